Background: an optimization exercise with open tools, aiming at small area, a short achievable clock period and few clock cycles per item. Do not read the settings as production practice.
In this exercise RTL edits were held to simulation tests only and were not proved equivalent to the original.
Runs are listed by start time; runs that overlapped did not see each other's results, and the first one shown may already differ from the original design.
Not every run is shown, and edits may drop behaviour that the tests do not exercise.

[flow/run.sh]
#!/bin/bash
# synth_recipe.tcl (not shown) runs the flow's synth.tcl, then flattens the netlist and writes it again
# the make line also repeats each setting of config.mk as NAME=value (left out here)
make -C /OpenROAD-flow-scripts/flow DESIGN_CONFIG=/design/flow/config.mk WORK_HOME=/design/flow/orfs CLKGATE_MAP_FILE= SYNTH_SCRIPT=/design/flow/synth_recipe.tcl finish
[flow/config.mk]
export PLATFORM = sky130hd
export DESIGN_NAME = matrix_multiplier
export DESIGN_NICKNAME = matrix_multiplier
export VERILOG_FILES = /design/flow/design.v
export SDC_FILE = /design/flow/constraint.sdc
export NUM_CORES = 4
export LEC_CHECK = 0
export CAP_MARGIN = 20
export CORE_MARGIN = 2
export CORE_UTILIZATION = 40
export SLEW_MARGIN = 20
[flow/constraint.sdc]
create_clock -name core_clock -period 12.5 [get_ports {clk}]
set_input_delay 2.5000 -clock core_clock [delete_from_list [all_inputs] [get_ports {clk}]]
set_output_delay 2.5000 -clock core_clock [all_outputs]
set_load 0.01 [all_outputs]
[flow/design.v]
package mm_pkg;
    typedef logic [9-1:0] elem_t;
    typedef logic [3-1:0] dim_t;
    typedef logic [$clog2(25)-1:0] idx_t;
    typedef logic [25-1:0][9-1:0] grid_t;
endpackage
`timescale 1ns/10ps
module matrix_pack (
    input  logic          clk,
    input  logic          reset_n,
    input  logic          load,
    input  mm_pkg::dim_t  r,
    input  mm_pkg::dim_t  c,
    input  mm_pkg::grid_t data_in,
    output mm_pkg::grid_t grid
);
    mm_pkg::grid_t grid_next;
    logic [25*9-1:0] data_flat;
    logic [25*9-1:0] next_flat;
    assign data_flat = data_in;
    assign grid_next = next_flat;
    always_comb begin
        next_flat = '0;
        for (int cc = 1; cc <= 5; cc++) begin
            if (int'(c) == cc) begin
                for (int row = 0; row < 5; row++) begin
                    for (int col = 0; col < cc; col++) begin
                        if (row < int'(r)) begin
                            next_flat[(row * 5 + col) * 9 +: 9] =
                                data_flat[(row * cc + col) * 9 +: 9];
                        end
                    end
                end
            end
        end
    end
    always_ff @(posedge clk or negedge reset_n) begin
        if (!reset_n) begin
            grid <= '0;
        end else if (load) begin
            grid <= grid_next;
        end
    end
endmodule
`timescale 1ns/10ps
module mm_sequencer (
    input  logic         clk,
    input  logic         reset_n,
    input  logic         en,
    input  mm_pkg::dim_t r1,
    input  mm_pkg::dim_t c1,
    input  mm_pkg::dim_t r2,
    input  mm_pkg::dim_t c2,
    output logic         load,
    output mm_pkg::dim_t row_idx,
    output mm_pkg::dim_t col_idx,
    output logic         wr_en,
    output mm_pkg::idx_t wr_idx,
    output logic         store,
    output logic         clear,
    output mm_pkg::dim_t r_out,
    output mm_pkg::dim_t c_out,
    output logic         busy,
    output logic         is_valid,
    output logic         done
);
    typedef enum logic [2:0] {
        ST_IDLE,
        ST_LOAD,
        ST_CHECK,
        ST_COMPUTE,
        ST_FINISH,
        ST_HOLD,
        ST_MISMATCH
    } state_t;
    localparam mm_pkg::idx_t LAST_IDX = mm_pkg::idx_t'(25 - 1);
    state_t       state;
    mm_pkg::idx_t cnt;
    assign load    = (state == ST_LOAD);
    assign wr_en   = (state == ST_COMPUTE);
    assign store   = (state == ST_FINISH);
    assign wr_idx  = cnt;
    assign row_idx = mm_pkg::dim_t'(cnt / 5);
    assign col_idx = mm_pkg::dim_t'(cnt % 5);
    always_ff @(posedge clk or negedge reset_n) begin
        if (!reset_n) begin
            state    <= ST_IDLE;
            cnt      <= '0;
            clear    <= 1'b0;
            r_out    <= '0;
            c_out    <= '0;
            busy     <= 1'b0;
            is_valid <= 1'b1;
            done     <= 1'b0;
        end else begin
            clear <= 1'b0;
            if (!en) begin
                clear    <= (state != ST_IDLE);
                state    <= ST_IDLE;
                cnt      <= '0;
                r_out    <= '0;
                c_out    <= '0;
                busy     <= 1'b0;
                is_valid <= 1'b1;
                done     <= 1'b0;
            end else begin
                case (state)
                    ST_IDLE: begin
                        busy  <= 1'b1;
                        state <= ST_LOAD;
                    end
                    ST_LOAD: state <= ST_CHECK;
                    ST_CHECK: begin
                        if (c1 == r2) begin
                            r_out <= r1;
                            c_out <= c2;
                            cnt   <= '0;
                            state <= ST_COMPUTE;
                        end else begin
                            busy     <= 1'b0;
                            is_valid <= 1'b0;
                            state    <= ST_MISMATCH;
                        end
                    end
                    ST_COMPUTE: begin
                        if (cnt == LAST_IDX) begin
                            cnt   <= '0;
                            state <= ST_FINISH;
                        end else begin
                            cnt <= cnt + 1'b1;
                        end
                    end
                    ST_FINISH: begin
                        done  <= 1'b1;
                        busy  <= 1'b0;
                        state <= ST_HOLD;
                    end
                    default: state <= state;
                endcase
            end
        end
    end
endmodule
`timescale 1ns/10ps
module dot_product_unit (
    input  mm_pkg::grid_t a_grid,
    input  mm_pkg::grid_t b_grid,
    input  mm_pkg::dim_t  row_idx,
    input  mm_pkg::dim_t  col_idx,
    output mm_pkg::elem_t sum
);
    mm_pkg::elem_t a_row [5];
    mm_pkg::elem_t b_col [5];
    mm_pkg::elem_t prod  [5];
    logic [25*9-1:0] a_flat;
    logic [25*9-1:0] b_flat;
    assign a_flat = a_grid;
    assign b_flat = b_grid;
    always_comb begin
        for (int i = 0; i < 5; i++) begin
            a_row[i] = '0;
            b_col[i] = '0;
            for (int k = 0; k < 5; k++) begin
                if (int'(row_idx) == k) begin
                    a_row[i] = a_flat[(k * 5 + i) * 9 +: 9];
                end
                if (int'(col_idx) == k) begin
                    b_col[i] = b_flat[(i * 5 + k) * 9 +: 9];
                end
            end
            prod[i]  = a_row[i] * b_col[i];
        end
    end
    always_comb begin
        sum = '0;
        for (int i = 0; i < 5; i++) begin
            sum = sum + prod[i];
        end
    end
endmodule
`timescale 1ns/10ps
module result_buffer (
    input  logic          clk,
    input  logic          reset_n,
    input  logic          wr_en,
    input  mm_pkg::idx_t  wr_idx,
    input  mm_pkg::elem_t wr_data,
    input  logic          clear,
    output mm_pkg::grid_t grid
);
    logic [25*9-1:0] grid_flat;
    assign grid = grid_flat;
    always_ff @(posedge clk or negedge reset_n) begin
        if (!reset_n) begin
            grid_flat <= '0;
        end else if (clear) begin
            grid_flat <= '0;
        end else if (wr_en) begin
            for (int i = 0; i < 25; i++) begin
                if (int'(wr_idx) == i) begin
                    grid_flat[i * 9 +: 9] <= wr_data;
                end
            end
        end
    end
endmodule
`timescale 1ns/10ps
module matrix_unpack (
    input  logic          clk,
    input  logic          reset_n,
    input  logic          store,
    input  logic          clear,
    input  mm_pkg::dim_t  r,
    input  mm_pkg::dim_t  c,
    input  mm_pkg::grid_t grid,
    output mm_pkg::grid_t data_out
);
    mm_pkg::grid_t dense;
    logic [25*9-1:0] grid_flat;
    logic [25*9-1:0] dense_flat;
    assign grid_flat = grid;
    assign dense     = dense_flat;
    always_comb begin
        dense_flat = '0;
        for (int cc = 1; cc <= 5; cc++) begin
            if (int'(c) == cc) begin
                for (int row = 0; row < 5; row++) begin
                    for (int col = 0; col < cc; col++) begin
                        if (row < int'(r)) begin
                            dense_flat[(row * cc + col) * 9 +: 9] =
                                grid_flat[(row * 5 + col) * 9 +: 9];
                        end
                    end
                end
            end
        end
    end
    always_ff @(posedge clk or negedge reset_n) begin
        if (!reset_n) begin
            data_out <= '0;
        end else if (clear) begin
            data_out <= '0;
        end else if (store) begin
            data_out <= dense;
        end
    end
endmodule
`timescale 1ns/10ps
module matrix_multiplier (
    input  logic          clk,
    input  logic          reset_n,
    input  logic          en,
    input  mm_pkg::dim_t  r1,
    input  mm_pkg::dim_t  c1,
    input  mm_pkg::grid_t a_data,
    input  mm_pkg::dim_t  r2,
    input  mm_pkg::dim_t  c2,
    input  mm_pkg::grid_t b_data,
    output logic          busy,
    output logic          is_valid,
    output logic          done,
    output mm_pkg::dim_t  r_out,
    output mm_pkg::dim_t  c_out,
    output mm_pkg::grid_t data_out
);
    logic          load;
    logic          wr_en;
    logic          store;
    logic          clear;
    mm_pkg::dim_t  row_idx;
    mm_pkg::dim_t  col_idx;
    mm_pkg::idx_t  wr_idx;
    mm_pkg::elem_t sum;
    mm_pkg::grid_t a_grid;
    mm_pkg::grid_t b_grid;
    mm_pkg::grid_t result_grid;
    matrix_pack u_pack_a (
        .clk     (clk),
        .reset_n (reset_n),
        .load    (load),
        .r       (r1),
        .c       (c1),
        .data_in (a_data),
        .grid    (a_grid)
    );
    matrix_pack u_pack_b (
        .clk     (clk),
        .reset_n (reset_n),
        .load    (load),
        .r       (r2),
        .c       (c2),
        .data_in (b_data),
        .grid    (b_grid)
    );
    mm_sequencer u_sequencer (
        .clk      (clk),
        .reset_n  (reset_n),
        .en       (en),
        .r1       (r1),
        .c1       (c1),
        .r2       (r2),
        .c2       (c2),
        .load     (load),
        .row_idx  (row_idx),
        .col_idx  (col_idx),
        .wr_en    (wr_en),
        .wr_idx   (wr_idx),
        .store    (store),
        .clear    (clear),
        .r_out    (r_out),
        .c_out    (c_out),
        .busy     (busy),
        .is_valid (is_valid),
        .done     (done)
    );
    dot_product_unit u_dot (
        .a_grid  (a_grid),
        .b_grid  (b_grid),
        .row_idx (row_idx),
        .col_idx (col_idx),
        .sum     (sum)
    );
    result_buffer u_buffer (
        .clk     (clk),
        .reset_n (reset_n),
        .wr_en   (wr_en),
        .wr_idx  (wr_idx),
        .wr_data (sum),
        .clear   (clear),
        .grid    (result_grid)
    );
    matrix_unpack u_unpack (
        .clk      (clk),
        .reset_n  (reset_n),
        .store    (store),
        .clear    (clear),
        .r        (r_out),
        .c        (c_out),
        .grid     (result_grid),
        .data_out (data_out)
    );
endmodule
==> run notes, run 1 <==
Avg Cell Area, Syn=8.95 um2; Initial DRC Count=8,345; first-pass GRT wire length=375,000 um; number of cells produced by synthesis=6,015; vias in the first global route=51,200; Routed WL per cell=31.3 um; Die Y-Extent=371 um; Final Wtd Congestion=1.02; count of different cell masters after synthesis=103; Slew HR=20.9%; DRC violations left=0; ys async rst share=100%; ranking of synthesized cells by area=dfrtp_1 43%, nand2_1 6.5%, fa_1 4.6%, o21ai_0 4.6%, nor2_1 4.4%; synthesized flop and latch total=918; part of the cycle the worst path needs=97.3%; CP max stage cell=fa_1; maxcap violations=0; DRT antenna net count=0; # hold bufs at CTS=0; TritonCTS clock tree=built; clock sink total=918; Finished Layout Cells=8,429; critical path's largest stage delay=0.54 ns; arrival time worst endpoint=12.80 ns; TritonCTS Buffers=102; via count=53,800; Fin. Hold Viols=0; status=timing/DRC/antenna clean; syn_nets=6,702; YS warnings=8; Port Buffers=698; Crit path top cell by count=fa_1; clock skew=0.0402 ns; worst-margin pin slew=1.18 ns; worst hold path type=flip-flop to flip-flop; Net count, final=7,263; crit path max fanout=16; Via density=6.38; Syn Std Cell Area=53,800 um2; DPL Wire Length=199,000 um; Longest Clk Path Bufs=3; delay-heaviest family, CP=adder cells; Die X=371 um; DIE AREA=138,000 um2; Overflow after GRT=0; final WL=264,000 um; # IOs=699; Min Clock Period, post-route=12.16 ns; clk slew on worst S/H paths=0.06 ns; top cells by instance count after synthesis=936 x nand2_1, 917 x dfrtp_1, 635 x nor2_1; crit start category=flip-flop; register area share after synthesis=42.7%; fin. max-slew vios=0; CP Data Required Time=13.15 ns; Synth top area share=42.6%; Total GRT Usage=37.4%; CP bufs+invs=9; Clock Tree Root=clkbuf_16; initial antenna violation count=13; area grow syn2layout=24.8%; most frequent cell after synthesis=nand2_1; Synth area leader=dfrtp_1; pin count of the biggest net entering global routing=157; Clk Latency, worst-skew pair=0.76 ns; Starting Density=40.3%; EDFF count, synth=0; share of post-route cells with drive strength above 1=9.51%; Crit. End Element=flip-flop; f_max=0.0823 GHz; critical path class=flip-flop to flip-flop; Synth Flop Type=dfrtp_1; core area=133,000 um2; CTS H-Tree Depth=3; # placed instances=8,208; row cnt=134; Final setup viols=0; Pre-Repair DR Iteration Count=14; setup TNS=0 ns
==> cell type report <==
class | count | area (um2)
fill | 12600 | 66300
tap | 1768 | 2210
clock buffer | 145 | 2950
clock inverter | 39 | 567
antenna | 5 | 12.5
sequential | 918 | 23000
inverter | 186 | 698
multi-input combinational | 4404 | 28600
timing repair buffer | 964 | 9190
==> metal layers <==
layer / part of all wire (%) / up-vias / track usage (%)
met4: 5.6 / 16 / 16.8
met1: 40 / 26600 / 50.8
met2: 44 / 3528 / 57.1
li1: - / 22900 / -
met5: 0.044 / - / 0
met3: 10 / 688 / 8.07
==> path summary, 6_finish.rpt <==
check | startpoint | to | slack (ns) | cells after the start
max in group asynchronous | reset_n | u_unpack.data_out[137]$_DFFE_PN0P_ | 8.53 | 3
min | u_unpack.data_out[87]$_DFFE_PN0P_ | u_unpack.data_out[87]$_DFFE_PN0P_ | 0.47 | 2
max | u_sequencer.cnt[2]$_DFFE_PN0P_ | u_buffer.grid_flat[179]$_DFFE_PN0P_ | 0.34 | 46
min reg2reg | u_unpack.data_out[87]$_DFFE_PN0P_ | u_unpack.data_out[87]$_DFFE_PN0P_ | 0.47 | 2
max reg2reg | u_sequencer.cnt[2]$_DFFE_PN0P_ | u_buffer.grid_flat[179]$_DFFE_PN0P_ | 0.34 | 46
min in group asynchronous | reset_n | u_unpack.data_out[42]$_DFFE_PN0P_ | 1.73 | 1
==> cells in the final DEF (no fill, tap or decap), types with 179 or more instances in the layout <==
cell type	count
a21oi_1	276
a22o_1	181
a22oi_1	185
buf_4	248
clkdlybuf4s50_1	693
dfrtp_1	911
inv_1	179
nand2_1	933
nand3_1	234
nor2_1	619
o21ai_0	489
==> metrics by stage <==
| stage | worst slack [ns] | utilization [%] | instance area [um2] | hold slack [ns] |
|---|---|---|---|---|
| after floorplan | 0.0286 | - | 53900 | 0.430 |
| after global placement | 0.220 | 47.3 | 63100 | 0.455 |
| after detailed placement | 0.00862 | 47.3 | 63100 | 0.459 |
| after CTS | 0.0153 | 49.9 | 66700 | 0.473 |
| after global routing | -0.0524 | 50.3 | 67200 | 0.492 |
| final | 0.343 | 50.3 | 67200 | 0.473 |
==> timing repair <==
action	CTS	global route
setup buffers	0	30
gates resized for setup	1	48
endpoints found under the setup margin	6	25
gates cloned	0	2
pin swaps	0	27
==> state kept, by name, summed over array words and instances (netlist names) <==
| signal | flops |
|---|---|
| u_buffer.grid_flat | 225 |
| u_pack_a.grid | 225 |
| u_pack_b.grid | 225 |
| u_unpack.data_out | 225 |
| u_sequencer.cnt | 5 |
| u_sequencer.c_out | 3 |
| u_sequencer.r_out | 3 |
| u_sequencer.state | 3 |
| u_sequencer.busy | 1 |
| u_sequencer.clear | 1 |
| u_sequencer.done | 1 |
| u_sequencer.is_valid | 1 |
==> worst reg2reg max path: cells and delay by family (launching register included) <==
kind,cells,cell delay (ns)
flops,1,0.44
mux,1,0.34
fa+ha+maj,12,5.05
simple gates,8,1.28
buf+inv,9,1.06
compound gates,9,2.04
xor+xnor,7,1.88
==> kinds of logic after synthesis <==
logic type / count (synthesis) / share of synthesized area (%)
buffers and inverters: 693 / 5.12
XOR/XNOR: 84 / 1.70
adder cells (fa/ha/maj): 223 / 6.92
AND/OR/NAND/NOR: 2050 / 16.0
AO/OA/AOI/OAI: 1895 / 24.6
flip-flops: 918 / 42.7
multiplexers: 152 / 2.97
Testbench counts, summed over its fixed seeds: cycles 14,392, items 480.
Power of run 1 is not shown: the default activity estimate is doubtful for this run.
==> run 2, diff against run 1 <==
==> flow/design.v (replaced) <==
module matrix_multiplier (
    input  logic         clk,
    input  logic         reset_n,
    input  logic         en,
    input  logic [2:0]   r1,
    input  logic [2:0]   c1,
    input  logic [224:0] a_data,
    input  logic [2:0]   r2,
    input  logic [2:0]   c2,
    input  logic [224:0] b_data,
    output logic         busy,
    output logic         is_valid,
    output logic         done,
    output logic [2:0]   r_out,
    output logic [2:0]   c_out,
    output logic [224:0] data_out
);
    logic       act;         
    logic [4:0] grp;         
    logic       match;
    assign match = (c1 == r2);
    logic [5:1] c1d, c2d;
    always_comb begin
        for (int c = 1; c <= 5; c++) begin
            c1d[c] = (int'(c1) == c);
            c2d[c] = (int'(c2) == c);
        end
    end
    logic [12:0] gd;
    always_comb for (int g = 0; g < 13; g++) gd[g] = (int'(grp) == g);
    logic [4:0] rd0, cd0;
    assign rd0[0] = (gd[0] & c2d[1]) | (gd[0] & c2d[2]) | (gd[0] & c2d[3]) | (gd[0] & c2d[4]) | (gd[0] & c2d[5]) | (gd[1] & c2d[3]) | (gd[1] & c2d[4]) | (gd[1] & c2d[5]) | (gd[2] & c2d[5]);
    assign rd0[1] = (gd[1] & c2d[2]) | (gd[2] & c2d[3]) | (gd[2] & c2d[4]) | (gd[3] & c2d[4]) | (gd[3] & c2d[5]) | (gd[4] & c2d[5]);
    assign rd0[2] = (gd[1] & c2d[1]) | (gd[2] & c2d[2]) | (gd[3] & c2d[3]) | (gd[4] & c2d[3]) | (gd[4] & c2d[4]) | (gd[5] & c2d[4]) | (gd[5] & c2d[5]) | (gd[6] & c2d[5]) | (gd[7] & c2d[5]);
    assign rd0[3] = (gd[3] & c2d[2]) | (gd[5] & c2d[3]) | (gd[6] & c2d[4]) | (gd[7] & c2d[4]) | (gd[8] & c2d[5]) | (gd[9] & c2d[5]);
    assign rd0[4] = (gd[2] & c2d[1]) | (gd[4] & c2d[2]) | (gd[6] & c2d[3]) | (gd[7] & c2d[3]) | (gd[8] & c2d[4]) | (gd[9] & c2d[4]) | (gd[10] & c2d[5]) | (gd[11] & c2d[5]) | (gd[12] & c2d[5]);
    assign cd0[0] = (gd[0] & c2d[1]) | (gd[0] & c2d[2]) | (gd[0] & c2d[3]) | (gd[0] & c2d[4]) | (gd[0] & c2d[5]) | (gd[1] & c2d[1]) | (gd[1] & c2d[2]) | (gd[2] & c2d[1]) | (gd[2] & c2d[2]) | (gd[2] & c2d[4]) | (gd[3] & c2d[2]) | (gd[3] & c2d[3]) | (gd[4] & c2d[2]) | (gd[4] & c2d[4]) | (gd[5] & c2d[5]) | (gd[6] & c2d[3]) | (gd[6] & c2d[4]) | (gd[8] & c2d[4]) | (gd[10] & c2d[5]);
    assign cd0[1] = (gd[2] & c2d[3]) | (gd[3] & c2d[5]) | (gd[5] & c2d[3]) | (gd[8] & c2d[5]);
    assign cd0[2] = (gd[1] & c2d[3]) | (gd[1] & c2d[4]) | (gd[1] & c2d[5]) | (gd[3] & c2d[4]) | (gd[4] & c2d[3]) | (gd[5] & c2d[4]) | (gd[6] & c2d[5]) | (gd[7] & c2d[3]) | (gd[7] & c2d[4]) | (gd[9] & c2d[4]) | (gd[11] & c2d[5]);
    assign cd0[3] = (gd[4] & c2d[5]) | (gd[9] & c2d[5]);
    assign cd0[4] = (gd[2] & c2d[5]) | (gd[7] & c2d[5]) | (gd[12] & c2d[5]);
    logic [4:0][8:0] as0, bs0;
    wire sa0_0_0 = (rd0[0] & c1d[1]) | (rd0[0] & c1d[2]) | (rd0[0] & c1d[3]) | (rd0[0] & c1d[4]) | (rd0[0] & c1d[5]);
    wire sa0_0_1 = (rd0[1] & c1d[1]);
    wire sa0_0_2 = (rd0[1] & c1d[2]) | (rd0[2] & c1d[1]);
    wire sa0_0_3 = (rd0[1] & c1d[3]) | (rd0[3] & c1d[1]);
    wire sa0_0_4 = (rd0[1] & c1d[4]) | (rd0[2] & c1d[2]) | (rd0[4] & c1d[1]);
    wire sa0_0_5 = (rd0[1] & c1d[5]);
    wire sa0_0_6 = (rd0[2] & c1d[3]) | (rd0[3] & c1d[2]);
    wire sa0_0_8 = (rd0[2] & c1d[4]) | (rd0[4] & c1d[2]);
    wire sa0_0_9 = (rd0[3] & c1d[3]);
    wire sa0_0_10 = (rd0[2] & c1d[5]);
    wire sa0_0_12 = (rd0[3] & c1d[4]) | (rd0[4] & c1d[3]);
    wire sa0_0_15 = (rd0[3] & c1d[5]);
    wire sa0_0_16 = (rd0[4] & c1d[4]);
    wire sa0_0_20 = (rd0[4] & c1d[5]);
    assign as0[0] = ({9{sa0_0_0}} & a_data[8:0])
        | ({9{sa0_0_1}} & a_data[17:9])
        | ({9{sa0_0_2}} & a_data[26:18])
        | ({9{sa0_0_3}} & a_data[35:27])
        | ({9{sa0_0_4}} & a_data[44:36])
        | ({9{sa0_0_5}} & a_data[53:45])
        | ({9{sa0_0_6}} & a_data[62:54])
        | ({9{sa0_0_8}} & a_data[80:72])
        | ({9{sa0_0_9}} & a_data[89:81])
        | ({9{sa0_0_10}} & a_data[98:90])
        | ({9{sa0_0_12}} & a_data[116:108])
        | ({9{sa0_0_15}} & a_data[143:135])
        | ({9{sa0_0_16}} & a_data[152:144])
        | ({9{sa0_0_20}} & a_data[188:180]);
    wire sa0_1_1 = (rd0[0] & c1d[2]) | (rd0[0] & c1d[3]) | (rd0[0] & c1d[4]) | (rd0[0] & c1d[5]);
    wire sa0_1_3 = (rd0[1] & c1d[2]);
    wire sa0_1_4 = (rd0[1] & c1d[3]);
    wire sa0_1_5 = (rd0[1] & c1d[4]) | (rd0[2] & c1d[2]);
    wire sa0_1_6 = (rd0[1] & c1d[5]);
    wire sa0_1_7 = (rd0[2] & c1d[3]) | (rd0[3] & c1d[2]);
    wire sa0_1_9 = (rd0[2] & c1d[4]) | (rd0[4] & c1d[2]);
    wire sa0_1_10 = (rd0[3] & c1d[3]);
    wire sa0_1_11 = (rd0[2] & c1d[5]);
    wire sa0_1_13 = (rd0[3] & c1d[4]) | (rd0[4] & c1d[3]);
    wire sa0_1_16 = (rd0[3] & c1d[5]);
    wire sa0_1_17 = (rd0[4] & c1d[4]);
    wire sa0_1_21 = (rd0[4] & c1d[5]);
    assign as0[1] = ({9{sa0_1_1}} & a_data[17:9])
        | ({9{sa0_1_3}} & a_data[35:27])
        | ({9{sa0_1_4}} & a_data[44:36])
        | ({9{sa0_1_5}} & a_data[53:45])
        | ({9{sa0_1_6}} & a_data[62:54])
        | ({9{sa0_1_7}} & a_data[71:63])
        | ({9{sa0_1_9}} & a_data[89:81])
        | ({9{sa0_1_10}} & a_data[98:90])
        | ({9{sa0_1_11}} & a_data[107:99])
        | ({9{sa0_1_13}} & a_data[125:117])
        | ({9{sa0_1_16}} & a_data[152:144])
        | ({9{sa0_1_17}} & a_data[161:153])
        | ({9{sa0_1_21}} & a_data[197:189]);
    wire sa0_2_2 = (rd0[0] & c1d[3]) | (rd0[0] & c1d[4]) | (rd0[0] & c1d[5]);
    wire sa0_2_5 = (rd0[1] & c1d[3]);
    wire sa0_2_6 = (rd0[1] & c1d[4]);
    wire sa0_2_7 = (rd0[1] & c1d[5]);
    wire sa0_2_8 = (rd0[2] & c1d[3]);
    wire sa0_2_10 = (rd0[2] & c1d[4]);
    wire sa0_2_11 = (rd0[3] & c1d[3]);
    wire sa0_2_12 = (rd0[2] & c1d[5]);
    wire sa0_2_14 = (rd0[3] & c1d[4]) | (rd0[4] & c1d[3]);
    wire sa0_2_17 = (rd0[3] & c1d[5]);
    wire sa0_2_18 = (rd0[4] & c1d[4]);
    wire sa0_2_22 = (rd0[4] & c1d[5]);
    assign as0[2] = ({9{sa0_2_2}} & a_data[26:18])
        | ({9{sa0_2_5}} & a_data[53:45])
        | ({9{sa0_2_6}} & a_data[62:54])
        | ({9{sa0_2_7}} & a_data[71:63])
        | ({9{sa0_2_8}} & a_data[80:72])
        | ({9{sa0_2_10}} & a_data[98:90])
        | ({9{sa0_2_11}} & a_data[107:99])
        | ({9{sa0_2_12}} & a_data[116:108])
        | ({9{sa0_2_14}} & a_data[134:126])
        | ({9{sa0_2_17}} & a_data[161:153])
        | ({9{sa0_2_18}} & a_data[170:162])
        | ({9{sa0_2_22}} & a_data[206:198]);
    wire sa0_3_3 = (rd0[0] & c1d[4]) | (rd0[0] & c1d[5]);
    wire sa0_3_7 = (rd0[1] & c1d[4]);
    wire sa0_3_8 = (rd0[1] & c1d[5]);
    wire sa0_3_11 = (rd0[2] & c1d[4]);
    wire sa0_3_13 = (rd0[2] & c1d[5]);
    wire sa0_3_15 = (rd0[3] & c1d[4]);
    wire sa0_3_18 = (rd0[3] & c1d[5]);
    wire sa0_3_19 = (rd0[4] & c1d[4]);
    wire sa0_3_23 = (rd0[4] & c1d[5]);
    assign as0[3] = ({9{sa0_3_3}} & a_data[35:27])
        | ({9{sa0_3_7}} & a_data[71:63])
        | ({9{sa0_3_8}} & a_data[80:72])
        | ({9{sa0_3_11}} & a_data[107:99])
        | ({9{sa0_3_13}} & a_data[125:117])
        | ({9{sa0_3_15}} & a_data[143:135])
        | ({9{sa0_3_18}} & a_data[170:162])
        | ({9{sa0_3_19}} & a_data[179:171])
        | ({9{sa0_3_23}} & a_data[215:207]);
    wire sa0_4_4 = (rd0[0] & c1d[5]);
    wire sa0_4_9 = (rd0[1] & c1d[5]);
    wire sa0_4_14 = (rd0[2] & c1d[5]);
    wire sa0_4_19 = (rd0[3] & c1d[5]);
    wire sa0_4_24 = (rd0[4] & c1d[5]);
    assign as0[4] = ({9{sa0_4_4}} & a_data[44:36])
        | ({9{sa0_4_9}} & a_data[89:81])
        | ({9{sa0_4_14}} & a_data[134:126])
        | ({9{sa0_4_19}} & a_data[179:171])
        | ({9{sa0_4_24}} & a_data[224:216]);
    wire sb0_0_0 = (cd0[0] & c2d[1]) | (cd0[0] & c2d[2]) | (cd0[0] & c2d[3]) | (cd0[0] & c2d[4]) | (cd0[0] & c2d[5]);
    wire sb0_0_1 = (cd0[1] & c2d[2]) | (cd0[1] & c2d[3]) | (cd0[1] & c2d[4]) | (cd0[1] & c2d[5]);
    wire sb0_0_2 = (cd0[2] & c2d[3]) | (cd0[2] & c2d[4]) | (cd0[2] & c2d[5]);
    wire sb0_0_3 = (cd0[3] & c2d[4]) | (cd0[3] & c2d[5]);
    wire sb0_0_4 = (cd0[4] & c2d[5]);
    assign bs0[0] = ({9{sb0_0_0}} & b_data[8:0])
        | ({9{sb0_0_1}} & b_data[17:9])
        | ({9{sb0_0_2}} & b_data[26:18])
        | ({9{sb0_0_3}} & b_data[35:27])
        | ({9{sb0_0_4}} & b_data[44:36]);
    wire sb0_1_1 = (cd0[0] & c2d[1]);
    wire sb0_1_2 = (cd0[0] & c2d[2]);
    wire sb0_1_3 = (cd0[1] & c2d[2]) | (cd0[0] & c2d[3]);
    wire sb0_1_4 = (cd0[1] & c2d[3]) | (cd0[0] & c2d[4]);
    wire sb0_1_5 = (cd0[2] & c2d[3]) | (cd0[1] & c2d[4]) | (cd0[0] & c2d[5]);
    wire sb0_1_6 = (cd0[2] & c2d[4]) | (cd0[1] & c2d[5]);
    wire sb0_1_7 = (cd0[3] & c2d[4]) | (cd0[2] & c2d[5]);
    wire sb0_1_8 = (cd0[3] & c2d[5]);
    wire sb0_1_9 = (cd0[4] & c2d[5]);
    assign bs0[1] = ({9{sb0_1_1}} & b_data[17:9])
        | ({9{sb0_1_2}} & b_data[26:18])
        | ({9{sb0_1_3}} & b_data[35:27])
        | ({9{sb0_1_4}} & b_data[44:36])
        | ({9{sb0_1_5}} & b_data[53:45])
        | ({9{sb0_1_6}} & b_data[62:54])
        | ({9{sb0_1_7}} & b_data[71:63])
        | ({9{sb0_1_8}} & b_data[80:72])
        | ({9{sb0_1_9}} & b_data[89:81]);
    wire sb0_2_2 = (cd0[0] & c2d[1]);
    wire sb0_2_4 = (cd0[0] & c2d[2]);
    wire sb0_2_5 = (cd0[1] & c2d[2]);
    wire sb0_2_6 = (cd0[0] & c2d[3]);
    wire sb0_2_7 = (cd0[1] & c2d[3]);
    wire sb0_2_8 = (cd0[2] & c2d[3]) | (cd0[0] & c2d[4]);
    wire sb0_2_9 = (cd0[1] & c2d[4]);
    wire sb0_2_10 = (cd0[2] & c2d[4]) | (cd0[0] & c2d[5]);
    wire sb0_2_11 = (cd0[3] & c2d[4]) | (cd0[1] & c2d[5]);
    wire sb0_2_12 = (cd0[2] & c2d[5]);
    wire sb0_2_13 = (cd0[3] & c2d[5]);
    wire sb0_2_14 = (cd0[4] & c2d[5]);
    assign bs0[2] = ({9{sb0_2_2}} & b_data[26:18])
        | ({9{sb0_2_4}} & b_data[44:36])
        | ({9{sb0_2_5}} & b_data[53:45])
        | ({9{sb0_2_6}} & b_data[62:54])
        | ({9{sb0_2_7}} & b_data[71:63])
        | ({9{sb0_2_8}} & b_data[80:72])
        | ({9{sb0_2_9}} & b_data[89:81])
        | ({9{sb0_2_10}} & b_data[98:90])
        | ({9{sb0_2_11}} & b_data[107:99])
        | ({9{sb0_2_12}} & b_data[116:108])
        | ({9{sb0_2_13}} & b_data[125:117])
        | ({9{sb0_2_14}} & b_data[134:126]);
    wire sb0_3_3 = (cd0[0] & c2d[1]);
    wire sb0_3_6 = (cd0[0] & c2d[2]);
    wire sb0_3_7 = (cd0[1] & c2d[2]);
    wire sb0_3_9 = (cd0[0] & c2d[3]);
    wire sb0_3_10 = (cd0[1] & c2d[3]);
    wire sb0_3_11 = (cd0[2] & c2d[3]);
    wire sb0_3_12 = (cd0[0] & c2d[4]);
    wire sb0_3_13 = (cd0[1] & c2d[4]);
    wire sb0_3_14 = (cd0[2] & c2d[4]);
    wire sb0_3_15 = (cd0[3] & c2d[4]) | (cd0[0] & c2d[5]);
    wire sb0_3_16 = (cd0[1] & c2d[5]);
    wire sb0_3_17 = (cd0[2] & c2d[5]);
    wire sb0_3_18 = (cd0[3] & c2d[5]);
    wire sb0_3_19 = (cd0[4] & c2d[5]);
    assign bs0[3] = ({9{sb0_3_3}} & b_data[35:27])
        | ({9{sb0_3_6}} & b_data[62:54])
        | ({9{sb0_3_7}} & b_data[71:63])
        | ({9{sb0_3_9}} & b_data[89:81])
        | ({9{sb0_3_10}} & b_data[98:90])
        | ({9{sb0_3_11}} & b_data[107:99])
        | ({9{sb0_3_12}} & b_data[116:108])
        | ({9{sb0_3_13}} & b_data[125:117])
        | ({9{sb0_3_14}} & b_data[134:126])
        | ({9{sb0_3_15}} & b_data[143:135])
        | ({9{sb0_3_16}} & b_data[152:144])
        | ({9{sb0_3_17}} & b_data[161:153])
        | ({9{sb0_3_18}} & b_data[170:162])
        | ({9{sb0_3_19}} & b_data[179:171]);
    wire sb0_4_4 = (cd0[0] & c2d[1]);
    wire sb0_4_8 = (cd0[0] & c2d[2]);
    wire sb0_4_9 = (cd0[1] & c2d[2]);
    wire sb0_4_12 = (cd0[0] & c2d[3]);
    wire sb0_4_13 = (cd0[1] & c2d[3]);
    wire sb0_4_14 = (cd0[2] & c2d[3]);
    wire sb0_4_16 = (cd0[0] & c2d[4]);
    wire sb0_4_17 = (cd0[1] & c2d[4]);
    wire sb0_4_18 = (cd0[2] & c2d[4]);
    wire sb0_4_19 = (cd0[3] & c2d[4]);
    wire sb0_4_20 = (cd0[0] & c2d[5]);
    wire sb0_4_21 = (cd0[1] & c2d[5]);
    wire sb0_4_22 = (cd0[2] & c2d[5]);
    wire sb0_4_23 = (cd0[3] & c2d[5]);
    wire sb0_4_24 = (cd0[4] & c2d[5]);
    assign bs0[4] = ({9{sb0_4_4}} & b_data[44:36])
        | ({9{sb0_4_8}} & b_data[80:72])
        | ({9{sb0_4_9}} & b_data[89:81])
        | ({9{sb0_4_12}} & b_data[116:108])
        | ({9{sb0_4_13}} & b_data[125:117])
        | ({9{sb0_4_14}} & b_data[134:126])
        | ({9{sb0_4_16}} & b_data[152:144])
        | ({9{sb0_4_17}} & b_data[161:153])
        | ({9{sb0_4_18}} & b_data[170:162])
        | ({9{sb0_4_19}} & b_data[179:171])
        | ({9{sb0_4_20}} & b_data[188:180])
        | ({9{sb0_4_21}} & b_data[197:189])
        | ({9{sb0_4_22}} & b_data[206:198])
        | ({9{sb0_4_23}} & b_data[215:207])
        | ({9{sb0_4_24}} & b_data[224:216]);
    logic [4:0][8:0] ao0, bo0;
    always_ff @(posedge clk) begin
        ao0 <= as0;
        bo0 <= bs0;
    end
    wire u0_1, u0_2;
    assign {u0_2, u0_1} = (ao0[0][0] & bo0[0][0]) + (ao0[1][0] & bo0[1][0]) + (ao0[2][0] & bo0[2][0]);
    wire u0_3, u0_4;
    assign {u0_4, u0_3} = (ao0[3][0] & bo0[3][0]) + (ao0[4][0] & bo0[4][0]);
    wire u0_5, u0_6;
    assign {u0_6, u0_5} = (ao0[0][0] & bo0[0][1]) + (ao0[0][1] & bo0[0][0]) + (ao0[1][0] & bo0[1][1]);
    wire u0_7, u0_8;
    assign {u0_8, u0_7} = (ao0[1][1] & bo0[1][0]) + (ao0[2][0] & bo0[2][1]) + (ao0[2][1] & bo0[2][0]);
    wire u0_9, u0_10;
    assign {u0_10, u0_9} = (ao0[3][0] & bo0[3][1]) + (ao0[3][1] & bo0[3][0]) + (ao0[4][0] & bo0[4][1]);
    wire u0_11, u0_12;
    assign {u0_12, u0_11} = (ao0[0][0] & bo0[0][2]) + (ao0[0][1] & bo0[0][1]) + (ao0[0][2] & bo0[0][0]);
    wire u0_13, u0_14;
    assign {u0_14, u0_13} = (ao0[1][0] & bo0[1][2]) + (ao0[1][1] & bo0[1][1]) + (ao0[1][2] & bo0[1][0]);
    wire u0_15, u0_16;
    assign {u0_16, u0_15} = (ao0[2][0] & bo0[2][2]) + (ao0[2][1] & bo0[2][1]) + (ao0[2][2] & bo0[2][0]);
    wire u0_17, u0_18;
    assign {u0_18, u0_17} = (ao0[3][0] & bo0[3][2]) + (ao0[3][1] & bo0[3][1]) + (ao0[3][2] & bo0[3][0]);
    wire u0_19, u0_20;
    assign {u0_20, u0_19} = (ao0[4][0] & bo0[4][2]) + (ao0[4][1] & bo0[4][1]) + (ao0[4][2] & bo0[4][0]);
    wire u0_21, u0_22;
    assign {u0_22, u0_21} = (ao0[0][0] & bo0[0][3]) + (ao0[0][1] & bo0[0][2]) + (ao0[0][2] & bo0[0][1]);
    wire u0_23, u0_24;
    assign {u0_24, u0_23} = (ao0[0][3] & bo0[0][0]) + (ao0[1][0] & bo0[1][3]) + (ao0[1][1] & bo0[1][2]);
    wire u0_25, u0_26;
    assign {u0_26, u0_25} = (ao0[1][2] & bo0[1][1]) + (ao0[1][3] & bo0[1][0]) + (ao0[2][0] & bo0[2][3]);
    wire u0_27, u0_28;
    assign {u0_28, u0_27} = (ao0[2][1] & bo0[2][2]) + (ao0[2][2] & bo0[2][1]) + (ao0[2][3] & bo0[2][0]);
    wire u0_29, u0_30;
    assign {u0_30, u0_29} = (ao0[3][0] & bo0[3][3]) + (ao0[3][1] & bo0[3][2]) + (ao0[3][2] & bo0[3][1]);
    wire u0_31, u0_32;
    assign {u0_32, u0_31} = (ao0[3][3] & bo0[3][0]) + (ao0[4][0] & bo0[4][3]) + (ao0[4][1] & bo0[4][2]);
    wire u0_33, u0_34;
    assign {u0_34, u0_33} = (ao0[4][2] & bo0[4][1]) + (ao0[4][3] & bo0[4][0]);
    wire u0_35, u0_36;
    assign {u0_36, u0_35} = (ao0[0][0] & bo0[0][4]) + (ao0[0][1] & bo0[0][3]) + (ao0[0][2] & bo0[0][2]);
    wire u0_37, u0_38;
    assign {u0_38, u0_37} = (ao0[0][3] & bo0[0][1]) + (ao0[0][4] & bo0[0][0]) + (ao0[1][0] & bo0[1][4]);
    wire u0_39, u0_40;
    assign {u0_40, u0_39} = (ao0[1][1] & bo0[1][3]) + (ao0[1][2] & bo0[1][2]) + (ao0[1][3] & bo0[1][1]);
    wire u0_41, u0_42;
    assign {u0_42, u0_41} = (ao0[1][4] & bo0[1][0]) + (ao0[2][0] & bo0[2][4]) + (ao0[2][1] & bo0[2][3]);
    wire u0_43, u0_44;
    assign {u0_44, u0_43} = (ao0[2][2] & bo0[2][2]) + (ao0[2][3] & bo0[2][1]) + (ao0[2][4] & bo0[2][0]);
    wire u0_45, u0_46;
    assign {u0_46, u0_45} = (ao0[3][0] & bo0[3][4]) + (ao0[3][1] & bo0[3][3]) + (ao0[3][2] & bo0[3][2]);
    wire u0_47, u0_48;
    assign {u0_48, u0_47} = (ao0[3][3] & bo0[3][1]) + (ao0[3][4] & bo0[3][0]) + (ao0[4][0] & bo0[4][4]);
    wire u0_49, u0_50;
    assign {u0_50, u0_49} = (ao0[4][1] & bo0[4][3]) + (ao0[4][2] & bo0[4][2]) + (ao0[4][3] & bo0[4][1]);
    wire u0_51, u0_52;
    assign {u0_52, u0_51} = (ao0[0][0] & bo0[0][5]) + (ao0[0][1] & bo0[0][4]) + (ao0[0][2] & bo0[0][3]);
    wire u0_53, u0_54;
    assign {u0_54, u0_53} = (ao0[0][3] & bo0[0][2]) + (ao0[0][4] & bo0[0][1]) + (ao0[0][5] & bo0[0][0]);
    wire u0_55, u0_56;
    assign {u0_56, u0_55} = (ao0[1][0] & bo0[1][5]) + (ao0[1][1] & bo0[1][4]) + (ao0[1][2] & bo0[1][3]);
    wire u0_57, u0_58;
    assign {u0_58, u0_57} = (ao0[1][3] & bo0[1][2]) + (ao0[1][4] & bo0[1][1]) + (ao0[1][5] & bo0[1][0]);
    wire u0_59, u0_60;
    assign {u0_60, u0_59} = (ao0[2][0] & bo0[2][5]) + (ao0[2][1] & bo0[2][4]) + (ao0[2][2] & bo0[2][3]);
    wire u0_61, u0_62;
    assign {u0_62, u0_61} = (ao0[2][3] & bo0[2][2]) + (ao0[2][4] & bo0[2][1]) + (ao0[2][5] & bo0[2][0]);
    wire u0_63, u0_64;
    assign {u0_64, u0_63} = (ao0[3][0] & bo0[3][5]) + (ao0[3][1] & bo0[3][4]) + (ao0[3][2] & bo0[3][3]);
    wire u0_65, u0_66;
    assign {u0_66, u0_65} = (ao0[3][3] & bo0[3][2]) + (ao0[3][4] & bo0[3][1]) + (ao0[3][5] & bo0[3][0]);
    wire u0_67, u0_68;
    assign {u0_68, u0_67} = (ao0[4][0] & bo0[4][5]) + (ao0[4][1] & bo0[4][4]) + (ao0[4][2] & bo0[4][3]);
    wire u0_69, u0_70;
    assign {u0_70, u0_69} = (ao0[4][3] & bo0[4][2]) + (ao0[4][4] & bo0[4][1]) + (ao0[4][5] & bo0[4][0]);
    wire u0_71, u0_72;
    assign {u0_72, u0_71} = (ao0[0][0] & bo0[0][6]) + (ao0[0][1] & bo0[0][5]) + (ao0[0][2] & bo0[0][4]);
    wire u0_73, u0_74;
    assign {u0_74, u0_73} = (ao0[0][3] & bo0[0][3]) + (ao0[0][4] & bo0[0][2]) + (ao0[0][5] & bo0[0][1]);
    wire u0_75, u0_76;
    assign {u0_76, u0_75} = (ao0[0][6] & bo0[0][0]) + (ao0[1][0] & bo0[1][6]) + (ao0[1][1] & bo0[1][5]);
    wire u0_77, u0_78;
    assign {u0_78, u0_77} = (ao0[1][2] & bo0[1][4]) + (ao0[1][3] & bo0[1][3]) + (ao0[1][4] & bo0[1][2]);
    wire u0_79, u0_80;
    assign {u0_80, u0_79} = (ao0[1][5] & bo0[1][1]) + (ao0[1][6] & bo0[1][0]) + (ao0[2][0] & bo0[2][6]);
    wire u0_81, u0_82;
    assign {u0_82, u0_81} = (ao0[2][1] & bo0[2][5]) + (ao0[2][2] & bo0[2][4]) + (ao0[2][3] & bo0[2][3]);
    wire u0_83, u0_84;
    assign {u0_84, u0_83} = (ao0[2][4] & bo0[2][2]) + (ao0[2][5] & bo0[2][1]) + (ao0[2][6] & bo0[2][0]);
    wire u0_85, u0_86;
    assign {u0_86, u0_85} = (ao0[3][0] & bo0[3][6]) + (ao0[3][1] & bo0[3][5]) + (ao0[3][2] & bo0[3][4]);
    wire u0_87, u0_88;
    assign {u0_88, u0_87} = (ao0[3][3] & bo0[3][3]) + (ao0[3][4] & bo0[3][2]) + (ao0[3][5] & bo0[3][1]);
    wire u0_89, u0_90;
    assign {u0_90, u0_89} = (ao0[3][6] & bo0[3][0]) + (ao0[4][0] & bo0[4][6]) + (ao0[4][1] & bo0[4][5]);
    wire u0_91, u0_92;
    assign {u0_92, u0_91} = (ao0[4][2] & bo0[4][4]) + (ao0[4][3] & bo0[4][3]) + (ao0[4][4] & bo0[4][2]);
    wire u0_93, u0_94;
    assign {u0_94, u0_93} = (ao0[4][5] & bo0[4][1]) + (ao0[4][6] & bo0[4][0]);
    wire u0_95, u0_96;
    assign {u0_96, u0_95} = (ao0[0][0] & bo0[0][7]) + (ao0[0][1] & bo0[0][6]) + (ao0[0][2] & bo0[0][5]);
    wire u0_97, u0_98;
    assign {u0_98, u0_97} = (ao0[0][3] & bo0[0][4]) + (ao0[0][4] & bo0[0][3]) + (ao0[0][5] & bo0[0][2]);
    wire u0_99, u0_100;
    assign {u0_100, u0_99} = (ao0[0][6] & bo0[0][1]) + (ao0[0][7] & bo0[0][0]) + (ao0[1][0] & bo0[1][7]);
    wire u0_101, u0_102;
    assign {u0_102, u0_101} = (ao0[1][1] & bo0[1][6]) + (ao0[1][2] & bo0[1][5]) + (ao0[1][3] & bo0[1][4]);
    wire u0_103, u0_104;
    assign {u0_104, u0_103} = (ao0[1][4] & bo0[1][3]) + (ao0[1][5] & bo0[1][2]) + (ao0[1][6] & bo0[1][1]);
    wire u0_105, u0_106;
    assign {u0_106, u0_105} = (ao0[1][7] & bo0[1][0]) + (ao0[2][0] & bo0[2][7]) + (ao0[2][1] & bo0[2][6]);
    wire u0_107, u0_108;
    assign {u0_108, u0_107} = (ao0[2][2] & bo0[2][5]) + (ao0[2][3] & bo0[2][4]) + (ao0[2][4] & bo0[2][3]);
    wire u0_109, u0_110;
    assign {u0_110, u0_109} = (ao0[2][5] & bo0[2][2]) + (ao0[2][6] & bo0[2][1]) + (ao0[2][7] & bo0[2][0]);
    wire u0_111, u0_112;
    assign {u0_112, u0_111} = (ao0[3][0] & bo0[3][7]) + (ao0[3][1] & bo0[3][6]) + (ao0[3][2] & bo0[3][5]);
    wire u0_113, u0_114;
    assign {u0_114, u0_113} = (ao0[3][3] & bo0[3][4]) + (ao0[3][4] & bo0[3][3]) + (ao0[3][5] & bo0[3][2]);
    wire u0_115, u0_116;
    assign {u0_116, u0_115} = (ao0[3][6] & bo0[3][1]) + (ao0[3][7] & bo0[3][0]) + (ao0[4][0] & bo0[4][7]);
    wire u0_117, u0_118;
    assign {u0_118, u0_117} = (ao0[4][1] & bo0[4][6]) + (ao0[4][2] & bo0[4][5]) + (ao0[4][3] & bo0[4][4]);
    wire u0_119, u0_120;
    assign {u0_120, u0_119} = (ao0[4][4] & bo0[4][3]) + (ao0[4][5] & bo0[4][2]) + (ao0[4][6] & bo0[4][1]);
    wire u0_121;
    assign u0_121 = (ao0[0][0] & bo0[0][8]) ^ (ao0[0][1] & bo0[0][7]) ^ (ao0[0][2] & bo0[0][6]);
    wire u0_122;
    assign u0_122 = (ao0[0][3] & bo0[0][5]) ^ (ao0[0][4] & bo0[0][4]) ^ (ao0[0][5] & bo0[0][3]);
    wire u0_123;
    assign u0_123 = (ao0[0][6] & bo0[0][2]) ^ (ao0[0][7] & bo0[0][1]) ^ (ao0[0][8] & bo0[0][0]);
    wire u0_124;
    assign u0_124 = (ao0[1][0] & bo0[1][8]) ^ (ao0[1][1] & bo0[1][7]) ^ (ao0[1][2] & bo0[1][6]);
    wire u0_125;
    assign u0_125 = (ao0[1][3] & bo0[1][5]) ^ (ao0[1][4] & bo0[1][4]) ^ (ao0[1][5] & bo0[1][3]);
    wire u0_126;
    assign u0_126 = (ao0[1][6] & bo0[1][2]) ^ (ao0[1][7] & bo0[1][1]) ^ (ao0[1][8] & bo0[1][0]);
    wire u0_127;
    assign u0_127 = (ao0[2][0] & bo0[2][8]) ^ (ao0[2][1] & bo0[2][7]) ^ (ao0[2][2] & bo0[2][6]);
    wire u0_128;
    assign u0_128 = (ao0[2][3] & bo0[2][5]) ^ (ao0[2][4] & bo0[2][4]) ^ (ao0[2][5] & bo0[2][3]);
    wire u0_129;
    assign u0_129 = (ao0[2][6] & bo0[2][2]) ^ (ao0[2][7] & bo0[2][1]) ^ (ao0[2][8] & bo0[2][0]);
    wire u0_130;
    assign u0_130 = (ao0[3][0] & bo0[3][8]) ^ (ao0[3][1] & bo0[3][7]) ^ (ao0[3][2] & bo0[3][6]);
    wire u0_131;
    assign u0_131 = (ao0[3][3] & bo0[3][5]) ^ (ao0[3][4] & bo0[3][4]) ^ (ao0[3][5] & bo0[3][3]);
    wire u0_132;
    assign u0_132 = (ao0[3][6] & bo0[3][2]) ^ (ao0[3][7] & bo0[3][1]) ^ (ao0[3][8] & bo0[3][0]);
    wire u0_133;
    assign u0_133 = (ao0[4][0] & bo0[4][8]) ^ (ao0[4][1] & bo0[4][7]) ^ (ao0[4][2] & bo0[4][6]);
    wire u0_134;
    assign u0_134 = (ao0[4][3] & bo0[4][5]) ^ (ao0[4][4] & bo0[4][4]) ^ (ao0[4][5] & bo0[4][3]);
    wire u0_135;
    assign u0_135 = (ao0[4][6] & bo0[4][2]) ^ (ao0[4][7] & bo0[4][1]) ^ (ao0[4][8] & bo0[4][0]);
    wire u0_136, u0_137;
    assign {u0_137, u0_136} = u0_2 + u0_4 + u0_5;
    wire u0_138, u0_139;
    assign {u0_139, u0_138} = u0_7 + u0_9 + (ao0[4][1] & bo0[4][0]);
    wire u0_140, u0_141;
    assign {u0_141, u0_140} = u0_6 + u0_8 + u0_10;
    wire u0_142, u0_143;
    assign {u0_143, u0_142} = u0_11 + u0_13 + u0_15;
    wire u0_144, u0_145;
    assign {u0_145, u0_144} = u0_17 + u0_19;
    wire u0_146, u0_147;
    assign {u0_147, u0_146} = u0_12 + u0_14 + u0_16;
    wire u0_148, u0_149;
    assign {u0_149, u0_148} = u0_18 + u0_20 + u0_21;
    wire u0_150, u0_151;
    assign {u0_151, u0_150} = u0_23 + u0_25 + u0_27;
    wire u0_152, u0_153;
    assign {u0_153, u0_152} = u0_29 + u0_31 + u0_33;
    wire u0_154, u0_155;
    assign {u0_155, u0_154} = u0_22 + u0_24 + u0_26;
    wire u0_156, u0_157;
    assign {u0_157, u0_156} = u0_28 + u0_30 + u0_32;
    wire u0_158, u0_159;
    assign {u0_159, u0_158} = u0_34 + u0_35 + u0_37;
    wire u0_160, u0_161;
    assign {u0_161, u0_160} = u0_39 + u0_41 + u0_43;
    wire u0_162, u0_163;
    assign {u0_163, u0_162} = u0_45 + u0_47 + u0_49;
    wire u0_164, u0_165;
    assign {u0_165, u0_164} = u0_36 + u0_38 + u0_40;
    wire u0_166, u0_167;
    assign {u0_167, u0_166} = u0_42 + u0_44 + u0_46;
    wire u0_168, u0_169;
    assign {u0_169, u0_168} = u0_48 + u0_50 + u0_51;
    wire u0_170, u0_171;
    assign {u0_171, u0_170} = u0_53 + u0_55 + u0_57;
    wire u0_172, u0_173;
    assign {u0_173, u0_172} = u0_59 + u0_61 + u0_63;
    wire u0_174, u0_175;
    assign {u0_175, u0_174} = u0_65 + u0_67 + u0_69;
    wire u0_176, u0_177;
    assign {u0_177, u0_176} = u0_52 + u0_54 + u0_56;
    wire u0_178, u0_179;
    assign {u0_179, u0_178} = u0_58 + u0_60 + u0_62;
    wire u0_180, u0_181;
    assign {u0_181, u0_180} = u0_64 + u0_66 + u0_68;
    wire u0_182, u0_183;
    assign {u0_183, u0_182} = u0_70 + u0_71 + u0_73;
    wire u0_184, u0_185;
    assign {u0_185, u0_184} = u0_75 + u0_77 + u0_79;
    wire u0_186, u0_187;
    assign {u0_187, u0_186} = u0_81 + u0_83 + u0_85;
    wire u0_188, u0_189;
    assign {u0_189, u0_188} = u0_87 + u0_89 + u0_91;
    wire u0_190, u0_191;
    assign {u0_191, u0_190} = u0_72 + u0_74 + u0_76;
    wire u0_192, u0_193;
    assign {u0_193, u0_192} = u0_78 + u0_80 + u0_82;
    wire u0_194, u0_195;
    assign {u0_195, u0_194} = u0_84 + u0_86 + u0_88;
    wire u0_196, u0_197;
    assign {u0_197, u0_196} = u0_90 + u0_92 + u0_94;
    wire u0_198, u0_199;
    assign {u0_199, u0_198} = u0_95 + u0_97 + u0_99;
    wire u0_200, u0_201;
    assign {u0_201, u0_200} = u0_101 + u0_103 + u0_105;
    wire u0_202, u0_203;
    assign {u0_203, u0_202} = u0_107 + u0_109 + u0_111;
    wire u0_204, u0_205;
    assign {u0_205, u0_204} = u0_113 + u0_115 + u0_117;
    wire u0_206, u0_207;
    assign {u0_207, u0_206} = u0_119 + (ao0[4][7] & bo0[4][0]);
    wire u0_208;
    assign u0_208 = u0_96 ^ u0_98 ^ u0_100;
    wire u0_209;
    assign u0_209 = u0_102 ^ u0_104 ^ u0_106;
    wire u0_210;
    assign u0_210 = u0_108 ^ u0_110 ^ u0_112;
    wire u0_211;
    assign u0_211 = u0_114 ^ u0_116 ^ u0_118;
    wire u0_212;
    assign u0_212 = u0_120 ^ u0_121 ^ u0_122;
    wire u0_213;
    assign u0_213 = u0_123 ^ u0_124 ^ u0_125;
    wire u0_214;
    assign u0_214 = u0_126 ^ u0_127 ^ u0_128;
    wire u0_215;
    assign u0_215 = u0_129 ^ u0_130 ^ u0_131;
    wire u0_216;
    assign u0_216 = u0_132 ^ u0_133 ^ u0_134;
    wire u0_217, u0_218;
    assign {u0_218, u0_217} = u0_137 + u0_139 + u0_140;
    wire u0_219, u0_220;
    assign {u0_220, u0_219} = u0_142 + u0_144;
    wire u0_221, u0_222;
    assign {u0_222, u0_221} = u0_141 + u0_143 + u0_145;
    wire u0_223, u0_224;
    assign {u0_224, u0_223} = u0_146 + u0_148 + u0_150;
    wire u0_225, u0_226;
    assign {u0_226, u0_225} = u0_147 + u0_149 + u0_151;
    wire u0_227, u0_228;
    assign {u0_228, u0_227} = u0_153 + u0_154 + u0_156;
    wire u0_229, u0_230;
    assign {u0_230, u0_229} = u0_158 + u0_160 + u0_162;
    wire u0_231, u0_232;
    assign {u0_232, u0_231} = u0_155 + u0_157 + u0_159;
    wire u0_233, u0_234;
    assign {u0_234, u0_233} = u0_161 + u0_163 + u0_164;
    wire u0_235, u0_236;
    assign {u0_236, u0_235} = u0_166 + u0_168 + u0_170;
    wire u0_237, u0_238;
    assign {u0_238, u0_237} = u0_172 + u0_174;
    wire u0_239, u0_240;
    assign {u0_240, u0_239} = u0_165 + u0_167 + u0_169;
    wire u0_241, u0_242;
    assign {u0_242, u0_241} = u0_171 + u0_173 + u0_175;
    wire u0_243, u0_244;
    assign {u0_244, u0_243} = u0_176 + u0_178 + u0_180;
    wire u0_245, u0_246;
    assign {u0_246, u0_245} = u0_182 + u0_184 + u0_186;
    wire u0_247, u0_248;
    assign {u0_248, u0_247} = u0_188 + u0_93;
    wire u0_249, u0_250;
    assign {u0_250, u0_249} = u0_177 + u0_179 + u0_181;
    wire u0_251, u0_252;
    assign {u0_252, u0_251} = u0_183 + u0_185 + u0_187;
    wire u0_253, u0_254;
    assign {u0_254, u0_253} = u0_189 + u0_190 + u0_192;
    wire u0_255, u0_256;
    assign {u0_256, u0_255} = u0_194 + u0_196 + u0_198;
    wire u0_257, u0_258;
    assign {u0_258, u0_257} = u0_200 + u0_202 + u0_204;
    wire u0_259;
    assign u0_259 = u0_191 ^ u0_193 ^ u0_195;
    wire u0_260;
    assign u0_260 = u0_197 ^ u0_199 ^ u0_201;
    wire u0_261;
    assign u0_261 = u0_203 ^ u0_205 ^ u0_207;
    wire u0_262;
    assign u0_262 = u0_208 ^ u0_209 ^ u0_210;
    wire u0_263;
    assign u0_263 = u0_211 ^ u0_212 ^ u0_213;
    wire u0_264;
    assign u0_264 = u0_214 ^ u0_215 ^ u0_216;
    wire u0_265, u0_266;
    assign {u0_266, u0_265} = u0_218 + u0_220 + u0_221;
    wire u0_267, u0_268;
    assign {u0_268, u0_267} = u0_223 + u0_152;
    wire u0_269, u0_270;
    assign {u0_270, u0_269} = u0_222 + u0_224 + u0_225;
    wire u0_271, u0_272;
    assign {u0_272, u0_271} = u0_227 + u0_229 + (ao0[4][4] & bo0[4][0]);
    wire u0_273, u0_274;
    assign {u0_274, u0_273} = u0_226 + u0_228 + u0_230;
    wire u0_275, u0_276;
    assign {u0_276, u0_275} = u0_231 + u0_233 + u0_235;
    wire u0_277, u0_278;
    assign {u0_278, u0_277} = u0_232 + u0_234 + u0_236;
    wire u0_279, u0_280;
    assign {u0_280, u0_279} = u0_238 + u0_239 + u0_241;
    wire u0_281, u0_282;
    assign {u0_282, u0_281} = u0_243 + u0_245 + u0_247;
    wire u0_283, u0_284;
    assign {u0_284, u0_283} = u0_240 + u0_242 + u0_244;
    wire u0_285, u0_286;
    assign {u0_286, u0_285} = u0_246 + u0_248 + u0_249;
    wire u0_287, u0_288;
    assign {u0_288, u0_287} = u0_251 + u0_253 + u0_255;
    wire u0_289, u0_290;
    assign {u0_290, u0_289} = u0_257 + u0_206;
    wire u0_291;
    assign u0_291 = u0_250 ^ u0_252 ^ u0_254;
    wire u0_292;
    assign u0_292 = u0_256 ^ u0_258 ^ u0_259;
    wire u0_293;
    assign u0_293 = u0_260 ^ u0_261 ^ u0_262;
    wire u0_294;
    assign u0_294 = u0_263 ^ u0_264 ^ u0_135;
    wire u0_295, u0_296;
    assign {u0_296, u0_295} = u0_266 + u0_268 + u0_269;
    wire u0_297, u0_298;
    assign {u0_298, u0_297} = u0_270 + u0_272 + u0_273;
    wire u0_299, u0_300;
    assign {u0_300, u0_299} = u0_275 + u0_237;
    wire u0_301, u0_302;
    assign {u0_302, u0_301} = u0_274 + u0_276 + u0_277;
    wire u0_303, u0_304;
    assign {u0_304, u0_303} = u0_279 + u0_281;
    wire u0_305, u0_306;
    assign {u0_306, u0_305} = u0_278 + u0_280 + u0_282;
    wire u0_307, u0_308;
    assign {u0_308, u0_307} = u0_283 + u0_285 + u0_287;
    wire u0_309;
    assign u0_309 = u0_284 ^ u0_286 ^ u0_288;
    wire u0_310;
    assign u0_310 = u0_290 ^ u0_291 ^ u0_292;
    wire u0_311;
    assign u0_311 = u0_293 ^ u0_294;
    wire u0_312, u0_313;
    assign {u0_313, u0_312} = u0_296 + u0_297 + u0_299;
    wire u0_314, u0_315;
    assign {u0_315, u0_314} = u0_298 + u0_300 + u0_301;
    wire u0_316, u0_317;
    assign {u0_317, u0_316} = u0_302 + u0_304 + u0_305;
    wire u0_318, u0_319;
    assign {u0_319, u0_318} = u0_307 + u0_289;
    wire u0_320;
    assign u0_320 = u0_306 ^ u0_308 ^ u0_309;
    wire u0_321;
    assign u0_321 = u0_310 ^ u0_311;
    wire u0_322, u0_323;
    assign {u0_323, u0_322} = u0_313 + u0_314 + u0_303;
    wire u0_324, u0_325;
    assign {u0_325, u0_324} = u0_315 + u0_316 + u0_318;
    wire u0_326;
    assign u0_326 = u0_317 ^ u0_319 ^ u0_320;
    wire u0_327;
    assign u0_327 = u0_325 ^ u0_326 ^ u0_321;
    wire [8:0] dot0;
    assign dot0 = {u0_327, u0_323, u0_322, u0_312, u0_295, u0_265, u0_217, u0_136, u0_1} + {1'b0, u0_324, 1'b0, 1'b0, u0_271, u0_267, u0_219, u0_138, u0_3};
    logic [4:0] rd1, cd1;
    assign rd1[0] = (gd[0] & c2d[2]) | (gd[0] & c2d[3]) | (gd[0] & c2d[4]) | (gd[0] & c2d[5]) | (gd[1] & c2d[4]) | (gd[1] & c2d[5]);
    assign rd1[1] = (gd[0] & c2d[1]) | (gd[1] & c2d[2]) | (gd[1] & c2d[3]) | (gd[2] & c2d[3]) | (gd[2] & c2d[4]) | (gd[2] & c2d[5]) | (gd[3] & c2d[4]) | (gd[3] & c2d[5]) | (gd[4] & c2d[5]);
    assign rd1[2] = (gd[2] & c2d[2]) | (gd[3] & c2d[3]) | (gd[4] & c2d[4]) | (gd[5] & c2d[4]) | (gd[5] & c2d[5]) | (gd[6] & c2d[5]);
    assign rd1[3] = (gd[1] & c2d[1]) | (gd[3] & c2d[2]) | (gd[4] & c2d[3]) | (gd[5] & c2d[3]) | (gd[6] & c2d[4]) | (gd[7] & c2d[4]) | (gd[7] & c2d[5]) | (gd[8] & c2d[5]) | (gd[9] & c2d[5]);
    assign rd1[4] = (gd[4] & c2d[2]) | (gd[6] & c2d[3]) | (gd[8] & c2d[4]) | (gd[9] & c2d[4]) | (gd[10] & c2d[5]) | (gd[11] & c2d[5]);
    assign cd1[0] = (gd[0] & c2d[1]) | (gd[1] & c2d[1]) | (gd[1] & c2d[3]) | (gd[2] & c2d[5]) | (gd[4] & c2d[3]) | (gd[7] & c2d[5]);
    assign cd1[1] = (gd[0] & c2d[2]) | (gd[0] & c2d[3]) | (gd[0] & c2d[4]) | (gd[0] & c2d[5]) | (gd[1] & c2d[2]) | (gd[2] & c2d[2]) | (gd[2] & c2d[4]) | (gd[3] & c2d[2]) | (gd[3] & c2d[3]) | (gd[4] & c2d[2]) | (gd[4] & c2d[4]) | (gd[5] & c2d[5]) | (gd[6] & c2d[3]) | (gd[6] & c2d[4]) | (gd[8] & c2d[4]) | (gd[10] & c2d[5]);
    assign cd1[2] = (gd[2] & c2d[3]) | (gd[3] & c2d[5]) | (gd[5] & c2d[3]) | (gd[8] & c2d[5]);
    assign cd1[3] = (gd[1] & c2d[4]) | (gd[1] & c2d[5]) | (gd[3] & c2d[4]) | (gd[5] & c2d[4]) | (gd[6] & c2d[5]) | (gd[7] & c2d[4]) | (gd[9] & c2d[4]) | (gd[11] & c2d[5]);
    assign cd1[4] = (gd[4] & c2d[5]) | (gd[9] & c2d[5]);
    logic [4:0][8:0] as1, bs1;
    wire sa1_0_0 = (rd1[0] & c1d[1]) | (rd1[0] & c1d[2]) | (rd1[0] & c1d[3]) | (rd1[0] & c1d[4]) | (rd1[0] & c1d[5]);
    wire sa1_0_1 = (rd1[1] & c1d[1]);
    wire sa1_0_2 = (rd1[1] & c1d[2]) | (rd1[2] & c1d[1]);
    wire sa1_0_3 = (rd1[1] & c1d[3]) | (rd1[3] & c1d[1]);
    wire sa1_0_4 = (rd1[1] & c1d[4]) | (rd1[2] & c1d[2]) | (rd1[4] & c1d[1]);
    wire sa1_0_5 = (rd1[1] & c1d[5]);
    wire sa1_0_6 = (rd1[2] & c1d[3]) | (rd1[3] & c1d[2]);
    wire sa1_0_8 = (rd1[2] & c1d[4]) | (rd1[4] & c1d[2]);
    wire sa1_0_9 = (rd1[3] & c1d[3]);
    wire sa1_0_10 = (rd1[2] & c1d[5]);
    wire sa1_0_12 = (rd1[3] & c1d[4]) | (rd1[4] & c1d[3]);
    wire sa1_0_15 = (rd1[3] & c1d[5]);
    wire sa1_0_16 = (rd1[4] & c1d[4]);
    wire sa1_0_20 = (rd1[4] & c1d[5]);
    assign as1[0] = ({9{sa1_0_0}} & a_data[8:0])
        | ({9{sa1_0_1}} & a_data[17:9])
        | ({9{sa1_0_2}} & a_data[26:18])
        | ({9{sa1_0_3}} & a_data[35:27])
        | ({9{sa1_0_4}} & a_data[44:36])
        | ({9{sa1_0_5}} & a_data[53:45])
        | ({9{sa1_0_6}} & a_data[62:54])
        | ({9{sa1_0_8}} & a_data[80:72])
        | ({9{sa1_0_9}} & a_data[89:81])
        | ({9{sa1_0_10}} & a_data[98:90])
        | ({9{sa1_0_12}} & a_data[116:108])
        | ({9{sa1_0_15}} & a_data[143:135])
        | ({9{sa1_0_16}} & a_data[152:144])
        | ({9{sa1_0_20}} & a_data[188:180]);
    wire sa1_1_1 = (rd1[0] & c1d[2]) | (rd1[0] & c1d[3]) | (rd1[0] & c1d[4]) | (rd1[0] & c1d[5]);
    wire sa1_1_3 = (rd1[1] & c1d[2]);
    wire sa1_1_4 = (rd1[1] & c1d[3]);
    wire sa1_1_5 = (rd1[1] & c1d[4]) | (rd1[2] & c1d[2]);
    wire sa1_1_6 = (rd1[1] & c1d[5]);
    wire sa1_1_7 = (rd1[2] & c1d[3]) | (rd1[3] & c1d[2]);
    wire sa1_1_9 = (rd1[2] & c1d[4]) | (rd1[4] & c1d[2]);
    wire sa1_1_10 = (rd1[3] & c1d[3]);
    wire sa1_1_11 = (rd1[2] & c1d[5]);
    wire sa1_1_13 = (rd1[3] & c1d[4]) | (rd1[4] & c1d[3]);
    wire sa1_1_16 = (rd1[3] & c1d[5]);
    wire sa1_1_17 = (rd1[4] & c1d[4]);
    wire sa1_1_21 = (rd1[4] & c1d[5]);
    assign as1[1] = ({9{sa1_1_1}} & a_data[17:9])
        | ({9{sa1_1_3}} & a_data[35:27])
        | ({9{sa1_1_4}} & a_data[44:36])
        | ({9{sa1_1_5}} & a_data[53:45])
        | ({9{sa1_1_6}} & a_data[62:54])
        | ({9{sa1_1_7}} & a_data[71:63])
        | ({9{sa1_1_9}} & a_data[89:81])
        | ({9{sa1_1_10}} & a_data[98:90])
        | ({9{sa1_1_11}} & a_data[107:99])
        | ({9{sa1_1_13}} & a_data[125:117])
        | ({9{sa1_1_16}} & a_data[152:144])
        | ({9{sa1_1_17}} & a_data[161:153])
        | ({9{sa1_1_21}} & a_data[197:189]);
    wire sa1_2_2 = (rd1[0] & c1d[3]) | (rd1[0] & c1d[4]) | (rd1[0] & c1d[5]);
    wire sa1_2_5 = (rd1[1] & c1d[3]);
    wire sa1_2_6 = (rd1[1] & c1d[4]);
    wire sa1_2_7 = (rd1[1] & c1d[5]);
    wire sa1_2_8 = (rd1[2] & c1d[3]);
    wire sa1_2_10 = (rd1[2] & c1d[4]);
    wire sa1_2_11 = (rd1[3] & c1d[3]);
    wire sa1_2_12 = (rd1[2] & c1d[5]);
    wire sa1_2_14 = (rd1[3] & c1d[4]) | (rd1[4] & c1d[3]);
    wire sa1_2_17 = (rd1[3] & c1d[5]);
    wire sa1_2_18 = (rd1[4] & c1d[4]);
    wire sa1_2_22 = (rd1[4] & c1d[5]);
    assign as1[2] = ({9{sa1_2_2}} & a_data[26:18])
        | ({9{sa1_2_5}} & a_data[53:45])
        | ({9{sa1_2_6}} & a_data[62:54])
        | ({9{sa1_2_7}} & a_data[71:63])
        | ({9{sa1_2_8}} & a_data[80:72])
        | ({9{sa1_2_10}} & a_data[98:90])
        | ({9{sa1_2_11}} & a_data[107:99])
        | ({9{sa1_2_12}} & a_data[116:108])
        | ({9{sa1_2_14}} & a_data[134:126])
        | ({9{sa1_2_17}} & a_data[161:153])
        | ({9{sa1_2_18}} & a_data[170:162])
        | ({9{sa1_2_22}} & a_data[206:198]);
    wire sa1_3_3 = (rd1[0] & c1d[4]) | (rd1[0] & c1d[5]);
    wire sa1_3_7 = (rd1[1] & c1d[4]);
    wire sa1_3_8 = (rd1[1] & c1d[5]);
    wire sa1_3_11 = (rd1[2] & c1d[4]);
    wire sa1_3_13 = (rd1[2] & c1d[5]);
    wire sa1_3_15 = (rd1[3] & c1d[4]);
    wire sa1_3_18 = (rd1[3] & c1d[5]);
    wire sa1_3_19 = (rd1[4] & c1d[4]);
    wire sa1_3_23 = (rd1[4] & c1d[5]);
    assign as1[3] = ({9{sa1_3_3}} & a_data[35:27])
        | ({9{sa1_3_7}} & a_data[71:63])
        | ({9{sa1_3_8}} & a_data[80:72])
        | ({9{sa1_3_11}} & a_data[107:99])
        | ({9{sa1_3_13}} & a_data[125:117])
        | ({9{sa1_3_15}} & a_data[143:135])
        | ({9{sa1_3_18}} & a_data[170:162])
        | ({9{sa1_3_19}} & a_data[179:171])
        | ({9{sa1_3_23}} & a_data[215:207]);
    wire sa1_4_4 = (rd1[0] & c1d[5]);
    wire sa1_4_9 = (rd1[1] & c1d[5]);
    wire sa1_4_14 = (rd1[2] & c1d[5]);
    wire sa1_4_19 = (rd1[3] & c1d[5]);
    wire sa1_4_24 = (rd1[4] & c1d[5]);
    assign as1[4] = ({9{sa1_4_4}} & a_data[44:36])
        | ({9{sa1_4_9}} & a_data[89:81])
        | ({9{sa1_4_14}} & a_data[134:126])
        | ({9{sa1_4_19}} & a_data[179:171])
        | ({9{sa1_4_24}} & a_data[224:216]);
    wire sb1_0_0 = (cd1[0] & c2d[1]) | (cd1[0] & c2d[2]) | (cd1[0] & c2d[3]) | (cd1[0] & c2d[4]) | (cd1[0] & c2d[5]);
    wire sb1_0_1 = (cd1[1] & c2d[2]) | (cd1[1] & c2d[3]) | (cd1[1] & c2d[4]) | (cd1[1] & c2d[5]);
    wire sb1_0_2 = (cd1[2] & c2d[3]) | (cd1[2] & c2d[4]) | (cd1[2] & c2d[5]);
    wire sb1_0_3 = (cd1[3] & c2d[4]) | (cd1[3] & c2d[5]);
    wire sb1_0_4 = (cd1[4] & c2d[5]);
    assign bs1[0] = ({9{sb1_0_0}} & b_data[8:0])
        | ({9{sb1_0_1}} & b_data[17:9])
        | ({9{sb1_0_2}} & b_data[26:18])
        | ({9{sb1_0_3}} & b_data[35:27])
        | ({9{sb1_0_4}} & b_data[44:36]);
    wire sb1_1_1 = (cd1[0] & c2d[1]);
    wire sb1_1_2 = (cd1[0] & c2d[2]);
    wire sb1_1_3 = (cd1[1] & c2d[2]) | (cd1[0] & c2d[3]);
    wire sb1_1_4 = (cd1[1] & c2d[3]) | (cd1[0] & c2d[4]);
    wire sb1_1_5 = (cd1[2] & c2d[3]) | (cd1[1] & c2d[4]) | (cd1[0] & c2d[5]);
    wire sb1_1_6 = (cd1[2] & c2d[4]) | (cd1[1] & c2d[5]);
    wire sb1_1_7 = (cd1[3] & c2d[4]) | (cd1[2] & c2d[5]);
    wire sb1_1_8 = (cd1[3] & c2d[5]);
    wire sb1_1_9 = (cd1[4] & c2d[5]);
    assign bs1[1] = ({9{sb1_1_1}} & b_data[17:9])
        | ({9{sb1_1_2}} & b_data[26:18])
        | ({9{sb1_1_3}} & b_data[35:27])
        | ({9{sb1_1_4}} & b_data[44:36])
        | ({9{sb1_1_5}} & b_data[53:45])
        | ({9{sb1_1_6}} & b_data[62:54])
        | ({9{sb1_1_7}} & b_data[71:63])
        | ({9{sb1_1_8}} & b_data[80:72])
        | ({9{sb1_1_9}} & b_data[89:81]);
    wire sb1_2_2 = (cd1[0] & c2d[1]);
    wire sb1_2_4 = (cd1[0] & c2d[2]);
    wire sb1_2_5 = (cd1[1] & c2d[2]);
    wire sb1_2_6 = (cd1[0] & c2d[3]);
    wire sb1_2_7 = (cd1[1] & c2d[3]);
    wire sb1_2_8 = (cd1[2] & c2d[3]) | (cd1[0] & c2d[4]);
    wire sb1_2_9 = (cd1[1] & c2d[4]);
    wire sb1_2_10 = (cd1[2] & c2d[4]) | (cd1[0] & c2d[5]);
    wire sb1_2_11 = (cd1[3] & c2d[4]) | (cd1[1] & c2d[5]);
    wire sb1_2_12 = (cd1[2] & c2d[5]);
    wire sb1_2_13 = (cd1[3] & c2d[5]);
    wire sb1_2_14 = (cd1[4] & c2d[5]);
    assign bs1[2] = ({9{sb1_2_2}} & b_data[26:18])
        | ({9{sb1_2_4}} & b_data[44:36])
        | ({9{sb1_2_5}} & b_data[53:45])
        | ({9{sb1_2_6}} & b_data[62:54])
        | ({9{sb1_2_7}} & b_data[71:63])
        | ({9{sb1_2_8}} & b_data[80:72])
        | ({9{sb1_2_9}} & b_data[89:81])
        | ({9{sb1_2_10}} & b_data[98:90])
        | ({9{sb1_2_11}} & b_data[107:99])
        | ({9{sb1_2_12}} & b_data[116:108])
        | ({9{sb1_2_13}} & b_data[125:117])
        | ({9{sb1_2_14}} & b_data[134:126]);
    wire sb1_3_3 = (cd1[0] & c2d[1]);
    wire sb1_3_6 = (cd1[0] & c2d[2]);
    wire sb1_3_7 = (cd1[1] & c2d[2]);
    wire sb1_3_9 = (cd1[0] & c2d[3]);
    wire sb1_3_10 = (cd1[1] & c2d[3]);
    wire sb1_3_11 = (cd1[2] & c2d[3]);
    wire sb1_3_12 = (cd1[0] & c2d[4]);
    wire sb1_3_13 = (cd1[1] & c2d[4]);
    wire sb1_3_14 = (cd1[2] & c2d[4]);
    wire sb1_3_15 = (cd1[3] & c2d[4]) | (cd1[0] & c2d[5]);
    wire sb1_3_16 = (cd1[1] & c2d[5]);
    wire sb1_3_17 = (cd1[2] & c2d[5]);
    wire sb1_3_18 = (cd1[3] & c2d[5]);
    wire sb1_3_19 = (cd1[4] & c2d[5]);
    assign bs1[3] = ({9{sb1_3_3}} & b_data[35:27])
        | ({9{sb1_3_6}} & b_data[62:54])
        | ({9{sb1_3_7}} & b_data[71:63])
        | ({9{sb1_3_9}} & b_data[89:81])
        | ({9{sb1_3_10}} & b_data[98:90])
        | ({9{sb1_3_11}} & b_data[107:99])
        | ({9{sb1_3_12}} & b_data[116:108])
        | ({9{sb1_3_13}} & b_data[125:117])
        | ({9{sb1_3_14}} & b_data[134:126])
        | ({9{sb1_3_15}} & b_data[143:135])
        | ({9{sb1_3_16}} & b_data[152:144])
        | ({9{sb1_3_17}} & b_data[161:153])
        | ({9{sb1_3_18}} & b_data[170:162])
        | ({9{sb1_3_19}} & b_data[179:171]);
    wire sb1_4_4 = (cd1[0] & c2d[1]);
    wire sb1_4_8 = (cd1[0] & c2d[2]);
    wire sb1_4_9 = (cd1[1] & c2d[2]);
    wire sb1_4_12 = (cd1[0] & c2d[3]);
    wire sb1_4_13 = (cd1[1] & c2d[3]);
    wire sb1_4_14 = (cd1[2] & c2d[3]);
    wire sb1_4_16 = (cd1[0] & c2d[4]);
    wire sb1_4_17 = (cd1[1] & c2d[4]);
    wire sb1_4_18 = (cd1[2] & c2d[4]);
    wire sb1_4_19 = (cd1[3] & c2d[4]);
    wire sb1_4_20 = (cd1[0] & c2d[5]);
    wire sb1_4_21 = (cd1[1] & c2d[5]);
    wire sb1_4_22 = (cd1[2] & c2d[5]);
    wire sb1_4_23 = (cd1[3] & c2d[5]);
    wire sb1_4_24 = (cd1[4] & c2d[5]);
    assign bs1[4] = ({9{sb1_4_4}} & b_data[44:36])
        | ({9{sb1_4_8}} & b_data[80:72])
        | ({9{sb1_4_9}} & b_data[89:81])
        | ({9{sb1_4_12}} & b_data[116:108])
        | ({9{sb1_4_13}} & b_data[125:117])
        | ({9{sb1_4_14}} & b_data[134:126])
        | ({9{sb1_4_16}} & b_data[152:144])
        | ({9{sb1_4_17}} & b_data[161:153])
        | ({9{sb1_4_18}} & b_data[170:162])
        | ({9{sb1_4_19}} & b_data[179:171])
        | ({9{sb1_4_20}} & b_data[188:180])
        | ({9{sb1_4_21}} & b_data[197:189])
        | ({9{sb1_4_22}} & b_data[206:198])
        | ({9{sb1_4_23}} & b_data[215:207])
        | ({9{sb1_4_24}} & b_data[224:216]);
    logic [4:0][8:0] ao1, bo1;
    always_ff @(posedge clk) begin
        ao1 <= as1;
        bo1 <= bs1;
    end
    wire u1_1, u1_2;
    assign {u1_2, u1_1} = (ao1[0][0] & bo1[0][0]) + (ao1[1][0] & bo1[1][0]) + (ao1[2][0] & bo1[2][0]);
    wire u1_3, u1_4;
    assign {u1_4, u1_3} = (ao1[3][0] & bo1[3][0]) + (ao1[4][0] & bo1[4][0]);
    wire u1_5, u1_6;
    assign {u1_6, u1_5} = (ao1[0][0] & bo1[0][1]) + (ao1[0][1] & bo1[0][0]) + (ao1[1][0] & bo1[1][1]);
    wire u1_7, u1_8;
    assign {u1_8, u1_7} = (ao1[1][1] & bo1[1][0]) + (ao1[2][0] & bo1[2][1]) + (ao1[2][1] & bo1[2][0]);
    wire u1_9, u1_10;
    assign {u1_10, u1_9} = (ao1[3][0] & bo1[3][1]) + (ao1[3][1] & bo1[3][0]) + (ao1[4][0] & bo1[4][1]);
    wire u1_11, u1_12;
    assign {u1_12, u1_11} = (ao1[0][0] & bo1[0][2]) + (ao1[0][1] & bo1[0][1]) + (ao1[0][2] & bo1[0][0]);
    wire u1_13, u1_14;
    assign {u1_14, u1_13} = (ao1[1][0] & bo1[1][2]) + (ao1[1][1] & bo1[1][1]) + (ao1[1][2] & bo1[1][0]);
    wire u1_15, u1_16;
    assign {u1_16, u1_15} = (ao1[2][0] & bo1[2][2]) + (ao1[2][1] & bo1[2][1]) + (ao1[2][2] & bo1[2][0]);
    wire u1_17, u1_18;
    assign {u1_18, u1_17} = (ao1[3][0] & bo1[3][2]) + (ao1[3][1] & bo1[3][1]) + (ao1[3][2] & bo1[3][0]);
    wire u1_19, u1_20;
    assign {u1_20, u1_19} = (ao1[4][0] & bo1[4][2]) + (ao1[4][1] & bo1[4][1]) + (ao1[4][2] & bo1[4][0]);
    wire u1_21, u1_22;
    assign {u1_22, u1_21} = (ao1[0][0] & bo1[0][3]) + (ao1[0][1] & bo1[0][2]) + (ao1[0][2] & bo1[0][1]);
    wire u1_23, u1_24;
    assign {u1_24, u1_23} = (ao1[0][3] & bo1[0][0]) + (ao1[1][0] & bo1[1][3]) + (ao1[1][1] & bo1[1][2]);
    wire u1_25, u1_26;
    assign {u1_26, u1_25} = (ao1[1][2] & bo1[1][1]) + (ao1[1][3] & bo1[1][0]) + (ao1[2][0] & bo1[2][3]);
    wire u1_27, u1_28;
    assign {u1_28, u1_27} = (ao1[2][1] & bo1[2][2]) + (ao1[2][2] & bo1[2][1]) + (ao1[2][3] & bo1[2][0]);
    wire u1_29, u1_30;
    assign {u1_30, u1_29} = (ao1[3][0] & bo1[3][3]) + (ao1[3][1] & bo1[3][2]) + (ao1[3][2] & bo1[3][1]);
    wire u1_31, u1_32;
    assign {u1_32, u1_31} = (ao1[3][3] & bo1[3][0]) + (ao1[4][0] & bo1[4][3]) + (ao1[4][1] & bo1[4][2]);
    wire u1_33, u1_34;
    assign {u1_34, u1_33} = (ao1[4][2] & bo1[4][1]) + (ao1[4][3] & bo1[4][0]);
    wire u1_35, u1_36;
    assign {u1_36, u1_35} = (ao1[0][0] & bo1[0][4]) + (ao1[0][1] & bo1[0][3]) + (ao1[0][2] & bo1[0][2]);
    wire u1_37, u1_38;
    assign {u1_38, u1_37} = (ao1[0][3] & bo1[0][1]) + (ao1[0][4] & bo1[0][0]) + (ao1[1][0] & bo1[1][4]);
    wire u1_39, u1_40;
    assign {u1_40, u1_39} = (ao1[1][1] & bo1[1][3]) + (ao1[1][2] & bo1[1][2]) + (ao1[1][3] & bo1[1][1]);
    wire u1_41, u1_42;
    assign {u1_42, u1_41} = (ao1[1][4] & bo1[1][0]) + (ao1[2][0] & bo1[2][4]) + (ao1[2][1] & bo1[2][3]);
    wire u1_43, u1_44;
    assign {u1_44, u1_43} = (ao1[2][2] & bo1[2][2]) + (ao1[2][3] & bo1[2][1]) + (ao1[2][4] & bo1[2][0]);
    wire u1_45, u1_46;
    assign {u1_46, u1_45} = (ao1[3][0] & bo1[3][4]) + (ao1[3][1] & bo1[3][3]) + (ao1[3][2] & bo1[3][2]);
    wire u1_47, u1_48;
    assign {u1_48, u1_47} = (ao1[3][3] & bo1[3][1]) + (ao1[3][4] & bo1[3][0]) + (ao1[4][0] & bo1[4][4]);
    wire u1_49, u1_50;
    assign {u1_50, u1_49} = (ao1[4][1] & bo1[4][3]) + (ao1[4][2] & bo1[4][2]) + (ao1[4][3] & bo1[4][1]);
    wire u1_51, u1_52;
    assign {u1_52, u1_51} = (ao1[0][0] & bo1[0][5]) + (ao1[0][1] & bo1[0][4]) + (ao1[0][2] & bo1[0][3]);
    wire u1_53, u1_54;
    assign {u1_54, u1_53} = (ao1[0][3] & bo1[0][2]) + (ao1[0][4] & bo1[0][1]) + (ao1[0][5] & bo1[0][0]);
    wire u1_55, u1_56;
    assign {u1_56, u1_55} = (ao1[1][0] & bo1[1][5]) + (ao1[1][1] & bo1[1][4]) + (ao1[1][2] & bo1[1][3]);
    wire u1_57, u1_58;
    assign {u1_58, u1_57} = (ao1[1][3] & bo1[1][2]) + (ao1[1][4] & bo1[1][1]) + (ao1[1][5] & bo1[1][0]);
    wire u1_59, u1_60;
    assign {u1_60, u1_59} = (ao1[2][0] & bo1[2][5]) + (ao1[2][1] & bo1[2][4]) + (ao1[2][2] & bo1[2][3]);
    wire u1_61, u1_62;
    assign {u1_62, u1_61} = (ao1[2][3] & bo1[2][2]) + (ao1[2][4] & bo1[2][1]) + (ao1[2][5] & bo1[2][0]);
    wire u1_63, u1_64;
    assign {u1_64, u1_63} = (ao1[3][0] & bo1[3][5]) + (ao1[3][1] & bo1[3][4]) + (ao1[3][2] & bo1[3][3]);
    wire u1_65, u1_66;
    assign {u1_66, u1_65} = (ao1[3][3] & bo1[3][2]) + (ao1[3][4] & bo1[3][1]) + (ao1[3][5] & bo1[3][0]);
    wire u1_67, u1_68;
    assign {u1_68, u1_67} = (ao1[4][0] & bo1[4][5]) + (ao1[4][1] & bo1[4][4]) + (ao1[4][2] & bo1[4][3]);
    wire u1_69, u1_70;
    assign {u1_70, u1_69} = (ao1[4][3] & bo1[4][2]) + (ao1[4][4] & bo1[4][1]) + (ao1[4][5] & bo1[4][0]);
    wire u1_71, u1_72;
    assign {u1_72, u1_71} = (ao1[0][0] & bo1[0][6]) + (ao1[0][1] & bo1[0][5]) + (ao1[0][2] & bo1[0][4]);
    wire u1_73, u1_74;
    assign {u1_74, u1_73} = (ao1[0][3] & bo1[0][3]) + (ao1[0][4] & bo1[0][2]) + (ao1[0][5] & bo1[0][1]);
    wire u1_75, u1_76;
    assign {u1_76, u1_75} = (ao1[0][6] & bo1[0][0]) + (ao1[1][0] & bo1[1][6]) + (ao1[1][1] & bo1[1][5]);
    wire u1_77, u1_78;
    assign {u1_78, u1_77} = (ao1[1][2] & bo1[1][4]) + (ao1[1][3] & bo1[1][3]) + (ao1[1][4] & bo1[1][2]);
    wire u1_79, u1_80;
    assign {u1_80, u1_79} = (ao1[1][5] & bo1[1][1]) + (ao1[1][6] & bo1[1][0]) + (ao1[2][0] & bo1[2][6]);
    wire u1_81, u1_82;
    assign {u1_82, u1_81} = (ao1[2][1] & bo1[2][5]) + (ao1[2][2] & bo1[2][4]) + (ao1[2][3] & bo1[2][3]);
    wire u1_83, u1_84;
    assign {u1_84, u1_83} = (ao1[2][4] & bo1[2][2]) + (ao1[2][5] & bo1[2][1]) + (ao1[2][6] & bo1[2][0]);
    wire u1_85, u1_86;
    assign {u1_86, u1_85} = (ao1[3][0] & bo1[3][6]) + (ao1[3][1] & bo1[3][5]) + (ao1[3][2] & bo1[3][4]);
    wire u1_87, u1_88;
    assign {u1_88, u1_87} = (ao1[3][3] & bo1[3][3]) + (ao1[3][4] & bo1[3][2]) + (ao1[3][5] & bo1[3][1]);
    wire u1_89, u1_90;
    assign {u1_90, u1_89} = (ao1[3][6] & bo1[3][0]) + (ao1[4][0] & bo1[4][6]) + (ao1[4][1] & bo1[4][5]);
    wire u1_91, u1_92;
    assign {u1_92, u1_91} = (ao1[4][2] & bo1[4][4]) + (ao1[4][3] & bo1[4][3]) + (ao1[4][4] & bo1[4][2]);
    wire u1_93, u1_94;
    assign {u1_94, u1_93} = (ao1[4][5] & bo1[4][1]) + (ao1[4][6] & bo1[4][0]);
    wire u1_95, u1_96;
    assign {u1_96, u1_95} = (ao1[0][0] & bo1[0][7]) + (ao1[0][1] & bo1[0][6]) + (ao1[0][2] & bo1[0][5]);
    wire u1_97, u1_98;
    assign {u1_98, u1_97} = (ao1[0][3] & bo1[0][4]) + (ao1[0][4] & bo1[0][3]) + (ao1[0][5] & bo1[0][2]);
    wire u1_99, u1_100;
    assign {u1_100, u1_99} = (ao1[0][6] & bo1[0][1]) + (ao1[0][7] & bo1[0][0]) + (ao1[1][0] & bo1[1][7]);
    wire u1_101, u1_102;
    assign {u1_102, u1_101} = (ao1[1][1] & bo1[1][6]) + (ao1[1][2] & bo1[1][5]) + (ao1[1][3] & bo1[1][4]);
    wire u1_103, u1_104;
    assign {u1_104, u1_103} = (ao1[1][4] & bo1[1][3]) + (ao1[1][5] & bo1[1][2]) + (ao1[1][6] & bo1[1][1]);
    wire u1_105, u1_106;
    assign {u1_106, u1_105} = (ao1[1][7] & bo1[1][0]) + (ao1[2][0] & bo1[2][7]) + (ao1[2][1] & bo1[2][6]);
    wire u1_107, u1_108;
    assign {u1_108, u1_107} = (ao1[2][2] & bo1[2][5]) + (ao1[2][3] & bo1[2][4]) + (ao1[2][4] & bo1[2][3]);
    wire u1_109, u1_110;
    assign {u1_110, u1_109} = (ao1[2][5] & bo1[2][2]) + (ao1[2][6] & bo1[2][1]) + (ao1[2][7] & bo1[2][0]);
    wire u1_111, u1_112;
    assign {u1_112, u1_111} = (ao1[3][0] & bo1[3][7]) + (ao1[3][1] & bo1[3][6]) + (ao1[3][2] & bo1[3][5]);
    wire u1_113, u1_114;
    assign {u1_114, u1_113} = (ao1[3][3] & bo1[3][4]) + (ao1[3][4] & bo1[3][3]) + (ao1[3][5] & bo1[3][2]);
    wire u1_115, u1_116;
    assign {u1_116, u1_115} = (ao1[3][6] & bo1[3][1]) + (ao1[3][7] & bo1[3][0]) + (ao1[4][0] & bo1[4][7]);
    wire u1_117, u1_118;
    assign {u1_118, u1_117} = (ao1[4][1] & bo1[4][6]) + (ao1[4][2] & bo1[4][5]) + (ao1[4][3] & bo1[4][4]);
    wire u1_119, u1_120;
    assign {u1_120, u1_119} = (ao1[4][4] & bo1[4][3]) + (ao1[4][5] & bo1[4][2]) + (ao1[4][6] & bo1[4][1]);
    wire u1_121;
    assign u1_121 = (ao1[0][0] & bo1[0][8]) ^ (ao1[0][1] & bo1[0][7]) ^ (ao1[0][2] & bo1[0][6]);
    wire u1_122;
    assign u1_122 = (ao1[0][3] & bo1[0][5]) ^ (ao1[0][4] & bo1[0][4]) ^ (ao1[0][5] & bo1[0][3]);
    wire u1_123;
    assign u1_123 = (ao1[0][6] & bo1[0][2]) ^ (ao1[0][7] & bo1[0][1]) ^ (ao1[0][8] & bo1[0][0]);
    wire u1_124;
    assign u1_124 = (ao1[1][0] & bo1[1][8]) ^ (ao1[1][1] & bo1[1][7]) ^ (ao1[1][2] & bo1[1][6]);
    wire u1_125;
    assign u1_125 = (ao1[1][3] & bo1[1][5]) ^ (ao1[1][4] & bo1[1][4]) ^ (ao1[1][5] & bo1[1][3]);
    wire u1_126;
    assign u1_126 = (ao1[1][6] & bo1[1][2]) ^ (ao1[1][7] & bo1[1][1]) ^ (ao1[1][8] & bo1[1][0]);
    wire u1_127;
    assign u1_127 = (ao1[2][0] & bo1[2][8]) ^ (ao1[2][1] & bo1[2][7]) ^ (ao1[2][2] & bo1[2][6]);
    wire u1_128;
    assign u1_128 = (ao1[2][3] & bo1[2][5]) ^ (ao1[2][4] & bo1[2][4]) ^ (ao1[2][5] & bo1[2][3]);
    wire u1_129;
    assign u1_129 = (ao1[2][6] & bo1[2][2]) ^ (ao1[2][7] & bo1[2][1]) ^ (ao1[2][8] & bo1[2][0]);
    wire u1_130;
    assign u1_130 = (ao1[3][0] & bo1[3][8]) ^ (ao1[3][1] & bo1[3][7]) ^ (ao1[3][2] & bo1[3][6]);
    wire u1_131;
    assign u1_131 = (ao1[3][3] & bo1[3][5]) ^ (ao1[3][4] & bo1[3][4]) ^ (ao1[3][5] & bo1[3][3]);
    wire u1_132;
    assign u1_132 = (ao1[3][6] & bo1[3][2]) ^ (ao1[3][7] & bo1[3][1]) ^ (ao1[3][8] & bo1[3][0]);
    wire u1_133;
    assign u1_133 = (ao1[4][0] & bo1[4][8]) ^ (ao1[4][1] & bo1[4][7]) ^ (ao1[4][2] & bo1[4][6]);
    wire u1_134;
    assign u1_134 = (ao1[4][3] & bo1[4][5]) ^ (ao1[4][4] & bo1[4][4]) ^ (ao1[4][5] & bo1[4][3]);
    wire u1_135;
    assign u1_135 = (ao1[4][6] & bo1[4][2]) ^ (ao1[4][7] & bo1[4][1]) ^ (ao1[4][8] & bo1[4][0]);
    wire u1_136, u1_137;
    assign {u1_137, u1_136} = u1_2 + u1_4 + u1_5;
    wire u1_138, u1_139;
    assign {u1_139, u1_138} = u1_7 + u1_9 + (ao1[4][1] & bo1[4][0]);
    wire u1_140, u1_141;
    assign {u1_141, u1_140} = u1_6 + u1_8 + u1_10;
    wire u1_142, u1_143;
    assign {u1_143, u1_142} = u1_11 + u1_13 + u1_15;
    wire u1_144, u1_145;
    assign {u1_145, u1_144} = u1_17 + u1_19;
    wire u1_146, u1_147;
    assign {u1_147, u1_146} = u1_12 + u1_14 + u1_16;
    wire u1_148, u1_149;
    assign {u1_149, u1_148} = u1_18 + u1_20 + u1_21;
    wire u1_150, u1_151;
    assign {u1_151, u1_150} = u1_23 + u1_25 + u1_27;
    wire u1_152, u1_153;
    assign {u1_153, u1_152} = u1_29 + u1_31 + u1_33;
    wire u1_154, u1_155;
    assign {u1_155, u1_154} = u1_22 + u1_24 + u1_26;
    wire u1_156, u1_157;
    assign {u1_157, u1_156} = u1_28 + u1_30 + u1_32;
    wire u1_158, u1_159;
    assign {u1_159, u1_158} = u1_34 + u1_35 + u1_37;
    wire u1_160, u1_161;
    assign {u1_161, u1_160} = u1_39 + u1_41 + u1_43;
    wire u1_162, u1_163;
    assign {u1_163, u1_162} = u1_45 + u1_47 + u1_49;
    wire u1_164, u1_165;
    assign {u1_165, u1_164} = u1_36 + u1_38 + u1_40;
    wire u1_166, u1_167;
    assign {u1_167, u1_166} = u1_42 + u1_44 + u1_46;
    wire u1_168, u1_169;
    assign {u1_169, u1_168} = u1_48 + u1_50 + u1_51;
    wire u1_170, u1_171;
    assign {u1_171, u1_170} = u1_53 + u1_55 + u1_57;
    wire u1_172, u1_173;
    assign {u1_173, u1_172} = u1_59 + u1_61 + u1_63;
    wire u1_174, u1_175;
    assign {u1_175, u1_174} = u1_65 + u1_67 + u1_69;
    wire u1_176, u1_177;
    assign {u1_177, u1_176} = u1_52 + u1_54 + u1_56;
    wire u1_178, u1_179;
    assign {u1_179, u1_178} = u1_58 + u1_60 + u1_62;
    wire u1_180, u1_181;
    assign {u1_181, u1_180} = u1_64 + u1_66 + u1_68;
    wire u1_182, u1_183;
    assign {u1_183, u1_182} = u1_70 + u1_71 + u1_73;
    wire u1_184, u1_185;
    assign {u1_185, u1_184} = u1_75 + u1_77 + u1_79;
    wire u1_186, u1_187;
    assign {u1_187, u1_186} = u1_81 + u1_83 + u1_85;
    wire u1_188, u1_189;
    assign {u1_189, u1_188} = u1_87 + u1_89 + u1_91;
    wire u1_190, u1_191;
    assign {u1_191, u1_190} = u1_72 + u1_74 + u1_76;
    wire u1_192, u1_193;
    assign {u1_193, u1_192} = u1_78 + u1_80 + u1_82;
    wire u1_194, u1_195;
    assign {u1_195, u1_194} = u1_84 + u1_86 + u1_88;
    wire u1_196, u1_197;
    assign {u1_197, u1_196} = u1_90 + u1_92 + u1_94;
    wire u1_198, u1_199;
    assign {u1_199, u1_198} = u1_95 + u1_97 + u1_99;
    wire u1_200, u1_201;
    assign {u1_201, u1_200} = u1_101 + u1_103 + u1_105;
    wire u1_202, u1_203;
    assign {u1_203, u1_202} = u1_107 + u1_109 + u1_111;
    wire u1_204, u1_205;
    assign {u1_205, u1_204} = u1_113 + u1_115 + u1_117;
    wire u1_206, u1_207;
    assign {u1_207, u1_206} = u1_119 + (ao1[4][7] & bo1[4][0]);
    wire u1_208;
    assign u1_208 = u1_96 ^ u1_98 ^ u1_100;
    wire u1_209;
    assign u1_209 = u1_102 ^ u1_104 ^ u1_106;
    wire u1_210;
    assign u1_210 = u1_108 ^ u1_110 ^ u1_112;
    wire u1_211;
    assign u1_211 = u1_114 ^ u1_116 ^ u1_118;
    wire u1_212;
    assign u1_212 = u1_120 ^ u1_121 ^ u1_122;
    wire u1_213;
    assign u1_213 = u1_123 ^ u1_124 ^ u1_125;
    wire u1_214;
    assign u1_214 = u1_126 ^ u1_127 ^ u1_128;
    wire u1_215;
    assign u1_215 = u1_129 ^ u1_130 ^ u1_131;
    wire u1_216;
    assign u1_216 = u1_132 ^ u1_133 ^ u1_134;
    wire u1_217, u1_218;
    assign {u1_218, u1_217} = u1_137 + u1_139 + u1_140;
    wire u1_219, u1_220;
    assign {u1_220, u1_219} = u1_142 + u1_144;
    wire u1_221, u1_222;
    assign {u1_222, u1_221} = u1_141 + u1_143 + u1_145;
    wire u1_223, u1_224;
    assign {u1_224, u1_223} = u1_146 + u1_148 + u1_150;
    wire u1_225, u1_226;
    assign {u1_226, u1_225} = u1_147 + u1_149 + u1_151;
    wire u1_227, u1_228;
    assign {u1_228, u1_227} = u1_153 + u1_154 + u1_156;
    wire u1_229, u1_230;
    assign {u1_230, u1_229} = u1_158 + u1_160 + u1_162;
    wire u1_231, u1_232;
    assign {u1_232, u1_231} = u1_155 + u1_157 + u1_159;
    wire u1_233, u1_234;
    assign {u1_234, u1_233} = u1_161 + u1_163 + u1_164;
    wire u1_235, u1_236;
    assign {u1_236, u1_235} = u1_166 + u1_168 + u1_170;
    wire u1_237, u1_238;
    assign {u1_238, u1_237} = u1_172 + u1_174;
    wire u1_239, u1_240;
    assign {u1_240, u1_239} = u1_165 + u1_167 + u1_169;
    wire u1_241, u1_242;
    assign {u1_242, u1_241} = u1_171 + u1_173 + u1_175;
    wire u1_243, u1_244;
    assign {u1_244, u1_243} = u1_176 + u1_178 + u1_180;
    wire u1_245, u1_246;
    assign {u1_246, u1_245} = u1_182 + u1_184 + u1_186;
    wire u1_247, u1_248;
    assign {u1_248, u1_247} = u1_188 + u1_93;
    wire u1_249, u1_250;
    assign {u1_250, u1_249} = u1_177 + u1_179 + u1_181;
    wire u1_251, u1_252;
    assign {u1_252, u1_251} = u1_183 + u1_185 + u1_187;
    wire u1_253, u1_254;
    assign {u1_254, u1_253} = u1_189 + u1_190 + u1_192;
    wire u1_255, u1_256;
    assign {u1_256, u1_255} = u1_194 + u1_196 + u1_198;
    wire u1_257, u1_258;
    assign {u1_258, u1_257} = u1_200 + u1_202 + u1_204;
    wire u1_259;
    assign u1_259 = u1_191 ^ u1_193 ^ u1_195;
    wire u1_260;
    assign u1_260 = u1_197 ^ u1_199 ^ u1_201;
    wire u1_261;
    assign u1_261 = u1_203 ^ u1_205 ^ u1_207;
    wire u1_262;
    assign u1_262 = u1_208 ^ u1_209 ^ u1_210;
    wire u1_263;
    assign u1_263 = u1_211 ^ u1_212 ^ u1_213;
    wire u1_264;
    assign u1_264 = u1_214 ^ u1_215 ^ u1_216;
    wire u1_265, u1_266;
    assign {u1_266, u1_265} = u1_218 + u1_220 + u1_221;
    wire u1_267, u1_268;
    assign {u1_268, u1_267} = u1_223 + u1_152;
    wire u1_269, u1_270;
    assign {u1_270, u1_269} = u1_222 + u1_224 + u1_225;
    wire u1_271, u1_272;
    assign {u1_272, u1_271} = u1_227 + u1_229 + (ao1[4][4] & bo1[4][0]);
    wire u1_273, u1_274;
    assign {u1_274, u1_273} = u1_226 + u1_228 + u1_230;
    wire u1_275, u1_276;
    assign {u1_276, u1_275} = u1_231 + u1_233 + u1_235;
    wire u1_277, u1_278;
    assign {u1_278, u1_277} = u1_232 + u1_234 + u1_236;
    wire u1_279, u1_280;
    assign {u1_280, u1_279} = u1_238 + u1_239 + u1_241;
    wire u1_281, u1_282;
    assign {u1_282, u1_281} = u1_243 + u1_245 + u1_247;
    wire u1_283, u1_284;
    assign {u1_284, u1_283} = u1_240 + u1_242 + u1_244;
    wire u1_285, u1_286;
    assign {u1_286, u1_285} = u1_246 + u1_248 + u1_249;
    wire u1_287, u1_288;
    assign {u1_288, u1_287} = u1_251 + u1_253 + u1_255;
    wire u1_289, u1_290;
    assign {u1_290, u1_289} = u1_257 + u1_206;
    wire u1_291;
    assign u1_291 = u1_250 ^ u1_252 ^ u1_254;
    wire u1_292;
    assign u1_292 = u1_256 ^ u1_258 ^ u1_259;
    wire u1_293;
    assign u1_293 = u1_260 ^ u1_261 ^ u1_262;
    wire u1_294;
    assign u1_294 = u1_263 ^ u1_264 ^ u1_135;
    wire u1_295, u1_296;
    assign {u1_296, u1_295} = u1_266 + u1_268 + u1_269;
    wire u1_297, u1_298;
    assign {u1_298, u1_297} = u1_270 + u1_272 + u1_273;
    wire u1_299, u1_300;
    assign {u1_300, u1_299} = u1_275 + u1_237;
    wire u1_301, u1_302;
    assign {u1_302, u1_301} = u1_274 + u1_276 + u1_277;
    wire u1_303, u1_304;
    assign {u1_304, u1_303} = u1_279 + u1_281;
    wire u1_305, u1_306;
    assign {u1_306, u1_305} = u1_278 + u1_280 + u1_282;
    wire u1_307, u1_308;
    assign {u1_308, u1_307} = u1_283 + u1_285 + u1_287;
    wire u1_309;
    assign u1_309 = u1_284 ^ u1_286 ^ u1_288;
    wire u1_310;
    assign u1_310 = u1_290 ^ u1_291 ^ u1_292;
    wire u1_311;
    assign u1_311 = u1_293 ^ u1_294;
    wire u1_312, u1_313;
    assign {u1_313, u1_312} = u1_296 + u1_297 + u1_299;
    wire u1_314, u1_315;
    assign {u1_315, u1_314} = u1_298 + u1_300 + u1_301;
    wire u1_316, u1_317;
    assign {u1_317, u1_316} = u1_302 + u1_304 + u1_305;
    wire u1_318, u1_319;
    assign {u1_319, u1_318} = u1_307 + u1_289;
    wire u1_320;
    assign u1_320 = u1_306 ^ u1_308 ^ u1_309;
    wire u1_321;
    assign u1_321 = u1_310 ^ u1_311;
    wire u1_322, u1_323;
    assign {u1_323, u1_322} = u1_313 + u1_314 + u1_303;
    wire u1_324, u1_325;
    assign {u1_325, u1_324} = u1_315 + u1_316 + u1_318;
    wire u1_326;
    assign u1_326 = u1_317 ^ u1_319 ^ u1_320;
    wire u1_327;
    assign u1_327 = u1_325 ^ u1_326 ^ u1_321;
    wire [8:0] dot1;
    assign dot1 = {u1_327, u1_323, u1_322, u1_312, u1_295, u1_265, u1_217, u1_136, u1_1} + {1'b0, u1_324, 1'b0, 1'b0, u1_271, u1_267, u1_219, u1_138, u1_3};
    logic [4:0] lastg;       
    logic [4:0] wgrp;        
    logic       wr;          
    logic       last;
    always_comb begin
        case ({r_out, c_out})
            6'd9: lastg = 5'd0;
            6'd10: lastg = 5'd0;
            6'd11: lastg = 5'd1;
            6'd12: lastg = 5'd1;
            6'd13: lastg = 5'd2;
            6'd17: lastg = 5'd0;
            6'd18: lastg = 5'd1;
            6'd19: lastg = 5'd2;
            6'd20: lastg = 5'd3;
            6'd21: lastg = 5'd4;
            6'd25: lastg = 5'd1;
            6'd26: lastg = 5'd2;
            6'd27: lastg = 5'd4;
            6'd28: lastg = 5'd5;
            6'd29: lastg = 5'd7;
            6'd33: lastg = 5'd1;
            6'd34: lastg = 5'd3;
            6'd35: lastg = 5'd5;
            6'd36: lastg = 5'd7;
            6'd37: lastg = 5'd9;
            6'd41: lastg = 5'd2;
            6'd42: lastg = 5'd4;
            6'd43: lastg = 5'd7;
            6'd44: lastg = 5'd9;
            6'd45: lastg = 5'd12;
            default: lastg = 5'd0;
        endcase
    end
    logic [1:1] vld;      
    assign wgrp = grp - 5'd1;
    assign wr   = act & vld[1];     
    assign last = (wgrp == lastg);
    always_ff @(posedge clk or negedge reset_n) begin
        if (!reset_n) begin
            act      <= 1'b0;
            busy     <= 1'b0;
            done     <= 1'b0;
            is_valid <= 1'b1;
            grp      <= 5'd0;
            r_out    <= 3'd0;
            c_out    <= 3'd0;
        end else if (!en) begin
            act      <= 1'b0;
            busy     <= 1'b0;
            done     <= 1'b0;
            is_valid <= 1'b1;
            grp      <= 5'd0;
            r_out    <= 3'd0;
            c_out    <= 3'd0;
        end else begin
            act <= 1'b1;
            if (!act) begin
                is_valid <= match;
                r_out    <= match ? r1 : 3'd0;
                c_out    <= match ? c2 : 3'd0;
                grp      <= 5'd1;
                busy     <= match;
            end else if (busy) begin
                grp <= grp + 5'd1;
                if (wr) begin
                    busy <= ~last;
                    done <= last;
                end
            end
        end
    end
    always_ff @(posedge clk or negedge reset_n) begin
        if (!reset_n) begin
            vld <= '0;
        end else begin
            vld[1] <= en & (act ? busy : match);
        end
    end
    logic [1:0][8:0] dot;
    assign dot[0] = dot0;
    assign dot[1] = dot1;
    logic [24:0][8:0] res_n;
    always_ff @(posedge clk) begin
        for (int t = 0; t < 25; t++) begin
            if (wr && int'(wgrp) == t / 2)
                res_n[t] <= ~dot[t % 2];
        end
    end
    logic [24:0] shown;
    always_comb begin
        case ({r_out, c_out})
            6'd9: shown = 25'h0000001;
            6'd10: shown = 25'h0000003;
            6'd11: shown = 25'h0000007;
            6'd12: shown = 25'h000000f;
            6'd13: shown = 25'h000001f;
            6'd17: shown = 25'h0000003;
            6'd18: shown = 25'h000000f;
            6'd19: shown = 25'h000003f;
            6'd20: shown = 25'h00000ff;
            6'd21: shown = 25'h00003ff;
            6'd25: shown = 25'h0000007;
            6'd26: shown = 25'h000003f;
            6'd27: shown = 25'h00001ff;
            6'd28: shown = 25'h0000fff;
            6'd29: shown = 25'h0007fff;
            6'd33: shown = 25'h000000f;
            6'd34: shown = 25'h00000ff;
            6'd35: shown = 25'h0000fff;
            6'd36: shown = 25'h000ffff;
            6'd37: shown = 25'h00fffff;
            6'd41: shown = 25'h000001f;
            6'd42: shown = 25'h00003ff;
            6'd43: shown = 25'h0007fff;
            6'd44: shown = 25'h00fffff;
            6'd45: shown = 25'h1ffffff;
            default: shown = 25'd0;
        endcase
        for (int t = 0; t < 25; t++)
            data_out[t * 9 +: 9] = ~(res_n[t] | {9{~(done & shown[t])}});
    end
endmodule
==> flow/flow/run.sh (new file) <==
#!/bin/bash
# Layout: the standard flow (standard synthesis included), with plain
# buf_1 cells as the input and output port buffers.
set -euo pipefail
cd "$(dirname "$0")/.."
export BUFFER_PORTS_ARGS="-buffer_cell sky130_fd_sc_hd__buf_1"
bash standard.sh > standard.log 2>&1
==> flow/standard.sh (new file) <==
#!/bin/bash
# synth_recipe.tcl (not shown) runs the flow's synth.tcl, then flattens the netlist and writes it again
# the make line also repeats each setting of config.mk as NAME=value (left out here)
make -C /OpenROAD-flow-scripts/flow DESIGN_CONFIG=/design/flow/config.mk WORK_HOME=/design/flow/orfs CLKGATE_MAP_FILE= SYNTH_SCRIPT=/design/flow/synth_recipe.tcl "${@:-finish}"
removed: flow/run.sh
==> run 2 against run 1 <==
  * Still clean on timing, DRC and antenna
  * Worst setup slack improved by 5.8 ns
  * Area after synthesis is 35% lower
  * Critical path depth is 36 lower
  * Global-route usage is 2.4 points higher
  * Die area is 34% lower
  * Clock skew shrank 0.011 ns
  * Final cell count is 34% lower
  * Via count shrank 32%
  * Count of clock-buffer cells in the layout fell by 91
  * Synthesized cell count is 38% lower
  * Worst hold slack better by 0.020 ns
  * Register-to-register slack better by 5.8 ns
  * Critical path type is now input port to flip-flop
==> run notes, run 2 <==
Die Y-Extent=301 um (was 371 um); register area share after synthesis=30.5% (was 42.7%); most frequent cell after synthesis=and2_1 (was nand2_1); critical path class=input port to flip-flop (was flip-flop to flip-flop); worst slack, placed=5.68 ns (was 0.00862 ns); vias in the first global route=34,700 (was 51,200); Synth top area share=19.2% (was 42.6%); crit start category=input port (was flip-flop); number of cells produced by synthesis=3,734 (was 6,015); syn_nets=4,506 (was 6,702); clock sink total=421 (was 918); post-cts sizing count=0 (was 1); # IOs=699 (unchanged); f_max=0.156 GHz (was 0.0823 GHz); # placed instances=5,458 (was 8,208); Overflow after GRT=0 (unchanged); CP Data Required Time=12.91 ns (was 13.15 ns); hold path startpoint=is_valid$_DFFE_PN1P_ (was u_unpack.data_out[87]$_DFFE_PN0P_); metal3 WL=24,800 um (was 27,400 um); Die X=301 um (was 371 um); EDFF count, synth=225 (was 0); Initial DRC Count=6,541 (was 8,345); clock skew=0.0293 ns (was 0.0402 ns); Syn Std Cell Area=35,200 um2 (was 53,800 um2); met2 routed WL=78,200 um (was 117,000 um); Fin. Hold Viols=0 (unchanged); Slew HR=22.6% (was 20.9%); Avg Cell Area, Syn=9.44 um2 (was 8.95 um2); post-route design area=40,700 um2 (was 67,200 um2); DRT antenna net count=0 (unchanged); area grow syn2layout=15.6% (was 24.8%); share of post-route cells with drive strength above 1=5.86% (was 9.51%); DRC violations left=0 (unchanged); initial antenna violation count=36 (was 13); pin count of the biggest net entering global routing=75 (was 157); Final setup viols=0 (unchanged); DPL Wire Length=145,000 um (was 199,000 um); arrival time worst endpoint=6.81 ns (was 12.80 ns); Area after DPL=39,100 um2 (was 63,100 um2); clk slew on worst S/H paths=0.07 ns (was 0.06 ns); Final Wtd Congestion=1.03 (was 1.02); Via density=6.54 (was 6.38); top cells by instance count after synthesis=372 x and2_1, 358 x nand2_1, 291 x inv_1 (was 936 x nand2_1, 917 x dfrtp_1, 635 x nor2_1); Pre-Repair DR Iteration Count=15 (was 14); reg2reg end=res_n[71]$_DFFE_PP_ (was u_buffer.grid_flat[179]$_DFFE_PN0P_); Longest Clk Path Bufs=3 (unchanged); Port Buffers=698 (unchanged); Multi-input gate area=22,600 um2 (was 28,600 um2); commonest cells after routing, fill and taps aside=695 x buf_1, 370 x and2_1, 357 x nand2_1 (was 933 x nand2_1, 911 x dfrtp_1, 693 x clkdlybuf4s50_1); max FFs per register=225; unrepaired setup endpoints after global routing=no; count of different cell masters after synthesis=97 (was 103); TritonCTS Buffers=46 (was 102); Finished Layout Cells=5,565 (was 8,429); commonest non-fill, non-tap cell in the layout=buf_1 (was nand2_1); first-pass GRT wire length=258,000 um (was 375,000 um); DIE AREA=90,500 um2 (was 138,000 um2); Synth area leader=edfxtp_1 (was dfrtp_1); final worst slack=6.10 ns (was 0.343 ns); Starting Density=40.5% (was 40.3%); synthesized flop and latch total=421 (was 918); highest routed layer=met5 (unchanged); slack of the worst reg-to-reg path=6.15 ns (was 0.34 ns); # hold bufs at CTS=0 (unchanged); Reg area=10,800 um2 (was 23,000 um2); core area=87,000 um2 (was 133,000 um2); Hold Path Stages=2 (unchanged); maxcap violations=0 (unchanged); part of the cycle the worst path needs=51.2% (was 97.3%); Routed met1 length=71,500 um (was 105,000 um); Synth Flop Type=edfxtp_1 (was dfrtp_1); Routed WL per cell=33.5 um (was 31.3 um); Crit. End Element=flip-flop (unchanged); TritonCTS clock tree=built (unchanged); final WL=187,000 um (was 264,000 um); ys async rst share=3.80% (was 100%); hold-critical path endpoint=is_valid$_DFFE_PN1P_ (was u_unpack.data_out[87]$_DFFE_PN0P_); ranking of synthesized cells by area=edfxtp_1 19%, fa_1 15%, dfxtp_1 10%, and2_1 6.6%, a222oi_1 6.0% (was dfrtp_1 43%, nand2_1 6.5%, fa_1 4.6%, o21ai_0 4.6%, nor2_1 4.4%); row cnt=108 (was 134); R2R Path Start=bo1[36]$_DFF_P_ (was u_sequencer.cnt[2]$_DFFE_PN0P_); CTS H-Tree Depth=2 (was 3); setup TNS=0 ns (unchanged); crit path max fanout=58 (was 16); worst-margin pin slew=1.16 ns (was 1.18 ns); reg2reg path depth=16 (was 46); status=timing/DRC/antenna clean (unchanged); Fillers=8,583 (was 12,600); Largest Register=res_n; via count=36,400 (was 53,800); Total GRT Usage=39.7% (was 37.4%); worst hold path type=flip-flop to flip-flop (unchanged); Net count, final=5,123 (was 7,263); YS warnings=1 (was 8); Clock Tree Root=clkbuf_16 (unchanged); fin. max-slew vios=0 (unchanged); postcts setup bufs=0 (unchanged); Clk Latency, worst-skew pair=0.60 ns (was 0.76 ns); Min Clock Period, post-route=6.40 ns (was 12.16 ns)
## run 2: cell count changes in the layout (fill, tap and decap cells not counted), sizes merged, moves of 111 or more
cell           delta
o21ai           -427
a222oi          +111
nand3           -119
a21oi           -179
clkdlybuf4s50   -693
fa              +137
dfxtp           +180
dfrtp           -902
buf             +505
nor2            -346
edfxtp          +225
and2            +351
nand2           -578
## run 2: per-stage QoR
step	utilization [%]	hold WS, ns
floorplan	-	0.498
global placement	44.9	0.491
detailed placement	45.0	0.489
CTS	46.7	0.499
global route	46.8	0.513
finish	46.8	0.492
## run 2: area by class of cell
type                    count  area share [%]
multi-input cells        2812            55.5
flip-flops and latches    421            26.4
repair buffers            777            7.92
well taps                1155            3.55
clock buffers              54            2.98
inverters                 293            2.70
clock inverters            30           0.765
diodes                     23           0.141
## run 2: worst max-delay path by stage
| stage | from | endpoint | slack (ns) |
|---|---|---|---|
| after detailed placement | c2[0] | bo0[39]$_DFF_P_ | 5.68 |
| final | c2[0] | bo0[40]$_DFF_P_ | 6.10 |
| after CTS | ao1[27]$_DFF_P_ | res_n[71]$_DFFE_PP_ | 6.18 |
| after global routing | ao1[5]$_DFF_P_ | res_n[125]$_DFFE_PP_ | 6.00 |
| after floorplan | ao0[3]$_DFF_P_ | res_n[116]$_DFFE_PP_ | 6.91 |
| after global placement | c2[0] | bo0[39]$_DFF_P_ | 5.71 |
## run 2: metal layers
layer  up-vias  track usage (%)
met5         -                0
met2      3044             58.9
met4        28             20.0
met1     17700             51.3
met3       633             13.8
li1      15000                -
## run 2: worst max-delay path, cell delays in order
cell and delay (ns):
clkbuf_2 0.07, buf_4 0.53, and3b_2 0.29, buf_4 0.59, a32oi_1 0.36, and2_1 0.29, and3_2 0.53, nor2_2 0.95
a22oi_1 0.14, nand3_1 0.49
## run 2: cell families after synthesis
family | synth area share, %
multiplexers | 1.57
buffers and inverters | 5.92
flip-flops | 30.5
XOR/XNOR | 4.68
adder cells (fa/ha/maj) | 16.5
AO/OA/AOI/OAI | 22.7
AND/OR/NAND/NOR | 18.1
Testbench counts for the RTL of run 2, summed over its fixed seeds: cycles 3,243, items 480.
Power of run 2 is not shown: the default activity estimate is doubtful for this run.
==> run 3, diff against run 2 <==
==> flow/design.v (replaced) <==
module matrix_multiplier (
    input  logic         clk,
    input  logic         reset_n,
    input  logic         en,
    input  logic [2:0]   r1,
    input  logic [2:0]   c1,
    input  logic [224:0] a_data,
    input  logic [2:0]   r2,
    input  logic [2:0]   c2,
    input  logic [224:0] b_data,
    output logic         busy,
    output logic         is_valid,
    output logic         done,
    output logic [2:0]   r_out,
    output logic [2:0]   c_out,
    output logic [224:0] data_out
);
    logic       act;         
    logic [4:0] grp;         
    logic       match;
    assign match = (c1 == r2);
    logic       g0;          
    assign g0 = ~act;
    logic [5:1] c1d, c2d;
    always_comb begin
        for (int c = 1; c <= 5; c++) begin
            c1d[c] = (int'(c1) == c);
            c2d[c] = (int'(c2) == c);
        end
    end
    logic [5:1] c1q, c2q;
    always_ff @(posedge clk) begin
        c1q <= c1d;
        c2q <= c2d;
    end
    logic [4:0] rq0, cq0, rn0, cn0;
    always_comb begin
        rn0 = 5'd0;
        cn0 = 5'd0;
        case (grp)
            5'd0: begin
                if (c2d[1]) begin rn0[2] = 1'b1; cn0[0] = 1'b1; end
                if (c2d[2]) begin rn0[1] = 1'b1; cn0[0] = 1'b1; end
                if (c2d[3]) begin rn0[0] = 1'b1; cn0[2] = 1'b1; end
                if (c2d[4]) begin rn0[0] = 1'b1; cn0[2] = 1'b1; end
                if (c2d[5]) begin rn0[0] = 1'b1; cn0[2] = 1'b1; end
            end
            5'd1: begin
                if (c2d[1]) begin rn0[4] = 1'b1; cn0[0] = 1'b1; end
                if (c2d[2]) begin rn0[2] = 1'b1; cn0[0] = 1'b1; end
                if (c2d[3]) begin rn0[1] = 1'b1; cn0[1] = 1'b1; end
                if (c2d[4]) begin rn0[1] = 1'b1; cn0[0] = 1'b1; end
                if (c2d[5]) begin rn0[0] = 1'b1; cn0[4] = 1'b1; end
            end
            5'd2: begin
                if (c2d[2]) begin rn0[3] = 1'b1; cn0[0] = 1'b1; end
                if (c2d[3]) begin rn0[2] = 1'b1; cn0[0] = 1'b1; end
                if (c2d[4]) begin rn0[1] = 1'b1; cn0[2] = 1'b1; end
                if (c2d[5]) begin rn0[1] = 1'b1; cn0[1] = 1'b1; end
            end
            5'd3: begin
                if (c2d[2]) begin rn0[4] = 1'b1; cn0[0] = 1'b1; end
                if (c2d[3]) begin rn0[2] = 1'b1; cn0[2] = 1'b1; end
                if (c2d[4]) begin rn0[2] = 1'b1; cn0[0] = 1'b1; end
                if (c2d[5]) begin rn0[1] = 1'b1; cn0[3] = 1'b1; end
            end
            5'd4: begin
                if (c2d[3]) begin rn0[3] = 1'b1; cn0[1] = 1'b1; end
                if (c2d[4]) begin rn0[2] = 1'b1; cn0[2] = 1'b1; end
                if (c2d[5]) begin rn0[2] = 1'b1; cn0[0] = 1'b1; end
            end
            5'd5: begin
                if (c2d[3]) begin rn0[4] = 1'b1; cn0[0] = 1'b1; end
                if (c2d[4]) begin rn0[3] = 1'b1; cn0[0] = 1'b1; end
                if (c2d[5]) begin rn0[2] = 1'b1; cn0[2] = 1'b1; end
            end
            5'd6: begin
                if (c2d[3]) begin rn0[4] = 1'b1; cn0[2] = 1'b1; end
                if (c2d[4]) begin rn0[3] = 1'b1; cn0[2] = 1'b1; end
                if (c2d[5]) begin rn0[2] = 1'b1; cn0[4] = 1'b1; end
            end
            5'd7: begin
                if (c2d[4]) begin rn0[4] = 1'b1; cn0[0] = 1'b1; end
                if (c2d[5]) begin rn0[3] = 1'b1; cn0[1] = 1'b1; end
            end
            5'd8: begin
                if (c2d[4]) begin rn0[4] = 1'b1; cn0[2] = 1'b1; end
                if (c2d[5]) begin rn0[3] = 1'b1; cn0[3] = 1'b1; end
            end
            5'd9: begin
                if (c2d[5]) begin rn0[4] = 1'b1; cn0[0] = 1'b1; end
            end
            5'd10: begin
                if (c2d[5]) begin rn0[4] = 1'b1; cn0[2] = 1'b1; end
            end
            5'd11: begin
                if (c2d[5]) begin rn0[4] = 1'b1; cn0[4] = 1'b1; end
            end
            default: ;
        endcase
    end
    always_ff @(posedge clk or negedge reset_n) begin
        if (!reset_n) begin
            rq0 <= 5'd0;
            cq0 <= 5'd0;
        end else begin
            rq0 <= en ? rn0 : 5'd0;
            cq0 <= en ? cn0 : 5'd0;
        end
    end
    logic [4:0][8:0] as0, bs0;
    wire sa0_0_0 = (rq0[0] & c1q[1]) | (rq0[0] & c1q[2]) | (rq0[0] & c1q[3]) | (rq0[0] & c1q[4]) | (rq0[0] & c1q[5]) | (g0 & c1d[1]) | (g0 & c1d[2]) | (g0 & c1d[3]) | (g0 & c1d[4]) | (g0 & c1d[5]);
    wire sa0_0_1 = (rq0[1] & c1q[1]);
    wire sa0_0_2 = (rq0[1] & c1q[2]) | (rq0[2] & c1q[1]);
    wire sa0_0_3 = (rq0[1] & c1q[3]) | (rq0[3] & c1q[1]);
    wire sa0_0_4 = (rq0[1] & c1q[4]) | (rq0[2] & c1q[2]) | (rq0[4] & c1q[1]);
    wire sa0_0_5 = (rq0[1] & c1q[5]);
    wire sa0_0_6 = (rq0[2] & c1q[3]) | (rq0[3] & c1q[2]);
    wire sa0_0_8 = (rq0[2] & c1q[4]) | (rq0[4] & c1q[2]);
    wire sa0_0_9 = (rq0[3] & c1q[3]);
    wire sa0_0_10 = (rq0[2] & c1q[5]);
    wire sa0_0_12 = (rq0[3] & c1q[4]) | (rq0[4] & c1q[3]);
    wire sa0_0_15 = (rq0[3] & c1q[5]);
    wire sa0_0_16 = (rq0[4] & c1q[4]);
    wire sa0_0_20 = (rq0[4] & c1q[5]);
    assign as0[0] = ({9{sa0_0_0}} & a_data[8:0])
        | ({9{sa0_0_1}} & a_data[17:9])
        | ({9{sa0_0_2}} & a_data[26:18])
        | ({9{sa0_0_3}} & a_data[35:27])
        | ({9{sa0_0_4}} & a_data[44:36])
        | ({9{sa0_0_5}} & a_data[53:45])
        | ({9{sa0_0_6}} & a_data[62:54])
        | ({9{sa0_0_8}} & a_data[80:72])
        | ({9{sa0_0_9}} & a_data[89:81])
        | ({9{sa0_0_10}} & a_data[98:90])
        | ({9{sa0_0_12}} & a_data[116:108])
        | ({9{sa0_0_15}} & a_data[143:135])
        | ({9{sa0_0_16}} & a_data[152:144])
        | ({9{sa0_0_20}} & a_data[188:180]);
    wire sa0_1_1 = (rq0[0] & c1q[2]) | (rq0[0] & c1q[3]) | (rq0[0] & c1q[4]) | (rq0[0] & c1q[5]) | (g0 & c1d[2]) | (g0 & c1d[3]) | (g0 & c1d[4]) | (g0 & c1d[5]);
    wire sa0_1_3 = (rq0[1] & c1q[2]);
    wire sa0_1_4 = (rq0[1] & c1q[3]);
    wire sa0_1_5 = (rq0[1] & c1q[4]) | (rq0[2] & c1q[2]);
    wire sa0_1_6 = (rq0[1] & c1q[5]);
    wire sa0_1_7 = (rq0[2] & c1q[3]) | (rq0[3] & c1q[2]);
    wire sa0_1_9 = (rq0[2] & c1q[4]) | (rq0[4] & c1q[2]);
    wire sa0_1_10 = (rq0[3] & c1q[3]);
    wire sa0_1_11 = (rq0[2] & c1q[5]);
    wire sa0_1_13 = (rq0[3] & c1q[4]) | (rq0[4] & c1q[3]);
    wire sa0_1_16 = (rq0[3] & c1q[5]);
    wire sa0_1_17 = (rq0[4] & c1q[4]);
    wire sa0_1_21 = (rq0[4] & c1q[5]);
    assign as0[1] = ({9{sa0_1_1}} & a_data[17:9])
        | ({9{sa0_1_3}} & a_data[35:27])
        | ({9{sa0_1_4}} & a_data[44:36])
        | ({9{sa0_1_5}} & a_data[53:45])
        | ({9{sa0_1_6}} & a_data[62:54])
        | ({9{sa0_1_7}} & a_data[71:63])
        | ({9{sa0_1_9}} & a_data[89:81])
        | ({9{sa0_1_10}} & a_data[98:90])
        | ({9{sa0_1_11}} & a_data[107:99])
        | ({9{sa0_1_13}} & a_data[125:117])
        | ({9{sa0_1_16}} & a_data[152:144])
        | ({9{sa0_1_17}} & a_data[161:153])
        | ({9{sa0_1_21}} & a_data[197:189]);
    wire sa0_2_2 = (rq0[0] & c1q[3]) | (rq0[0] & c1q[4]) | (rq0[0] & c1q[5]) | (g0 & c1d[3]) | (g0 & c1d[4]) | (g0 & c1d[5]);
    wire sa0_2_5 = (rq0[1] & c1q[3]);
    wire sa0_2_6 = (rq0[1] & c1q[4]);
    wire sa0_2_7 = (rq0[1] & c1q[5]);
    wire sa0_2_8 = (rq0[2] & c1q[3]);
    wire sa0_2_10 = (rq0[2] & c1q[4]);
    wire sa0_2_11 = (rq0[3] & c1q[3]);
    wire sa0_2_12 = (rq0[2] & c1q[5]);
    wire sa0_2_14 = (rq0[3] & c1q[4]) | (rq0[4] & c1q[3]);
    wire sa0_2_17 = (rq0[3] & c1q[5]);
    wire sa0_2_18 = (rq0[4] & c1q[4]);
    wire sa0_2_22 = (rq0[4] & c1q[5]);
    assign as0[2] = ({9{sa0_2_2}} & a_data[26:18])
        | ({9{sa0_2_5}} & a_data[53:45])
        | ({9{sa0_2_6}} & a_data[62:54])
        | ({9{sa0_2_7}} & a_data[71:63])
        | ({9{sa0_2_8}} & a_data[80:72])
        | ({9{sa0_2_10}} & a_data[98:90])
        | ({9{sa0_2_11}} & a_data[107:99])
        | ({9{sa0_2_12}} & a_data[116:108])
        | ({9{sa0_2_14}} & a_data[134:126])
        | ({9{sa0_2_17}} & a_data[161:153])
        | ({9{sa0_2_18}} & a_data[170:162])
        | ({9{sa0_2_22}} & a_data[206:198]);
    wire sa0_3_3 = (rq0[0] & c1q[4]) | (rq0[0] & c1q[5]) | (g0 & c1d[4]) | (g0 & c1d[5]);
    wire sa0_3_7 = (rq0[1] & c1q[4]);
    wire sa0_3_8 = (rq0[1] & c1q[5]);
    wire sa0_3_11 = (rq0[2] & c1q[4]);
    wire sa0_3_13 = (rq0[2] & c1q[5]);
    wire sa0_3_15 = (rq0[3] & c1q[4]);
    wire sa0_3_18 = (rq0[3] & c1q[5]);
    wire sa0_3_19 = (rq0[4] & c1q[4]);
    wire sa0_3_23 = (rq0[4] & c1q[5]);
    assign as0[3] = ({9{sa0_3_3}} & a_data[35:27])
        | ({9{sa0_3_7}} & a_data[71:63])
        | ({9{sa0_3_8}} & a_data[80:72])
        | ({9{sa0_3_11}} & a_data[107:99])
        | ({9{sa0_3_13}} & a_data[125:117])
        | ({9{sa0_3_15}} & a_data[143:135])
        | ({9{sa0_3_18}} & a_data[170:162])
        | ({9{sa0_3_19}} & a_data[179:171])
        | ({9{sa0_3_23}} & a_data[215:207]);
    wire sa0_4_4 = (rq0[0] & c1q[5]) | (g0 & c1d[5]);
    wire sa0_4_9 = (rq0[1] & c1q[5]);
    wire sa0_4_14 = (rq0[2] & c1q[5]);
    wire sa0_4_19 = (rq0[3] & c1q[5]);
    wire sa0_4_24 = (rq0[4] & c1q[5]);
    assign as0[4] = ({9{sa0_4_4}} & a_data[44:36])
        | ({9{sa0_4_9}} & a_data[89:81])
        | ({9{sa0_4_14}} & a_data[134:126])
        | ({9{sa0_4_19}} & a_data[179:171])
        | ({9{sa0_4_24}} & a_data[224:216]);
    wire sb0_0_0 = (cq0[0] & c2q[1]) | (cq0[0] & c2q[2]) | (cq0[0] & c2q[3]) | (cq0[0] & c2q[4]) | (cq0[0] & c2q[5]) | (g0 & c2d[1]) | (g0 & c2d[2]) | (g0 & c2d[3]) | (g0 & c2d[4]) | (g0 & c2d[5]);
    wire sb0_0_1 = (cq0[1] & c2q[2]) | (cq0[1] & c2q[3]) | (cq0[1] & c2q[4]) | (cq0[1] & c2q[5]);
    wire sb0_0_2 = (cq0[2] & c2q[3]) | (cq0[2] & c2q[4]) | (cq0[2] & c2q[5]);
    wire sb0_0_3 = (cq0[3] & c2q[4]) | (cq0[3] & c2q[5]);
    wire sb0_0_4 = (cq0[4] & c2q[5]);
    assign bs0[0] = ({9{sb0_0_0}} & b_data[8:0])
        | ({9{sb0_0_1}} & b_data[17:9])
        | ({9{sb0_0_2}} & b_data[26:18])
        | ({9{sb0_0_3}} & b_data[35:27])
        | ({9{sb0_0_4}} & b_data[44:36]);
    wire sb0_1_1 = (cq0[0] & c2q[1]) | (g0 & c2d[1]);
    wire sb0_1_2 = (cq0[0] & c2q[2]) | (g0 & c2d[2]);
    wire sb0_1_3 = (cq0[1] & c2q[2]) | (cq0[0] & c2q[3]) | (g0 & c2d[3]);
    wire sb0_1_4 = (cq0[1] & c2q[3]) | (cq0[0] & c2q[4]) | (g0 & c2d[4]);
    wire sb0_1_5 = (cq0[2] & c2q[3]) | (cq0[1] & c2q[4]) | (cq0[0] & c2q[5]) | (g0 & c2d[5]);
    wire sb0_1_6 = (cq0[2] & c2q[4]) | (cq0[1] & c2q[5]);
    wire sb0_1_7 = (cq0[3] & c2q[4]) | (cq0[2] & c2q[5]);
    wire sb0_1_8 = (cq0[3] & c2q[5]);
    wire sb0_1_9 = (cq0[4] & c2q[5]);
    assign bs0[1] = ({9{sb0_1_1}} & b_data[17:9])
        | ({9{sb0_1_2}} & b_data[26:18])
        | ({9{sb0_1_3}} & b_data[35:27])
        | ({9{sb0_1_4}} & b_data[44:36])
        | ({9{sb0_1_5}} & b_data[53:45])
        | ({9{sb0_1_6}} & b_data[62:54])
        | ({9{sb0_1_7}} & b_data[71:63])
        | ({9{sb0_1_8}} & b_data[80:72])
        | ({9{sb0_1_9}} & b_data[89:81]);
    wire sb0_2_2 = (cq0[0] & c2q[1]) | (g0 & c2d[1]);
    wire sb0_2_4 = (cq0[0] & c2q[2]) | (g0 & c2d[2]);
    wire sb0_2_5 = (cq0[1] & c2q[2]);
    wire sb0_2_6 = (cq0[0] & c2q[3]) | (g0 & c2d[3]);
    wire sb0_2_7 = (cq0[1] & c2q[3]);
    wire sb0_2_8 = (cq0[2] & c2q[3]) | (cq0[0] & c2q[4]) | (g0 & c2d[4]);
    wire sb0_2_9 = (cq0[1] & c2q[4]);
    wire sb0_2_10 = (cq0[2] & c2q[4]) | (cq0[0] & c2q[5]) | (g0 & c2d[5]);
    wire sb0_2_11 = (cq0[3] & c2q[4]) | (cq0[1] & c2q[5]);
    wire sb0_2_12 = (cq0[2] & c2q[5]);
    wire sb0_2_13 = (cq0[3] & c2q[5]);
    wire sb0_2_14 = (cq0[4] & c2q[5]);
    assign bs0[2] = ({9{sb0_2_2}} & b_data[26:18])
        | ({9{sb0_2_4}} & b_data[44:36])
        | ({9{sb0_2_5}} & b_data[53:45])
        | ({9{sb0_2_6}} & b_data[62:54])
        | ({9{sb0_2_7}} & b_data[71:63])
        | ({9{sb0_2_8}} & b_data[80:72])
        | ({9{sb0_2_9}} & b_data[89:81])
        | ({9{sb0_2_10}} & b_data[98:90])
        | ({9{sb0_2_11}} & b_data[107:99])
        | ({9{sb0_2_12}} & b_data[116:108])
        | ({9{sb0_2_13}} & b_data[125:117])
        | ({9{sb0_2_14}} & b_data[134:126]);
    wire sb0_3_3 = (cq0[0] & c2q[1]) | (g0 & c2d[1]);
    wire sb0_3_6 = (cq0[0] & c2q[2]) | (g0 & c2d[2]);
    wire sb0_3_7 = (cq0[1] & c2q[2]);
    wire sb0_3_9 = (cq0[0] & c2q[3]) | (g0 & c2d[3]);
    wire sb0_3_10 = (cq0[1] & c2q[3]);
    wire sb0_3_11 = (cq0[2] & c2q[3]);
    wire sb0_3_12 = (cq0[0] & c2q[4]) | (g0 & c2d[4]);
    wire sb0_3_13 = (cq0[1] & c2q[4]);
    wire sb0_3_14 = (cq0[2] & c2q[4]);
    wire sb0_3_15 = (cq0[3] & c2q[4]) | (cq0[0] & c2q[5]) | (g0 & c2d[5]);
    wire sb0_3_16 = (cq0[1] & c2q[5]);
    wire sb0_3_17 = (cq0[2] & c2q[5]);
    wire sb0_3_18 = (cq0[3] & c2q[5]);
    wire sb0_3_19 = (cq0[4] & c2q[5]);
    assign bs0[3] = ({9{sb0_3_3}} & b_data[35:27])
        | ({9{sb0_3_6}} & b_data[62:54])
        | ({9{sb0_3_7}} & b_data[71:63])
        | ({9{sb0_3_9}} & b_data[89:81])
        | ({9{sb0_3_10}} & b_data[98:90])
        | ({9{sb0_3_11}} & b_data[107:99])
        | ({9{sb0_3_12}} & b_data[116:108])
        | ({9{sb0_3_13}} & b_data[125:117])
        | ({9{sb0_3_14}} & b_data[134:126])
        | ({9{sb0_3_15}} & b_data[143:135])
        | ({9{sb0_3_16}} & b_data[152:144])
        | ({9{sb0_3_17}} & b_data[161:153])
        | ({9{sb0_3_18}} & b_data[170:162])
        | ({9{sb0_3_19}} & b_data[179:171]);
    wire sb0_4_4 = (cq0[0] & c2q[1]) | (g0 & c2d[1]);
    wire sb0_4_8 = (cq0[0] & c2q[2]) | (g0 & c2d[2]);
    wire sb0_4_9 = (cq0[1] & c2q[2]);
    wire sb0_4_12 = (cq0[0] & c2q[3]) | (g0 & c2d[3]);
    wire sb0_4_13 = (cq0[1] & c2q[3]);
    wire sb0_4_14 = (cq0[2] & c2q[3]);
    wire sb0_4_16 = (cq0[0] & c2q[4]) | (g0 & c2d[4]);
    wire sb0_4_17 = (cq0[1] & c2q[4]);
    wire sb0_4_18 = (cq0[2] & c2q[4]);
    wire sb0_4_19 = (cq0[3] & c2q[4]);
    wire sb0_4_20 = (cq0[0] & c2q[5]) | (g0 & c2d[5]);
    wire sb0_4_21 = (cq0[1] & c2q[5]);
    wire sb0_4_22 = (cq0[2] & c2q[5]);
    wire sb0_4_23 = (cq0[3] & c2q[5]);
    wire sb0_4_24 = (cq0[4] & c2q[5]);
    assign bs0[4] = ({9{sb0_4_4}} & b_data[44:36])
        | ({9{sb0_4_8}} & b_data[80:72])
        | ({9{sb0_4_9}} & b_data[89:81])
        | ({9{sb0_4_12}} & b_data[116:108])
        | ({9{sb0_4_13}} & b_data[125:117])
        | ({9{sb0_4_14}} & b_data[134:126])
        | ({9{sb0_4_16}} & b_data[152:144])
        | ({9{sb0_4_17}} & b_data[161:153])
        | ({9{sb0_4_18}} & b_data[170:162])
        | ({9{sb0_4_19}} & b_data[179:171])
        | ({9{sb0_4_20}} & b_data[188:180])
        | ({9{sb0_4_21}} & b_data[197:189])
        | ({9{sb0_4_22}} & b_data[206:198])
        | ({9{sb0_4_23}} & b_data[215:207])
        | ({9{sb0_4_24}} & b_data[224:216]);
    logic [4:0][8:0] ao0, bo0;
    always_ff @(posedge clk) begin
        ao0 <= as0;
        bo0 <= bs0;
    end
    wire u0_1, u0_2;
    assign {u0_2, u0_1} = {~(ao0[0][0] & bo0[0][0])} + {~(ao0[1][0] & bo0[1][0])} + {~(ao0[2][0] & bo0[2][0])};
    wire u0_3, u0_4;
    assign {u0_4, u0_3} = {~(ao0[3][0] & bo0[3][0])} + {~(ao0[4][0] & bo0[4][0])} + 1'b1;
    wire u0_5, u0_6;
    assign {u0_6, u0_5} = {~(ao0[0][0] & bo0[0][1])} + {~(ao0[0][1] & bo0[0][0])} + {~(ao0[1][0] & bo0[1][1])};
    wire u0_7, u0_8;
    assign {u0_8, u0_7} = {~(ao0[1][1] & bo0[1][0])} + {~(ao0[2][0] & bo0[2][1])} + {~(ao0[2][1] & bo0[2][0])};
    wire u0_9, u0_10;
    assign {u0_10, u0_9} = {~(ao0[3][0] & bo0[3][1])} + {~(ao0[3][1] & bo0[3][0])} + {~(ao0[4][0] & bo0[4][1])};
    wire u0_11, u0_12;
    assign {u0_12, u0_11} = {~(ao0[0][0] & bo0[0][2])} + {~(ao0[0][1] & bo0[0][1])} + {~(ao0[0][2] & bo0[0][0])};
    wire u0_13, u0_14;
    assign {u0_14, u0_13} = {~(ao0[1][0] & bo0[1][2])} + {~(ao0[1][1] & bo0[1][1])} + {~(ao0[1][2] & bo0[1][0])};
    wire u0_15, u0_16;
    assign {u0_16, u0_15} = {~(ao0[2][0] & bo0[2][2])} + {~(ao0[2][1] & bo0[2][1])} + {~(ao0[2][2] & bo0[2][0])};
    wire u0_17, u0_18;
    assign {u0_18, u0_17} = {~(ao0[3][0] & bo0[3][2])} + {~(ao0[3][1] & bo0[3][1])} + {~(ao0[3][2] & bo0[3][0])};
    wire u0_19, u0_20;
    assign {u0_20, u0_19} = {~(ao0[4][0] & bo0[4][2])} + {~(ao0[4][1] & bo0[4][1])} + {~(ao0[4][2] & bo0[4][0])};
    wire u0_21, u0_22;
    assign {u0_22, u0_21} = {~(ao0[0][0] & bo0[0][3])} + {~(ao0[0][1] & bo0[0][2])} + {~(ao0[0][2] & bo0[0][1])};
    wire u0_23, u0_24;
    assign {u0_24, u0_23} = {~(ao0[0][3] & bo0[0][0])} + {~(ao0[1][0] & bo0[1][3])} + {~(ao0[1][1] & bo0[1][2])};
    wire u0_25, u0_26;
    assign {u0_26, u0_25} = {~(ao0[1][2] & bo0[1][1])} + {~(ao0[1][3] & bo0[1][0])} + {~(ao0[2][0] & bo0[2][3])};
    wire u0_27, u0_28;
    assign {u0_28, u0_27} = {~(ao0[2][1] & bo0[2][2])} + {~(ao0[2][2] & bo0[2][1])} + {~(ao0[2][3] & bo0[2][0])};
    wire u0_29, u0_30;
    assign {u0_30, u0_29} = {~(ao0[3][0] & bo0[3][3])} + {~(ao0[3][1] & bo0[3][2])} + {~(ao0[3][2] & bo0[3][1])};
    wire u0_31, u0_32;
    assign {u0_32, u0_31} = {~(ao0[3][3] & bo0[3][0])} + {~(ao0[4][0] & bo0[4][3])} + {~(ao0[4][1] & bo0[4][2])};
    wire u0_33, u0_34;
    assign {u0_34, u0_33} = {~(ao0[4][2] & bo0[4][1])} + {~(ao0[4][3] & bo0[4][0])} + 1'b1;
    wire u0_35, u0_36;
    assign {u0_36, u0_35} = {~(ao0[0][0] & bo0[0][4])} + {~(ao0[0][1] & bo0[0][3])} + {~(ao0[0][2] & bo0[0][2])};
    wire u0_37, u0_38;
    assign {u0_38, u0_37} = {~(ao0[0][3] & bo0[0][1])} + {~(ao0[0][4] & bo0[0][0])} + {~(ao0[1][0] & bo0[1][4])};
    wire u0_39, u0_40;
    assign {u0_40, u0_39} = {~(ao0[1][1] & bo0[1][3])} + {~(ao0[1][2] & bo0[1][2])} + {~(ao0[1][3] & bo0[1][1])};
    wire u0_41, u0_42;
    assign {u0_42, u0_41} = {~(ao0[1][4] & bo0[1][0])} + {~(ao0[2][0] & bo0[2][4])} + {~(ao0[2][1] & bo0[2][3])};
    wire u0_43, u0_44;
    assign {u0_44, u0_43} = {~(ao0[2][2] & bo0[2][2])} + {~(ao0[2][3] & bo0[2][1])} + {~(ao0[2][4] & bo0[2][0])};
    wire u0_45, u0_46;
    assign {u0_46, u0_45} = {~(ao0[3][0] & bo0[3][4])} + {~(ao0[3][1] & bo0[3][3])} + {~(ao0[3][2] & bo0[3][2])};
    wire u0_47, u0_48;
    assign {u0_48, u0_47} = {~(ao0[3][3] & bo0[3][1])} + {~(ao0[3][4] & bo0[3][0])} + {~(ao0[4][0] & bo0[4][4])};
    wire u0_49, u0_50;
    assign {u0_50, u0_49} = {~(ao0[4][1] & bo0[4][3])} + {~(ao0[4][2] & bo0[4][2])} + {~(ao0[4][3] & bo0[4][1])};
    wire u0_51, u0_52;
    assign {u0_52, u0_51} = {~(ao0[0][0] & bo0[0][5])} + {~(ao0[0][1] & bo0[0][4])} + {~(ao0[0][2] & bo0[0][3])};
    wire u0_53, u0_54;
    assign {u0_54, u0_53} = {~(ao0[0][3] & bo0[0][2])} + {~(ao0[0][4] & bo0[0][1])} + {~(ao0[0][5] & bo0[0][0])};
    wire u0_55, u0_56;
    assign {u0_56, u0_55} = {~(ao0[1][0] & bo0[1][5])} + {~(ao0[1][1] & bo0[1][4])} + {~(ao0[1][2] & bo0[1][3])};
    wire u0_57, u0_58;
    assign {u0_58, u0_57} = {~(ao0[1][3] & bo0[1][2])} + {~(ao0[1][4] & bo0[1][1])} + {~(ao0[1][5] & bo0[1][0])};
    wire u0_59, u0_60;
    assign {u0_60, u0_59} = {~(ao0[2][0] & bo0[2][5])} + {~(ao0[2][1] & bo0[2][4])} + {~(ao0[2][2] & bo0[2][3])};
    wire u0_61, u0_62;
    assign {u0_62, u0_61} = {~(ao0[2][3] & bo0[2][2])} + {~(ao0[2][4] & bo0[2][1])} + {~(ao0[2][5] & bo0[2][0])};
    wire u0_63, u0_64;
    assign {u0_64, u0_63} = {~(ao0[3][0] & bo0[3][5])} + {~(ao0[3][1] & bo0[3][4])} + {~(ao0[3][2] & bo0[3][3])};
    wire u0_65, u0_66;
    assign {u0_66, u0_65} = {~(ao0[3][3] & bo0[3][2])} + {~(ao0[3][4] & bo0[3][1])} + {~(ao0[3][5] & bo0[3][0])};
    wire u0_67, u0_68;
    assign {u0_68, u0_67} = {~(ao0[4][0] & bo0[4][5])} + {~(ao0[4][1] & bo0[4][4])} + {~(ao0[4][2] & bo0[4][3])};
    wire u0_69, u0_70;
    assign {u0_70, u0_69} = {~(ao0[4][3] & bo0[4][2])} + {~(ao0[4][4] & bo0[4][1])} + {~(ao0[4][5] & bo0[4][0])};
    wire u0_71, u0_72;
    assign {u0_72, u0_71} = {~(ao0[0][0] & bo0[0][6])} + {~(ao0[0][1] & bo0[0][5])} + {~(ao0[0][2] & bo0[0][4])};
    wire u0_73, u0_74;
    assign {u0_74, u0_73} = {~(ao0[0][3] & bo0[0][3])} + {~(ao0[0][4] & bo0[0][2])} + {~(ao0[0][5] & bo0[0][1])};
    wire u0_75, u0_76;
    assign {u0_76, u0_75} = {~(ao0[0][6] & bo0[0][0])} + {~(ao0[1][0] & bo0[1][6])} + {~(ao0[1][1] & bo0[1][5])};
    wire u0_77, u0_78;
    assign {u0_78, u0_77} = {~(ao0[1][2] & bo0[1][4])} + {~(ao0[1][3] & bo0[1][3])} + {~(ao0[1][4] & bo0[1][2])};
    wire u0_79, u0_80;
    assign {u0_80, u0_79} = {~(ao0[1][5] & bo0[1][1])} + {~(ao0[1][6] & bo0[1][0])} + {~(ao0[2][0] & bo0[2][6])};
    wire u0_81, u0_82;
    assign {u0_82, u0_81} = {~(ao0[2][1] & bo0[2][5])} + {~(ao0[2][2] & bo0[2][4])} + {~(ao0[2][3] & bo0[2][3])};
    wire u0_83, u0_84;
    assign {u0_84, u0_83} = {~(ao0[2][4] & bo0[2][2])} + {~(ao0[2][5] & bo0[2][1])} + {~(ao0[2][6] & bo0[2][0])};
    wire u0_85, u0_86;
    assign {u0_86, u0_85} = {~(ao0[3][0] & bo0[3][6])} + {~(ao0[3][1] & bo0[3][5])} + {~(ao0[3][2] & bo0[3][4])};
    wire u0_87, u0_88;
    assign {u0_88, u0_87} = {~(ao0[3][3] & bo0[3][3])} + {~(ao0[3][4] & bo0[3][2])} + {~(ao0[3][5] & bo0[3][1])};
    wire u0_89, u0_90;
    assign {u0_90, u0_89} = {~(ao0[3][6] & bo0[3][0])} + {~(ao0[4][0] & bo0[4][6])} + {~(ao0[4][1] & bo0[4][5])};
    wire u0_91, u0_92;
    assign {u0_92, u0_91} = {~(ao0[4][2] & bo0[4][4])} + {~(ao0[4][3] & bo0[4][3])} + {~(ao0[4][4] & bo0[4][2])};
    wire u0_93, u0_94;
    assign {u0_94, u0_93} = {~(ao0[4][5] & bo0[4][1])} + {~(ao0[4][6] & bo0[4][0])} + 1'b1;
    wire u0_95, u0_96;
    assign {u0_96, u0_95} = {~(ao0[0][0] & bo0[0][7])} + {~(ao0[0][1] & bo0[0][6])} + {~(ao0[0][2] & bo0[0][5])};
    wire u0_97, u0_98;
    assign {u0_98, u0_97} = {~(ao0[0][3] & bo0[0][4])} + {~(ao0[0][4] & bo0[0][3])} + {~(ao0[0][5] & bo0[0][2])};
    wire u0_99, u0_100;
    assign {u0_100, u0_99} = {~(ao0[0][6] & bo0[0][1])} + {~(ao0[0][7] & bo0[0][0])} + {~(ao0[1][0] & bo0[1][7])};
    wire u0_101, u0_102;
    assign {u0_102, u0_101} = {~(ao0[1][1] & bo0[1][6])} + {~(ao0[1][2] & bo0[1][5])} + {~(ao0[1][3] & bo0[1][4])};
    wire u0_103, u0_104;
    assign {u0_104, u0_103} = {~(ao0[1][4] & bo0[1][3])} + {~(ao0[1][5] & bo0[1][2])} + {~(ao0[1][6] & bo0[1][1])};
    wire u0_105, u0_106;
    assign {u0_106, u0_105} = {~(ao0[1][7] & bo0[1][0])} + {~(ao0[2][0] & bo0[2][7])} + {~(ao0[2][1] & bo0[2][6])};
    wire u0_107, u0_108;
    assign {u0_108, u0_107} = {~(ao0[2][2] & bo0[2][5])} + {~(ao0[2][3] & bo0[2][4])} + {~(ao0[2][4] & bo0[2][3])};
    wire u0_109, u0_110;
    assign {u0_110, u0_109} = {~(ao0[2][5] & bo0[2][2])} + {~(ao0[2][6] & bo0[2][1])} + {~(ao0[2][7] & bo0[2][0])};
    wire u0_111, u0_112;
    assign {u0_112, u0_111} = {~(ao0[3][0] & bo0[3][7])} + {~(ao0[3][1] & bo0[3][6])} + {~(ao0[3][2] & bo0[3][5])};
    wire u0_113, u0_114;
    assign {u0_114, u0_113} = {~(ao0[3][3] & bo0[3][4])} + {~(ao0[3][4] & bo0[3][3])} + {~(ao0[3][5] & bo0[3][2])};
    wire u0_115, u0_116;
    assign {u0_116, u0_115} = {~(ao0[3][6] & bo0[3][1])} + {~(ao0[3][7] & bo0[3][0])} + {~(ao0[4][0] & bo0[4][7])};
    wire u0_117, u0_118;
    assign {u0_118, u0_117} = {~(ao0[4][1] & bo0[4][6])} + {~(ao0[4][2] & bo0[4][5])} + {~(ao0[4][3] & bo0[4][4])};
    wire u0_119, u0_120;
    assign {u0_120, u0_119} = {~(ao0[4][4] & bo0[4][3])} + {~(ao0[4][5] & bo0[4][2])} + {~(ao0[4][6] & bo0[4][1])};
    wire u0_121;
    assign u0_121 = ~(ao0[0][0] & bo0[0][8]) ^ ~(ao0[0][1] & bo0[0][7]) ^ ~(ao0[0][2] & bo0[0][6]);
    wire u0_122;
    assign u0_122 = ~(ao0[0][3] & bo0[0][5]) ^ ~(ao0[0][4] & bo0[0][4]) ^ ~(ao0[0][5] & bo0[0][3]);
    wire u0_123;
    assign u0_123 = ~(ao0[0][6] & bo0[0][2]) ^ ~(ao0[0][7] & bo0[0][1]) ^ ~(ao0[0][8] & bo0[0][0]);
    wire u0_124;
    assign u0_124 = ~(ao0[1][0] & bo0[1][8]) ^ ~(ao0[1][1] & bo0[1][7]) ^ ~(ao0[1][2] & bo0[1][6]);
    wire u0_125;
    assign u0_125 = ~(ao0[1][3] & bo0[1][5]) ^ ~(ao0[1][4] & bo0[1][4]) ^ ~(ao0[1][5] & bo0[1][3]);
    wire u0_126;
    assign u0_126 = ~(ao0[1][6] & bo0[1][2]) ^ ~(ao0[1][7] & bo0[1][1]) ^ ~(ao0[1][8] & bo0[1][0]);
    wire u0_127;
    assign u0_127 = ~(ao0[2][0] & bo0[2][8]) ^ ~(ao0[2][1] & bo0[2][7]) ^ ~(ao0[2][2] & bo0[2][6]);
    wire u0_128;
    assign u0_128 = ~(ao0[2][3] & bo0[2][5]) ^ ~(ao0[2][4] & bo0[2][4]) ^ ~(ao0[2][5] & bo0[2][3]);
    wire u0_129;
    assign u0_129 = ~(ao0[2][6] & bo0[2][2]) ^ ~(ao0[2][7] & bo0[2][1]) ^ ~(ao0[2][8] & bo0[2][0]);
    wire u0_130;
    assign u0_130 = ~(ao0[3][0] & bo0[3][8]) ^ ~(ao0[3][1] & bo0[3][7]) ^ ~(ao0[3][2] & bo0[3][6]);
    wire u0_131;
    assign u0_131 = ~(ao0[3][3] & bo0[3][5]) ^ ~(ao0[3][4] & bo0[3][4]) ^ ~(ao0[3][5] & bo0[3][3]);
    wire u0_132;
    assign u0_132 = ~(ao0[3][6] & bo0[3][2]) ^ ~(ao0[3][7] & bo0[3][1]) ^ ~(ao0[3][8] & bo0[3][0]);
    wire u0_133;
    assign u0_133 = ~(ao0[4][0] & bo0[4][8]) ^ ~(ao0[4][1] & bo0[4][7]) ^ ~(ao0[4][2] & bo0[4][6]);
    wire u0_134;
    assign u0_134 = ~(ao0[4][3] & bo0[4][5]) ^ ~(ao0[4][4] & bo0[4][4]) ^ ~(ao0[4][5] & bo0[4][3]);
    wire u0_135;
    assign u0_135 = ~(ao0[4][6] & bo0[4][2]) ^ ~(ao0[4][7] & bo0[4][1]) ^ ~(ao0[4][8] & bo0[4][0]);
    wire u0_136, u0_137;
    assign {u0_137, u0_136} = {u0_2} + {u0_4} + {u0_5};
    wire u0_138, u0_139;
    assign {u0_139, u0_138} = {u0_7} + {u0_9} + {~(ao0[4][1] & bo0[4][0])};
    wire u0_140, u0_141;
    assign {u0_141, u0_140} = {u0_6} + {u0_8} + {u0_10};
    wire u0_142, u0_143;
    assign {u0_143, u0_142} = {u0_11} + {u0_13} + {u0_15};
    wire u0_144, u0_145;
    assign {u0_145, u0_144} = {u0_17} + {u0_19} + 1'b1;
    wire u0_146, u0_147;
    assign {u0_147, u0_146} = {u0_12} + {u0_14} + {u0_16};
    wire u0_148, u0_149;
    assign {u0_149, u0_148} = {u0_18} + {u0_20} + {u0_21};
    wire u0_150, u0_151;
    assign {u0_151, u0_150} = {u0_23} + {u0_25} + {u0_27};
    wire u0_152, u0_153;
    assign {u0_153, u0_152} = {u0_29} + {u0_31} + {u0_33};
    wire u0_154, u0_155;
    assign {u0_155, u0_154} = {u0_22} + {u0_24} + {u0_26};
    wire u0_156, u0_157;
    assign {u0_157, u0_156} = {u0_28} + {u0_30} + {u0_32};
    wire u0_158, u0_159;
    assign {u0_159, u0_158} = {u0_34} + {u0_35} + {u0_37};
    wire u0_160, u0_161;
    assign {u0_161, u0_160} = {u0_39} + {u0_41} + {u0_43};
    wire u0_162, u0_163;
    assign {u0_163, u0_162} = {u0_45} + {u0_47} + {u0_49};
    wire u0_164, u0_165;
    assign {u0_165, u0_164} = {u0_36} + {u0_38} + {u0_40};
    wire u0_166, u0_167;
    assign {u0_167, u0_166} = {u0_42} + {u0_44} + {u0_46};
    wire u0_168, u0_169;
    assign {u0_169, u0_168} = {u0_48} + {u0_50} + {u0_51};
    wire u0_170, u0_171;
    assign {u0_171, u0_170} = {u0_53} + {u0_55} + {u0_57};
    wire u0_172, u0_173;
    assign {u0_173, u0_172} = {u0_59} + {u0_61} + {u0_63};
    wire u0_174, u0_175;
    assign {u0_175, u0_174} = {u0_65} + {u0_67} + {u0_69};
    wire u0_176, u0_177;
    assign {u0_177, u0_176} = {u0_52} + {u0_54} + {u0_56};
    wire u0_178, u0_179;
    assign {u0_179, u0_178} = {u0_58} + {u0_60} + {u0_62};
    wire u0_180, u0_181;
    assign {u0_181, u0_180} = {u0_64} + {u0_66} + {u0_68};
    wire u0_182, u0_183;
    assign {u0_183, u0_182} = {u0_70} + {u0_71} + {u0_73};
    wire u0_184, u0_185;
    assign {u0_185, u0_184} = {u0_75} + {u0_77} + {u0_79};
    wire u0_186, u0_187;
    assign {u0_187, u0_186} = {u0_81} + {u0_83} + {u0_85};
    wire u0_188, u0_189;
    assign {u0_189, u0_188} = {u0_87} + {u0_89} + {u0_91};
    wire u0_190, u0_191;
    assign {u0_191, u0_190} = {u0_72} + {u0_74} + {u0_76};
    wire u0_192, u0_193;
    assign {u0_193, u0_192} = {u0_78} + {u0_80} + {u0_82};
    wire u0_194, u0_195;
    assign {u0_195, u0_194} = {u0_84} + {u0_86} + {u0_88};
    wire u0_196, u0_197;
    assign {u0_197, u0_196} = {u0_90} + {u0_92} + {u0_94};
    wire u0_198, u0_199;
    assign {u0_199, u0_198} = {u0_95} + {u0_97} + {u0_99};
    wire u0_200, u0_201;
    assign {u0_201, u0_200} = {u0_101} + {u0_103} + {u0_105};
    wire u0_202, u0_203;
    assign {u0_203, u0_202} = {u0_107} + {u0_109} + {u0_111};
    wire u0_204, u0_205;
    assign {u0_205, u0_204} = {u0_113} + {u0_115} + {u0_117};
    wire u0_206, u0_207;
    assign {u0_207, u0_206} = {u0_119} + {~(ao0[4][7] & bo0[4][0])} + 1'b1;
    wire u0_208;
    assign u0_208 = u0_96 ^ u0_98 ^ u0_100;
    wire u0_209;
    assign u0_209 = u0_102 ^ u0_104 ^ u0_106;
    wire u0_210;
    assign u0_210 = u0_108 ^ u0_110 ^ u0_112;
    wire u0_211;
    assign u0_211 = u0_114 ^ u0_116 ^ u0_118;
    wire u0_212;
    assign u0_212 = u0_120 ^ u0_121 ^ u0_122;
    wire u0_213;
    assign u0_213 = u0_123 ^ u0_124 ^ u0_125;
    wire u0_214;
    assign u0_214 = u0_126 ^ u0_127 ^ u0_128;
    wire u0_215;
    assign u0_215 = u0_129 ^ u0_130 ^ u0_131;
    wire u0_216;
    assign u0_216 = u0_132 ^ u0_133 ^ u0_134;
    wire u0_217, u0_218;
    assign {u0_218, u0_217} = {u0_137} + {u0_139} + {u0_140};
    wire u0_219, u0_220;
    assign {u0_220, u0_219} = {u0_142} + {u0_144} + 1'b1;
    wire u0_221, u0_222;
    assign {u0_222, u0_221} = {u0_141} + {u0_143} + {u0_145};
    wire u0_223, u0_224;
    assign {u0_224, u0_223} = {u0_146} + {u0_148} + {u0_150};
    wire u0_225, u0_226;
    assign {u0_226, u0_225} = {u0_147} + {u0_149} + {u0_151};
    wire u0_227, u0_228;
    assign {u0_228, u0_227} = {u0_153} + {u0_154} + {u0_156};
    wire u0_229, u0_230;
    assign {u0_230, u0_229} = {u0_158} + {u0_160} + {u0_162};
    wire u0_231, u0_232;
    assign {u0_232, u0_231} = {u0_155} + {u0_157} + {u0_159};
    wire u0_233, u0_234;
    assign {u0_234, u0_233} = {u0_161} + {u0_163} + {u0_164};
    wire u0_235, u0_236;
    assign {u0_236, u0_235} = {u0_166} + {u0_168} + {u0_170};
    wire u0_237, u0_238;
    assign {u0_238, u0_237} = {u0_172} + {u0_174} + 1'b1;
    wire u0_239, u0_240;
    assign {u0_240, u0_239} = {u0_165} + {u0_167} + {u0_169};
    wire u0_241, u0_242;
    assign {u0_242, u0_241} = {u0_171} + {u0_173} + {u0_175};
    wire u0_243, u0_244;
    assign {u0_244, u0_243} = {u0_176} + {u0_178} + {u0_180};
    wire u0_245, u0_246;
    assign {u0_246, u0_245} = {u0_182} + {u0_184} + {u0_186};
    wire u0_247, u0_248;
    assign {u0_248, u0_247} = {u0_188} + {u0_93} + 1'b1;
    wire u0_249, u0_250;
    assign {u0_250, u0_249} = {u0_177} + {u0_179} + {u0_181};
    wire u0_251, u0_252;
    assign {u0_252, u0_251} = {u0_183} + {u0_185} + {u0_187};
    wire u0_253, u0_254;
    assign {u0_254, u0_253} = {u0_189} + {u0_190} + {u0_192};
    wire u0_255, u0_256;
    assign {u0_256, u0_255} = {u0_194} + {u0_196} + {u0_198};
    wire u0_257, u0_258;
    assign {u0_258, u0_257} = {u0_200} + {u0_202} + {u0_204};
    wire u0_259;
    assign u0_259 = u0_191 ^ u0_193 ^ u0_195;
    wire u0_260;
    assign u0_260 = u0_197 ^ u0_199 ^ u0_201;
    wire u0_261;
    assign u0_261 = u0_203 ^ u0_205 ^ u0_207;
    wire u0_262;
    assign u0_262 = u0_208 ^ u0_209 ^ u0_210;
    wire u0_263;
    assign u0_263 = u0_211 ^ u0_212 ^ u0_213;
    wire u0_264;
    assign u0_264 = u0_214 ^ u0_215 ^ u0_216;
    wire u0_265, u0_266;
    assign {u0_266, u0_265} = {u0_218} + {u0_220} + {u0_221};
    wire u0_267, u0_268;
    assign {u0_268, u0_267} = {u0_223} + {u0_152} + 1'b1;
    wire u0_269, u0_270;
    assign {u0_270, u0_269} = {u0_222} + {u0_224} + {u0_225};
    wire u0_271, u0_272;
    assign {u0_272, u0_271} = {u0_227} + {u0_229} + {~(ao0[4][4] & bo0[4][0])};
    wire u0_273, u0_274;
    assign {u0_274, u0_273} = {u0_226} + {u0_228} + {u0_230};
    wire u0_275, u0_276;
    assign {u0_276, u0_275} = {u0_231} + {u0_233} + {u0_235};
    wire u0_277, u0_278;
    assign {u0_278, u0_277} = {u0_232} + {u0_234} + {u0_236};
    wire u0_279, u0_280;
    assign {u0_280, u0_279} = {u0_238} + {u0_239} + {u0_241};
    wire u0_281, u0_282;
    assign {u0_282, u0_281} = {u0_243} + {u0_245} + {u0_247};
    wire u0_283, u0_284;
    assign {u0_284, u0_283} = {u0_240} + {u0_242} + {u0_244};
    wire u0_285, u0_286;
    assign {u0_286, u0_285} = {u0_246} + {u0_248} + {u0_249};
    wire u0_287, u0_288;
    assign {u0_288, u0_287} = {u0_251} + {u0_253} + {u0_255};
    wire u0_289, u0_290;
    assign {u0_290, u0_289} = {u0_257} + {u0_206} + 1'b1;
    wire u0_291;
    assign u0_291 = u0_250 ^ u0_252 ^ u0_254;
    wire u0_292;
    assign u0_292 = u0_256 ^ u0_258 ^ u0_259;
    wire u0_293;
    assign u0_293 = u0_260 ^ u0_261 ^ u0_262;
    wire u0_294;
    assign u0_294 = u0_263 ^ u0_264 ^ u0_135;
    wire u0_295, u0_296;
    assign {u0_296, u0_295} = {u0_266} + {u0_268} + {u0_269};
    wire u0_297, u0_298;
    assign {u0_298, u0_297} = {u0_270} + {u0_272} + {u0_273};
    wire u0_299, u0_300;
    assign {u0_300, u0_299} = {u0_275} + {u0_237} + 1'b1;
    wire u0_301, u0_302;
    assign {u0_302, u0_301} = {u0_274} + {u0_276} + {u0_277};
    wire u0_303, u0_304;
    assign {u0_304, u0_303} = {u0_279} + {u0_281} + 1'b1;
    wire u0_305, u0_306;
    assign {u0_306, u0_305} = {u0_278} + {u0_280} + {u0_282};
    wire u0_307, u0_308;
    assign {u0_308, u0_307} = {u0_283} + {u0_285} + {u0_287};
    wire u0_309;
    assign u0_309 = u0_284 ^ u0_286 ^ u0_288;
    wire u0_310;
    assign u0_310 = u0_290 ^ u0_291 ^ u0_292;
    wire u0_311;
    assign u0_311 = ~(u0_293 ^ u0_294);
    wire u0_312, u0_313;
    assign {u0_313, u0_312} = {u0_296} + {u0_297} + {u0_299};
    wire u0_314, u0_315;
    assign {u0_315, u0_314} = {u0_298} + {u0_300} + {u0_301};
    wire u0_316, u0_317;
    assign {u0_317, u0_316} = {u0_302} + {u0_304} + {u0_305};
    wire u0_318, u0_319;
    assign {u0_319, u0_318} = {u0_307} + {u0_289} + 1'b1;
    wire u0_320;
    assign u0_320 = u0_306 ^ u0_308 ^ u0_309;
    wire u0_321;
    assign u0_321 = ~(u0_310 ^ u0_311);
    logic [20:0] cs0_0;
    always_ff @(posedge clk) cs0_0 <= {u0_321, u0_320, u0_319, u0_317, u0_318, u0_316, u0_315, u0_303, u0_314, u0_313, u0_312, u0_271, u0_295, u0_267, u0_265, u0_219, u0_217, u0_138, u0_136, u0_3, u0_1};
    wire u0_322, u0_323;
    assign {u0_323, u0_322} = {cs0_0[11]} + {cs0_0[12]} + {cs0_0[13]};
    wire u0_324, u0_325;
    assign {u0_325, u0_324} = {cs0_0[14]} + {cs0_0[15]} + {cs0_0[16]};
    wire u0_326;
    assign u0_326 = cs0_0[17] ^ cs0_0[18] ^ cs0_0[19];
    wire u0_327;
    assign u0_327 = u0_325 ^ u0_326 ^ cs0_0[20];
    wire [8:0] dot0;
    assign dot0 = ~({u0_327, u0_323, u0_322, cs0_0[10], cs0_0[8], cs0_0[6], cs0_0[4], cs0_0[2], cs0_0[0]} + {1'b1, u0_324, 1'b1, 1'b1, cs0_0[9], cs0_0[7], cs0_0[5], cs0_0[3], cs0_0[1]} + 9'd1);
    logic [4:0] rq1, cq1, rn1, cn1;
    always_comb begin
        rn1 = 5'd0;
        cn1 = 5'd0;
        case (grp)
            5'd0: begin
                if (c2d[1]) begin rn1[3] = 1'b1; cn1[0] = 1'b1; end
                if (c2d[2]) begin rn1[1] = 1'b1; cn1[1] = 1'b1; end
                if (c2d[3]) begin rn1[1] = 1'b1; cn1[0] = 1'b1; end
                if (c2d[4]) begin rn1[0] = 1'b1; cn1[3] = 1'b1; end
                if (c2d[5]) begin rn1[0] = 1'b1; cn1[3] = 1'b1; end
            end
            5'd1: begin
                if (c2d[2]) begin rn1[2] = 1'b1; cn1[1] = 1'b1; end
                if (c2d[3]) begin rn1[1] = 1'b1; cn1[2] = 1'b1; end
                if (c2d[4]) begin rn1[1] = 1'b1; cn1[1] = 1'b1; end
                if (c2d[5]) begin rn1[1] = 1'b1; cn1[0] = 1'b1; end
            end
            5'd2: begin
                if (c2d[2]) begin rn1[3] = 1'b1; cn1[1] = 1'b1; end
                if (c2d[3]) begin rn1[2] = 1'b1; cn1[1] = 1'b1; end
                if (c2d[4]) begin rn1[1] = 1'b1; cn1[3] = 1'b1; end
                if (c2d[5]) begin rn1[1] = 1'b1; cn1[2] = 1'b1; end
            end
            5'd3: begin
                if (c2d[2]) begin rn1[4] = 1'b1; cn1[1] = 1'b1; end
                if (c2d[3]) begin rn1[3] = 1'b1; cn1[0] = 1'b1; end
                if (c2d[4]) begin rn1[2] = 1'b1; cn1[1] = 1'b1; end
                if (c2d[5]) begin rn1[1] = 1'b1; cn1[4] = 1'b1; end
            end
            5'd4: begin
                if (c2d[3]) begin rn1[3] = 1'b1; cn1[2] = 1'b1; end
                if (c2d[4]) begin rn1[2] = 1'b1; cn1[3] = 1'b1; end
                if (c2d[5]) begin rn1[2] = 1'b1; cn1[1] = 1'b1; end
            end
            5'd5: begin
                if (c2d[3]) begin rn1[4] = 1'b1; cn1[1] = 1'b1; end
                if (c2d[4]) begin rn1[3] = 1'b1; cn1[1] = 1'b1; end
                if (c2d[5]) begin rn1[2] = 1'b1; cn1[3] = 1'b1; end
            end
            5'd6: begin
                if (c2d[4]) begin rn1[3] = 1'b1; cn1[3] = 1'b1; end
                if (c2d[5]) begin rn1[3] = 1'b1; cn1[0] = 1'b1; end
            end
            5'd7: begin
                if (c2d[4]) begin rn1[4] = 1'b1; cn1[1] = 1'b1; end
                if (c2d[5]) begin rn1[3] = 1'b1; cn1[2] = 1'b1; end
            end
            5'd8: begin
                if (c2d[4]) begin rn1[4] = 1'b1; cn1[3] = 1'b1; end
                if (c2d[5]) begin rn1[3] = 1'b1; cn1[4] = 1'b1; end
            end
            5'd9: begin
                if (c2d[5]) begin rn1[4] = 1'b1; cn1[1] = 1'b1; end
            end
            5'd10: begin
                if (c2d[5]) begin rn1[4] = 1'b1; cn1[3] = 1'b1; end
            end
            5'd11: begin
            end
            default: ;
        endcase
    end
    always_ff @(posedge clk or negedge reset_n) begin
        if (!reset_n) begin
            rq1 <= 5'd0;
            cq1 <= 5'd0;
        end else begin
            rq1 <= en ? rn1 : 5'd0;
            cq1 <= en ? cn1 : 5'd0;
        end
    end
    logic [4:0][8:0] as1, bs1;
    wire sa1_0_0 = (rq1[0] & c1q[1]) | (rq1[0] & c1q[2]) | (rq1[0] & c1q[3]) | (rq1[0] & c1q[4]) | (rq1[0] & c1q[5]) | (g0 & c1d[1] & (c2d[2] | c2d[3] | c2d[4] | c2d[5])) | (g0 & c1d[2] & (c2d[2] | c2d[3] | c2d[4] | c2d[5])) | (g0 & c1d[3] & (c2d[2] | c2d[3] | c2d[4] | c2d[5])) | (g0 & c1d[4] & (c2d[2] | c2d[3] | c2d[4] | c2d[5])) | (g0 & c1d[5] & (c2d[2] | c2d[3] | c2d[4] | c2d[5]));
    wire sa1_0_1 = (rq1[1] & c1q[1]) | (g0 & c1d[1] & (c2d[1]));
    wire sa1_0_2 = (rq1[1] & c1q[2]) | (rq1[2] & c1q[1]) | (g0 & c1d[2] & (c2d[1]));
    wire sa1_0_3 = (rq1[1] & c1q[3]) | (rq1[3] & c1q[1]) | (g0 & c1d[3] & (c2d[1]));
    wire sa1_0_4 = (rq1[1] & c1q[4]) | (rq1[2] & c1q[2]) | (rq1[4] & c1q[1]) | (g0 & c1d[4] & (c2d[1]));
    wire sa1_0_5 = (rq1[1] & c1q[5]) | (g0 & c1d[5] & (c2d[1]));
    wire sa1_0_6 = (rq1[2] & c1q[3]) | (rq1[3] & c1q[2]);
    wire sa1_0_8 = (rq1[2] & c1q[4]) | (rq1[4] & c1q[2]);
    wire sa1_0_9 = (rq1[3] & c1q[3]);
    wire sa1_0_10 = (rq1[2] & c1q[5]);
    wire sa1_0_12 = (rq1[3] & c1q[4]) | (rq1[4] & c1q[3]);
    wire sa1_0_15 = (rq1[3] & c1q[5]);
    wire sa1_0_16 = (rq1[4] & c1q[4]);
    wire sa1_0_20 = (rq1[4] & c1q[5]);
    assign as1[0] = ({9{sa1_0_0}} & a_data[8:0])
        | ({9{sa1_0_1}} & a_data[17:9])
        | ({9{sa1_0_2}} & a_data[26:18])
        | ({9{sa1_0_3}} & a_data[35:27])
        | ({9{sa1_0_4}} & a_data[44:36])
        | ({9{sa1_0_5}} & a_data[53:45])
        | ({9{sa1_0_6}} & a_data[62:54])
        | ({9{sa1_0_8}} & a_data[80:72])
        | ({9{sa1_0_9}} & a_data[89:81])
        | ({9{sa1_0_10}} & a_data[98:90])
        | ({9{sa1_0_12}} & a_data[116:108])
        | ({9{sa1_0_15}} & a_data[143:135])
        | ({9{sa1_0_16}} & a_data[152:144])
        | ({9{sa1_0_20}} & a_data[188:180]);
    wire sa1_1_1 = (rq1[0] & c1q[2]) | (rq1[0] & c1q[3]) | (rq1[0] & c1q[4]) | (rq1[0] & c1q[5]) | (g0 & c1d[2] & (c2d[2] | c2d[3] | c2d[4] | c2d[5])) | (g0 & c1d[3] & (c2d[2] | c2d[3] | c2d[4] | c2d[5])) | (g0 & c1d[4] & (c2d[2] | c2d[3] | c2d[4] | c2d[5])) | (g0 & c1d[5] & (c2d[2] | c2d[3] | c2d[4] | c2d[5]));
    wire sa1_1_3 = (rq1[1] & c1q[2]) | (g0 & c1d[2] & (c2d[1]));
    wire sa1_1_4 = (rq1[1] & c1q[3]) | (g0 & c1d[3] & (c2d[1]));
    wire sa1_1_5 = (rq1[1] & c1q[4]) | (rq1[2] & c1q[2]) | (g0 & c1d[4] & (c2d[1]));
    wire sa1_1_6 = (rq1[1] & c1q[5]) | (g0 & c1d[5] & (c2d[1]));
    wire sa1_1_7 = (rq1[2] & c1q[3]) | (rq1[3] & c1q[2]);
    wire sa1_1_9 = (rq1[2] & c1q[4]) | (rq1[4] & c1q[2]);
    wire sa1_1_10 = (rq1[3] & c1q[3]);
    wire sa1_1_11 = (rq1[2] & c1q[5]);
    wire sa1_1_13 = (rq1[3] & c1q[4]) | (rq1[4] & c1q[3]);
    wire sa1_1_16 = (rq1[3] & c1q[5]);
    wire sa1_1_17 = (rq1[4] & c1q[4]);
    wire sa1_1_21 = (rq1[4] & c1q[5]);
    assign as1[1] = ({9{sa1_1_1}} & a_data[17:9])
        | ({9{sa1_1_3}} & a_data[35:27])
        | ({9{sa1_1_4}} & a_data[44:36])
        | ({9{sa1_1_5}} & a_data[53:45])
        | ({9{sa1_1_6}} & a_data[62:54])
        | ({9{sa1_1_7}} & a_data[71:63])
        | ({9{sa1_1_9}} & a_data[89:81])
        | ({9{sa1_1_10}} & a_data[98:90])
        | ({9{sa1_1_11}} & a_data[107:99])
        | ({9{sa1_1_13}} & a_data[125:117])
        | ({9{sa1_1_16}} & a_data[152:144])
        | ({9{sa1_1_17}} & a_data[161:153])
        | ({9{sa1_1_21}} & a_data[197:189]);
    wire sa1_2_2 = (rq1[0] & c1q[3]) | (rq1[0] & c1q[4]) | (rq1[0] & c1q[5]) | (g0 & c1d[3] & (c2d[2] | c2d[3] | c2d[4] | c2d[5])) | (g0 & c1d[4] & (c2d[2] | c2d[3] | c2d[4] | c2d[5])) | (g0 & c1d[5] & (c2d[2] | c2d[3] | c2d[4] | c2d[5]));
    wire sa1_2_5 = (rq1[1] & c1q[3]) | (g0 & c1d[3] & (c2d[1]));
    wire sa1_2_6 = (rq1[1] & c1q[4]) | (g0 & c1d[4] & (c2d[1]));
    wire sa1_2_7 = (rq1[1] & c1q[5]) | (g0 & c1d[5] & (c2d[1]));
    wire sa1_2_8 = (rq1[2] & c1q[3]);
    wire sa1_2_10 = (rq1[2] & c1q[4]);
    wire sa1_2_11 = (rq1[3] & c1q[3]);
    wire sa1_2_12 = (rq1[2] & c1q[5]);
    wire sa1_2_14 = (rq1[3] & c1q[4]) | (rq1[4] & c1q[3]);
    wire sa1_2_17 = (rq1[3] & c1q[5]);
    wire sa1_2_18 = (rq1[4] & c1q[4]);
    wire sa1_2_22 = (rq1[4] & c1q[5]);
    assign as1[2] = ({9{sa1_2_2}} & a_data[26:18])
        | ({9{sa1_2_5}} & a_data[53:45])
        | ({9{sa1_2_6}} & a_data[62:54])
        | ({9{sa1_2_7}} & a_data[71:63])
        | ({9{sa1_2_8}} & a_data[80:72])
        | ({9{sa1_2_10}} & a_data[98:90])
        | ({9{sa1_2_11}} & a_data[107:99])
        | ({9{sa1_2_12}} & a_data[116:108])
        | ({9{sa1_2_14}} & a_data[134:126])
        | ({9{sa1_2_17}} & a_data[161:153])
        | ({9{sa1_2_18}} & a_data[170:162])
        | ({9{sa1_2_22}} & a_data[206:198]);
    wire sa1_3_3 = (rq1[0] & c1q[4]) | (rq1[0] & c1q[5]) | (g0 & c1d[4] & (c2d[2] | c2d[3] | c2d[4] | c2d[5])) | (g0 & c1d[5] & (c2d[2] | c2d[3] | c2d[4] | c2d[5]));
    wire sa1_3_7 = (rq1[1] & c1q[4]) | (g0 & c1d[4] & (c2d[1]));
    wire sa1_3_8 = (rq1[1] & c1q[5]) | (g0 & c1d[5] & (c2d[1]));
    wire sa1_3_11 = (rq1[2] & c1q[4]);
    wire sa1_3_13 = (rq1[2] & c1q[5]);
    wire sa1_3_15 = (rq1[3] & c1q[4]);
    wire sa1_3_18 = (rq1[3] & c1q[5]);
    wire sa1_3_19 = (rq1[4] & c1q[4]);
    wire sa1_3_23 = (rq1[4] & c1q[5]);
    assign as1[3] = ({9{sa1_3_3}} & a_data[35:27])
        | ({9{sa1_3_7}} & a_data[71:63])
        | ({9{sa1_3_8}} & a_data[80:72])
        | ({9{sa1_3_11}} & a_data[107:99])
        | ({9{sa1_3_13}} & a_data[125:117])
        | ({9{sa1_3_15}} & a_data[143:135])
        | ({9{sa1_3_18}} & a_data[170:162])
        | ({9{sa1_3_19}} & a_data[179:171])
        | ({9{sa1_3_23}} & a_data[215:207]);
    wire sa1_4_4 = (rq1[0] & c1q[5]) | (g0 & c1d[5] & (c2d[2] | c2d[3] | c2d[4] | c2d[5]));
    wire sa1_4_9 = (rq1[1] & c1q[5]) | (g0 & c1d[5] & (c2d[1]));
    wire sa1_4_14 = (rq1[2] & c1q[5]);
    wire sa1_4_19 = (rq1[3] & c1q[5]);
    wire sa1_4_24 = (rq1[4] & c1q[5]);
    assign as1[4] = ({9{sa1_4_4}} & a_data[44:36])
        | ({9{sa1_4_9}} & a_data[89:81])
        | ({9{sa1_4_14}} & a_data[134:126])
        | ({9{sa1_4_19}} & a_data[179:171])
        | ({9{sa1_4_24}} & a_data[224:216]);
    wire sb1_0_0 = (cq1[0] & c2q[1]) | (cq1[0] & c2q[2]) | (cq1[0] & c2q[3]) | (cq1[0] & c2q[4]) | (cq1[0] & c2q[5]) | (g0 & c2d[1]);
    wire sb1_0_1 = (cq1[1] & c2q[2]) | (cq1[1] & c2q[3]) | (cq1[1] & c2q[4]) | (cq1[1] & c2q[5]) | (g0 & c2d[2]) | (g0 & c2d[3]) | (g0 & c2d[4]) | (g0 & c2d[5]);
    wire sb1_0_2 = (cq1[2] & c2q[3]) | (cq1[2] & c2q[4]) | (cq1[2] & c2q[5]);
    wire sb1_0_3 = (cq1[3] & c2q[4]) | (cq1[3] & c2q[5]);
    wire sb1_0_4 = (cq1[4] & c2q[5]);
    assign bs1[0] = ({9{sb1_0_0}} & b_data[8:0])
        | ({9{sb1_0_1}} & b_data[17:9])
        | ({9{sb1_0_2}} & b_data[26:18])
        | ({9{sb1_0_3}} & b_data[35:27])
        | ({9{sb1_0_4}} & b_data[44:36]);
    wire sb1_1_1 = (cq1[0] & c2q[1]) | (g0 & c2d[1]);
    wire sb1_1_2 = (cq1[0] & c2q[2]);
    wire sb1_1_3 = (cq1[1] & c2q[2]) | (cq1[0] & c2q[3]) | (g0 & c2d[2]);
    wire sb1_1_4 = (cq1[1] & c2q[3]) | (cq1[0] & c2q[4]) | (g0 & c2d[3]);
    wire sb1_1_5 = (cq1[2] & c2q[3]) | (cq1[1] & c2q[4]) | (cq1[0] & c2q[5]) | (g0 & c2d[4]);
    wire sb1_1_6 = (cq1[2] & c2q[4]) | (cq1[1] & c2q[5]) | (g0 & c2d[5]);
    wire sb1_1_7 = (cq1[3] & c2q[4]) | (cq1[2] & c2q[5]);
    wire sb1_1_8 = (cq1[3] & c2q[5]);
    wire sb1_1_9 = (cq1[4] & c2q[5]);
    assign bs1[1] = ({9{sb1_1_1}} & b_data[17:9])
        | ({9{sb1_1_2}} & b_data[26:18])
        | ({9{sb1_1_3}} & b_data[35:27])
        | ({9{sb1_1_4}} & b_data[44:36])
        | ({9{sb1_1_5}} & b_data[53:45])
        | ({9{sb1_1_6}} & b_data[62:54])
        | ({9{sb1_1_7}} & b_data[71:63])
        | ({9{sb1_1_8}} & b_data[80:72])
        | ({9{sb1_1_9}} & b_data[89:81]);
    wire sb1_2_2 = (cq1[0] & c2q[1]) | (g0 & c2d[1]);
    wire sb1_2_4 = (cq1[0] & c2q[2]);
    wire sb1_2_5 = (cq1[1] & c2q[2]) | (g0 & c2d[2]);
    wire sb1_2_6 = (cq1[0] & c2q[3]);
    wire sb1_2_7 = (cq1[1] & c2q[3]) | (g0 & c2d[3]);
    wire sb1_2_8 = (cq1[2] & c2q[3]) | (cq1[0] & c2q[4]);
    wire sb1_2_9 = (cq1[1] & c2q[4]) | (g0 & c2d[4]);
    wire sb1_2_10 = (cq1[2] & c2q[4]) | (cq1[0] & c2q[5]);
    wire sb1_2_11 = (cq1[3] & c2q[4]) | (cq1[1] & c2q[5]) | (g0 & c2d[5]);
    wire sb1_2_12 = (cq1[2] & c2q[5]);
    wire sb1_2_13 = (cq1[3] & c2q[5]);
    wire sb1_2_14 = (cq1[4] & c2q[5]);
    assign bs1[2] = ({9{sb1_2_2}} & b_data[26:18])
        | ({9{sb1_2_4}} & b_data[44:36])
        | ({9{sb1_2_5}} & b_data[53:45])
        | ({9{sb1_2_6}} & b_data[62:54])
        | ({9{sb1_2_7}} & b_data[71:63])
        | ({9{sb1_2_8}} & b_data[80:72])
        | ({9{sb1_2_9}} & b_data[89:81])
        | ({9{sb1_2_10}} & b_data[98:90])
        | ({9{sb1_2_11}} & b_data[107:99])
        | ({9{sb1_2_12}} & b_data[116:108])
        | ({9{sb1_2_13}} & b_data[125:117])
        | ({9{sb1_2_14}} & b_data[134:126]);
    wire sb1_3_3 = (cq1[0] & c2q[1]) | (g0 & c2d[1]);
    wire sb1_3_6 = (cq1[0] & c2q[2]);
    wire sb1_3_7 = (cq1[1] & c2q[2]) | (g0 & c2d[2]);
    wire sb1_3_9 = (cq1[0] & c2q[3]);
    wire sb1_3_10 = (cq1[1] & c2q[3]) | (g0 & c2d[3]);
    wire sb1_3_11 = (cq1[2] & c2q[3]);
    wire sb1_3_12 = (cq1[0] & c2q[4]);
    wire sb1_3_13 = (cq1[1] & c2q[4]) | (g0 & c2d[4]);
    wire sb1_3_14 = (cq1[2] & c2q[4]);
    wire sb1_3_15 = (cq1[3] & c2q[4]) | (cq1[0] & c2q[5]);
    wire sb1_3_16 = (cq1[1] & c2q[5]) | (g0 & c2d[5]);
    wire sb1_3_17 = (cq1[2] & c2q[5]);
    wire sb1_3_18 = (cq1[3] & c2q[5]);
    wire sb1_3_19 = (cq1[4] & c2q[5]);
    assign bs1[3] = ({9{sb1_3_3}} & b_data[35:27])
        | ({9{sb1_3_6}} & b_data[62:54])
        | ({9{sb1_3_7}} & b_data[71:63])
        | ({9{sb1_3_9}} & b_data[89:81])
        | ({9{sb1_3_10}} & b_data[98:90])
        | ({9{sb1_3_11}} & b_data[107:99])
        | ({9{sb1_3_12}} & b_data[116:108])
        | ({9{sb1_3_13}} & b_data[125:117])
        | ({9{sb1_3_14}} & b_data[134:126])
        | ({9{sb1_3_15}} & b_data[143:135])
        | ({9{sb1_3_16}} & b_data[152:144])
        | ({9{sb1_3_17}} & b_data[161:153])
        | ({9{sb1_3_18}} & b_data[170:162])
        | ({9{sb1_3_19}} & b_data[179:171]);
    wire sb1_4_4 = (cq1[0] & c2q[1]) | (g0 & c2d[1]);
    wire sb1_4_8 = (cq1[0] & c2q[2]);
    wire sb1_4_9 = (cq1[1] & c2q[2]) | (g0 & c2d[2]);
    wire sb1_4_12 = (cq1[0] & c2q[3]);
    wire sb1_4_13 = (cq1[1] & c2q[3]) | (g0 & c2d[3]);
    wire sb1_4_14 = (cq1[2] & c2q[3]);
    wire sb1_4_16 = (cq1[0] & c2q[4]);
    wire sb1_4_17 = (cq1[1] & c2q[4]) | (g0 & c2d[4]);
    wire sb1_4_18 = (cq1[2] & c2q[4]);
    wire sb1_4_19 = (cq1[3] & c2q[4]);
    wire sb1_4_20 = (cq1[0] & c2q[5]);
    wire sb1_4_21 = (cq1[1] & c2q[5]) | (g0 & c2d[5]);
    wire sb1_4_22 = (cq1[2] & c2q[5]);
    wire sb1_4_23 = (cq1[3] & c2q[5]);
    wire sb1_4_24 = (cq1[4] & c2q[5]);
    assign bs1[4] = ({9{sb1_4_4}} & b_data[44:36])
        | ({9{sb1_4_8}} & b_data[80:72])
        | ({9{sb1_4_9}} & b_data[89:81])
        | ({9{sb1_4_12}} & b_data[116:108])
        | ({9{sb1_4_13}} & b_data[125:117])
        | ({9{sb1_4_14}} & b_data[134:126])
        | ({9{sb1_4_16}} & b_data[152:144])
        | ({9{sb1_4_17}} & b_data[161:153])
        | ({9{sb1_4_18}} & b_data[170:162])
        | ({9{sb1_4_19}} & b_data[179:171])
        | ({9{sb1_4_20}} & b_data[188:180])
        | ({9{sb1_4_21}} & b_data[197:189])
        | ({9{sb1_4_22}} & b_data[206:198])
        | ({9{sb1_4_23}} & b_data[215:207])
        | ({9{sb1_4_24}} & b_data[224:216]);
    logic [4:0][8:0] ao1, bo1;
    always_ff @(posedge clk) begin
        ao1 <= as1;
        bo1 <= bs1;
    end
    wire u1_1, u1_2;
    assign {u1_2, u1_1} = {~(ao1[0][0] & bo1[0][0])} + {~(ao1[1][0] & bo1[1][0])} + {~(ao1[2][0] & bo1[2][0])};
    wire u1_3, u1_4;
    assign {u1_4, u1_3} = {~(ao1[3][0] & bo1[3][0])} + {~(ao1[4][0] & bo1[4][0])} + 1'b1;
    wire u1_5, u1_6;
    assign {u1_6, u1_5} = {~(ao1[0][0] & bo1[0][1])} + {~(ao1[0][1] & bo1[0][0])} + {~(ao1[1][0] & bo1[1][1])};
    wire u1_7, u1_8;
    assign {u1_8, u1_7} = {~(ao1[1][1] & bo1[1][0])} + {~(ao1[2][0] & bo1[2][1])} + {~(ao1[2][1] & bo1[2][0])};
    wire u1_9, u1_10;
    assign {u1_10, u1_9} = {~(ao1[3][0] & bo1[3][1])} + {~(ao1[3][1] & bo1[3][0])} + {~(ao1[4][0] & bo1[4][1])};
    wire u1_11, u1_12;
    assign {u1_12, u1_11} = {~(ao1[0][0] & bo1[0][2])} + {~(ao1[0][1] & bo1[0][1])} + {~(ao1[0][2] & bo1[0][0])};
    wire u1_13, u1_14;
    assign {u1_14, u1_13} = {~(ao1[1][0] & bo1[1][2])} + {~(ao1[1][1] & bo1[1][1])} + {~(ao1[1][2] & bo1[1][0])};
    wire u1_15, u1_16;
    assign {u1_16, u1_15} = {~(ao1[2][0] & bo1[2][2])} + {~(ao1[2][1] & bo1[2][1])} + {~(ao1[2][2] & bo1[2][0])};
    wire u1_17, u1_18;
    assign {u1_18, u1_17} = {~(ao1[3][0] & bo1[3][2])} + {~(ao1[3][1] & bo1[3][1])} + {~(ao1[3][2] & bo1[3][0])};
    wire u1_19, u1_20;
    assign {u1_20, u1_19} = {~(ao1[4][0] & bo1[4][2])} + {~(ao1[4][1] & bo1[4][1])} + {~(ao1[4][2] & bo1[4][0])};
    wire u1_21, u1_22;
    assign {u1_22, u1_21} = {~(ao1[0][0] & bo1[0][3])} + {~(ao1[0][1] & bo1[0][2])} + {~(ao1[0][2] & bo1[0][1])};
    wire u1_23, u1_24;
    assign {u1_24, u1_23} = {~(ao1[0][3] & bo1[0][0])} + {~(ao1[1][0] & bo1[1][3])} + {~(ao1[1][1] & bo1[1][2])};
    wire u1_25, u1_26;
    assign {u1_26, u1_25} = {~(ao1[1][2] & bo1[1][1])} + {~(ao1[1][3] & bo1[1][0])} + {~(ao1[2][0] & bo1[2][3])};
    wire u1_27, u1_28;
    assign {u1_28, u1_27} = {~(ao1[2][1] & bo1[2][2])} + {~(ao1[2][2] & bo1[2][1])} + {~(ao1[2][3] & bo1[2][0])};
    wire u1_29, u1_30;
    assign {u1_30, u1_29} = {~(ao1[3][0] & bo1[3][3])} + {~(ao1[3][1] & bo1[3][2])} + {~(ao1[3][2] & bo1[3][1])};
    wire u1_31, u1_32;
    assign {u1_32, u1_31} = {~(ao1[3][3] & bo1[3][0])} + {~(ao1[4][0] & bo1[4][3])} + {~(ao1[4][1] & bo1[4][2])};
    wire u1_33, u1_34;
    assign {u1_34, u1_33} = {~(ao1[4][2] & bo1[4][1])} + {~(ao1[4][3] & bo1[4][0])} + 1'b1;
    wire u1_35, u1_36;
    assign {u1_36, u1_35} = {~(ao1[0][0] & bo1[0][4])} + {~(ao1[0][1] & bo1[0][3])} + {~(ao1[0][2] & bo1[0][2])};
    wire u1_37, u1_38;
    assign {u1_38, u1_37} = {~(ao1[0][3] & bo1[0][1])} + {~(ao1[0][4] & bo1[0][0])} + {~(ao1[1][0] & bo1[1][4])};
    wire u1_39, u1_40;
    assign {u1_40, u1_39} = {~(ao1[1][1] & bo1[1][3])} + {~(ao1[1][2] & bo1[1][2])} + {~(ao1[1][3] & bo1[1][1])};
    wire u1_41, u1_42;
    assign {u1_42, u1_41} = {~(ao1[1][4] & bo1[1][0])} + {~(ao1[2][0] & bo1[2][4])} + {~(ao1[2][1] & bo1[2][3])};
    wire u1_43, u1_44;
    assign {u1_44, u1_43} = {~(ao1[2][2] & bo1[2][2])} + {~(ao1[2][3] & bo1[2][1])} + {~(ao1[2][4] & bo1[2][0])};
    wire u1_45, u1_46;
    assign {u1_46, u1_45} = {~(ao1[3][0] & bo1[3][4])} + {~(ao1[3][1] & bo1[3][3])} + {~(ao1[3][2] & bo1[3][2])};
    wire u1_47, u1_48;
    assign {u1_48, u1_47} = {~(ao1[3][3] & bo1[3][1])} + {~(ao1[3][4] & bo1[3][0])} + {~(ao1[4][0] & bo1[4][4])};
    wire u1_49, u1_50;
    assign {u1_50, u1_49} = {~(ao1[4][1] & bo1[4][3])} + {~(ao1[4][2] & bo1[4][2])} + {~(ao1[4][3] & bo1[4][1])};
    wire u1_51, u1_52;
    assign {u1_52, u1_51} = {~(ao1[0][0] & bo1[0][5])} + {~(ao1[0][1] & bo1[0][4])} + {~(ao1[0][2] & bo1[0][3])};
    wire u1_53, u1_54;
    assign {u1_54, u1_53} = {~(ao1[0][3] & bo1[0][2])} + {~(ao1[0][4] & bo1[0][1])} + {~(ao1[0][5] & bo1[0][0])};
    wire u1_55, u1_56;
    assign {u1_56, u1_55} = {~(ao1[1][0] & bo1[1][5])} + {~(ao1[1][1] & bo1[1][4])} + {~(ao1[1][2] & bo1[1][3])};
    wire u1_57, u1_58;
    assign {u1_58, u1_57} = {~(ao1[1][3] & bo1[1][2])} + {~(ao1[1][4] & bo1[1][1])} + {~(ao1[1][5] & bo1[1][0])};
    wire u1_59, u1_60;
    assign {u1_60, u1_59} = {~(ao1[2][0] & bo1[2][5])} + {~(ao1[2][1] & bo1[2][4])} + {~(ao1[2][2] & bo1[2][3])};
    wire u1_61, u1_62;
    assign {u1_62, u1_61} = {~(ao1[2][3] & bo1[2][2])} + {~(ao1[2][4] & bo1[2][1])} + {~(ao1[2][5] & bo1[2][0])};
    wire u1_63, u1_64;
    assign {u1_64, u1_63} = {~(ao1[3][0] & bo1[3][5])} + {~(ao1[3][1] & bo1[3][4])} + {~(ao1[3][2] & bo1[3][3])};
    wire u1_65, u1_66;
    assign {u1_66, u1_65} = {~(ao1[3][3] & bo1[3][2])} + {~(ao1[3][4] & bo1[3][1])} + {~(ao1[3][5] & bo1[3][0])};
    wire u1_67, u1_68;
    assign {u1_68, u1_67} = {~(ao1[4][0] & bo1[4][5])} + {~(ao1[4][1] & bo1[4][4])} + {~(ao1[4][2] & bo1[4][3])};
    wire u1_69, u1_70;
    assign {u1_70, u1_69} = {~(ao1[4][3] & bo1[4][2])} + {~(ao1[4][4] & bo1[4][1])} + {~(ao1[4][5] & bo1[4][0])};
    wire u1_71, u1_72;
    assign {u1_72, u1_71} = {~(ao1[0][0] & bo1[0][6])} + {~(ao1[0][1] & bo1[0][5])} + {~(ao1[0][2] & bo1[0][4])};
    wire u1_73, u1_74;
    assign {u1_74, u1_73} = {~(ao1[0][3] & bo1[0][3])} + {~(ao1[0][4] & bo1[0][2])} + {~(ao1[0][5] & bo1[0][1])};
    wire u1_75, u1_76;
    assign {u1_76, u1_75} = {~(ao1[0][6] & bo1[0][0])} + {~(ao1[1][0] & bo1[1][6])} + {~(ao1[1][1] & bo1[1][5])};
    wire u1_77, u1_78;
    assign {u1_78, u1_77} = {~(ao1[1][2] & bo1[1][4])} + {~(ao1[1][3] & bo1[1][3])} + {~(ao1[1][4] & bo1[1][2])};
    wire u1_79, u1_80;
    assign {u1_80, u1_79} = {~(ao1[1][5] & bo1[1][1])} + {~(ao1[1][6] & bo1[1][0])} + {~(ao1[2][0] & bo1[2][6])};
    wire u1_81, u1_82;
    assign {u1_82, u1_81} = {~(ao1[2][1] & bo1[2][5])} + {~(ao1[2][2] & bo1[2][4])} + {~(ao1[2][3] & bo1[2][3])};
    wire u1_83, u1_84;
    assign {u1_84, u1_83} = {~(ao1[2][4] & bo1[2][2])} + {~(ao1[2][5] & bo1[2][1])} + {~(ao1[2][6] & bo1[2][0])};
    wire u1_85, u1_86;
    assign {u1_86, u1_85} = {~(ao1[3][0] & bo1[3][6])} + {~(ao1[3][1] & bo1[3][5])} + {~(ao1[3][2] & bo1[3][4])};
    wire u1_87, u1_88;
    assign {u1_88, u1_87} = {~(ao1[3][3] & bo1[3][3])} + {~(ao1[3][4] & bo1[3][2])} + {~(ao1[3][5] & bo1[3][1])};
    wire u1_89, u1_90;
    assign {u1_90, u1_89} = {~(ao1[3][6] & bo1[3][0])} + {~(ao1[4][0] & bo1[4][6])} + {~(ao1[4][1] & bo1[4][5])};
    wire u1_91, u1_92;
    assign {u1_92, u1_91} = {~(ao1[4][2] & bo1[4][4])} + {~(ao1[4][3] & bo1[4][3])} + {~(ao1[4][4] & bo1[4][2])};
    wire u1_93, u1_94;
    assign {u1_94, u1_93} = {~(ao1[4][5] & bo1[4][1])} + {~(ao1[4][6] & bo1[4][0])} + 1'b1;
    wire u1_95, u1_96;
    assign {u1_96, u1_95} = {~(ao1[0][0] & bo1[0][7])} + {~(ao1[0][1] & bo1[0][6])} + {~(ao1[0][2] & bo1[0][5])};
    wire u1_97, u1_98;
    assign {u1_98, u1_97} = {~(ao1[0][3] & bo1[0][4])} + {~(ao1[0][4] & bo1[0][3])} + {~(ao1[0][5] & bo1[0][2])};
    wire u1_99, u1_100;
    assign {u1_100, u1_99} = {~(ao1[0][6] & bo1[0][1])} + {~(ao1[0][7] & bo1[0][0])} + {~(ao1[1][0] & bo1[1][7])};
    wire u1_101, u1_102;
    assign {u1_102, u1_101} = {~(ao1[1][1] & bo1[1][6])} + {~(ao1[1][2] & bo1[1][5])} + {~(ao1[1][3] & bo1[1][4])};
    wire u1_103, u1_104;
    assign {u1_104, u1_103} = {~(ao1[1][4] & bo1[1][3])} + {~(ao1[1][5] & bo1[1][2])} + {~(ao1[1][6] & bo1[1][1])};
    wire u1_105, u1_106;
    assign {u1_106, u1_105} = {~(ao1[1][7] & bo1[1][0])} + {~(ao1[2][0] & bo1[2][7])} + {~(ao1[2][1] & bo1[2][6])};
    wire u1_107, u1_108;
    assign {u1_108, u1_107} = {~(ao1[2][2] & bo1[2][5])} + {~(ao1[2][3] & bo1[2][4])} + {~(ao1[2][4] & bo1[2][3])};
    wire u1_109, u1_110;
    assign {u1_110, u1_109} = {~(ao1[2][5] & bo1[2][2])} + {~(ao1[2][6] & bo1[2][1])} + {~(ao1[2][7] & bo1[2][0])};
    wire u1_111, u1_112;
    assign {u1_112, u1_111} = {~(ao1[3][0] & bo1[3][7])} + {~(ao1[3][1] & bo1[3][6])} + {~(ao1[3][2] & bo1[3][5])};
    wire u1_113, u1_114;
    assign {u1_114, u1_113} = {~(ao1[3][3] & bo1[3][4])} + {~(ao1[3][4] & bo1[3][3])} + {~(ao1[3][5] & bo1[3][2])};
    wire u1_115, u1_116;
    assign {u1_116, u1_115} = {~(ao1[3][6] & bo1[3][1])} + {~(ao1[3][7] & bo1[3][0])} + {~(ao1[4][0] & bo1[4][7])};
    wire u1_117, u1_118;
    assign {u1_118, u1_117} = {~(ao1[4][1] & bo1[4][6])} + {~(ao1[4][2] & bo1[4][5])} + {~(ao1[4][3] & bo1[4][4])};
    wire u1_119, u1_120;
    assign {u1_120, u1_119} = {~(ao1[4][4] & bo1[4][3])} + {~(ao1[4][5] & bo1[4][2])} + {~(ao1[4][6] & bo1[4][1])};
    wire u1_121;
    assign u1_121 = ~(ao1[0][0] & bo1[0][8]) ^ ~(ao1[0][1] & bo1[0][7]) ^ ~(ao1[0][2] & bo1[0][6]);
    wire u1_122;
    assign u1_122 = ~(ao1[0][3] & bo1[0][5]) ^ ~(ao1[0][4] & bo1[0][4]) ^ ~(ao1[0][5] & bo1[0][3]);
    wire u1_123;
    assign u1_123 = ~(ao1[0][6] & bo1[0][2]) ^ ~(ao1[0][7] & bo1[0][1]) ^ ~(ao1[0][8] & bo1[0][0]);
    wire u1_124;
    assign u1_124 = ~(ao1[1][0] & bo1[1][8]) ^ ~(ao1[1][1] & bo1[1][7]) ^ ~(ao1[1][2] & bo1[1][6]);
    wire u1_125;
    assign u1_125 = ~(ao1[1][3] & bo1[1][5]) ^ ~(ao1[1][4] & bo1[1][4]) ^ ~(ao1[1][5] & bo1[1][3]);
    wire u1_126;
    assign u1_126 = ~(ao1[1][6] & bo1[1][2]) ^ ~(ao1[1][7] & bo1[1][1]) ^ ~(ao1[1][8] & bo1[1][0]);
    wire u1_127;
    assign u1_127 = ~(ao1[2][0] & bo1[2][8]) ^ ~(ao1[2][1] & bo1[2][7]) ^ ~(ao1[2][2] & bo1[2][6]);
    wire u1_128;
    assign u1_128 = ~(ao1[2][3] & bo1[2][5]) ^ ~(ao1[2][4] & bo1[2][4]) ^ ~(ao1[2][5] & bo1[2][3]);
    wire u1_129;
    assign u1_129 = ~(ao1[2][6] & bo1[2][2]) ^ ~(ao1[2][7] & bo1[2][1]) ^ ~(ao1[2][8] & bo1[2][0]);
    wire u1_130;
    assign u1_130 = ~(ao1[3][0] & bo1[3][8]) ^ ~(ao1[3][1] & bo1[3][7]) ^ ~(ao1[3][2] & bo1[3][6]);
    wire u1_131;
    assign u1_131 = ~(ao1[3][3] & bo1[3][5]) ^ ~(ao1[3][4] & bo1[3][4]) ^ ~(ao1[3][5] & bo1[3][3]);
    wire u1_132;
    assign u1_132 = ~(ao1[3][6] & bo1[3][2]) ^ ~(ao1[3][7] & bo1[3][1]) ^ ~(ao1[3][8] & bo1[3][0]);
    wire u1_133;
    assign u1_133 = ~(ao1[4][0] & bo1[4][8]) ^ ~(ao1[4][1] & bo1[4][7]) ^ ~(ao1[4][2] & bo1[4][6]);
    wire u1_134;
    assign u1_134 = ~(ao1[4][3] & bo1[4][5]) ^ ~(ao1[4][4] & bo1[4][4]) ^ ~(ao1[4][5] & bo1[4][3]);
    wire u1_135;
    assign u1_135 = ~(ao1[4][6] & bo1[4][2]) ^ ~(ao1[4][7] & bo1[4][1]) ^ ~(ao1[4][8] & bo1[4][0]);
    wire u1_136, u1_137;
    assign {u1_137, u1_136} = {u1_2} + {u1_4} + {u1_5};
    wire u1_138, u1_139;
    assign {u1_139, u1_138} = {u1_7} + {u1_9} + {~(ao1[4][1] & bo1[4][0])};
    wire u1_140, u1_141;
    assign {u1_141, u1_140} = {u1_6} + {u1_8} + {u1_10};
    wire u1_142, u1_143;
    assign {u1_143, u1_142} = {u1_11} + {u1_13} + {u1_15};
    wire u1_144, u1_145;
    assign {u1_145, u1_144} = {u1_17} + {u1_19} + 1'b1;
    wire u1_146, u1_147;
    assign {u1_147, u1_146} = {u1_12} + {u1_14} + {u1_16};
    wire u1_148, u1_149;
    assign {u1_149, u1_148} = {u1_18} + {u1_20} + {u1_21};
    wire u1_150, u1_151;
    assign {u1_151, u1_150} = {u1_23} + {u1_25} + {u1_27};
    wire u1_152, u1_153;
    assign {u1_153, u1_152} = {u1_29} + {u1_31} + {u1_33};
    wire u1_154, u1_155;
    assign {u1_155, u1_154} = {u1_22} + {u1_24} + {u1_26};
    wire u1_156, u1_157;
    assign {u1_157, u1_156} = {u1_28} + {u1_30} + {u1_32};
    wire u1_158, u1_159;
    assign {u1_159, u1_158} = {u1_34} + {u1_35} + {u1_37};
    wire u1_160, u1_161;
    assign {u1_161, u1_160} = {u1_39} + {u1_41} + {u1_43};
    wire u1_162, u1_163;
    assign {u1_163, u1_162} = {u1_45} + {u1_47} + {u1_49};
    wire u1_164, u1_165;
    assign {u1_165, u1_164} = {u1_36} + {u1_38} + {u1_40};
    wire u1_166, u1_167;
    assign {u1_167, u1_166} = {u1_42} + {u1_44} + {u1_46};
    wire u1_168, u1_169;
    assign {u1_169, u1_168} = {u1_48} + {u1_50} + {u1_51};
    wire u1_170, u1_171;
    assign {u1_171, u1_170} = {u1_53} + {u1_55} + {u1_57};
    wire u1_172, u1_173;
    assign {u1_173, u1_172} = {u1_59} + {u1_61} + {u1_63};
    wire u1_174, u1_175;
    assign {u1_175, u1_174} = {u1_65} + {u1_67} + {u1_69};
    wire u1_176, u1_177;
    assign {u1_177, u1_176} = {u1_52} + {u1_54} + {u1_56};
    wire u1_178, u1_179;
    assign {u1_179, u1_178} = {u1_58} + {u1_60} + {u1_62};
    wire u1_180, u1_181;
    assign {u1_181, u1_180} = {u1_64} + {u1_66} + {u1_68};
    wire u1_182, u1_183;
    assign {u1_183, u1_182} = {u1_70} + {u1_71} + {u1_73};
    wire u1_184, u1_185;
    assign {u1_185, u1_184} = {u1_75} + {u1_77} + {u1_79};
    wire u1_186, u1_187;
    assign {u1_187, u1_186} = {u1_81} + {u1_83} + {u1_85};
    wire u1_188, u1_189;
    assign {u1_189, u1_188} = {u1_87} + {u1_89} + {u1_91};
    wire u1_190, u1_191;
    assign {u1_191, u1_190} = {u1_72} + {u1_74} + {u1_76};
    wire u1_192, u1_193;
    assign {u1_193, u1_192} = {u1_78} + {u1_80} + {u1_82};
    wire u1_194, u1_195;
    assign {u1_195, u1_194} = {u1_84} + {u1_86} + {u1_88};
    wire u1_196, u1_197;
    assign {u1_197, u1_196} = {u1_90} + {u1_92} + {u1_94};
    wire u1_198, u1_199;
    assign {u1_199, u1_198} = {u1_95} + {u1_97} + {u1_99};
    wire u1_200, u1_201;
    assign {u1_201, u1_200} = {u1_101} + {u1_103} + {u1_105};
    wire u1_202, u1_203;
    assign {u1_203, u1_202} = {u1_107} + {u1_109} + {u1_111};
    wire u1_204, u1_205;
    assign {u1_205, u1_204} = {u1_113} + {u1_115} + {u1_117};
    wire u1_206, u1_207;
    assign {u1_207, u1_206} = {u1_119} + {~(ao1[4][7] & bo1[4][0])} + 1'b1;
    wire u1_208;
    assign u1_208 = u1_96 ^ u1_98 ^ u1_100;
    wire u1_209;
    assign u1_209 = u1_102 ^ u1_104 ^ u1_106;
    wire u1_210;
    assign u1_210 = u1_108 ^ u1_110 ^ u1_112;
    wire u1_211;
    assign u1_211 = u1_114 ^ u1_116 ^ u1_118;
    wire u1_212;
    assign u1_212 = u1_120 ^ u1_121 ^ u1_122;
    wire u1_213;
    assign u1_213 = u1_123 ^ u1_124 ^ u1_125;
    wire u1_214;
    assign u1_214 = u1_126 ^ u1_127 ^ u1_128;
    wire u1_215;
    assign u1_215 = u1_129 ^ u1_130 ^ u1_131;
    wire u1_216;
    assign u1_216 = u1_132 ^ u1_133 ^ u1_134;
    wire u1_217, u1_218;
    assign {u1_218, u1_217} = {u1_137} + {u1_139} + {u1_140};
    wire u1_219, u1_220;
    assign {u1_220, u1_219} = {u1_142} + {u1_144} + 1'b1;
    wire u1_221, u1_222;
    assign {u1_222, u1_221} = {u1_141} + {u1_143} + {u1_145};
    wire u1_223, u1_224;
    assign {u1_224, u1_223} = {u1_146} + {u1_148} + {u1_150};
    wire u1_225, u1_226;
    assign {u1_226, u1_225} = {u1_147} + {u1_149} + {u1_151};
    wire u1_227, u1_228;
    assign {u1_228, u1_227} = {u1_153} + {u1_154} + {u1_156};
    wire u1_229, u1_230;
    assign {u1_230, u1_229} = {u1_158} + {u1_160} + {u1_162};
    wire u1_231, u1_232;
    assign {u1_232, u1_231} = {u1_155} + {u1_157} + {u1_159};
    wire u1_233, u1_234;
    assign {u1_234, u1_233} = {u1_161} + {u1_163} + {u1_164};
    wire u1_235, u1_236;
    assign {u1_236, u1_235} = {u1_166} + {u1_168} + {u1_170};
    wire u1_237, u1_238;
    assign {u1_238, u1_237} = {u1_172} + {u1_174} + 1'b1;
    wire u1_239, u1_240;
    assign {u1_240, u1_239} = {u1_165} + {u1_167} + {u1_169};
    wire u1_241, u1_242;
    assign {u1_242, u1_241} = {u1_171} + {u1_173} + {u1_175};
    wire u1_243, u1_244;
    assign {u1_244, u1_243} = {u1_176} + {u1_178} + {u1_180};
    wire u1_245, u1_246;
    assign {u1_246, u1_245} = {u1_182} + {u1_184} + {u1_186};
    wire u1_247, u1_248;
    assign {u1_248, u1_247} = {u1_188} + {u1_93} + 1'b1;
    wire u1_249, u1_250;
    assign {u1_250, u1_249} = {u1_177} + {u1_179} + {u1_181};
    wire u1_251, u1_252;
    assign {u1_252, u1_251} = {u1_183} + {u1_185} + {u1_187};
    wire u1_253, u1_254;
    assign {u1_254, u1_253} = {u1_189} + {u1_190} + {u1_192};
    wire u1_255, u1_256;
    assign {u1_256, u1_255} = {u1_194} + {u1_196} + {u1_198};
    wire u1_257, u1_258;
    assign {u1_258, u1_257} = {u1_200} + {u1_202} + {u1_204};
    wire u1_259;
    assign u1_259 = u1_191 ^ u1_193 ^ u1_195;
    wire u1_260;
    assign u1_260 = u1_197 ^ u1_199 ^ u1_201;
    wire u1_261;
    assign u1_261 = u1_203 ^ u1_205 ^ u1_207;
    wire u1_262;
    assign u1_262 = u1_208 ^ u1_209 ^ u1_210;
    wire u1_263;
    assign u1_263 = u1_211 ^ u1_212 ^ u1_213;
    wire u1_264;
    assign u1_264 = u1_214 ^ u1_215 ^ u1_216;
    wire u1_265, u1_266;
    assign {u1_266, u1_265} = {u1_218} + {u1_220} + {u1_221};
    wire u1_267, u1_268;
    assign {u1_268, u1_267} = {u1_223} + {u1_152} + 1'b1;
    wire u1_269, u1_270;
    assign {u1_270, u1_269} = {u1_222} + {u1_224} + {u1_225};
    wire u1_271, u1_272;
    assign {u1_272, u1_271} = {u1_227} + {u1_229} + {~(ao1[4][4] & bo1[4][0])};
    wire u1_273, u1_274;
    assign {u1_274, u1_273} = {u1_226} + {u1_228} + {u1_230};
    wire u1_275, u1_276;
    assign {u1_276, u1_275} = {u1_231} + {u1_233} + {u1_235};
    wire u1_277, u1_278;
    assign {u1_278, u1_277} = {u1_232} + {u1_234} + {u1_236};
    wire u1_279, u1_280;
    assign {u1_280, u1_279} = {u1_238} + {u1_239} + {u1_241};
    wire u1_281, u1_282;
    assign {u1_282, u1_281} = {u1_243} + {u1_245} + {u1_247};
    wire u1_283, u1_284;
    assign {u1_284, u1_283} = {u1_240} + {u1_242} + {u1_244};
    wire u1_285, u1_286;
    assign {u1_286, u1_285} = {u1_246} + {u1_248} + {u1_249};
    wire u1_287, u1_288;
    assign {u1_288, u1_287} = {u1_251} + {u1_253} + {u1_255};
    wire u1_289, u1_290;
    assign {u1_290, u1_289} = {u1_257} + {u1_206} + 1'b1;
    wire u1_291;
    assign u1_291 = u1_250 ^ u1_252 ^ u1_254;
    wire u1_292;
    assign u1_292 = u1_256 ^ u1_258 ^ u1_259;
    wire u1_293;
    assign u1_293 = u1_260 ^ u1_261 ^ u1_262;
    wire u1_294;
    assign u1_294 = u1_263 ^ u1_264 ^ u1_135;
    wire u1_295, u1_296;
    assign {u1_296, u1_295} = {u1_266} + {u1_268} + {u1_269};
    wire u1_297, u1_298;
    assign {u1_298, u1_297} = {u1_270} + {u1_272} + {u1_273};
    wire u1_299, u1_300;
    assign {u1_300, u1_299} = {u1_275} + {u1_237} + 1'b1;
    wire u1_301, u1_302;
    assign {u1_302, u1_301} = {u1_274} + {u1_276} + {u1_277};
    wire u1_303, u1_304;
    assign {u1_304, u1_303} = {u1_279} + {u1_281} + 1'b1;
    wire u1_305, u1_306;
    assign {u1_306, u1_305} = {u1_278} + {u1_280} + {u1_282};
    wire u1_307, u1_308;
    assign {u1_308, u1_307} = {u1_283} + {u1_285} + {u1_287};
    wire u1_309;
    assign u1_309 = u1_284 ^ u1_286 ^ u1_288;
    wire u1_310;
    assign u1_310 = u1_290 ^ u1_291 ^ u1_292;
    wire u1_311;
    assign u1_311 = ~(u1_293 ^ u1_294);
    wire u1_312, u1_313;
    assign {u1_313, u1_312} = {u1_296} + {u1_297} + {u1_299};
    wire u1_314, u1_315;
    assign {u1_315, u1_314} = {u1_298} + {u1_300} + {u1_301};
    wire u1_316, u1_317;
    assign {u1_317, u1_316} = {u1_302} + {u1_304} + {u1_305};
    wire u1_318, u1_319;
    assign {u1_319, u1_318} = {u1_307} + {u1_289} + 1'b1;
    wire u1_320;
    assign u1_320 = u1_306 ^ u1_308 ^ u1_309;
    wire u1_321;
    assign u1_321 = ~(u1_310 ^ u1_311);
    logic [20:0] cs1_0;
    always_ff @(posedge clk) cs1_0 <= {u1_321, u1_320, u1_319, u1_317, u1_318, u1_316, u1_315, u1_303, u1_314, u1_313, u1_312, u1_271, u1_295, u1_267, u1_265, u1_219, u1_217, u1_138, u1_136, u1_3, u1_1};
    wire u1_322, u1_323;
    assign {u1_323, u1_322} = {cs1_0[11]} + {cs1_0[12]} + {cs1_0[13]};
    wire u1_324, u1_325;
    assign {u1_325, u1_324} = {cs1_0[14]} + {cs1_0[15]} + {cs1_0[16]};
    wire u1_326;
    assign u1_326 = cs1_0[17] ^ cs1_0[18] ^ cs1_0[19];
    wire u1_327;
    assign u1_327 = u1_325 ^ u1_326 ^ cs1_0[20];
    wire [8:0] dot1;
    assign dot1 = ~({u1_327, u1_323, u1_322, cs1_0[10], cs1_0[8], cs1_0[6], cs1_0[4], cs1_0[2], cs1_0[0]} + {1'b1, u1_324, 1'b1, 1'b1, cs1_0[9], cs1_0[7], cs1_0[5], cs1_0[3], cs1_0[1]} + 9'd1);
    logic [4:0] lastg;       
    logic [4:0] wgrp;        
    logic       wr;          
    logic       last;
    always_comb begin
        case ({r_out, c_out})
            6'd9: lastg = 5'd0;
            6'd10: lastg = 5'd0;
            6'd11: lastg = 5'd1;
            6'd12: lastg = 5'd1;
            6'd13: lastg = 5'd2;
            6'd17: lastg = 5'd0;
            6'd18: lastg = 5'd1;
            6'd19: lastg = 5'd2;
            6'd20: lastg = 5'd3;
            6'd21: lastg = 5'd4;
            6'd25: lastg = 5'd1;
            6'd26: lastg = 5'd2;
            6'd27: lastg = 5'd4;
            6'd28: lastg = 5'd5;
            6'd29: lastg = 5'd7;
            6'd33: lastg = 5'd1;
            6'd34: lastg = 5'd3;
            6'd35: lastg = 5'd5;
            6'd36: lastg = 5'd7;
            6'd37: lastg = 5'd9;
            6'd41: lastg = 5'd2;
            6'd42: lastg = 5'd4;
            6'd43: lastg = 5'd7;
            6'd44: lastg = 5'd9;
            6'd45: lastg = 5'd12;
            default: lastg = 5'd0;
        endcase
    end
    logic [2:1] vld;      
    assign wgrp = grp - 5'd2;
    assign wr   = act & vld[2];     
    assign last = (wgrp == lastg);
    always_ff @(posedge clk or negedge reset_n) begin
        if (!reset_n) begin
            act      <= 1'b0;
            busy     <= 1'b0;
            done     <= 1'b0;
            is_valid <= 1'b1;
            grp      <= 5'd0;
            r_out    <= 3'd0;
            c_out    <= 3'd0;
        end else if (!en) begin
            act      <= 1'b0;
            busy     <= 1'b0;
            done     <= 1'b0;
            is_valid <= 1'b1;
            grp      <= 5'd0;
            r_out    <= 3'd0;
            c_out    <= 3'd0;
        end else begin
            act <= 1'b1;
            if (!act) begin
                is_valid <= match;
                r_out    <= match ? r1 : 3'd0;
                c_out    <= match ? c2 : 3'd0;
                grp      <= 5'd1;
                busy     <= match;
            end else if (busy) begin
                grp <= grp + 5'd1;
                if (wr) begin
                    busy <= ~last;
                    done <= last;
                end
            end
        end
    end
    always_ff @(posedge clk or negedge reset_n) begin
        if (!reset_n) begin
            vld <= '0;
        end else begin
            vld <= {vld[1:1], en & (act ? busy : match)};
        end
    end
    logic [1:0][8:0] dot;
    assign dot[0] = dot0;
    assign dot[1] = dot1;
    logic [24:0][8:0] res_n;
    always_ff @(posedge clk) begin
        for (int t = 0; t < 25; t++) begin
            if (wr && int'(wgrp) == t / 2)
                res_n[t] <= ~dot[t % 2];
        end
    end
    logic [24:0] shown;
    logic        done_d;     
    logic [24:0] show_n;
    assign done_d = en & act & (done | (busy & wr & last));
    always_comb begin
        case ({r_out, c_out})
            6'd9: shown = 25'h0000001;
            6'd10: shown = 25'h0000003;
            6'd11: shown = 25'h0000007;
            6'd12: shown = 25'h000000f;
            6'd13: shown = 25'h000001f;
            6'd17: shown = 25'h0000003;
            6'd18: shown = 25'h000000f;
            6'd19: shown = 25'h000003f;
            6'd20: shown = 25'h00000ff;
            6'd21: shown = 25'h00003ff;
            6'd25: shown = 25'h0000007;
            6'd26: shown = 25'h000003f;
            6'd27: shown = 25'h00001ff;
            6'd28: shown = 25'h0000fff;
            6'd29: shown = 25'h0007fff;
            6'd33: shown = 25'h000000f;
            6'd34: shown = 25'h00000ff;
            6'd35: shown = 25'h0000fff;
            6'd36: shown = 25'h000ffff;
            6'd37: shown = 25'h00fffff;
            6'd41: shown = 25'h000001f;
            6'd42: shown = 25'h00003ff;
            6'd43: shown = 25'h0007fff;
            6'd44: shown = 25'h00fffff;
            6'd45: shown = 25'h1ffffff;
            default: shown = 25'd0;
        endcase
    end
    always_ff @(posedge clk or negedge reset_n) begin
        if (!reset_n) show_n <= '1;
        else          show_n <= ~({25{done_d}} & shown);
    end
    always_comb begin
        for (int t = 0; t < 25; t++)
            data_out[t * 9 +: 9] = ~(res_n[t] | {9{show_n[t]}});
    end
endmodule
==> flow/flow/run.sh (replaced) <==
#!/bin/bash
# Layout: the standard flow (standard synthesis included), with plain
# buf_1 cells as the input and output port buffers, and timing repair asked
# to leave 8.5 ns of setup slack at the 12.5 ns clock (a 4.0 ns target).
set -euo pipefail
cd "$(dirname "$0")/.."
export BUFFER_PORTS_ARGS="-buffer_cell sky130_fd_sc_hd__buf_1"
export SETUP_SLACK_MARGIN=8.5
bash standard.sh > standard.log 2>&1
==> run 3 against run 2 <==
  * Sequential share of layout area grew 2.3 points
  * Core utilization grew 1.8 points
  * Worst hold slack lost 0.14 ns
  * First-iteration DRC count grew 29%
  * Synthesized cell count grew 2.3%
  * Fmax grew 49%
  * Worst setup slack gained 2.1 ns
  * Final cell count grew 1.7%
  * Non-clock buffer count grew 20
==> run notes, run 3 <==
Synth area leader=edfxtp_1 (unchanged); DRT antenna net count=0 (unchanged); worst slack, placed=7.24 ns (was 5.68 ns); clock skew=0.0697 ns (was 0.0293 ns); Net count, final=5,161 (was 5,123); first-pass GRT wire length=283,000 um (was 258,000 um); status=timing/DRC/antenna clean (unchanged); commonest cells after routing, fill and taps aside=573 x buf_1, 435 x nand2_1, 383 x and2_1 (was 695 x buf_1, 370 x and2_1, 357 x nand2_1); Largest Register=res_n (unchanged); syn_nets=4,593 (was 4,506); XOR/XNOR share of the synthesized area=4.49% (was 4.68%); synthesized flop and latch total=506 (was 421); vias in the first global route=36,900 (was 34,700); Total GRT Usage=41.6% (was 39.7%); post-synthesis adder-cell area fraction=15.7% (was 16.5%); Synth top area share=18.3% (was 19.2%); top cells by instance count after synthesis=436 x nand2_1, 392 x and2_1, 331 x a22oi_1 (was 372 x and2_1, 358 x nand2_1, 291 x inv_1); TritonCTS Buffers=58 (was 46); setup TNS=0 ns (unchanged); part of the cycle the worst path needs=34.3% (was 51.2%); area grow syn2layout=20.6% (was 15.6%); worst hold path type=flip-flop to flip-flop (unchanged); unrepaired setup endpoints after global routing=yes (was no); commonest non-fill, non-tap cell in the layout=buf_1 (unchanged); YS warnings=1 (unchanged); fin. max-slew vios=0 (unchanged); Syn Std Cell Area=36,900 um2 (was 35,200 um2); ys async rst share=9.68% (was 3.80%); simple-gate share of the synthesized area=17.9% (was 18.1%); arrival time worst endpoint=1.79 ns (was 6.81 ns); Area after DPL=40,500 um2 (was 39,100 um2); final worst slack=8.21 ns (was 6.10 ns); slack of the worst reg-to-reg path=8.59 ns (was 6.15 ns); Die X=308 um (was 301 um); number of cells produced by synthesis=3,821 (was 3,734); CTS H-Tree Depth=2 (unchanged); crit start category=flip-flop (was input port); Via density=6.90 (was 6.54); Longest Clk Path Bufs=3 (unchanged); Final Wtd Congestion=1.02 (was 1.03); Initial DRC Count=8,453 (was 6,541); post-route design area=44,500 um2 (was 40,700 um2); EDFF count, synth=225 (unchanged); Clk Latency, worst-skew pair=0.70 ns (was 0.60 ns); critical path class=flip-flop to output port (was input port to flip-flop); DPL Wire Length=153,000 um (was 145,000 um); TritonCTS clock tree=built (unchanged); share of post-route cells with drive strength above 1=12.7% (was 5.86%); worst-margin pin slew=1.29 ns (was 1.16 ns); Compound-Gate Fraction of Synth Area=22.9% (was 22.7%); Min Clock Period, post-route=4.29 ns (was 6.40 ns); Clock Tree Root=clkbuf_16 (unchanged); crit path max fanout=5 (was 58); DIE AREA=94,600 um2 (was 90,500 um2); clk slew on worst S/H paths=0.07 ns (about the same); final WL=204,000 um (was 187,000 um); CP Data Required Time=10.00 ns (was 12.91 ns); Port Buffers=698 (unchanged); clock sink total=506 (was 421); ranking of synthesized cells by area=edfxtp_1 18%, fa_1 14%, dfxtp_1 13%, a22oi_1 6.7%, and2_1 6.6% (was edfxtp_1 19%, fa_1 15%, dfxtp_1 10%, and2_1 6.6%, a222oi_1 6.0%); Die Y-Extent=308 um (was 301 um); Overflow after GRT=0 (unchanged); register area share after synthesis=34.3% (was 30.5%); DRC violations left=0 (unchanged); row cnt=111 (was 108); count of different cell masters after synthesis=75 (was 97); Crit. End Element=output port (was flip-flop); pin count of the biggest net entering global routing=77 (was 75); initial antenna violation count=57 (was 36); Slew HR=13.9% (was 22.6%); core area=91,500 um2 (was 87,000 um2); maxcap violations=0 (unchanged); Synth Flop Type=dfxtp_1 (was edfxtp_1); mux cell area share after synthesis=0.115% (was 1.57%); Starting Density=40.3% (was 40.5%); Routed WL per cell=36.1 um (was 33.5 um); f_max=0.233 GHz (was 0.156 GHz); most frequent cell after synthesis=nand2_1 (was and2_1); Fin. Hold Viols=0 (unchanged); Avg Cell Area, Syn=9.65 um2 (was 9.44 um2); Pre-Repair DR Iteration Count=15 (unchanged); max FFs per register=225 (unchanged); # IOs=699 (unchanged); largest family of logic cells by synthesized area=compound AO/OA/AOI/OAI gates (unchanged); via count=39,000 (was 36,400); Final setup viols=0 (unchanged)
## run 3: cell types whose count changed in the layout (fill, tap and decap cells not counted), moves of 48 or more
| cell | previous run | this run |
|---|---|---|
| buf_1 | 695 | 573 |
| inv_1 | 291 | 138 |
| buf_2 | 0 | 48 |
| a22oi_1 | 195 | 331 |
| nand2_1 | 357 | 435 |
| nor2_4 | 4 | 69 |
| dfxtp_2 | 0 | 61 |
| buf_6 | 0 | 75 |
| nor2_1 | 273 | 181 |
| a221oi_1 | 81 | 145 |
## run 3: final cells by class
cell class | instances | area (um2)
Antenna cell | 35 | 87.6
Inverter | 138 | 518
Multi-Input combinational cell | 2888 | 23300
Sequential cell | 506 | 12800
Tap cell | 1186 | 1480
Fill cell | 8604 | 47100
Clock inverter | 39 | 483
Timing Repair Buffer | 797 | 4260
Clock buffer | 70 | 1520
## run 3: final timing paths
path | from | cells after the start | to
setup / recovery | show_n[11]$_DFF_PN1_ | 3 | data_out[98]
hold / removal | vld[1]$_DFF_PN0_ | 0 | vld[2]$_DFF_PN0_
setup reg to reg | bo1[22]$_DFF_P_ | 12 | cs1_0[20]$_DFF_P_
hold reg to reg | vld[1]$_DFF_PN0_ | 0 | vld[2]$_DFF_PN0_
max in group asynchronous | reset_n | 2 | r_out[0]$_DFFE_PN0P_
min in group asynchronous | reset_n | 2 | act$_DFF_PN0_
## run 3: metrics by stage
stage,hold WS [ns],util [%],cells
6_report,0.351,48.6,5659
2_1_floorplan,0.331,-,3821
3_5_place_dp,0.338,44.2,5484
3_3_place_gp,0.334,44.2,5483
4_1_cts,0.353,47.5,5623
5_1_grt,0.371,48.6,5645
## run 3: per-layer routing
metal / track usage, % / part of all wire (%) / up-vias
met5: 0 / 0.12 / -
met4: 22.5 / 7.1 / 40
met3: 15.7 / 16 / 908
met2: 61.5 / 42 / 3845
met1: 52.5 / 35 / 18800
li1: - / - / 15400
## run 3: logic make-up (layout without fill, tap and decap cells)
kind of cell	Yosys count	after routing
AOI/OAI and AO/OA	1028	1028
DFF	506	506
buffers and inverters	427	1044
muxes	4	4
other	0	35
and+or+nand+nor	1360	1360
adders and majority gates	307	307
xor gates and xnor gates	189	189
## run 3: repair_timing
| item | 4_1_cts | 5_1_grt |
|---|---|---|
| setup buffers | 30 | 0 |
| pin swaps | 51 | 34 |
| hold buffers | 0 | 0 |
| resized for setup | 270 | 296 |
| gates cloned | 0 | 1 |
| endpoints found under the setup margin | 325 | 304 |
## run 3: critical path: stages (launching register included)
cell and delay [ns]:
dfstp_4 0.70, buf_12 0.17, nor2_1 0.08, clkbuf_2 0.13
Testbench counts for the RTL of run 3, summed over its fixed seeds: cycles 3,723, items 480.
Power of run 3 is not shown: the default activity estimate is doubtful for this run.
==> run 4, diff against run 3 <==
--- a/flow/design.v
+++ b/flow/design.v
@@ -1459,7 +1459,6 @@
     end
     logic [24:0] shown;
     logic        done_d;     
-    logic [24:0] show_n;
     assign done_d = en & act & (done | (busy & wr & last));
     always_comb begin
         case ({r_out, c_out})
@@ -1491,12 +1490,13 @@
             default: shown = 25'd0;
         endcase
     end
+    logic [24:0] show;       
     always_ff @(posedge clk or negedge reset_n) begin
-        if (!reset_n) show_n <= '1;
-        else          show_n <= ~({25{done_d}} & shown);
+        if (!reset_n) show <= '0;
+        else          show <= {25{done_d}} & shown;
     end
     always_comb begin
         for (int t = 0; t < 25; t++)
-            data_out[t * 9 +: 9] = ~(res_n[t] | {9{show_n[t]}});
+            data_out[t * 9 +: 9] = ~res_n[t] & {9{show[t]}};
     end
 endmodule
==> run 4 against run 3 <==
  * Fmax up 2.1%
  * First-iteration DRC count up 2.3%
  * Final cell count up 1.7%
  * Still clean
  * Register-to-register slack about the same
  * Global-route usage down 0.60 points
  * Highest routed layer unchanged
  * Core utilization down 0.29 points
  * Die area up 1.5%
  * Critical path depth up 1
  * Worst setup slack better by 0.090 ns
==> run notes, run 4 <==
Via density=6.90 (about the same); status=timing/DRC/antenna clean (unchanged); R2R Path Start=bo0[39]$_DFF_P_ (was bo1[22]$_DFF_P_); clock sink total=506 (unchanged); synthesized flop and latch total=506 (unchanged); # IOs=699 (unchanged); Final setup viols=0 (unchanged); XOR/XNOR share of the synthesized area=4.40% (was 4.49%); Clock Tree Root=clkbuf_16 (unchanged); max FFs per register=225 (unchanged); clk slew on worst S/H paths=0.06 ns (was 0.07 ns); clock skew=0.0804 ns (was 0.0697 ns); part of the cycle the worst path needs=33.6% (was 34.3%); post-synthesis adder-cell area fraction=15.5% (was 15.7%); Clk Latency, worst-skew pair=0.69 ns (was 0.70 ns); initial antenna violation count=93 (was 57); slack of the worst reg-to-reg path=8.58 ns (was 8.59 ns); ys async rst share=9.68% (unchanged); EDFF count, synth=225 (unchanged); Starting Density=40.3% (about the same); Avg Cell Area, Syn=9.83 um2 (was 9.65 um2); simple-gate share of the synthesized area=19.4% (was 17.9%); TritonCTS Buffers=58 (unchanged); worst-margin pin slew=1.16 ns (was 1.29 ns); vias in the first global route=37,200 (was 36,900); syn_nets=4,584 (was 4,593); first-pass GRT wire length=283,000 um (about the same); crit path max fanout=7 (was 5); Longest Clk Path Bufs=3 (unchanged); Fillers=8,877 (was 8,604); via count=39,700 (was 39,000); fin. max-slew vios=0 (unchanged); crit start category=flip-flop (unchanged); largest family of logic cells by synthesized area=compound AO/OA/AOI/OAI gates (unchanged); Die Y-Extent=310 um (was 308 um); TritonCTS clock tree=built (unchanged); pin count of the biggest net entering global routing=68 (was 77); Fin. Hold Viols=0 (unchanged); Hold Path Stages=0 (unchanged); DRT antenna net count=0 (unchanged); DRC violations left=0 (unchanged); mux cell area share after synthesis=0.170% (was 0.115%); hold-critical path endpoint=vld[2]$_DFF_PN0_ (unchanged); arrival time worst endpoint=1.70 ns (was 1.79 ns); Initial DRC Count=8,651 (was 8,453); worst slack, placed=7.08 ns (was 7.24 ns); Layout Utilization=48.3% (was 48.6%); DIE AREA=96,100 um2 (was 94,600 um2); Area after DPL=41,100 um2 (was 40,500 um2); Port Buffers=698 (unchanged); hold path startpoint=vld[1]$_DFF_PN0_ (unchanged); DPL Wire Length=154,000 um (was 153,000 um); YS warnings=1 (unchanged); Total GRT Usage=41.0% (was 41.6%); area grow syn2layout=20.0% (was 20.6%); reg2reg end=cs0_0[10]$_DFF_P_ (was cs1_0[20]$_DFF_P_); CP Data Required Time=10.00 ns (about the same); CTS H-Tree Depth=2 (unchanged); ranking of synthesized cells by area=edfxtp_1 18%, fa_1 14%, dfxtp_1 12%, and2_1 6.5%, a22oi_1 6.1% (was edfxtp_1 18%, fa_1 14%, dfxtp_1 13%, a22oi_1 6.7%, and2_1 6.6%); register area share after synthesis=33.7% (was 34.3%); worst hold path type=flip-flop to flip-flop (unchanged); f_max=0.238 GHz (was 0.233 GHz); share of post-route cells with drive strength above 1=13.3% (was 12.7%); post-route design area=44,900 um2 (was 44,500 um2); Crit. End Element=output port (unchanged); commonest non-fill, non-tap cell in the layout=buf_1 (unchanged); core area=93,000 um2 (was 91,500 um2); Syn Std Cell Area=37,500 um2 (was 36,900 um2); commonest cells after routing, fill and taps aside=502 x buf_1, 388 x and2_1, 386 x nand2_1 (was 573 x buf_1, 435 x nand2_1, 383 x and2_1); # hold bufs at CTS=0 (unchanged); final WL=206,000 um (was 204,000 um); setup TNS=0 ns (unchanged); Compound-Gate Fraction of Synth Area=22.6% (was 22.9%); Final Wtd Congestion=1.09 (was 1.02); most frequent cell after synthesis=and2_1 (was nand2_1); unrepaired setup endpoints after global routing=yes (unchanged); Min Clock Period, post-route=4.20 ns (was 4.29 ns); Largest Register=res_n (unchanged); Routed WL per cell=35.8 um (was 36.1 um); Synth Flop Type=dfxtp_1 (unchanged); number of cells produced by synthesis=3,812 (was 3,821); top cells by instance count after synthesis=391 x and2_1, 387 x nand2_1, 303 x a22oi_1 (was 436 x nand2_1, 392 x and2_1, 331 x a22oi_1); Synth top area share=18.0% (was 18.3%); Slew HR=22.5% (was 13.9%); Overflow after GRT=0 (unchanged); critical path class=flip-flop to output port (unchanged); reg2reg path depth=8 (was 12); Die X=310 um (was 308 um); row cnt=112 (was 111); maxcap violations=0 (unchanged); final worst slack=8.30 ns (was 8.21 ns); Synth area leader=edfxtp_1 (unchanged); Pre-Repair DR Iteration Count=15 (unchanged); Net count, final=5,161 (unchanged); count of different cell masters after synthesis=79 (was 75)
[run 4: layer usage]
layer / GRT usage [%] / up-vias / routed length, um
li1: - / 15500 / -
met1: 50.3 / 19200 / 71300
met2: 60.0 / 3881 / 86000
met3: 16.6 / 1080 / 32000
met4: 25.6 / 58 / 16500
met5: 0.202 / - / 391
[run 4: worst max path at each step]
stage / cells past startpoint / slack (ns) / start / end
floorplan: 7 / 8.52 / c2[2] / bo0[24]$_DFF_P_
global placement: 8 / 7.14 / c2[0] / ao1[1]$_DFF_P_
detailed placement: 7 / 7.08 / c2[2] / ao1[5]$_DFF_P_
CTS: 3 / 8.33 / show[19]$_DFF_PN0_ / data_out[147]
global route: 4 / 8.27 / show[23]$_DFF_PN0_ / data_out[185]
finish: 4 / 8.30 / show[23]$_DFF_PN0_ / data_out[206]
[run 4: what timing repair did]
action,4_1_cts,5_1_grt
setup endpoints to repair,359,273
gates cloned,0,6
gates resized for setup,201,328
pin swaps,0,2
setup buffers,15,16
[run 4: worst max-delay path, cell delays in order (launching register included)]
cell	delay (ns)
dfrtp_2	0.41
buf_12	0.16
clkbuf_16	0.17
nor2b_1	0.12
buf_2	0.14
[run 4: area by class of cell]
| type | instances | area [um2] | area share (%) |
|---|---|---|---|
| diodes | 63 | 158 | 0.351 |
| well taps | 1254 | 1570 | 3.49 |
| clock inverters | 32 | 492 | 1.09 |
| clock buffers | 75 | 1560 | 3.46 |
| inverters | 123 | 462 | 1.03 |
| flip-flops and latches | 506 | 12800 | 28.4 |
| multi-input cells | 2899 | 23800 | 52.9 |
| repair buffers | 801 | 4150 | 9.24 |
[run 4: metrics by stage]
stage / hold slack (ns) / instances
final: 0.354 / 5753
after detailed placement: 0.350 / 5546
after global placement: 0.337 / 5546
after global routing: 0.364 / 5732
after floorplan: 0.331 / 3812
after CTS: 0.356 / 5668
[run 4: cell families after synthesis]
family	count (synthesis)
buffers and inverters	407
AOI/OAI and AO/OA	1038
xor gates and xnor gates	188
muxes	6
adders and majority gates	307
DFF	506
and+or+nand+nor	1360
Testbench counts for the RTL of run 4, summed over its fixed seeds: cycles 3,723, items 480.
Power of run 4 is not shown: the default activity estimate is doubtful for this run.
==> run 5, diff against run 4 <==
--- a/flow/config.mk
+++ b/flow/config.mk
@@ -8,4 +8,6 @@
 export CAP_MARGIN = 20
 export CORE_MARGIN = 2
 export CORE_UTILIZATION = 40
+export CTS_CLUSTER_DIAMETER = 60
+export CTS_CLUSTER_SIZE = 30
 export SLEW_MARGIN = 20
==> run 5 against run 4 <==
  * Global-route usage shrank 0.052 points
  * Still clean
  * Area after synthesis is the same
  * Highest routed layer unchanged
  * Register-to-register slack gained 0.02 ns
  * First-iteration DRC count shrank 0.54%
  * Flip-flop and latch count is the same
  * Cell area shrank 1.3%
  * Synthesized cell count is the same
==> run notes, run 5 <==
Avg Cell Area, Syn=9.83 um2 (unchanged); CP Data Required Time=10.00 ns (about the same); Layout Utilization=47.6% (was 48.3%); vias in the first global route=37,300 (was 37,200); clock skew=0.0827 ns (was 0.0804 ns); commonest non-fill, non-tap cell in the layout=buf_1 (unchanged); Fin. Hold Viols=0 (unchanged); share of post-route cells with drive strength above 1=11.9% (was 13.3%); crit-path cells=buf_2 > nor2b_1 > buf_1 (was buf_12 > clkbuf_16 > nor2b_1 > buf_2); Compound-Gate Fraction of Synth Area=22.6% (unchanged); Slew HR=22.8% (was 22.5%); Total GRT Usage=41.0% (about the same); # hold bufs at CTS=0 (unchanged); worst hold path type=flip-flop to flip-flop (unchanged); most frequent cell after synthesis=and2_1 (unchanged); first-pass GRT wire length=282,000 um (was 283,000 um); Via density=6.88 (was 6.90); Port Buffers=698 (unchanged); largest family of logic cells by synthesized area=compound AO/OA/AOI/OAI gates (unchanged); core area=93,000 um2 (unchanged); Final setup viols=0 (unchanged); ys async rst share=9.68% (unchanged); Starting Density=40.3% (unchanged); Routed WL per cell=35.7 um (was 35.8 um); DPL Wire Length=154,000 um (unchanged); number of cells produced by synthesis=3,812 (unchanged); via count=39,500 (was 39,700); pin count of the biggest net entering global routing=68 (unchanged); fin. max-slew vios=0 (unchanged); clock sink total=506 (unchanged); row cnt=112 (unchanged); Die X=310 um (unchanged); max FFs per register=225 (unchanged); Min Clock Period, post-route=4.17 ns (was 4.20 ns); DIE AREA=96,100 um2 (unchanged); TritonCTS clock tree=built (unchanged); TritonCTS Buffers=51 (was 58); XOR/XNOR share of the synthesized area=4.40% (unchanged); Die Y-Extent=310 um (unchanged); Clk Latency, worst-skew pair=0.69 ns (about the same); unrepaired setup endpoints after global routing=yes (unchanged); Longest Clk Path Bufs=3 (unchanged); Net count, final=5,146 (was 5,161); DRT antenna net count=0 (unchanged); crit path max fanout=6 (was 7); status=timing/DRC/antenna clean (unchanged); Synth Flop Type=dfxtp_1 (unchanged); Pre-Repair DR Iteration Count=11 (was 15); setup TNS=0 ns (unchanged); EDFF count, synth=225 (unchanged); maxcap violations=0 (unchanged); count of different cell masters after synthesis=79 (unchanged); worst-margin pin slew=1.16 ns (about the same); syn_nets=4,584 (unchanged); top cells by instance count after synthesis=391 x and2_1, 387 x nand2_1, 303 x a22oi_1 (unchanged); Initial DRC Count=8,604 (was 8,651); Crit. End Element=output port (unchanged); Synth area leader=edfxtp_1 (unchanged); CP max stage cell=dfrtp_2 (unchanged); area grow syn2layout=18.4% (was 20.0%); Synth top area share=18.0% (unchanged); f_max=0.240 GHz (was 0.238 GHz); synthesized flop and latch total=506 (unchanged); post-synthesis adder-cell area fraction=15.5% (unchanged); DRC violations left=0 (unchanged); # IOs=699 (unchanged); YS warnings=1 (unchanged); Final Wtd Congestion=1.09 (unchanged); critical path's largest stage delay=0.46 ns (was 0.41 ns); CTS H-Tree Depth=2 (unchanged); Clock Tree Root=clkbuf_16 (unchanged); Fillers=8,953 (was 8,877); simple-gate share of the synthesized area=19.4% (unchanged); Syn Std Cell Area=37,500 um2 (unchanged); part of the cycle the worst path needs=33.4% (was 33.6%); mux cell area share after synthesis=0.170% (unchanged); commonest cells after routing, fill and taps aside=530 x buf_1, 388 x and2_1, 386 x nand2_1 (was 502 x buf_1, 388 x and2_1, 386 x nand2_1); Largest Register=res_n (unchanged); final WL=205,000 um (was 206,000 um); register area share after synthesis=33.7% (unchanged); Overflow after GRT=0 (unchanged); initial antenna violation count=90 (was 93); critical path class=flip-flop to output port (unchanged); clk slew on worst S/H paths=0.07 ns (was 0.06 ns); crit start category=flip-flop (unchanged); arrival time worst endpoint=1.67 ns (was 1.70 ns); ranking of synthesized cells by area=edfxtp_1 18%, fa_1 14%, dfxtp_1 12%, and2_1 6.5%, a22oi_1 6.1% (unchanged)
==> run 5: cell counts after synthesis <==
Identical to the previous run, type by type.
==> run 5: area by class of cell <==
cell class | count | area, um2 | area share [%]
Timing Repair Buffer | 793 | 3900 | 8.81
Clock buffer | 58 | 1350 | 3.05
Tap cell | 1254 | 1570 | 3.54
Clock inverter | 38 | 494 | 1.11
Antenna cell | 64 | 160 | 0.361
Multi-Input combinational cell | 2899 | 23700 | 53.4
Sequential cell | 506 | 12700 | 28.7
Inverter | 123 | 462 | 1.04
==> run 5: cells by family after synthesis <==
| kind of cell | Yosys count |
|---|---|
| buf+inv | 407 |
| compound gates | 1038 |
| xor+xnor | 188 |
| mux | 6 |
| simple gates | 1360 |
| flops | 506 |
| fa+ha+maj | 307 |
==> run 5: stage by stage <==
step           instance area, um2  worst slack [ns]  hold slack [ns]  instances
6_report                    44300              8.33            0.356       5735
5_1_grt                     44300              8.31            0.368       5711
4_1_cts                     43400              8.36            0.359       5655
2_1_floorplan               37500              8.52            0.331       3812
3_3_place_gp                41100              7.14            0.337       5546
3_5_place_dp                41100              7.08            0.350       5546
==> run 5: worst paths after layout <==
kind | cells past startpoint | end | from | slack, ns
setup / recovery | 3 | data_out[24] | show[2]$_DFF_PN0_ | 8.33
hold / removal | 0 | vld[2]$_DFF_PN0_ | vld[1]$_DFF_PN0_ | 0.36
setup reg to reg | 10 | cs0_0[12]$_DFF_P_ | ao0[4]$_DFF_P_ | 8.60
hold reg to reg | 0 | vld[2]$_DFF_PN0_ | vld[1]$_DFF_PN0_ | 0.36
max in group asynchronous | 2 | show[19]$_DFF_PN0_ | reset_n | 10.02
min in group asynchronous | 2 | grp[4]$_DFFE_PN0P_ | reset_n | 1.96
==> run 5: layer usage <==
metal / part of all wire [%] / global-route usage, % / vias up
li1: - / - / 15500
met1: 34 / 50.0 / 19100
met2: 41 / 59.6 / 3827
met3: 16 / 16.8 / 1025
met4: 8.2 / 26.4 / 62
met5: 0.22 / 0.202 / -
==> run 5: timing repair <==
item                                    CTS  global route
pin swaps                                 0             0
gates resized for setup                 168           240
setup buffers                            13            10
gates cloned                              0             6
endpoints found under the setup margin  360           250
==> run 5: critical path, delay by kind of cell, from the launching register on <==
kind | cells | cell delay (ns)
buf+inv | 2 | 0.43
flops | 1 | 0.46
simple gates | 1 | 0.14
Power of run 5 is not shown: the default activity estimate is doubtful for this run.
==> run 6, diff against run 5 <==
==> flow/flow/run.sh (replaced) <==
#!/bin/bash
# Layout: the standard flow (standard synthesis included), with plain
# buf_1 cells as the input and output port buffers, and timing repair asked
# to leave 8.3 ns of setup slack at the 12.5 ns clock (a 4.2 ns target).
set -euo pipefail
cd "$(dirname "$0")/.."
export BUFFER_PORTS_ARGS="-buffer_cell sky130_fd_sc_hd__buf_1"
export SETUP_SLACK_MARGIN=8.3
bash standard.sh > standard.log 2>&1
==> run 6 against run 5 <==
  * Still clean on timing, DRC and antenna
  * Core utilization decreased by 1.2 points
  * Fmax decreased by 0.20%
  * Synthesized cell count unchanged
  * Via count decreased by 1.9%
  * Count of clock-buffer cells in the layout decreased by 9
  * Cell area decreased by 2.6%
  * Register-to-register slack got worse by 0.21 ns
  * Critical path depth unchanged
  * Sequential share of layout area increased by 0.58 points
  * Area after synthesis unchanged
  * Worst hold slack improved by 0.0036 ns
==> run notes, run 6 <==
Largest Register=res_n (unchanged); worst hold path type=flip-flop to flip-flop (unchanged); maxcap violations=0 (unchanged); Avg Cell Area, Syn=9.83 um2 (unchanged); Via density=6.79 (was 6.88); CP max stage cell=dfrtp_4 (was dfrtp_2); Synth top area share=18.0% (unchanged); share of post-route cells with drive strength above 1=5.58% (was 11.9%); synthesized flop and latch total=506 (unchanged); delay-heaviest family, CP=flip-flops (unchanged); area grow syn2layout=15.3% (was 18.4%); ranking of synthesized cells by area=edfxtp_1 18%, fa_1 14%, dfxtp_1 12%, and2_1 6.5%, a22oi_1 6.1% (unchanged); YS warnings=1 (unchanged); Port Buffers=698 (unchanged); Min Clock Period, post-route=4.18 ns (was 4.17 ns); TritonCTS Buffers=47 (was 51); DPL Wire Length=154,000 um (about the same); Routed WL per cell=35.6 um (was 35.7 um); # IOs=699 (unchanged); status=timing/DRC/antenna clean (unchanged); Final Wtd Congestion=1.06 (was 1.09); Slew HR=18.9% (was 22.8%); Clock Tree Root=clkbuf_16 (unchanged); Crit. End Element=output port (unchanged); top cells by instance count after synthesis=391 x and2_1, 387 x nand2_1, 303 x a22oi_1 (unchanged); crit-path cells=buf_12 > nor2b_1 > buf_1 (was buf_2 > nor2b_1 > buf_1); Net count, final=5,127 (was 5,146); Overflow after GRT=0 (unchanged); EDFF count, synth=225 (unchanged); Clk Latency, worst-skew pair=0.66 ns (was 0.69 ns); Pre-Repair DR Iteration Count=14 (was 11); commonest non-fill, non-tap cell in the layout=buf_1 (unchanged); critical path's largest stage delay=0.43 ns (was 0.46 ns); worst-margin pin slew=1.22 ns (was 1.16 ns); Fin. Hold Viols=0 (unchanged); # hold bufs at CTS=0 (unchanged); initial antenna violation count=76 (was 90); Fillers=9,082 (was 8,953); final WL=203,000 um (was 205,000 um); Worst Setup EP=data_out[123] (was data_out[24]); vias in the first global route=36,800 (was 37,300); TritonCTS clock tree=built (unchanged); crit path max fanout=14 (was 6); unrepaired setup endpoints after global routing=yes (unchanged); reg2reg path depth=10 (unchanged); hold path startpoint=vld[1]$_DFF_PN0_ (unchanged); clk slew on worst S/H paths=0.08 ns (was 0.07 ns); pin count of the biggest net entering global routing=68 (unchanged); reg2reg end=cs1_0[12]$_DFF_P_ (was cs0_0[12]$_DFF_P_); CTS H-Tree Depth=2 (unchanged); Synth area leader=edfxtp_1 (unchanged); ys async rst share=9.68% (unchanged); Starting Density=40.3% (unchanged); count of different cell masters after synthesis=79 (unchanged); DIE AREA=96,100 um2 (unchanged); Synth Flop Type=dfxtp_1 (unchanged); setup TNS=0 ns (unchanged); DRT antenna net count=0 (unchanged); Hold Path Stages=0 (unchanged); Die Y-Extent=310 um (unchanged); Initial DRC Count=8,644 (was 8,604); DRC violations left=0 (unchanged); CP Depth=3 (unchanged); part of the cycle the worst path needs=33.4% (about the same); via count=38,700 (was 39,500); crit start category=flip-flop (unchanged); f_max=0.239 GHz (was 0.240 GHz); number of cells produced by synthesis=3,812 (unchanged); row cnt=112 (unchanged); clock sink total=506 (unchanged); most frequent cell after synthesis=and2_1 (unchanged); Total GRT Usage=41.0% (about the same); R2R Path Start=ao1[0]$_DFF_P_ (was ao0[4]$_DFF_P_); register area share after synthesis=33.7% (unchanged); core area=93,000 um2 (unchanged); syn_nets=4,584 (unchanged); CP Data Required Time=10.00 ns (about the same); first-pass GRT wire length=282,000 um (about the same); Syn Std Cell Area=37,500 um2 (unchanged); CP bufs+invs=2 (unchanged); # placed instances=5,555 (was 5,546); arrival time worst endpoint=1.68 ns (was 1.67 ns); fin. max-slew vios=0 (unchanged); Setup crit start=show[14]$_DFF_PN0_ (was show[2]$_DFF_PN0_); Die X=310 um (unchanged); max FFs per register=225 (unchanged); commonest cells after routing, fill and taps aside=687 x buf_1, 389 x and2_1, 386 x nand2_1 (was 530 x buf_1, 388 x and2_1, 386 x nand2_1); clock skew=0.0522 ns (was 0.0827 ns); Finished Layout Cells=5,696 (was 5,735); Final setup viols=0 (unchanged); Longest Clk Path Bufs=3 (unchanged); slack of the worst reg-to-reg path=8.39 ns (was 8.60 ns); critical path class=flip-flop to output port (unchanged)
[run 6: kinds of logic (layout without fill, tap and decap cells)]
family | after synthesis | count (layout) | synth area share [%]
and+or+nand+nor | 1360 | 1360 | 19.4
AOI/OAI and AO/OA | 1038 | 1038 | 22.6
DFF | 506 | 506 | 33.7
buffers and inverters | 407 | 989 | 4.23
adders and majority gates | 307 | 307 | 15.5
xor gates and xnor gates | 188 | 188 | 4.40
muxes | 6 | 6 | 0.170
other | 0 | 48 | 0
[run 6: routing by layer]
metal | up-vias | GRT usage, % | routed length [um] | share of wire [%]
met3 | 939 | 13.9 | 28700 | 14
met4 | 46 | 24.4 | 15300 | 7.5
met1 | 18600 | 51.7 | 72900 | 36
met5 | - | 0.152 | 307 | 0.15
met2 | 3723 | 60.8 | 85600 | 42
li1 | 15400 | - | - | -
[run 6: cell type report]
class / instances / area [um2] / area share, %
timing repair buffer: 778 / 3280 / 7.59
antenna: 48 / 120 / 0.278
clock inverter: 39 / 532 / 1.23
sequential: 506 / 12700 / 29.3
inverter: 123 / 462 / 1.07
clock buffer: 49 / 1200 / 2.79
tap: 1254 / 1570 / 3.63
multi-input combinational: 2899 / 23400 / 54.1
[run 6: what timing repair did]
action,in CTS,in global routing
endpoints found under the setup margin,232,86
resized for setup,24,26
pin swaps,0,0
setup buffers,4,1
[run 6: worst min path at each step]
stage / endpoint / slack [ns]
6_report: vld[2]$_DFF_PN0_ / 0.36
5_1_grt: vld[2]$_DFF_PN0_ / 0.36
4_1_cts: vld[2]$_DFF_PN0_ / 0.35
3_5_place_dp: vld[2]$_DFF_PN0_ / 0.34
3_3_place_gp: vld[2]$_DFF_PN0_ / 0.33
2_1_floorplan: vld[2]$_DFF_PN0_ / 0.33
[run 6: per-stage QoR]
step	setup WS (ns)	area (um2)	util, %	hold slack, ns
6_report	8.32	43200	46.4	0.360
5_1_grt	8.29	43200	46.4	0.357
4_1_cts	8.30	43000	46.2	0.355
3_5_place_dp	6.85	41100	44.2	0.337
2_1_floorplan	8.44	37500	-	0.331
3_3_place_gp	6.95	41100	44.2	0.333
Power of run 6 is not shown: the default activity estimate is doubtful for this run.

==> static timing again, ports no longer ideal <==
How much do the figures lean on ideal ports? The routed layouts below were timed once more, with nothing changed but the port constraints. Step 1: set_driving_cell puts a clkbuf_16 on clk and a buf_2 on each other input, an assumption about the parent block. Step 2 moves the port delays by t, midway between the first and last clock arrival at a register: inputs arrive t later, outputs are due t later. That takes back most of the time a late clock gives input paths. Slacks: no drivers / after step 1 / after step 2; pairs: no drivers / after step 1.
run	shift t [ns]	setup WS [ns]	worst setup path at the end	slew at the worst register clock pin (ns)	pins driven straight from the clock port
run 1	0.807	0.343 / 0.343 / 0.343	register to register	0.07 / 0.07	1
run 2	0.659	6.099 / 6.142 / 5.482	input to register	0.07 / 0.07	1
run 3	0.732	8.212 / 8.141 / 7.795	input to register	0.07 / 0.07	1
run 4	0.720	8.302 / 8.232 / 7.875	input to register	0.07 / 0.07	1
run 5	0.714	8.328 / 8.258 / 7.876	input to register	0.11 / 0.11	1
run 6	0.712	8.320 / 8.246 / 7.698	input to register	0.10 / 0.10	1
After both steps setup and hold are still met in every run listed. For run 6, which loses most, drivers alone change the setup slack by -0.074 ns; drivers and shift together by -0.622 ns.
